What follows belongs to an exercise in optimizing a design on an open flow for small area, a short achievable clock period and few clock cycles per item; a production flow would make more cautious choices. At most, simulation tests tie the RTL to the original design; equivalence was not proved. Runs are listed by start time; runs that overlapped did not see each other's results, and the first one shown may already differ from the original design. Some runs may be left out. An edit can pass the tests and still lose a function that they never use. The RTL of runs 2 to 6, 8 and 9 was laid out without a check of its function.

==> flow/design.v <==
`default_nettype none
package cnnDataPkg;
    typedef logic signed [7:0] pixel_t;
    typedef logic signed [19:0] convSum_t;
    typedef logic [6:0] feature_t;
    typedef logic signed [19:0] score_t;
    typedef logic [1:0] classIdx_t;
    typedef logic [7-1:0] memAddr_t;
endpackage
`default_nettype wire
`default_nettype none
package cnnCtrlPkg;
    typedef enum logic [2:0] {
        ConvIdle,
        ConvFetchPixel,
        ConvFetchWeight,
        ConvAccumulate,
        ConvPoolUpdate,
        ConvEmit,
        ConvFinish
    } convState_t;
    typedef enum logic [1:0] {
        DenseIdle,
        DenseFetchWeight,
        DenseAccumulate
    } denseState_t;
    typedef enum logic [1:0] {
        SelIdle,
        SelCompare,
        SelReport
    } selState_t;
    typedef enum logic [1:0] {
        ReqNone,
        ReqConv,
        ReqDense
    } requester_t;
endpackage
`default_nettype wire
`timescale 1ns/100ps
`default_nettype none
module paramMem
(
    input  logic     clk,
    input  logic     wrEn,
    input  cnnDataPkg::memAddr_t wrAddr,
    input  cnnDataPkg::pixel_t   wrData,
    input  cnnDataPkg::memAddr_t rdAddr,
    output cnnDataPkg::pixel_t   rdData
);
    cnnDataPkg::pixel_t mem [109];
    always_ff @(posedge clk) begin
        if (wrEn) begin
            mem[wrAddr] <= wrData;
        end
    end
    always_ff @(posedge clk) begin
        rdData <= mem[rdAddr];
    end
endmodule
`default_nettype wire
`timescale 1ns/100ps
`default_nettype none
module memArbiter
(
    input  logic     clk,
    input  logic     rst,
    input  logic     convReq,
    input  logic     denseReq,
    input  cnnDataPkg::memAddr_t convAddr,
    input  cnnDataPkg::memAddr_t denseAddr,
    output logic     convGrant,
    output logic     denseGrant,
    output cnnDataPkg::memAddr_t memAddr,
    input  cnnDataPkg::pixel_t   memData,
    output logic     convDataValid,
    output logic     denseDataValid,
    output cnnDataPkg::pixel_t   convData,
    output cnnDataPkg::pixel_t   denseData
);
    cnnCtrlPkg::requester_t lastGrant;
    assign denseGrant = denseReq;
    assign convGrant  = convReq && !denseReq;
    assign memAddr    = denseGrant ? denseAddr : convAddr;
    always_ff @(posedge clk or negedge rst) begin
        if (!rst) begin
            lastGrant <= cnnCtrlPkg::ReqNone;
        end else if (denseGrant) begin
            lastGrant <= cnnCtrlPkg::ReqDense;
        end else if (convGrant) begin
            lastGrant <= cnnCtrlPkg::ReqConv;
        end else begin
            lastGrant <= cnnCtrlPkg::ReqNone;
        end
    end
    assign convDataValid  = (lastGrant == cnnCtrlPkg::ReqConv);
    assign denseDataValid = (lastGrant == cnnCtrlPkg::ReqDense);
    assign convData       = convDataValid ? memData : '0;
    assign denseData      = denseDataValid ? memData : '0;
endmodule
`default_nettype wire
`timescale 1ns/100ps
`default_nettype none
module convPoolEngine
(
    input  logic     clk,
    input  logic     rst,
    input  logic     start,
    output logic     req,
    output cnnDataPkg::memAddr_t addr,
    input  logic     grant,
    input  logic     dataValid,
    input  cnnDataPkg::pixel_t   data,
    output logic     featValid,
    output cnnDataPkg::feature_t featData,
    output logic     running
);
    cnnCtrlPkg::convState_t state;
    logic [1:0] poolRow;
    logic [1:0] poolCol;
    logic [1:0] winIdx;
    logic [1:0] tapRow;
    logic [1:0] tapCol;
    logic [3:0] featCnt;
    logic [2:0] convRow;
    logic [2:0] convCol;
    cnnDataPkg::memAddr_t   pixAddr;
    cnnDataPkg::memAddr_t   kerAddr;
    cnnDataPkg::pixel_t     pixReg;
    logic signed [15:0] product;
    cnnDataPkg::convSum_t   acc;
    cnnDataPkg::convSum_t   poolMax;
    cnnDataPkg::convSum_t   shifted;
    assign convRow = {poolRow, winIdx[1]};
    assign convCol = {poolCol, winIdx[0]};
    assign pixAddr = cnnDataPkg::memAddr_t'(0 + (convRow + tapRow) * 8 + convCol + tapCol);
    assign kerAddr = cnnDataPkg::memAddr_t'(64 + tapRow * 3 + tapCol);
    assign req     = (state == cnnCtrlPkg::ConvFetchPixel) || (state == cnnCtrlPkg::ConvFetchWeight);
    assign addr    = (state == cnnCtrlPkg::ConvFetchPixel) ? pixAddr : kerAddr;
    assign running = (state != cnnCtrlPkg::ConvIdle);
    assign product = pixReg * data;
    always_ff @(posedge clk or negedge rst) begin
        if (!rst) begin
            state   <= cnnCtrlPkg::ConvIdle;
            poolRow <= '0;
            poolCol <= '0;
            winIdx  <= '0;
            tapRow  <= '0;
            tapCol  <= '0;
            featCnt <= '0;
        end else begin
            case (state)
                cnnCtrlPkg::ConvIdle: begin
                    if (start) begin
                        poolRow <= '0;
                        poolCol <= '0;
                        winIdx  <= '0;
                        tapRow  <= '0;
                        tapCol  <= '0;
                        featCnt <= '0;
                        state   <= cnnCtrlPkg::ConvFetchPixel;
                    end
                end
                cnnCtrlPkg::ConvFetchPixel: begin
                    if (grant) begin
                        state <= cnnCtrlPkg::ConvFetchWeight;
                    end
                end
                cnnCtrlPkg::ConvFetchWeight: begin
                    if (grant) begin
                        state <= cnnCtrlPkg::ConvAccumulate;
                    end
                end
                cnnCtrlPkg::ConvAccumulate: begin
                    if (dataValid) begin
                        if (tapCol == 2'(3 - 1)) begin
                            tapCol <= '0;
                            if (tapRow == 2'(3 - 1)) begin
                                tapRow <= '0;
                                state  <= cnnCtrlPkg::ConvPoolUpdate;
                            end else begin
                                tapRow <= tapRow + 2'd1;
                                state  <= cnnCtrlPkg::ConvFetchPixel;
                            end
                        end else begin
                            tapCol <= tapCol + 2'd1;
                            state  <= cnnCtrlPkg::ConvFetchPixel;
                        end
                    end
                end
                cnnCtrlPkg::ConvPoolUpdate: begin
                    winIdx <= winIdx + 2'd1;
                    state  <= (winIdx == 2'd3) ? cnnCtrlPkg::ConvEmit : cnnCtrlPkg::ConvFetchPixel;
                end
                cnnCtrlPkg::ConvEmit: begin
                    if (featCnt == 4'(9 - 1)) begin
                        state <= cnnCtrlPkg::ConvFinish;
                    end else begin
                        featCnt <= featCnt + 4'd1;
                        if (poolCol == 2'(3 - 1)) begin
                            poolCol <= '0;
                            poolRow <= poolRow + 2'd1;
                        end else begin
                            poolCol <= poolCol + 2'd1;
                        end
                        state <= cnnCtrlPkg::ConvFetchPixel;
                    end
                end
                cnnCtrlPkg::ConvFinish: begin
                    state <= cnnCtrlPkg::ConvIdle;
                end
                default: begin
                    state <= cnnCtrlPkg::ConvIdle;
                end
            endcase
        end
    end
    always_ff @(posedge clk) begin
        if (state == cnnCtrlPkg::ConvFetchWeight && dataValid) begin
            pixReg <= data;
        end
        if (state == cnnCtrlPkg::ConvIdle && start) begin
            acc <= '0;
        end else if (state == cnnCtrlPkg::ConvAccumulate && dataValid) begin
            acc <= acc + cnnDataPkg::convSum_t'(product);
        end else if (state == cnnCtrlPkg::ConvPoolUpdate) begin
            acc <= '0;
            if (winIdx == 2'd0 || acc > poolMax) begin
                poolMax <= acc;
            end
        end
    end
    assign shifted   = poolMax >>> 4;
    assign featValid = (state == cnnCtrlPkg::ConvEmit);
    always_comb begin
        if (poolMax < 0) begin
            featData = '0;
        end else if (shifted > cnnDataPkg::convSum_t'(127)) begin
            featData = cnnDataPkg::feature_t'(127);
        end else begin
            featData = shifted[6:0];
        end
    end
endmodule
`default_nettype wire
`timescale 1ns/100ps
`default_nettype none
module denseLayer
(
    input  logic     clk,
    input  logic     rst,
    input  logic     start,
    input  logic     featValid,
    input  cnnDataPkg::feature_t featData,
    output logic     req,
    output cnnDataPkg::memAddr_t addr,
    input  logic     grant,
    input  logic     dataValid,
    input  cnnDataPkg::pixel_t   data,
    output logic     scoresValid,
    output cnnDataPkg::score_t [4-1:0] scores
);
    cnnCtrlPkg::denseState_t state;
    cnnDataPkg::feature_t    featReg;
    logic [3:0]  featCnt;
    cnnDataPkg::classIdx_t   cls;
    logic signed [15:0] product;
    assign req     = (state == cnnCtrlPkg::DenseFetchWeight);
    assign addr    = cnnDataPkg::memAddr_t'(73 + featCnt * 4 + cls);
    assign product = signed'({1'b0, featReg}) * data;
    always_ff @(posedge clk or negedge rst) begin
        if (!rst) begin
            state       <= cnnCtrlPkg::DenseIdle;
            featCnt     <= '0;
            cls         <= '0;
            scoresValid <= 1'b0;
        end else begin
            scoresValid <= 1'b0;
            case (state)
                cnnCtrlPkg::DenseIdle: begin
                    if (start) begin
                        featCnt <= '0;
                    end else if (featValid) begin
                        cls   <= '0;
                        state <= cnnCtrlPkg::DenseFetchWeight;
                    end
                end
                cnnCtrlPkg::DenseFetchWeight: begin
                    if (grant) begin
                        state <= cnnCtrlPkg::DenseAccumulate;
                    end
                end
                cnnCtrlPkg::DenseAccumulate: begin
                    if (dataValid) begin
                        if (cls == 2'(4 - 1)) begin
                            cls   <= '0;
                            state <= cnnCtrlPkg::DenseIdle;
                            if (featCnt == 4'(9 - 1)) begin
                                featCnt     <= '0;
                                scoresValid <= 1'b1;
                            end else begin
                                featCnt <= featCnt + 4'd1;
                            end
                        end else begin
                            cls   <= cls + 2'd1;
                            state <= cnnCtrlPkg::DenseFetchWeight;
                        end
                    end
                end
                default: begin
                    state <= cnnCtrlPkg::DenseIdle;
                end
            endcase
        end
    end
    always_ff @(posedge clk) begin
        if (start) begin
            for (int c = 0; c < 4; c++) begin
                scores[c] <= '0;
            end
        end else if (state == cnnCtrlPkg::DenseAccumulate && dataValid) begin
            scores[cls] <= scores[cls] + cnnDataPkg::score_t'(product);
        end
        if (state == cnnCtrlPkg::DenseIdle && featValid) begin
            featReg <= featData;
        end
    end
endmodule
`default_nettype wire
`timescale 1ns/100ps
`default_nettype none
module classSelect
(
    input  logic      clk,
    input  logic      rst,
    input  logic      scoresValid,
    input  cnnDataPkg::score_t [4-1:0] scores,
    output logic      done,
    output cnnDataPkg::classIdx_t classIdx,
    output cnnDataPkg::score_t    bestScore
);
    cnnCtrlPkg::selState_t state;
    cnnDataPkg::classIdx_t cmpIdx;
    cnnDataPkg::classIdx_t bestIdx;
    cnnDataPkg::score_t    best;
    cnnDataPkg::score_t [4-1:0] latched;
    always_ff @(posedge clk or negedge rst) begin
        if (!rst) begin
            state  <= cnnCtrlPkg::SelIdle;
            cmpIdx <= '0;
            done   <= 1'b0;
        end else begin
            done <= 1'b0;
            case (state)
                cnnCtrlPkg::SelIdle: begin
                    if (scoresValid) begin
                        cmpIdx <= 2'd1;
                        state  <= cnnCtrlPkg::SelCompare;
                    end
                end
                cnnCtrlPkg::SelCompare: begin
                    cmpIdx <= cmpIdx + 2'd1;
                    if (cmpIdx == 2'(4 - 1)) begin
                        state <= cnnCtrlPkg::SelReport;
                    end
                end
                cnnCtrlPkg::SelReport: begin
                    done  <= 1'b1;
                    state <= cnnCtrlPkg::SelIdle;
                end
                default: begin
                    state <= cnnCtrlPkg::SelIdle;
                end
            endcase
        end
    end
    always_ff @(posedge clk) begin
        if (state == cnnCtrlPkg::SelIdle && scoresValid) begin
            latched <= scores;
            best    <= scores[0];
            bestIdx <= '0;
        end else if (state == cnnCtrlPkg::SelCompare && $signed(latched[cmpIdx]) > $signed(best)) begin
            best    <= latched[cmpIdx];
            bestIdx <= cmpIdx;
        end
        if (state == cnnCtrlPkg::SelReport) begin
            classIdx  <= bestIdx;
            bestScore <= best;
        end
    end
endmodule
`default_nettype wire
`timescale 1ns/100ps
`default_nettype none
module digitClassifier
(
    input  logic      clk,
    input  logic      rst,
    input  logic      start,
    input  logic      wrEn,
    input  cnnDataPkg::memAddr_t  wrAddr,
    input  cnnDataPkg::pixel_t    wrData,
    output logic      busy,
    output logic      done,
    output cnnDataPkg::classIdx_t classIdx,
    output cnnDataPkg::score_t    bestScore
);
    logic     accept;
    logic     memWrEn;
    cnnDataPkg::memAddr_t memAddr;
    cnnDataPkg::pixel_t   memData;
    logic     convReq;
    logic     convGrant;
    logic     convDataValid;
    logic     convRunning;
    cnnDataPkg::memAddr_t convAddr;
    cnnDataPkg::pixel_t   convData;
    logic     denseReq;
    logic     denseGrant;
    logic     denseDataValid;
    cnnDataPkg::memAddr_t denseAddr;
    cnnDataPkg::pixel_t   denseData;
    logic     featValid;
    cnnDataPkg::feature_t featData;
    logic     scoresValid;
    cnnDataPkg::score_t [4-1:0] scores;
    assign accept  = start && !busy && !convRunning;
    assign memWrEn = wrEn && !busy;
    always_ff @(posedge clk or negedge rst) begin
        if (!rst) begin
            busy <= 1'b0;
        end else if (accept) begin
            busy <= 1'b1;
        end else if (done) begin
            busy <= 1'b0;
        end
    end
    paramMem u_mem (
        .clk    (clk),
        .wrEn   (memWrEn),
        .wrAddr (wrAddr),
        .wrData (wrData),
        .rdAddr (memAddr),
        .rdData (memData)
    );
    memArbiter u_arb (
        .clk            (clk),
        .rst            (rst),
        .convReq        (convReq),
        .denseReq       (denseReq),
        .convAddr       (convAddr),
        .denseAddr      (denseAddr),
        .convGrant      (convGrant),
        .denseGrant     (denseGrant),
        .memAddr        (memAddr),
        .memData        (memData),
        .convDataValid  (convDataValid),
        .denseDataValid (denseDataValid),
        .convData       (convData),
        .denseData      (denseData)
    );
    convPoolEngine u_conv (
        .clk       (clk),
        .rst       (rst),
        .start     (accept),
        .req       (convReq),
        .addr      (convAddr),
        .grant     (convGrant),
        .dataValid (convDataValid),
        .data      (convData),
        .featValid (featValid),
        .featData  (featData),
        .running   (convRunning)
    );
    denseLayer u_dense (
        .clk         (clk),
        .rst         (rst),
        .start       (accept),
        .featValid   (featValid),
        .featData    (featData),
        .req         (denseReq),
        .addr        (denseAddr),
        .grant       (denseGrant),
        .dataValid   (denseDataValid),
        .data        (denseData),
        .scoresValid (scoresValid),
        .scores      (scores)
    );
    classSelect u_sel (
        .clk         (clk),
        .rst         (rst),
        .scoresValid (scoresValid),
        .scores      (scores),
        .done        (done),
        .classIdx    (classIdx),
        .bestScore   (bestScore)
    );
endmodule
`default_nettype wire
==> flow/run.sh <==
#!/bin/bash
# synth_recipe.tcl (not shown) runs the flow's synth.tcl, then flattens the netlist and writes it again
# the make line also repeats each setting of config.mk as NAME=value (left out here)
make -C /OpenROAD-flow-scripts/flow DESIGN_CONFIG=/design/flow/config.mk WORK_HOME=/design/flow/orfs CLKGATE_MAP_FILE= SYNTH_SCRIPT=/design/flow/synth_recipe.tcl finish
==> flow/config.mk <==
export PLATFORM = sky130hd
export DESIGN_NAME = digitClassifier
export DESIGN_NICKNAME = digitClassifier
export VERILOG_FILES = /design/flow/design.v
export SDC_FILE = /design/flow/constraint.sdc
export NUM_CORES = 4
export LEC_CHECK = 0
export CAP_MARGIN = 20
export CORE_MARGIN = 2
export CORE_UTILIZATION = 40
export SLEW_MARGIN = 20
==> flow/constraint.sdc <==
create_clock -name core_clock -period 10.0 [get_ports {clk}]
set_input_delay 2.0000 -clock core_clock [delete_from_list [all_inputs] [get_ports {clk}]]
set_output_delay 2.0000 -clock core_clock [all_outputs]
set_load 0.01 [all_outputs]
==> qor.csv, run 1 <==
metric,value,unit
status,finished clean,
ctsResizeCount,0,
rr_startpoint,u_arb.lastGrant[1],
worstPathRequired,10600,ps
post_cts_buffers,0,
layout_commonest_cell,edfxtp_1,
grt_max_degree,140,
nFillCells,12314,
drcViolationCount,0,
r2r-end,u_dense.scores[23],
postRouteAntennaNets,0,
io_pins,43,
yosysSeqAreaShare,61.1,%
clockBufferDepth,3,
busiest_layer,met2,
cp.depth,28,
ff2ff_setup_slack,1770,ps
endpoint,u_dense.scores[23],
postSynthAreaPerCell,12.4,um^2
yosysTopAreaCell,edfxtp_1,
synth_comb_area_leader,compound AO/OA/AOI/OAI gates,
routedWlPerCell,25.0,um
fin_setup_tns,0,ps
max_slew.worst_pin.slew,1230,ps
syn2layout_area_growth,12.1,%
synthTopCellsByArea,"edfxtp_1 (56%), fa_1 (4.5%), nand2_1 (4.0%), dfxtp_1 (4.0%), ha_1 (3.9%)",
synth_xor_area_share,0.912,%
clock_latency,800,ps
synthesis.area,0.0556,mm^2
startpoint,u_arb.lastGrant[1],
finClkSkew,38.9,ps
totalWireLength,159,mm
met2_usage,34.4,%
syn-num-nets,4780,
ys.flop_type,edfxtp_1,
finalCriticalPeriod,8230,ps
crit_slowest_cell,nor2b_2,
clk_pin_slew,60,ps
grt_use_total,22.3,%
use_met3,3.76,%
crit_arrival,8830,ps
critPathBufInv,4,
cpPeakStageDelay,630,ps
slew_viol_final,0,
critPathKind,flip-flop to flip-flop,
synth_simple_gate_area_share,10.7,%
ff2ff_path_depth,28,
maxCapViolCount,0,
synth_compound_gate_area_share,11.0,%
root_buffer,clkbuf_16,
mostFrequentLayoutCells,"edfxtp_1 (1029), nand2_1 (588), a21oi_1 (286), inv_1 (247), nor2_1 (237)",
die_w,377,um
critical_path.top_delay_family,compound AO/OA/AOI/OAI gates,
period_share,82.3,%
grt_pass1_wl,237,mm
ys_types,82,
synthCells,4465,
min_path_type,flip-flop to flip-flop,
antenna_found_initial,5,
fin_nets,4785,
synth_mux_area_share,4.25,%
ys_warn_count,6,
core_area,0.138,mm^2
cts.sinks,1173,
hold_viol,0,
cts_tree,built,
grt_pass1_vias,35653,
synthAdderAreaFrac,8.36,%
endpoint_kind,flip-flop,
h-tree-depth,4,
fmax,122,MHz
vias_per_cell,5.83,
drt-initial-drc-count,4012,
die-area,0.142,mm^2
cp_max_fo,35,
start_util,40.4,%
finalSetupViolCount,0,
synth_seq_cells,1173,
synth_edf_count,1029,
synth.top_cell.area_share,55.6,%
port_buffers,42,
critPathLaunchType,flip-flop,
num_rows,136,
overflow,0,
numCtsBuffers,131,
drive_gt1_share,8.47,%
globalplace.congestion,0.964,
vias,37085,
hold_buffers,0,
detailed_place_hpwl,103,mm
die_h,377,um
first_pass_iters,6,
rsz0062_at_grt,no,
use_met1,31.4,%
relSlewSlack,17.9,%
synthArstFlopShare,2.90,%
-- flip-flops by register name, indices dropped and copies added (netlist names), 4 cells and up --
register / count
u_conv.acc: 20
u_conv.featCnt: 4
u_conv.pixReg: 8
u_conv.poolMax: 20
u_dense.featCnt: 4
u_dense.featReg: 7
u_dense.scores: 80
u_mem.mem: 872
u_mem.rdData: 8
u_sel.best: 20
u_sel.bestScore: 20
u_sel.latched: 80
-- worst register-to-register path, delay by kind of cell (launching register included) --
family                   cells  cell delay [ps]
buffers and inverters        4              550
XOR/XNOR                     2              480
AND/OR/NAND/NOR              3             1280
AO/OA/AOI/OAI               13             2690
flip-flops                   1              370
adder cells (fa/ha/maj)      6             2690
-- layer usage --
layer  vias to the layer above  wire [um]
met5                         -         14
met1                     18608      68300
met4                         2       6110
met2                      1534      72900
met3                       293      11600
li1                      16648          -
-- cell usage after synthesis, types with 13 or more instances --
library cell,number
a211oi_1,56
a21o_1,25
a21oi_1,288
a221oi_1,52
a22oi_1,99
a311oi_1,29
a31oi_1,51
a32oi_1,33
and2_1,13
and3_1,124
buf_1,31
buf_2,57
clkbuf_1,160
dfrtp_1,34
dfxtp_1,110
edfxtp_1,1029
fa_1,124
ha_1,172
inv_1,247
mux2_2,22
mux2i_1,121
mux4_2,40
nand2_1,589
nand2b_1,15
nand3_1,146
nand4_1,41
nor2_1,240
nor2b_1,22
nor3_1,62
o211ai_1,21
o21a_1,13
o21ai_0,130
o22ai_1,29
or2_2,17
xnor2_1,29
xor2_1,23
-- worst min path at each step --
stage	cells past startpoint	slack, ps	start	end
after floorplan	0	410	u_sel.bestIdx[0]	u_sel.classIdx[0]
after global placement	0	420	u_sel.bestIdx[0]	u_sel.classIdx[0]
after detailed placement	0	420	u_sel.bestIdx[0]	u_sel.classIdx[0]
after CTS	0	430	u_sel.bestIdx[0]	u_sel.classIdx[0]
after global routing	0	450	u_sel.bestIdx[0]	u_sel.classIdx[0]
final	0	440	u_sel.bestIdx[0]	u_sel.classIdx[0]
-- cell type report --
type / count / area (um^2) / share of cell area (%)
timing repair buffer: 129 / 1170 / 1.88
sequential: 1173 / 34000 / 54.5
inverter: 250 / 938 / 1.51
clock inverter: 64 / 783 / 1.26
tap: 1794 / 2240 / 3.60
multi-input combinational: 2785 / 19700 / 31.6
clock buffer: 170 / 3480 / 5.59
antenna: 1 / 2.50 / 0.00402
-- logic make-up (layout without fill, tap and decap cells) --
family	after synthesis	in the layout
AO/OA/AOI/OAI	932	932
XOR/XNOR	54	54
adder cells (fa/ha/maj)	297	297
buffers and inverters	507	613
flip-flops	1173	1173
multiplexers	183	183
other	0	1
AND/OR/NAND/NOR	1319	1319
-- per-stage QoR --
stage / util [%] / worst slack (ps) / hold WS (ps) / instance area, um^2 / cells
floorplan: - / 2870 / 408 / 55600 / 4465
global placement: 42.2 / 1930 / 419 / 58000 / 6131
detailed placement: 42.2 / 1810 / 421 / 58000 / 6131
CTS: 45.3 / 1770 / 435 / 62300 / 6365
global route: 45.3 / 1080 / 448 / 62300 / 6366
finish: 45.3 / 1770 / 436 / 62300 / 6366
Testbench counts, summed over its fixed seeds: cycles 215,760, images 192.
Power of run 1 is not shown: the default activity estimate is doubtful for this run.
==> run 2, diff against run 1 <==
==> flow/design.v (replaced) <==
`default_nettype none
package cnnDataPkg;
    typedef logic signed [7:0] pixel_t;
    typedef logic signed [19:0] convSum_t;
    typedef logic [6:0] feature_t;
    typedef logic signed [19:0] score_t;
    typedef logic [1:0] classIdx_t;
    typedef logic [7-1:0] memAddr_t;
endpackage
`default_nettype wire
`default_nettype none
package cnnCtrlPkg;
    typedef enum logic [2:0] {
        ConvIdle,
        ConvFetchPixel,
        ConvFetchWeight,
        ConvAccumulate,
        ConvPoolUpdate,
        ConvEmit,
        ConvFinish
    } convState_t;
    typedef enum logic [1:0] {
        DenseIdle,
        DenseFetchWeight,
        DenseAccumulate
    } denseState_t;
    typedef enum logic [1:0] {
        SelIdle,
        SelCompare,
        SelReport
    } selState_t;
    typedef enum logic [1:0] {
        ReqNone,
        ReqConv,
        ReqDense
    } requester_t;
endpackage
`default_nettype wire
`timescale 1ns/100ps
`default_nettype none
module digitClassifier
(
    input  logic      clk,
    input  logic      rst,
    input  logic      start,
    input  logic      wrEn,
    input  cnnDataPkg::memAddr_t  wrAddr,
    input  cnnDataPkg::pixel_t    wrData,
    output logic      busy,
    output logic      done,
    output cnnDataPkg::classIdx_t classIdx,
    output cnnDataPkg::score_t    bestScore
);
    logic                 wv;        
    cnnDataPkg::memAddr_t wa;        
    cnnDataPkg::pixel_t   wd;        
    logic                 replay;    
    logic [5:0]           rcnt;      
    logic                 rv;        
    cnnDataPkg::pixel_t   rdData;    
    always_ff @(posedge clk) begin
        wv <= wrEn && !busy;
        if (replay) begin
            wa <= {1'b0, rcnt};
            wd <= rdData;
        end else begin
            wa <= wrAddr;
            wd <= wrData;
        end
    end
    cnnDataPkg::pixel_t mem [109];
    always_ff @(posedge clk) begin
        for (int a = 0; a < 109; a++) begin
            if (wv && wa == 7'(a)) begin
                mem[a] <= wd;
            end
        end
    end
    always_comb begin
        rdData = '0;
        for (int a = 0; a < 64; a++) begin
            if (rcnt == 6'(a)) begin
                rdData = rdData | mem[a];
            end
        end
    end
    logic       ev;         
    logic       evPrev;
    logic [5:0] nexp;       
    logic       passDone;   
    logic       passDoneNext;
    logic       accept;
    assign ev = rv || (wv && !wa[6] && (wa[5:0] == 6'd0 || (evPrev && wa[5:0] == nexp)));
    always_comb begin
        passDoneNext = passDone;
        if (ev && wa[5:0] == 6'd63) begin
            passDoneNext = 1'b1;
        end else if (wv) begin
            passDoneNext = 1'b0;
        end
    end
    assign accept = start && !busy;
    always_ff @(posedge clk or negedge rst) begin
        if (!rst) begin
            evPrev   <= 1'b0;
            passDone <= 1'b0;
            replay   <= 1'b0;
            rv       <= 1'b0;
        end else begin
            evPrev   <= ev;
            passDone <= passDoneNext;
            rv       <= replay;
            if (accept && !passDoneNext) begin
                replay <= 1'b1;
            end else if (rcnt == 6'd63) begin
                replay <= 1'b0;
            end
        end
    end
    always_ff @(posedge clk) begin
        nexp <= wa[5:0] + 6'd1;
        if (!replay) begin
            rcnt <= '0;
        end else begin
            rcnt <= rcnt + 6'd1;
        end
    end
    cnnDataPkg::pixel_t lb [18];    
    cnnDataPkg::pixel_t win [9];
    logic signed [19:0] convSum;
    always_ff @(posedge clk) begin
        lb[0] <= wd;
        for (int k = 1; k < 18; k++) begin
            lb[k] <= lb[k-1];
        end
    end
    assign win[8] = wd;      
    assign win[7] = lb[0];   
    assign win[6] = lb[1];   
    assign win[5] = lb[7];   
    assign win[4] = lb[8];
    assign win[3] = lb[9];
    assign win[2] = lb[15];  
    assign win[1] = lb[16];
    assign win[0] = lb[17];
    logic signed [15:0] prod [9];
    always_comb begin
        for (int t = 0; t < 9; t++) begin
            prod[t] = $signed(win[t]) * $signed(mem[64 + t]);
        end
    end
    assign convSum = 20'(prod[0]) + 20'(prod[1]) + 20'(prod[2])
                   + 20'(prod[3]) + 20'(prod[4]) + 20'(prod[5])
                   + 20'(prod[6]) + 20'(prod[7]) + 20'(prod[8]);
    logic               v1;
    logic [5:0]         pos1;
    logic signed [19:0] c1;
    always_ff @(posedge clk or negedge rst) begin
        if (!rst) begin
            v1 <= 1'b0;
        end else begin
            v1 <= ev && wa[5:4] != 2'b00 && wa[2:1] != 2'b00;
        end
    end
    always_ff @(posedge clk) begin
        pos1 <= wa[5:0];
        c1   <= convSum;
    end
    cnnDataPkg::feature_t q1;
    cnnDataPkg::feature_t hold1;     
    cnnDataPkg::feature_t pair1;
    cnnDataPkg::feature_t pq [3];    
    cnnDataPkg::feature_t poolMax;
    logic [1:0] pr1;
    logic [1:0] pc1;
    always_comb begin
        if (c1[19]) begin
            q1 = '0;
        end else if (c1[18:11] != '0) begin
            q1 = 7'(127);
        end else begin
            q1 = c1[10:4];
        end
    end
    assign pair1   = (q1 > hold1) ? q1 : hold1;
    assign poolMax = (pq[2] > pair1) ? pq[2] : pair1;
    assign pr1 = 2'((pos1[5:3] - 3'd2) >> 1);
    assign pc1 = 2'((pos1[2:0] - 3'd2) >> 1);
    logic                 v2;
    cnnDataPkg::feature_t f2;
    logic [8:0]           fsel2;     
    always_ff @(posedge clk or negedge rst) begin
        if (!rst) begin
            v2 <= 1'b0;
        end else begin
            v2 <= v1 && pos1[3] && pos1[0];
        end
    end
    always_ff @(posedge clk) begin
        if (v1 && !pos1[0]) begin
            hold1 <= q1;
        end
        if (v1 && pos1[0]) begin
            pq[0] <= pair1;
            pq[1] <= pq[0];
            pq[2] <= pq[1];
        end
        f2 <= poolMax;
        for (int i = 0; i < 9; i++) begin
            fsel2[i] <= (4'(pr1) * 4'd3 + 4'(pc1)) == 4'(i);
        end
    end
    cnnDataPkg::score_t [4-1:0] scores;
    cnnDataPkg::pixel_t [4-1:0] w2;
    logic signed [15:0] dprod [4];
    logic scoresFinal;
    always_comb begin
        for (int c = 0; c < 4; c++) begin
            w2[c] = '0;
            for (int i = 0; i < 9; i++) begin
                if (fsel2[i]) begin
                    w2[c] = w2[c] | mem[73 + i * 4 + c];
                end
            end
        end
    end
    always_comb begin
        for (int c = 0; c < 4; c++) begin
            dprod[c] = $signed({1'b0, f2}) * $signed(w2[c]);
        end
    end
    always_ff @(posedge clk) begin
        if (v2) begin
            for (int c = 0; c < 4; c++) begin
                scores[c] <= (fsel2[0] ? 20'sd0 : scores[c]) + 20'(dprod[c]);
            end
        end
    end
    always_ff @(posedge clk or negedge rst) begin
        if (!rst) begin
            scoresFinal <= 1'b0;
        end else if (v2) begin
            scoresFinal <= fsel2[8];
        end
    end
    logic                  report;
    logic                  sel01;
    logic                  sel23;
    logic                  selHi;
    cnnDataPkg::score_t    best01;
    cnnDataPkg::score_t    best23;
    assign report = busy && !done && !replay && !rv && scoresFinal;
    assign sel01  = $signed(scores[1]) > $signed(scores[0]);
    assign sel23  = $signed(scores[3]) > $signed(scores[2]);
    assign best01 = sel01 ? scores[1] : scores[0];
    assign best23 = sel23 ? scores[3] : scores[2];
    assign selHi  = $signed(best23) > $signed(best01);
    always_ff @(posedge clk or negedge rst) begin
        if (!rst) begin
            busy <= 1'b0;
            done <= 1'b0;
        end else begin
            done <= report;
            if (accept) begin
                busy <= 1'b1;
            end else if (done) begin
                busy <= 1'b0;
            end
        end
    end
    always_ff @(posedge clk) begin
        if (report) begin
            classIdx  <= selHi ? {1'b1, sel23} : {1'b0, sel01};
            bestScore <= selHi ? best23 : best01;
        end
    end
endmodule
`default_nettype wire
==> qor.csv, run 2 <==
metric,value,unit,change
yosysSeqAreaShare,43.4,%,-18 points
port_buffers,42,,unchanged
finClkSkew,62.9,ps,+24.0 ps
io_pins,43,,unchanged
numCtsBuffers,134,,+2.3%
synth_most_common_cell,inv_1,,
synthCells,6383,,+43%
routedWlPerCell,23.9,um,-4.3%
totalWireLength,223,mm,+40%
root_buffer,clkbuf_16,,
grt_pass1_vias,52691,,+48%
synthTopCellsByArea,"edfxtp_1 (38%), fa_1 (23%), ha_1 (8.1%), inv_1 (5.3%), dfxtp_1 (5.3%)",,
synth.top_cell.area_share,37.8,%,-18 points
syn-num-nets,7838,,+64%
largest_register_ffs,872,,unchanged
clockBufferDepth,3,,unchanged
yosysTopAreaCell,edfxtp_1,,
timing.critical_path.cells,and2_1 -> fa_1 -> fa_1 -> fa_1 -> inv_1 -> fa_1 -> inv_1 -> fa_1 -> fa_1 -> inv_1 -> fa_1 -> fa_1 -> fa_1 -> inv_1 -> fa_1 -> ha_1 -> inv_1 -> o21a_1 -> o311ai_0 -> a21oi_1 -> o21ai_0 -> a31oi_1 -> xnor2_1,,
relSlewSlack,12.0,%,-5.9 points
antenna_found_initial,5,,unchanged
globalplace.congestion,0.932,,-3.3%
cpPeakStageDelay,680,ps,+50 ps
ys.flop_type,edfxtp_1,,
syn2layout_area_growth,11.1,%,
endpoint_kind,flip-flop,,
cp_max_fo,36,,+2.9%
fin_setup_tns,0,ps,unchanged
finalSetupViolCount,0,,unchanged
overflow,0,,unchanged
detailed_place_hpwl,168,mm,+62%
vias,50048,,+35%
min_path_type,flip-flop to flip-flop,,
drt-initial-drc-count,4919,,+23%
grt_max_degree,84,,-40%
postSynthAreaPerCell,12.5,um^2,about the same
die_w,450,um,+19%
worstPathRequired,10680,ps,+80 ps
nFillCells,18100,,+47%
seq_area,0.0346,mm^2,+1.8%
status,finished clean,,
maxCapViolCount,0,,unchanged
crit_top_cell,fa_1,,
biggestRegsByFlops,"mem (872), lb (144), scores (80)",,
top_register,mem,,
ctsResizeCount,0,,unchanged
period_share,85.0,%,+2.8 points
synthesis.area,0.0795,mm^2,+43%
grt_use_total,22.3,%,about the same
grt_pass1_wl,338,mm,+42%
clk_pin_slew,60,ps,about the same
critPathKind,flip-flop to flip-flop,,
rsz0062_at_grt,no,,
critPathLaunchType,flip-flop,,
hold_viol,0,,unchanged
core_area,0.197,mm^2,+43%
fin_nets,8039,,+68%
finalCriticalPeriod,8500,ps,+277 ps
slew_viol_final,0,,unchanged
fmax,118,MHz,-3.3%
synthArstFlopShare,0.737,%,-2.2 points
cts.sinks,1221,,+4.1%
ys_warn_count,7,,+1
post_cts_buffers,0,,unchanged
crit_slowest_cell,dfxtp_4,,
vias_per_cell,5.36,,-7.9%
multiInputGateArea,0.0404,mm^2,+100%
synth_seq_cells,1221,,+4.1%
die_h,450,um,+19%
die-area,0.202,mm^2,+43%
ys_top_cells_by_count,"inv_1 (1124), edfxtp_1 (1002), fa_1 (919), ha_1 (517), nand2_1 (344)",,
cts_tree,built,,
h-tree-depth,4,,unchanged
hold_buffers,0,,unchanged
num_rows,163,,+20%
synth_edf_count,1002,,-2.6%
max_slew.worst_pin.slew,1320,ps,+88.5 ps
ys_types,76,,-7.3%
drive_gt1_share,6.07,%,-2.4 points
drcViolationCount,0,,unchanged
mostFrequentLayoutCells,"inv_1 (1124), edfxtp_1 (1002), fa_1 (919), ha_1 (517), nand2_1 (344)",,
layout_commonest_cell,inv_1,,
start_util,40.3,%,-0.11 points
crit_arrival,9190,ps,+360 ps
postRouteAntennaNets,0,,unchanged
first_pass_iters,9,,+3
clock_latency,810,ps,about the same
[run 2: cells by family (layout without fill, tap and decap cells)]
kind of cell / after synthesis / count (layout) / synth area share [%]
buffers and inverters: 1226 / 1533 / 5.85
DFF: 1221 / 1221 / 43.4
xor gates and xnor gates: 157 / 157 / 1.73
adders and majority gates: 1436 / 1436 / 31.3
and+or+nand+nor: 1532 / 1532 / 9.86
AOI/OAI and AO/OA: 727 / 727 / 6.79
other: 0 / 3 / 0
muxes: 84 / 84 / 1.08
[run 2: final timing paths]
| path | slack [ps] | to | depth (start not counted) | from |
|---|---|---|---|---|
| setup / recovery | 1500 | c1[19] | 23 | wd[7] |
| hold / removal | 310 | lb[15][7] | 0 | lb[14][7] |
| setup reg to reg | 1500 | c1[19] | 23 | wd[7] |
| hold reg to reg | 310 | lb[15][7] | 0 | lb[14][7] |
| max in group asynchronous | 8180 | v2 | 1 | rst |
| min in group asynchronous | 1500 | replay | 1 | rst |
[run 2: cell type report]
type	count	share of cell area, %
multi-input cells	3936	45.8
flip-flops and latches	1221	39.1
inverters	1124	4.78
clock buffers	166	4.06
well taps	2640	3.74
repair buffers	167	1.53
clock inverters	76	0.982
diodes	3	0.00850
[run 2: per-stage QoR]
step                area, um^2  setup WS (ps)  std cells  utilization [%]  hold slack (ps)
floorplan                79500           1010       6383                -              310
global route             88300           1140       9331             44.7              301
finish                   88300           1500       9333             44.7              305
CTS                      88300           1480       9329             44.7              311
detailed placement       83800           1490       9087             42.5              312
global placement         83800           1540       9084             42.4              310
[run 2: routing by layer]
| layer | part of all wire [%] | GRT usage, % |
|---|---|---|
| met4 | 4.0 | 8.11 |
| met5 | 0.0049 | 0 |
| met2 | 47 | 36.0 |
| met1 | 41 | 29.5 |
| met3 | 8.5 | 4.79 |
[run 2: worst max-delay path, delay by kind of cell (launching register included)]
family | cells | cell delay, ps
flip-flops | 1 | 680
AND/OR/NAND/NOR | 1 | 550
adder cells (fa/ha/maj) | 11 | 5250
XOR/XNOR | 1 | 140
buffers and inverters | 5 | 290
AO/OA/AOI/OAI | 5 | 1440
Power of run 2 is left out: the tool's default activity adds up to more than one toggle a clock period on the data nets, which glitch-free logic cannot reach.
--- run 3: outline of the changes from run 2 ---
flow/design.v: 278 -> 2493 lines; modules unchanged: 0
  digitClassifier: edited, 237 -> 2452 lines, shown in part
==> module digitClassifier, changes in run 3, first 39 of 2351 lines <==
@@ -87,8 +87,6 @@
     end
-    cnnDataPkg::pixel_t lb [18];    
-    cnnDataPkg::pixel_t win [9];
-    logic signed [19:0] convSum;
+    cnnDataPkg::pixel_t lb [15];
     always_ff @(posedge clk) begin
         lb[0] <= wd;
-        for (int k = 1; k < 18; k++) begin
+        for (int k = 1; k < 15; k++) begin
             lb[k] <= lb[k-1];
@@ -96,23 +94,1584 @@
     end
-    assign win[8] = wd;      
-    assign win[7] = lb[0];   
-    assign win[6] = lb[1];   
-    assign win[5] = lb[7];   
-    assign win[4] = lb[8];
-    assign win[3] = lb[9];
-    assign win[2] = lb[15];  
-    assign win[1] = lb[16];
-    assign win[0] = lb[17];
-    logic signed [15:0] prod [9];
+    logic [3:0] kOne [9];
+    logic [3:0] kTwo [9];
+    logic [3:0] kNeg [9];
+    assign kOne[0][0] = mem[64 + 0][0] ^ 1'b0;
+    assign kTwo[0][0] = (mem[64 + 0][1] & ~mem[64 + 0][0] & ~1'b0) | (~mem[64 + 0][1] & mem[64 + 0][0] & 1'b0);
+    assign kNeg[0][0] = mem[64 + 0][1];
+    assign kOne[0][1] = mem[64 + 0][2] ^ mem[64 + 0][1];
+    assign kTwo[0][1] = (mem[64 + 0][3] & ~mem[64 + 0][2] & ~mem[64 + 0][1]) | (~mem[64 + 0][3] & mem[64 + 0][2] & mem[64 + 0][1]);
+    assign kNeg[0][1] = mem[64 + 0][3];
+    assign kOne[0][2] = mem[64 + 0][4] ^ mem[64 + 0][3];
+    assign kTwo[0][2] = (mem[64 + 0][5] & ~mem[64 + 0][4] & ~mem[64 + 0][3]) | (~mem[64 + 0][5] & mem[64 + 0][4] & mem[64 + 0][3]);
+    assign kNeg[0][2] = mem[64 + 0][5];
+    assign kOne[0][3] = mem[64 + 0][6] ^ mem[64 + 0][5];
+    assign kTwo[0][3] = (mem[64 + 0][7] & ~mem[64 + 0][6] & ~mem[64 + 0][5]) | (~mem[64 + 0][7] & mem[64 + 0][6] & mem[64 + 0][5]);
+    assign kNeg[0][3] = mem[64 + 0][7];
+    assign kOne[1][0] = mem[64 + 1][0] ^ 1'b0;
==> qor.csv, run 3 <==
metric,value,unit,change
top_register,mem,,
yosysSeqAreaShare,50.0,%,+6.6 points
multiInputGateArea,0.0337,mm^2,-17%
critPathLaunchType,flip-flop,,
synth_most_common_cell,edfxtp_1,,
drive_gt1_share,6.91,%,+0.84 points
endpoint_kind,flip-flop,,
critPathKind,flip-flop to flip-flop,,
die-area,0.191,mm^2,-5.4%
num_rows,159,,-2.5%
mostFrequentLayoutCells,"edfxtp_1 (1002), inv_1 (620), nand2_1 (474), nor2_1 (443), fa_1 (415)",,
period_share,59.6,%,-25 points
vias,51921,,+3.7%
die_h,438,um,-2.7%
ff2ff_path_depth,24,,+4.3%
fin_setup_tns,0,ps,unchanged
overflow,0,,unchanged
synthArstFlopShare,0.655,%,-0.082 points
fin_nets,7268,,-9.6%
post_cts_buffers,0,,unchanged
layout_commonest_cell,edfxtp_1,,
synth_edf_count,1002,,unchanged
first_pass_iters,7,,-2
cp_max_fo,78,,+120%
hold_buffers,0,,unchanged
ys_top_cells_by_count,"edfxtp_1 (1002), inv_1 (620), nand2_1 (474), nor2_1 (458), fa_1 (415)",,
yosysTopAreaCell,edfxtp_1,,
status,finished clean,,
ys_warn_count,11,,+4
ys_types,87,,+14%
holdPathStages,0,,unchanged
postSynthAreaPerCell,11.3,um^2,-9.2%
grt_pass1_wl,322,mm,-4.7%
drt-initial-drc-count,5996,,+22%
slew_viol_final,0,,unchanged
syn-num-nets,7364,,-6.0%
cts.sinks,1374,,+13%
detailed_place_hpwl,152,mm,-9.5%
synthCells,6648,,+4.2%
rsz0062_at_grt,no,,
cts_tree,built,,
crit_arrival,6540,ps,-2650 ps
seq_area,0.0376,mm^2,+8.9%
port_buffers,42,,unchanged
antenna_found_initial,7,,+2
root_buffer,clkbuf_16,,
grt_use_total,22.3,%,about the same
clockBufferDepth,3,,unchanged
clk_pin_slew,60,ps,about the same
min_path_type,flip-flop to flip-flop,,
syn2layout_area_growth,10.8,%,
start_util,40.2,%,-0.095 points
maxCapViolCount,0,,unchanged
biggestRegsByFlops,"mem (872), lb (120), scores (80)",,
hold_viol,0,,unchanged
max_slew.worst_pin.slew,1210,ps,-103 ps
largest_register_ffs,872,,unchanged
routedWlPerCell,23.6,um,-1.1%
synthTopCellsByArea,"edfxtp_1 (40%), fa_1 (11%), dfxtp_1 (9.7%), ha_1 (4.7%), a22oi_1 (3.9%)",,
numCtsBuffers,152,,+13%
ys.flop_type,edfxtp_1,,
relSlewSlack,18.8,%,+6.9 points
grt_max_degree,87,,+3.6%
io_pins,43,,unchanged
clock_latency,830,ps,+20 ps
core_area,0.187,mm^2,-5.2%
die_w,438,um,-2.7%
synth.top_cell.area_share,40.0,%,+2.2 points
fmax,168,MHz,+43%
totalWireLength,217,mm,-2.8%
grt_pass1_vias,49792,,-5.5%
finClkSkew,80.6,ps,+17.7 ps
synthesis.area,0.0752,mm^2,-5.4%
finalCriticalPeriod,5960,ps,-2550 ps
globalplace.congestion,0.919,,-1.4%
h-tree-depth,4,,unchanged
drcViolationCount,0,,unchanged
ctsResizeCount,0,,unchanged
synth_seq_cells,1374,,+13%
vias_per_cell,5.66,,+5.6%
finalSetupViolCount,0,,unchanged
worstPathRequired,10580,ps,-100 ps
postRouteAntennaNets,0,,unchanged
nFillCells,17010,,-6.0%
[run 3: area by class of cell]
| class | instances | area share, % |
|---|---|---|
| clock inverters | 86 | 1.14 |
| diodes | 2 | 0.00601 |
| clock buffers | 190 | 4.91 |
| multi-input cells | 4215 | 40.5 |
| flip-flops and latches | 1374 | 45.2 |
| inverters | 629 | 2.83 |
| repair buffers | 180 | 1.75 |
| well taps | 2495 | 3.75 |
[run 3: cell families (layout without fill, tap and decap cells)]
| group | after synthesis | in the layout | synth area share [%] |
|---|---|---|---|
| flip-flops | 1374 | 1374 | 50.0 |
| AO/OA/AOI/OAI | 1530 | 1530 | 13.7 |
| AND/OR/NAND/NOR | 1507 | 1507 | 9.24 |
| XOR/XNOR | 284 | 284 | 3.31 |
| other | 0 | 2 | 0 |
| buffers and inverters | 1059 | 1085 | 5.35 |
| multiplexers | 135 | 135 | 1.84 |
| adder cells (fa/ha/maj) | 759 | 759 | 16.6 |
[run 3: critical path: stages, from the launching register on]
cell      delay, ps
edfxtp_1        450
ha_1            320
a21o_1          170
a21o_1          170
a21o_1          190
a21o_1          180
a221o_1         350
a21oi_1         150
nor2_1           50
o31a_2          330
buf_4           340
nand2_1         150
o21ai_1          80
ha_1            320
a21o_1          170
a21o_1          180
a21o_1          170
a21o_1          170
a21o_1          160
a21oi_1         150
nand2_1         100
o21ai_4         530
buf_4           440
nor2_1           80
a221oi_1        330
[run 3: stage by stage]
step,area (um^2),utilization (%),setup WS (ps),hold WS (ps),std cells
final,83300,44.5,4040,313,9171
after global placement,78200,41.8,4150,310,8892
after CTS,83300,44.5,4070,313,9169
after global routing,83300,44.5,3610,318,9170
after floorplan,75200,-,4970,310,6648
after detailed placement,78300,41.8,4110,312,8893
[run 3: metal layers]
layer	GRT usage [%]	vias to the layer above	part of all wire, %
met2	35.0	2318	46
met3	4.13	409	8.2
met4	8.30	4	3.7
met1	30.6	25688	42
met5	0	-	0.012
li1	-	23502	-
[run 3: final timing paths]
path                                     end  slack (ps)       start
min in group asynchronous               done        1480         rst
worst max-delay path            bestScore[2]        4040  scores[65]
worst max register to register  bestScore[2]        4040  scores[65]
worst min register to register      lb[3][6]         310    lb[2][6]
max in group asynchronous                 v2        8200         rst
worst min-delay path                lb[3][6]         310    lb[2][6]
Power of run 3 is not shown: the default activity estimate is doubtful for this run.
==> run 4: too many edits to list; what changed since run 3 <==
flow/design.v: 2493 -> 4172 lines; modules unchanged: 0
  digitClassifier: edited, 2452 -> 4131 lines, shown in part
==> module digitClassifier, changes in run 4, first 52 of 3142 lines <==
@@ -30,7 +30,38 @@
     end
-    cnnDataPkg::pixel_t mem [109];
+    cnnDataPkg::pixel_t pix [64];
+    cnnDataPkg::pixel_t fc [36];
+    logic [3:0] kOne [9];
+    logic [3:0] kTwo [9];
+    logic [3:0] kNeg [9];
+    logic [3:0] wdOne;
+    logic [3:0] wdTwo;
+    logic [3:0] wdNeg;
+    assign wdOne[0] = wd[0] ^ 1'b0;
+    assign wdTwo[0] = (wd[1] & ~wd[0] & ~1'b0) | (~wd[1] & wd[0] & 1'b0);
+    assign wdNeg[0] = wd[1];
+    assign wdOne[1] = wd[2] ^ wd[1];
+    assign wdTwo[1] = (wd[3] & ~wd[2] & ~wd[1]) | (~wd[3] & wd[2] & wd[1]);
+    assign wdNeg[1] = wd[3];
+    assign wdOne[2] = wd[4] ^ wd[3];
+    assign wdTwo[2] = (wd[5] & ~wd[4] & ~wd[3]) | (~wd[5] & wd[4] & wd[3]);
+    assign wdNeg[2] = wd[5];
+    assign wdOne[3] = wd[6] ^ wd[5];
+    assign wdTwo[3] = (wd[7] & ~wd[6] & ~wd[5]) | (~wd[7] & wd[6] & wd[5]);
+    assign wdNeg[3] = wd[7];
     always_ff @(posedge clk) begin
-        for (int a = 0; a < 109; a++) begin
-            if (wv && wa == 7'(a)) begin
-                mem[a] <= wd;
+        for (int a = 0; a < 64; a++) begin
+            if (wv && wa == 7'(0 + a)) begin
+                pix[a] <= wd;
+            end
+        end
+        for (int t = 0; t < 9; t++) begin
+            if (wv && wa == 7'(64 + t)) begin
+                kOne[t] <= wdOne;
+                kTwo[t] <= wdTwo;
+                kNeg[t] <= wdNeg;
+            end
+        end
+        for (int a = 0; a < 36; a++) begin
+            if (wv && wa == 7'(73 + a)) begin
+                fc[a] <= wd;
             end
@@ -42,3 +73,3 @@
             if (rcnt == 6'(a)) begin
-                rdData = rdData | mem[a];
+                rdData = rdData | pix[a];
             end
@@ -94,113 +125,2 @@
     end
-    logic [3:0] kOne [9];
-    logic [3:0] kTwo [9];
==> qor.csv, run 4 <==
metric,value,unit,change
startpoint,acc1[2][1],,
yosysSeqAreaShare,53.4,%,+3.5 points
largest_register_ffs,512,,-41%
routedWlPerCell,24.2,um,+2.5%
maxCapViolCount,0,,unchanged
critPathKind,flip-flop to flip-flop,,
synth_seq_cells,1554,,+13%
ys_types,74,,-15%
synthTopCellsByArea,"edfxtp_1 (37%), dfxtp_1 (16%), fa_1 (13%), a22oi_1 (5.3%), ha_1 (5.3%)",,
cp_max_fo,33,,-58%
vias_per_cell,5.46,,-3.6%
finalSetupViolCount,0,,unchanged
vias,46864,,-9.7%
clock_latency,840,ps,about the same
biggestRegsByFlops,"pix (512), fc (288), lb (120)",,
cts_tree,built,,
ctsResizeCount,0,,unchanged
die_h,440,um,+0.43%
antenna_found_initial,7,,unchanged
yosysTopAreaCell,edfxtp_1,,
hold_viol,0,,unchanged
cts.sinks,1554,,+13%
totalWireLength,208,mm,-4.0%
clockBufferDepth,3,,unchanged
ff2ff_setup_slack,4360,ps,+310 ps
detailed_place_hpwl,146,mm,-3.6%
die_w,440,um,+0.43%
mostFrequentLayoutCells,"edfxtp_1 (936), inv_1 (615), dfxtp_1 (597), a22oi_1 (534), fa_1 (475)",,
crit_arrival,6300,ps,-240 ps
top_register,pix,,
critPathLaunchType,flip-flop,,
synth.top_cell.area_share,37.0,%,-3.0 points
seq_area,0.0406,mm^2,+7.8%
status,finished clean,,
layout_commonest_cell,edfxtp_1,,
root_buffer,clkbuf_16,,
syn-num-nets,6742,,-8.4%
num_rows,159,,unchanged
holdPathStages,0,,unchanged
post_cts_buffers,0,,unchanged
rsz0062_at_grt,no,,
h-tree-depth,4,,unchanged
hold_end,lb[3][6],,
worstPathRequired,10660,ps,+80 ps
globalplace.congestion,0.953,,+3.6%
drcViolationCount,0,,unchanged
core_area,0.188,mm^2,+0.53%
ff2ff_path_depth,17,,-29%
fmax,177,MHz,+5.6%
start_util,40.3,%,+0.14 points
synthArstFlopShare,0.644,%,-0.012 points
multiInputGateArea,0.0320,mm^2,-5.1%
drive_gt1_share,8.10,%,+1.2 points
hold_buffers,0,,unchanged
endpoint_kind,flip-flop,,
min_path_type,flip-flop to flip-flop,,
grt_use_total,21.4,%,-0.88 points
grt_max_degree,99,,+14%
die-area,0.193,mm^2,+0.87%
relSlewSlack,16.9,%,-1.9 points
nFillCells,16900,,-0.65%
first_pass_iters,6,,-1
finClkSkew,69.9,ps,-10.7 ps
drt-initial-drc-count,4988,,-17%
numCtsBuffers,162,,+6.6%
grt_pass1_vias,46908,,-5.8%
port_buffers,42,,unchanged
postRouteAntennaNets,0,,unchanged
period_share,56.4,%,-3.1 points
fin_nets,6771,,-6.8%
postSynthAreaPerCell,12.8,um^2,+13%
rr_startpoint,acc1[2][1],,
synthesis.area,0.0759,mm^2,+0.88%
ys.flop_type,edfxtp_1,,
hold_path_startpoint,lb[2][6],,
slew_viol_final,0,,unchanged
grt_pass1_wl,308,mm,-4.3%
r2r-end,best23[0],,
synthCells,5928,,-11%
synth_most_common_cell,edfxtp_1,,
io_pins,43,,unchanged
clk_pin_slew,60,ps,about the same
syn2layout_area_growth,12.0,%,
fin_setup_tns,0,ps,unchanged
ys_top_cells_by_count,"edfxtp_1 (936), inv_1 (615), dfxtp_1 (608), a22oi_1 (534), fa_1 (475)",,
finalCriticalPeriod,5640,ps,-314 ps
max_slew.worst_pin.slew,1240,ps,+28.9 ps
synth_edf_count,936,,-6.6%
overflow,0,,unchanged
ys_warn_count,16,,+5
run 4: cell families after synthesis:
family,synth area share [%]
AO/OA/AOI/OAI,10.6
XOR/XNOR,6.47
adder cells (fa/ha/maj),17.8
buffers and inverters,4.54
flip-flops,53.4
multiplexers,1.20
AND/OR/NAND/NOR,5.93
run 4: cell type report:
| cell class | instances | area share [%] |
|---|---|---|
| Multi-Input combinational cell | 3461 | 37.7 |
| Clock buffer | 217 | 5.37 |
| Timing Repair Buffer | 159 | 1.53 |
| Clock inverter | 80 | 1.27 |
| Sequential cell | 1554 | 47.8 |
| Tap cell | 2495 | 3.67 |
| Antenna cell | 1 | 0.00295 |
| Inverter | 619 | 2.74 |
run 4: per-layer routing:
metal	up-vias	part of all wire (%)	track usage, %
li1	20886	-	-
met1	23586	41	28.6
met2	1951	46	33.9
met3	441	8.3	4.55
met4	0	4.3	8.67
met5	-	0	0
run 4: worst max-delay path by stage:
| stage | depth (start not counted) | end |
|---|---|---|
| after detailed placement | 17 | best23[0] |
| final | 17 | best23[0] |
| after global placement | 17 | f2[4] |
| after CTS | 17 | best23[0] |
| after global routing | 17 | best23[0] |
| after floorplan | 17 | f2[4] |
run 4: worst max-delay path, stage by stage, from the launching register on:
cell and delay, ps:
dfxtp_1 400, ha_1 280, a211o_1 320, a2111oi_0 590, o21ai_0 320, o22ai_1 460
o211ai_1 170, a21oi_1 200, xnor2_1 160, inv_1 70, ha_1 300, nand4_1 150
nor3_1 90, a221oi_1 310, o211ai_1 190, nor2_1 220, clkinv_1 720, mux2_2 550
run 4: stage by stage:
step | hold WS, ps | worst slack (ps) | instance area (um^2) | utilization [%] | instances
after floorplan | 310 | 5040 | 75900 | - | 5928
after global placement | 311 | 4370 | 79200 | 42.1 | 8281
after detailed placement | 312 | 4400 | 79200 | 42.1 | 8284
after CTS | 321 | 4380 | 84900 | 45.1 | 8581
after global routing | 323 | 3730 | 84900 | 45.1 | 8586
final | 323 | 4360 | 84900 | 45.1 | 8586
Power of run 4 is not shown: the default activity estimate is doubtful for this run.
==> run 5, diff against run 4 <==
--- a/flow/config.mk
+++ b/flow/config.mk
@@ -10,2 +10,3 @@
 export CORE_UTILIZATION = 40
+export SETUP_SLACK_MARGIN = 5
 export SLEW_MARGIN = 20
==> qor.csv, run 5 <==
metric,value,unit,change
synthesis.area,0.0759,mm^2,unchanged
synth_edf_count,936,,unchanged
endpoint_kind,flip-flop,,
syn-num-nets,6742,,unchanged
syn2layout_area_growth,12.3,%,
clockBufferDepth,3,,unchanged
core_area,0.188,mm^2,unchanged
vias,46945,,+0.17%
synth_seq_cells,1554,,unchanged
totalWireLength,208,mm,+0.14%
drt-initial-drc-count,5167,,+3.6%
relSlewSlack,18.1,%,+1.2 points
setup_ws,5220,ps,+861 ps
die_h,440,um,unchanged
antenna_found_initial,7,,unchanged
numCtsBuffers,162,,unchanged
layout_commonest_cell,edfxtp_1,,
yosysTopAreaCell,edfxtp_1,,
status,finished clean,,
cts_tree,built,,
postRouteAntennaNets,0,,unchanged
overflow,0,,unchanged
critPathLaunchType,flip-flop,,
drive_gt1_share,8.62,%,+0.52 points
first_pass_iters,6,,unchanged
routedWlPerCell,24.2,um,about the same
worstPathRequired,10700,ps,+40 ps
num_rows,159,,unchanged
synth_most_common_cell,edfxtp_1,,
slew_viol_final,0,,unchanged
mostFrequentLayoutCells,"edfxtp_1 (936), inv_1 (615), dfxtp_1 (597), a22oi_1 (534), fa_1 (475)",,
finalSetupViolCount,0,,unchanged
cpPeakStageDelay,510,ps,-210 ps
synthArstFlopShare,0.644,%,unchanged
fin_setup_tns,0,ps,unchanged
io_pins,43,,unchanged
hold_buffers,0,,unchanged
ys_top_cells_by_count,"edfxtp_1 (936), inv_1 (615), dfxtp_1 (608), a22oi_1 (534), fa_1 (475)",,
dp_slack,4400,ps,unchanged
period_share,47.8,%,-8.6 points
postSynthAreaPerCell,12.8,um^2,unchanged
cp_max_fo,7,,-79%
timing.critical_path.cells,ha_1 -> a211o_1 -> a211oi_4 -> a22oi_2 -> a31oi_2 -> nand3_1 -> a311o_4 -> o41a_1 -> ha_1 -> a21o_1 -> a21o_1 -> a221oi_4 -> a41oi_4 -> or3b_4 -> mux2i_1 -> mux2_2,,
max_slew.worst_pin.slew,1220,ps,-18.5 ps
clock_latency,830,ps,about the same
root_buffer,clkbuf_16,,
detailed_place_hpwl,146,mm,unchanged
yosysSeqAreaShare,53.4,%,unchanged
rr_startpoint,cs4a[8],,
grt_use_total,21.4,%,about the same
synthTopCellsByArea,"edfxtp_1 (37%), dfxtp_1 (16%), fa_1 (13%), a22oi_1 (5.3%), ha_1 (5.3%)",,
synthCells,5928,,unchanged
globalplace.congestion,0.953,,unchanged
ys.flop_type,edfxtp_1,,
critPathKind,flip-flop to flip-flop,,
finClkSkew,65.4,ps,-4.43 ps
cts.sinks,1554,,unchanged
top_register,pix,,
start_util,40.3,%,unchanged
holdWs,323,ps,-0.379 ps
fmax,209,MHz,+18%
vias_per_cell,5.46,,about the same
maxCapViolCount,0,,unchanged
startpoint,cs4a[8],,
die_w,440,um,unchanged
h-tree-depth,4,,unchanged
largest_register_ffs,512,,unchanged
critPathBufInv,0,,-2
crit_arrival,5480,ps,-820 ps
grt_pass1_wl,308,mm,about the same
hold_viol,0,,unchanged
ys_warn_count,16,,unchanged
crit_slowest_cell,or3b_4,,
fin_nets,6786,,+0.22%
clk_pin_slew,60,ps,about the same
rsz0062_at_grt,yes,,
ys_types,74,,unchanged
port_buffers,42,,unchanged
grt_max_degree,99,,unchanged
biggestRegsByFlops,"pix (512), fc (288), lb (120)",,
hold_path_startpoint,lb[1][3],,
min_path_type,flip-flop to flip-flop,,
die-area,0.193,mm^2,unchanged
drcViolationCount,0,,unchanged
ff2ff_setup_slack,5220,ps,+860 ps
critical_path.top_delay_family,compound AO/OA/AOI/OAI gates,,
synth.top_cell.area_share,37.0,%,unchanged
finalCriticalPeriod,4780,ps,-861 ps
grt_pass1_vias,46936,,+0.060%
-- run 5: cells by family after synthesis --
| family | share of synthesized area [%] |
|---|---|
| buffers and inverters | 4.54 |
| AOI/OAI and AO/OA | 10.6 |
| xor gates and xnor gates | 6.47 |
| adders and majority gates | 17.8 |
| and+or+nand+nor | 5.93 |
| muxes | 1.20 |
| DFF | 53.4 |
-- run 5: final cells by class --
type | instances | area (um^2)
sequential | 1554 | 40600
inverter | 619 | 2340
fill | 16875 | 103000
clock inverter | 80 | 1080
timing repair buffer | 174 | 1410
tap | 2495 | 3120
antenna | 1 | 2.50
clock buffer | 217 | 4560
multi-input combinational | 3461 | 32100
-- run 5: routing by layer --
metal | track usage, % | routed length (um) | vias up
li1 | - | - | 20914
met4 | 8.63 | 8860 | 0
met5 | 0 | 0 | -
met1 | 28.6 | 85600 | 23574
met2 | 33.9 | 96100 | 2007
met3 | 4.55 | 17600 | 450
-- run 5: final timing paths --
path,cells after the start,end
setup reg to reg,16,f2[4]
min in group asynchronous,1,v1
max in group asynchronous,1,replay
setup / recovery,16,f2[4]
hold reg to reg,0,lb[2][3]
hold / removal,0,lb[2][3]
-- run 5: repair_timing --
| action | CTS | global route |
|---|---|---|
| setup buffers | 3 | 12 |
| endpoints found under the setup margin | 28 | 36 |
| endpoints found under the hold margin | 0 | 0 |
| pin swaps | 2 | 10 |
| gates resized for setup | 12 | 16 |
| gates cloned | 0 | 0 |
-- run 5: worst register-to-register path, delay by kind of cell, from the launching register on --
family / cells / cell delay, ps
mux: 2 / 420
flops: 1 / 300
compound gates: 10 / 2660
simple gates: 2 / 640
fa+ha+maj: 2 / 660
-- run 5: metrics by stage --
stage / cells / utilization, % / area [um^2]
floorplan: 5928 / - / 75900
global placement: 8281 / 42.1 / 79200
detailed placement: 8284 / 42.1 / 79200
CTS: 8584 / 45.1 / 85000
global route: 8601 / 45.3 / 85200
finish: 8601 / 45.3 / 85200
Power of run 5 is not shown: the default activity estimate is doubtful for this run.
==> run 6, diff against run 5 <==
==> flow/flow/run.sh (new file) <==
#!/bin/bash
set -euo pipefail
bash standard.sh SETUP_SLACK_MARGIN=6 finish > standard_make.log 2>&1
==> flow/standard.sh (new file) <==
#!/bin/bash
# synth_recipe.tcl (not shown) runs the flow's synth.tcl, then flattens the netlist and writes it again
# the make line also repeats each setting of config.mk as NAME=value (left out here)
make -C /OpenROAD-flow-scripts/flow DESIGN_CONFIG=/design/flow/config.mk WORK_HOME=/design/flow/orfs CLKGATE_MAP_FILE= SYNTH_SCRIPT=/design/flow/synth_recipe.tcl "${@:-finish}"
--- a/flow/config.mk
+++ b/flow/config.mk
@@ -10,3 +10,2 @@
 export CORE_UTILIZATION = 40
-export SETUP_SLACK_MARGIN = 5
 export SLEW_MARGIN = 20
removed: flow/run.sh
==> qor.csv, run 6 <==
metric,value,unit,change
maxCapViolCount,0,,unchanged
critPathKind,flip-flop to flip-flop,,
ff2ff_path_depth,17,,+1
crit_arrival,5210,ps,-270 ps
synth_mux_area_share,1.20,%,unchanged
top_register,pix,,
globalplace.congestion,0.976,,+2.4%
numCtsBuffers,161,,-0.62%
drcViolationCount,0,,unchanged
nFillCells,16864,,-0.065%
synth_seq_cells,1554,,unchanged
wl_met3,17.6,mm,+0.46%
core_area,0.188,mm^2,unchanged
synthTopCellsByArea,"edfxtp_1 (37%), dfxtp_1 (16%), fa_1 (13%), a22oi_1 (5.3%), ha_1 (5.3%)",,
clockBufferDepth,3,,unchanged
mostFrequentLayoutCells,"edfxtp_1 (936), inv_1 (615), dfxtp_1 (585), a22oi_1 (534), fa_1 (470)",,
seq_area,0.0406,mm^2,about the same
synthCells,5928,,unchanged
ys_top_cells_by_count,"edfxtp_1 (936), inv_1 (615), dfxtp_1 (608), a22oi_1 (534), fa_1 (475)",,
cp_max_fo,7,,unchanged
dr_wl_met2,94.2,mm,-2.0%
slew_viol_final,0,,unchanged
io_pins,43,,unchanged
synthesis.area,0.0759,mm^2,unchanged
period_share,45.4,%,-2.4 points
first_pass_iters,6,,unchanged
syn-num-nets,6742,,unchanged
ys.flop_type,edfxtp_1,,
synth_comb_area_leader,adder cells,,
cts.sinks,1554,,unchanged
die-area,0.193,mm^2,unchanged
start_util,40.3,%,unchanged
synth_edf_count,936,,unchanged
die_w,440,um,unchanged
rsz0062_at_grt,yes,,
synth_xor_area_share,6.47,%,unchanged
routedWlPerCell,23.9,um,-1.1%
finalSetupViolCount,0,,unchanged
h-tree-depth,4,,unchanged
totalWireLength,208,mm,-0.17%
min_path_type,flip-flop to flip-flop,,
overflow,0,,unchanged
worstPathRequired,10670,ps,-30 ps
postLayoutCellArea,0.0865,mm^2,+1.5%
yosysTopAreaCell,edfxtp_1,,
finalCriticalPeriod,4540,ps,-245 ps
synth_simple_gate_area_share,5.93,%,unchanged
drt-initial-drc-count,5009,,-3.1%
largest_register_ffs,512,,unchanged
ys_types,74,,unchanged
endpoint_kind,flip-flop,,
grt_use_total,21.2,%,-0.15 points
drive_gt1_share,11.3,%,+2.7 points
postSynthAreaPerCell,12.8,um^2,unchanged
finClkSkew,36.8,ps,-28.7 ps
critPathLaunchType,flip-flop,,
postRouteAntennaNets,0,,unchanged
met1_length,88.8,mm,+3.8%
grt_max_degree,95,,-4.0%
multiInputGateArea,0.0328,mm^2,+2.1%
grt_pass1_vias,47401,,+0.99%
ys_warn_count,16,,unchanged
fin_nets,6864,,+1.1%
synthArstFlopShare,0.644,%,unchanged
vias_per_cell,5.44,,-0.37%
yosysSeqAreaShare,53.4,%,unchanged
fin_setup_tns,0,ps,unchanged
hold_viol,0,,unchanged
rr_startpoint,cs4a[8],,
holdPathStages,0,,unchanged
grt_pass1_wl,308,mm,about the same
num_rows,159,,unchanged
syn2layout_area_growth,14.0,%,
fmax,220,MHz,+5.4%
routed.top_layer,met5,,
antenna_found_initial,7,,unchanged
layout_commonest_cell,edfxtp_1,,
r2r-end,f2[2],,
synth.top_cell.area_share,37.0,%,unchanged
post_dp_cell_area,0.0792,mm^2,about the same
synth_compound_gate_area_share,10.6,%,unchanged
hold_path_startpoint,lb[8][3],,
clk_pin_slew,70,ps,about the same
clock_latency,820,ps,about the same
status,finished clean,,
hold_end,lb[9][3],,
root_buffer,clkbuf_16,,
ff2ff_setup_slack,5460,ps,+240 ps
relSlewSlack,17.0,%,-1.1 points
biggestRegsByFlops,"pix (512), fc (288), lb (120)",,
port_buffers,42,,unchanged
detailed_place_hpwl,145,mm,-0.81%
max_slew.worst_pin.slew,1240,ps,+19.8 ps
synthAdderAreaFrac,17.8,%,unchanged
synth_most_common_cell,edfxtp_1,,
cts_tree,built,,
die_h,440,um,unchanged
vias,47208,,+0.56%
[run 6: cell types whose count changed in the layout (fill, tap and decap cells not counted), moves of 8 or more]
cell	before	now
dfxtp_1	597	585
buf_6	0	15
clkinv_1	11	19
buf_4	128	188
ha_1	319	302
o21ai_2	0	16
nand2_1	181	173
a21oi_1	102	93
ha_4	1	13
a21oi_2	1	9
dfxtp_2	2	12
o21ai_0	97	74
[run 6: through the flow]
step	hold slack, ps	cells	worst slack [ps]	util, %
6_report	322	8681	5460	46.0
5_1_grt	332	8678	5240	45.9
4_1_cts	324	8631	5450	45.5
3_5_place_dp	312	8265	4760	42.1
3_3_place_gp	311	8262	4750	42.1
2_1_floorplan	310	5928	5450	-
[run 6: cell type report]
type	count	share of cell area, %
sequential	1554	46.9
multi-input combinational	3461	38.0
clock buffer	211	5.09
tap	2495	3.61
inverter	619	2.69
timing repair buffer	249	2.40
clock inverter	85	1.24
timing repair inverter	4	0.0694
antenna	3	0.00868
[run 6: timing repair]
action,4_1_cts,5_1_grt
endpoints found under the setup margin,72,67
pin swaps,34,62
gates resized for setup,83,112
hold buffers,0,0
setup buffers,66,42
gates cloned,4,1
[run 6: how the worst max path moves through the flow]
stage / endpoint / from / slack [ps] / cells after the start
after CTS: f2[2] / cs4a[8] / 5450 / 17
final: f2[2] / cs4a[8] / 5460 / 17
after detailed placement: f2[4] / cs4b[4] / 4760 / 15
after floorplan: f2[4] / cs4b[4] / 5450 / 17
after global placement: f2[4] / cs4a[8] / 4750 / 15
after global routing: f2[3] / cs4a[8] / 5240 / 17
[run 6: cell families (layout without fill, tap and decap cells)]
family,after synthesis,count (layout)
AND/OR/NAND/NOR,929,929
XOR/XNOR,560,560
other,0,3
adder cells (fa/ha/maj),795,795
flip-flops,1554,1554
multiplexers,85,85
AO/OA/AOI/OAI,1092,1092
buffers and inverters,913,1168
[run 6: routing by layer]
layer	track usage, %	vias up
li1	-	21099
met1	29.3	23846
met5	0	-
met3	4.64	367
met4	7.25	2
met2	33.2	1894
[run 6: critical path, cell delays in order, from the launching register on]
cell	delay [ps]
dfxtp_2	330
ha_4	230
a211o_1	290
a211oi_4	240
a22oi_2	140
a31oi_2	190
nand3_1	110
a311o_4	470
o41a_1	480
ha_1	300
a21o_1	150
a21o_1	190
a221oi_4	340
a41oi_4	80
or3b_4	460
buf_12	150
mux2i_1	160
mux2i_1	90
Power of run 6 is not shown: the default activity estimate is doubtful for this run.
## Run 7: large edit since run 6, in outline
flow/design.v: 4172 -> 4219 lines; modules unchanged: 0
  digitClassifier: edited, 4131 -> 4178 lines, shown in part
==> module digitClassifier, changes in run 7, first 73 of 2108 lines <==
@@ -118,6 +118,6 @@
     end
-    cnnDataPkg::pixel_t lb [15];
+    cnnDataPkg::pixel_t lb [14];
     always_ff @(posedge clk) begin
         lb[0] <= wd;
-        for (int k = 1; k < 15; k++) begin
+        for (int k = 1; k < 14; k++) begin
             lb[k] <= lb[k-1];
@@ -137,7 +137,7 @@
     cnnDataPkg::pixel_t px0;
-    assign px0 = lb[14];
+    assign px0 = lb[13];
     cnnDataPkg::pixel_t px1;
-    assign px1 = lb[13];
+    assign px1 = lb[12];
     cnnDataPkg::pixel_t px2;
-    assign px2 = lb[12];
+    assign px2 = lb[11];
     logic cs1t_s0;
@@ -551,5 +551,5 @@
     cnnDataPkg::pixel_t px3;
-    assign px3 = lb[7];
+    assign px3 = lb[6];
     cnnDataPkg::pixel_t px4;
-    assign px4 = lb[6];
+    assign px4 = lb[5];
     logic cs2t_s100;
@@ -899,5 +899,5 @@
     cnnDataPkg::pixel_t px5;
-    assign px5 = lb[6];
+    assign px5 = lb[5];
     cnnDataPkg::pixel_t px6;
-    assign px6 = lb[0];
+    assign px6 = wd;
     logic cs3t_s184;
@@ -1247,5 +1247,3 @@
     cnnDataPkg::pixel_t px7;
-    assign px7 = lb[0];
-    cnnDataPkg::pixel_t px8;
-    assign px8 = wd;
+    assign px7 = wd;
     logic cs4t_s268;
@@ -1344,247 +1342,99 @@
     logic cs4t_c314;
-    logic cs4t_s315;
-    logic cs4t_c315;
-    logic cs4t_s316;
-    logic cs4t_c316;
-    logic cs4t_s317;
-    logic cs4t_c317;
-    logic cs4t_s318;
-    logic cs4t_c318;
-    logic cs4t_s319;
-    logic cs4t_c319;
-    logic cs4t_s320;
-    logic cs4t_c320;
-    logic cs4t_s321;
-    logic cs4t_c321;
-    logic cs4t_s322;
-    logic cs4t_c322;
-    logic cs4t_s323;
-    logic cs4t_c323;
-    logic cs4t_s324;
-    logic cs4t_c324;
-    logic cs4t_s325;
-    logic cs4t_c325;
-    logic cs4t_s326;
-    logic cs4t_c326;
-    logic cs4t_s327;
-    logic cs4t_c327;
-    logic cs4t_s328;
-    logic cs4t_c328;
==> flow/flow/run.sh (replaced) <==
#!/bin/bash
set -euo pipefail
bash standard.sh SETUP_SLACK_MARGIN=6.5 finish > standard_make.log 2>&1
==> qor.csv, run 7 <==
metric,value,unit,change
status,finished clean,,
top_register,pix,,
ys_top_cells_by_count,"edfxtp_1 (936), inv_1 (643), dfxtp_1 (616), a22oi_1 (555), fa_1 (474)",,
io_pins,43,,unchanged
hold_path_startpoint,lb[4][7],,
routedWlPerCell,24.4,um,+1.8%
critPathLaunchType,flip-flop,,
hold_viol,0,,unchanged
critical_path.top_delay_family,adder cells,,
vias_per_cell,5.48,,+0.71%
crit_arrival,4960,ps,-250 ps
root_buffer,clkbuf_16,,
die-area,0.195,mm^2,+0.89%
endpoint_kind,flip-flop,,
postLayoutCellArea,0.0894,mm^2,+3.4%
rsz0062_at_grt,yes,,
fmax,234,MHz,+6.4%
postRouteAntennaNets,0,,unchanged
core_area,0.190,mm^2,+1.1%
synthCells,5986,,+0.98%
ys.flop_type,edfxtp_1,,
r2r-end,c1[17],,
syn-num-nets,6809,,+0.99%
grt_use_total,22.1,%,+0.87 points
max_slew.worst_pin.slew,1230,ps,-8.77 ps
finClkSkew,50.2,ps,+13.4 ps
num_rows,160,,+0.63%
syn2layout_area_growth,16.8,%,
yosysSeqAreaShare,53.2,%,-0.27 points
grt_max_degree,93,,-2.1%
rr_startpoint,wd[5],,
finalCriticalPeriod,4270,ps,-271 ps
largest_register_ffs,512,,unchanged
ys_warn_count,16,,unchanged
synth.top_cell.area_share,36.7,%,-0.33 points
globalplace.congestion,0.949,,-2.7%
timing.critical_path.cells,a22oi_2 -> xor2_2 -> fa_1 -> inv_1 -> fa_2 -> fa_2 -> ha_4 -> a21oi_4 -> o21ai_4 -> o31ai_4 -> o21ai_4 -> o41ai_4 -> buf_4 -> nor2b_4 -> o21ai_1 -> a21oi_1,,
drive_gt1_share,16.5,%,+5.3 points
layout_commonest_cell,edfxtp_1,,
synthesis.area,0.0765,mm^2,+0.90%
die_w,441,um,+0.45%
critPathKind,flip-flop to flip-flop,,
synth_most_common_cell,edfxtp_1,,
clockBufferDepth,3,,unchanged
holdWs,318,ps,-3.37 ps
antenna_found_initial,8,,+1
maxCapViolCount,0,,unchanged
drt-initial-drc-count,5203,,+3.9%
relSlewSlack,17.4,%,+0.37 points
numCtsBuffers,167,,+3.7%
synthTopCellsByArea,"edfxtp_1 (37%), dfxtp_1 (16%), fa_1 (12%), a22oi_1 (5.4%), ha_1 (5.4%)",,
grt_pass1_wl,321,mm,+4.3%
ff2ff_setup_slack,5730,ps,+270 ps
totalWireLength,217,mm,+4.6%
port_buffers,42,,unchanged
postSynthAreaPerCell,12.8,um^2,about the same
h-tree-depth,4,,unchanged
cpPeakStageDelay,550,ps,+70 ps
ff2ff_path_depth,16,,-1
yosysTopAreaCell,edfxtp_1,,
clock_latency,830,ps,about the same
first_pass_iters,8,,+2
post_dp_cell_area,0.0800,mm^2,+1.1%
biggestRegsByFlops,"pix (512), fc (288), lb (112)",,
critPathBufInv,2,,+1
fin_nets,7088,,+3.3%
synth_seq_cells,1562,,+0.51%
hold_buffers,0,,unchanged
clk_pin_slew,60,ps,about the same
cts_tree,built,,
period_share,42.7,%,-2.7 points
synth_edf_count,936,,unchanged
start_util,40.3,%,-0.061 points
synthArstFlopShare,0.640,%,-0.0033 points
ys_types,101,,+36%
setup_ws,5730,ps,+271 ps
cts.sinks,1562,,+0.51%
fin_setup_tns,0,ps,unchanged
holdPathStages,0,,unchanged
mostFrequentLayoutCells,"edfxtp_1 (936), inv_1 (627), dfxtp_1 (560), a22oi_1 (510), fa_1 (439)",,
slew_viol_final,0,,unchanged
die_h,441,um,+0.45%
detailed_place_hpwl,145,mm,-0.18%
nFillCells,16804,,-0.36%
worstPathRequired,10700,ps,+30 ps
drcViolationCount,0,,unchanged
cp_max_fo,15,,+8
finalSetupViolCount,0,,unchanged
dp_slack,5020,ps,+256 ps
min_path_type,flip-flop to flip-flop,,
grt_pass1_vias,48914,,+3.2%
vias,48864,,+3.5%
hold_end,lb[5][7],,
crit_slowest_cell,fa_1,,
overflow,0,,unchanged
==> run 7: cell count changes after synthesis, sizes merged, moves of 10 or more <==
cell,change
a221oi,-20
clkbuf,-21
buf,+28
a22oi,+21
mux2,-12
o21ai,+28
ha,+10
a22o,-15
inv,+28
a211oi,+10
==> run 7: per-layer routing <==
layer,share of wire [%],track usage [%],vias to the layer above
met1,41,29.9,24527
li1,-,-,21567
met5,0.018,0,-
met4,4.2,8.40,6
met2,46,35.0,2266
met3,8.6,4.57,498
==> run 7: worst max-delay path by stage <==
stage,from,to,slack [ps],depth (start not counted)
4_1_cts,kOne[8][1],c1[19],5800,16
5_1_grt,kOne[8][2],c1[16],5580,17
6_report,wd[5],c1[17],5730,16
3_3_place_gp,wd[4],c1[19],5080,15
2_1_floorplan,wd[7],c1[19],5400,17
3_5_place_dp,wd[4],c1[19],5020,15
==> run 7: what timing repair did <==
action,4_1_cts,5_1_grt
pin swaps,128,130
setup endpoints to repair,154,110
resized for setup,240,173
gates cloned,4,1
setup buffers,198,59
==> run 7: cells by family after synthesis <==
group                    share of synthesized area [%]
flip-flops                                        53.2
AO/OA/AOI/OAI                                     10.7
buffers and inverters                             4.79
AND/OR/NAND/NOR                                   6.00
adder cells (fa/ha/maj)                           17.8
XOR/XNOR                                          6.48
multiplexers                                      1.13
==> run 7: worst reg2reg max path: cells and delay by family (launching register included) <==
family / cells / cell delay, ps
XOR/XNOR: 1 / 180
AND/OR/NAND/NOR: 1 / 40
adder cells (fa/ha/maj): 4 / 1800
AO/OA/AOI/OAI: 8 / 1310
buffers and inverters: 2 / 250
flip-flops: 1 / 540
==> run 7: final cells by class <==
class	count	area, um^2	share of cell area [%]
flip-flops and latches	1562	40800	45.7
clock inverters	86	851	0.952
well taps	2511	3140	3.51
diodes	3	7.51	0.00840
repair buffers	411	3720	4.17
inverters	646	2430	2.71
multi-input cells	3477	33800	37.8
clock buffers	226	4630	5.18
==> run 7: metrics by stage <==
step,utilization (%),instances
final,47.0,8922
after global routing,47.0,8920
after CTS,46.3,8857
after detailed placement,42.1,8343
after global placement,42.1,8340
after floorplan,-,5986
Testbench counts for the RTL of run 7, summed over its fixed seeds: cycles 14,160, images 192.
Power of run 7 is not shown: the default activity estimate is doubtful for this run.
==> run 8, diff against run 7 <==
--- a/flow/design.v
+++ b/flow/design.v
@@ -56,11 +56,20 @@
     cnnDataPkg::pixel_t   wd;        
+    cnnDataPkg::pixel_t   wdm;       
     logic                 replay;    
     logic [5:0]           rcnt;      
+    logic                 rqv;       
     logic                 rv;        
+    logic [5:0]           rqa;
+    cnnDataPkg::pixel_t   rdq;
     cnnDataPkg::pixel_t   rdData;    
     always_ff @(posedge clk) begin
-        wv <= wrEn && !busy;
-        if (replay) begin
-            wa <= {1'b0, rcnt};
-            wd <= rdData;
+        wv  <= wrEn && !busy;
+        rdq <= rdData;
+        rqa <= rcnt;
+        if (wrEn) begin
+            wdm <= wrData;
+        end
+        if (rqv) begin
+            wa <= {1'b0, rqa};
+            wd <= rdq;
         end else begin
@@ -78,14 +87,14 @@
     logic [3:0] wdNeg;
-    assign wdOne[0] = wd[0] ^ 1'b0;
-    assign wdTwo[0] = (wd[1] & ~wd[0] & ~1'b0) | (~wd[1] & wd[0] & 1'b0);
-    assign wdNeg[0] = wd[1];
-    assign wdOne[1] = wd[2] ^ wd[1];
-    assign wdTwo[1] = (wd[3] & ~wd[2] & ~wd[1]) | (~wd[3] & wd[2] & wd[1]);
-    assign wdNeg[1] = wd[3];
-    assign wdOne[2] = wd[4] ^ wd[3];
-    assign wdTwo[2] = (wd[5] & ~wd[4] & ~wd[3]) | (~wd[5] & wd[4] & wd[3]);
-    assign wdNeg[2] = wd[5];
-    assign wdOne[3] = wd[6] ^ wd[5];
-    assign wdTwo[3] = (wd[7] & ~wd[6] & ~wd[5]) | (~wd[7] & wd[6] & wd[5]);
-    assign wdNeg[3] = wd[7];
+    assign wdOne[0] = wdm[0] ^ 1'b0;
+    assign wdTwo[0] = (wdm[1] & ~wdm[0] & ~1'b0) | (~wdm[1] & wdm[0] & 1'b0);
+    assign wdNeg[0] = wdm[1];
+    assign wdOne[1] = wdm[2] ^ wdm[1];
+    assign wdTwo[1] = (wdm[3] & ~wdm[2] & ~wdm[1]) | (~wdm[3] & wdm[2] & wdm[1]);
+    assign wdNeg[1] = wdm[3];
+    assign wdOne[2] = wdm[4] ^ wdm[3];
+    assign wdTwo[2] = (wdm[5] & ~wdm[4] & ~wdm[3]) | (~wdm[5] & wdm[4] & wdm[3]);
+    assign wdNeg[2] = wdm[5];
+    assign wdOne[3] = wdm[6] ^ wdm[5];
+    assign wdTwo[3] = (wdm[7] & ~wdm[6] & ~wdm[5]) | (~wdm[7] & wdm[6] & wdm[5]);
+    assign wdNeg[3] = wdm[7];
     always_ff @(posedge clk) begin
@@ -93,3 +102,3 @@
             if (wv && wa == 7'(0 + a)) begin
-                pix[a] <= wd;
+                pix[a] <= wdm;
             end
@@ -105,3 +114,3 @@
             if (wv && wa == 7'(73 + a)) begin
-                fc[a] <= wd;
+                fc[a] <= wdm;
             end
@@ -138,2 +147,3 @@
             replay   <= 1'b0;
+            rqv      <= 1'b0;
             rv       <= 1'b0;
@@ -142,3 +152,4 @@
             passDone <= passDoneNext;
-            rv       <= replay;
+            rqv      <= replay;
+            rv       <= rqv;
             if (accept && !passDoneNext) begin
@@ -4073,8 +4084,13 @@
     end
+    cnnDataPkg::score_t sc0, sc1, sc2, sc3;
     always_ff @(posedge clk) begin
-        sel01  <= s1gt0;
-        sel23  <= s3gt2;
-        best01 <= s1gt0 ? score1 : score0;
-        best23 <= s3gt2 ? score3 : score2;
+        sel01 <= s1gt0;
+        sel23 <= s3gt2;
+        sc0   <= score0;
+        sc1   <= score1;
+        sc2   <= score2;
+        sc3   <= score3;
     end
+    assign best01 = sel01 ? sc1 : sc0;
+    assign best23 = sel23 ? sc3 : sc2;
     logic selHi;
@@ -4199,3 +4215,3 @@
     logic report;
-    assign report = busy && !done && !replay && !rv && a2Final;
+    assign report = busy && !done && !replay && !rqv && !rv && a2Final;
     always_ff @(posedge clk or negedge rst) begin
==> qor.csv, run 8 <==
metric,value,unit,change
top_register,pix,,
synthesis.area,0.0778,mm^2,+1.6%
hold_end,lb[11][4],,
min_path_type,flip-flop to flip-flop,,
first_pass_iters,6,,-2
syn2layout_area_growth,15.1,%,
routedWlPerCell,24.4,um,about the same
fmax,236,MHz,+0.47%
ys.flop_type,edfxtp_1,,
clockBufferDepth,3,,unchanged
syn-num-nets,6868,,+0.87%
timing.critical_path.cells,a22oi_2 -> xor2_1 -> fa_1 -> inv_1 -> fa_1 -> fa_1 -> ha_4 -> and3_4 -> a221o_1 -> a22oi_2 -> a211oi_2 -> o31a_1 -> nor2_1 -> xnor2_1,,
yosysTopAreaCell,edfxtp_1,,
dp_slack,5510,ps,+493 ps
startpoint,wd[2],,
numCtsBuffers,173,,+3.6%
setup_ws,5750,ps,+20.0 ps
postSynthAreaPerCell,12.9,um^2,+0.65%
cts.sinks,1625,,+4.0%
critPathKind,flip-flop to flip-flop,,
postRouteAntennaNets,0,,unchanged
nFillCells,17144,,+2.0%
critical_path.top_delay_family,adder cells,,
grt_use_total,21.8,%,-0.30 points
synth.top_cell.area_share,36.4,%,-0.29 points
endpoint_kind,flip-flop,,
ff2ff_path_depth,14,,-2
io_pins,43,,unchanged
finalSetupViolCount,0,,unchanged
fin_setup_tns,0,ps,unchanged
h-tree-depth,4,,unchanged
grt_max_degree,101,,+8.6%
drt-initial-drc-count,5120,,-1.6%
max_slew.worst_pin.slew,1230,ps,-0.474 ps
crit_arrival,5000,ps,+40 ps
rsz0062_at_grt,yes,,
drive_gt1_share,14.0,%,-2.6 points
clk_pin_slew,60,ps,about the same
drcViolationCount,0,,unchanged
synth_edf_count,944,,+0.85%
crit_slowest_cell,fa_1,,
start_util,40.3,%,+0.068 points
period_share,42.5,%,-0.20 points
hold_viol,0,,unchanged
synthCells,6045,,+0.99%
synthArstFlopShare,0.677,%,+0.037 points
critPathBufInv,1,,-1
cpPeakStageDelay,550,ps,about the same
mostFrequentLayoutCells,"edfxtp_1 (944), dfxtp_1 (629), inv_1 (616), a22oi_1 (495), fa_1 (450)",,
critPathLaunchType,flip-flop,,
grt_pass1_wl,321,mm,about the same
grt_pass1_vias,48948,,+0.070%
yosysSeqAreaShare,54.0,%,+0.87 points
ys_warn_count,16,,unchanged
met1_length,87.3,mm,-2.6%
finClkSkew,58.1,ps,+7.90 ps
vias,48678,,-0.38%
slew_viol_final,0,,unchanged
ys_top_cells_by_count,"edfxtp_1 (944), dfxtp_1 (670), inv_1 (628), a22oi_1 (542), fa_1 (474)",,
layout_commonest_cell,edfxtp_1,,
die-area,0.198,mm^2,+1.6%
relSlewSlack,17.6,%,+0.25 points
core_area,0.193,mm^2,+1.5%
cp_max_fo,14,,-1
largest_register_ffs,512,,unchanged
status,finished clean,,
num_rows,161,,+0.63%
ys_types,70,,-31%
synth_most_common_cell,edfxtp_1,,
globalplace.congestion,0.977,,+2.9%
hold_path_startpoint,lb[10][4],,
placed_cells,8450,,+1.3%
die_w,445,um,+0.81%
finalCriticalPeriod,4250,ps,-20.0 ps
synth_seq_cells,1625,,+4.0%
fin_nets,7091,,+0.042%
biggestRegsByFlops,"pix (512), fc (288), lb (112)",,
crit_top_cell,fa_1,,
overflow,0,,unchanged
dr_wl_met2,103,mm,+2.8%
routed.top_layer,met5,,
die_h,445,um,+0.81%
r2r-end,c1[18],,
fin_util,46.4,%,-0.59 points
holdPathStages,0,,unchanged
detailed_place_hpwl,151,mm,+4.5%
wl_met3,18.2,mm,-3.1%
maxCapViolCount,0,,unchanged
clock_latency,860,ps,+30 ps
cts_tree,built,,
antenna_found_initial,11,,+3
port_buffers,42,,unchanged
vias_per_cell,5.44,,-0.63%
final_cells,8944,,+0.25%
worstPathRequired,10750,ps,+50 ps
ff2ff_setup_slack,5750,ps,+20 ps
synthTopCellsByArea,"edfxtp_1 (36%), dfxtp_1 (17%), fa_1 (12%), ha_1 (5.3%), a22oi_1 (5.2%)",,
rr_startpoint,wd[2],,
totalWireLength,218,mm,+0.21%
root_buffer,clkbuf_16,,
[run 8: area by class of cell]
class / count / area (um^2) / area share, %
well taps: 2526 / 3160 / 3.53
inverters: 631 / 2370 / 2.65
clock buffers: 219 / 4770 / 5.32
clock inverters: 100 / 1150 / 1.28
repair buffers: 337 / 2660 / 2.97
multi-input cells: 3500 / 33300 / 37.2
diodes: 6 / 15.0 / 0.0168
flip-flops and latches: 1625 / 42100 / 47.0
[run 8: metal layers]
| metal | track usage (%) | up-vias |
|---|---|---|
| li1 | - | 21732 |
| met1 | 28.4 | 24449 |
| met2 | 35.5 | 2045 |
| met3 | 4.51 | 448 |
| met4 | 8.73 | 4 |
| met5 | 0.391 | - |
[run 8: metrics by stage]
stage	instance area [um^2]	hold WS, ps
2_1_floorplan	78100	310
3_3_place_gp	81400	311
3_5_place_dp	81400	312
4_1_cts	88500	326
5_1_grt	89600	328
6_report	89600	325
[run 8: what timing repair did]
action | 4_1_cts | 5_1_grt
setup endpoints to repair | 74 | 79
hold buffers | 0 | 0
gates resized for setup | 145 | 127
setup buffers | 101 | 66
pin swaps | 73 | 85
[run 8: how the worst max path moves through the flow]
stage               endpoint  slack (ps)  depth (start not counted)
finish                c1[18]        5750                         14
CTS                   c1[18]        5770                         14
detailed placement    c1[18]        5510                         14
global route          c1[18]        5580                         15
global placement      c1[18]        5530                         14
floorplan             c1[18]        6060                         15
[run 8: cell families (layout without fill, tap and decap cells)]
family                     Yosys count  count (layout)  synth area share [%]
adders and majority gates          804             804                  17.5
buffers and inverters              920            1287                  4.51
and+or+nand+nor                    935             935                  6.00
other                                0               6                     0
muxes                               64              64                 0.881
AOI/OAI and AO/OA                 1124            1124                  10.6
DFF                               1625            1625                  54.0
xor gates and xnor gates           573             573                  6.45
[run 8: worst reg2reg max path, stage by stage (launching register included)]
cell and delay, ps:
dfxtp_4 490, a22oi_2 130, xor2_1 200, fa_1 550, inv_1 50, fa_1 450
fa_1 540, ha_4 210, and3_4 170, a221o_1 350, a22oi_2 310, a211oi_2 150
o31a_1 270, nor2_1 140, xnor2_1 120
Power of run 8 is not shown: the default activity estimate is doubtful for this run.
==> run 9, diff against run 8 <==
==> flow/flow/run.sh (replaced) <==
#!/bin/bash
set -euo pipefail
bash standard.sh SETUP_SLACK_MARGIN=7.5 finish > standard_make.log 2>&1
==> qor.csv, run 9 <==
metric,value,unit,change
status,finished clean,,
root_buffer,clkbuf_16,,
postRouteAntennaNets,0,,unchanged
synth_seq_cells,1625,,unchanged
grt_pass1_vias,51217,,+4.6%
postSynthAreaPerCell,12.9,um^2,unchanged
drt-initial-drc-count,5166,,+0.90%
maxCapViolCount,0,,unchanged
dr_wl_met2,110,mm,+7.3%
r2r-end,c1[18],,
ys_top_cells_by_count,"edfxtp_1 (944), dfxtp_1 (670), inv_1 (628), a22oi_1 (542), fa_1 (474)",,
synthArstFlopShare,0.677,%,unchanged
fin_setup_tns,0,ps,unchanged
io_pins,43,,unchanged
cp_max_fo,14,,unchanged
clk_pin_slew,60,ps,about the same
final_cells,9170,,+2.5%
overflow,0,,unchanged
dp_slack,5500,ps,-13.5 ps
max_slew.worst_pin.slew,1180,ps,-53.1 ps
core_area,0.193,mm^2,unchanged
globalplace.congestion,0.966,,-1.0%
synth_edf_count,944,,unchanged
totalWireLength,233,mm,+6.9%
hold_path_startpoint,lb[4][0],,
mostFrequentLayoutCells,"edfxtp_1 (944), dfxtp_1 (586), inv_1 (486), a22oi_1 (355), buf_4 (345)",,
slew_viol_final,0,,unchanged
synthTopCellsByArea,"edfxtp_1 (36%), dfxtp_1 (17%), fa_1 (12%), ha_1 (5.3%), a22oi_1 (5.2%)",,
met1_length,93.9,mm,+7.6%
die_h,445,um,unchanged
critPathLaunchType,flip-flop,,
die_w,445,um,unchanged
largest_register_ffs,512,,unchanged
top_register,pix,,
ff2ff_path_depth,14,,unchanged
placed_cells,8448,,-0.024%
numCtsBuffers,172,,-0.58%
clock_latency,840,ps,-20 ps
layout_commonest_cell,edfxtp_1,,
fin_nets,7312,,+3.1%
antenna_found_initial,7,,-4
synthesis.area,0.0778,mm^2,unchanged
grt_use_total,23.2,%,+1.4 points
worstPathRequired,10750,ps,about the same
hold_end,lb[5][0],,
drcViolationCount,0,,unchanged
hold_viol,0,,unchanged
ys_types,70,,unchanged
biggestRegsByFlops,"pix (512), fc (288), lb (112)",,
finalCriticalPeriod,4210,ps,-38.8 ps
finalSetupViolCount,0,,unchanged
port_buffers,42,,unchanged
detailed_place_hpwl,153,mm,+1.0%
drive_gt1_share,30.3,%,+16 points
h-tree-depth,4,,unchanged
die-area,0.198,mm^2,unchanged
cts_tree,built,,
synthCells,6045,,unchanged
wl_met3,18.8,mm,+3.2%
grt_pass1_wl,340,mm,+6.0%
syn-num-nets,6868,,unchanged
relSlewSlack,21.2,%,+3.6 points
first_pass_iters,7,,+1
vias,50326,,+3.4%
ff2ff_setup_slack,5790,ps,+40 ps
num_rows,161,,unchanged
nFillCells,16292,,-5.0%
period_share,42.1,%,-0.39 points
synth.top_cell.area_share,36.4,%,unchanged
grt_max_degree,101,,unchanged
crit_arrival,4950,ps,-50 ps
rsz0062_at_grt,yes,,
holdPathStages,0,,unchanged
vias_per_cell,5.49,,+0.84%
yosysSeqAreaShare,54.0,%,unchanged
critPathKind,flip-flop to flip-flop,,
cts.sinks,1625,,unchanged
endpoint_kind,flip-flop,,
start_util,40.3,%,unchanged
fmax,238,MHz,+0.92%
clockBufferDepth,3,,unchanged
ys.flop_type,edfxtp_1,,
routedWlPerCell,25.4,um,+4.3%
setup_ws,5790,ps,+38.8 ps
finClkSkew,76.4,ps,+18.3 ps
synth_most_common_cell,edfxtp_1,,
rr_startpoint,wd[3],,
yosysTopAreaCell,edfxtp_1,,
ys_warn_count,16,,unchanged
hold_buffers,0,,unchanged
syn2layout_area_growth,23.8,%,
min_path_type,flip-flop to flip-flop,,
routed.top_layer,met5,,
run 9: changes by cell type in the layout (fill, tap and decap cells not counted), sizes merged, moves of 3 or more:
| cell | before | now |
|---|---|---|
| buf | 295 | 536 |
| clkbuf | 221 | 225 |
| clkinvlp | 4 | 11 |
| inv | 647 | 638 |
| clkinv | 70 | 62 |
| bufinv | 10 | 19 |
| dlygate4sd2 | 20 | 0 |
| o21a | 24 | 27 |
run 9: how the worst max path moves through the flow:
stage | start | endpoint | slack (ps) | cells after the start
after detailed placement | wd[3] | c1[18] | 5500 | 14
after global routing | kOne[8][2] | c1[18] | 5630 | 14
after global placement | wd[2] | c1[18] | 5480 | 14
after floorplan | kOne[8][2] | c1[18] | 6060 | 15
after CTS | kOne[8][2] | c1[18] | 5780 | 14
final | wd[3] | c1[18] | 5790 | 14
run 9: layout make-up:
class	instances	area (um^2)	share of cell area, %
clock buffers	224	4700	4.88
repair buffers	556	5480	5.69
clock inverters	99	1300	1.35
inverters	631	2380	2.47
multi-input cells	3503	37100	38.5
well taps	2526	3160	3.28
flip-flops and latches	1625	42200	43.8
diodes	6	15.0	0.0156
run 9: logic make-up (layout without fill, tap and decap cells):
| family | count (synthesis) | in the layout | share of synthesized area [%] |
|---|---|---|---|
| other | 0 | 6 | 0 |
| buffers and inverters | 920 | 1510 | 4.51 |
| multiplexers | 64 | 64 | 0.881 |
| flip-flops | 1625 | 1625 | 54.0 |
| AND/OR/NAND/NOR | 935 | 935 | 6.00 |
| XOR/XNOR | 573 | 573 | 6.45 |
| AO/OA/AOI/OAI | 1124 | 1127 | 10.6 |
| adder cells (fa/ha/maj) | 804 | 804 | 17.5 |
run 9: layer usage:
layer | vias up | GRT usage [%]
li1 | 22212 | -
met1 | 25484 | 30.1
met2 | 2089 | 38.3
met3 | 537 | 4.92
met4 | 4 | 8.52
met5 | - | 0
run 9: what timing repair did:
action | CTS | global route
endpoints found under the setup margin | 1058 | 692
setup buffers | 269 | 105
hold endpoints to repair | 0 | 0
cloned | 15 | 3
gates resized for setup | 899 | 413
pin swaps | 291 | 266
run 9: worst max-delay path, stage by stage, from the launching register on:
cell	delay (ps)
dfxtp_4	510
a22oi_2	130
xor2_1	200
fa_1	550
inv_1	50
fa_1	450
fa_1	540
ha_4	220
a21o_1	160
a221o_1	370
a22oi_2	290
a211oi_2	130
o31a_1	260
nor2_1	140
xnor2_1	130
run 9: through the flow:
step	utilization [%]	instance area, um^2	hold WS [ps]
global placement	42.6	82200	310
finish	49.9	96400	280
floorplan	-	79600	310
detailed placement	42.6	82300	312
CTS	48.6	93800	286
global route	49.9	96400	291
Power of run 9 is not shown: the default activity estimate is doubtful for this run.
==> run 10, diff against run 9 <==
--- a/flow/design.v
+++ b/flow/design.v
@@ -118,2 +118,4 @@
     end
+    logic [7:0] rselHi;    
+    logic [7:0] rselLo;    
     always_comb begin
@@ -121,3 +123,3 @@
         for (int a = 0; a < 64; a++) begin
-            if (rcnt == 6'(a)) begin
+            if (rselHi[a / 8] && rselLo[a % 8]) begin
                 rdData = rdData | pix[a];
@@ -164,5 +166,11 @@
         if (!replay) begin
-            rcnt <= '0;
+            rcnt   <= '0;
+            rselHi <= 8'd1;
+            rselLo <= 8'd1;
         end else begin
-            rcnt <= rcnt + 6'd1;
+            rcnt   <= rcnt + 6'd1;
+            rselLo <= {rselLo[6:0], rselLo[7]};
+            if (rcnt[2:0] == 3'd7) begin
+                rselHi <= {rselHi[6:0], rselHi[7]};
+            end
         end
@@ -177,11 +185,15 @@
     logic [19:0] corr;
-    logic [19:0] corrNext;
-    always_comb begin
-        corrNext = 20'(852736);
-        for (int t = 0; t < 9; t++) begin
-            corrNext = corrNext + 20'({kNeg[t][3], 1'b0, kNeg[t][2], 1'b0, kNeg[t][1], 1'b0, kNeg[t][0]});
-        end
-    end
+    logic [9:0]  corrLo;
+    logic [9:0]  corrHi;
     always_ff @(posedge clk) begin
-        corr <= corrNext;
+        corrLo <= 10'({kNeg[0][3], 1'b0, kNeg[0][2], 1'b0, kNeg[0][1], 1'b0, kNeg[0][0]})
+                + 10'({kNeg[1][3], 1'b0, kNeg[1][2], 1'b0, kNeg[1][1], 1'b0, kNeg[1][0]})
+                + 10'({kNeg[2][3], 1'b0, kNeg[2][2], 1'b0, kNeg[2][1], 1'b0, kNeg[2][0]})
+                + 10'({kNeg[3][3], 1'b0, kNeg[3][2], 1'b0, kNeg[3][1], 1'b0, kNeg[3][0]});
+        corrHi <= 10'({kNeg[4][3], 1'b0, kNeg[4][2], 1'b0, kNeg[4][1], 1'b0, kNeg[4][0]})
+                + 10'({kNeg[5][3], 1'b0, kNeg[5][2], 1'b0, kNeg[5][1], 1'b0, kNeg[5][0]})
+                + 10'({kNeg[6][3], 1'b0, kNeg[6][2], 1'b0, kNeg[6][1], 1'b0, kNeg[6][0]})
+                + 10'({kNeg[7][3], 1'b0, kNeg[7][2], 1'b0, kNeg[7][1], 1'b0, kNeg[7][0]})
+                + 10'({kNeg[8][3], 1'b0, kNeg[8][2], 1'b0, kNeg[8][1], 1'b0, kNeg[8][0]});
+        corr   <= 20'(852736) + 20'(corrLo) + 20'(corrHi);
     end
@@ -1688,223 +1700,15 @@
     assign cs5t_r1 = {cs5t_s361, cs5t_s360, cs5t_s359, cs5t_s358, cs5t_s357, cs5t_s356, cs5t_s355, cs5t_s354, cs5t_s353, cs5t_s352, cs5t_s351, cs5t_s350, cs5t_s349, cs5t_s348, cs5t_s347, cs5t_s346, cs5t_s345, cs5t_s344, cs5t_s343, cs5t_s342};
-    logic [19:0] c1n_g0, c1n_p0, c1n;
-    assign c1n_g0 = cs5t_r0 & cs5t_r1;
-    assign c1n_p0 = cs5t_r0 ^ cs5t_r1;
-    logic [19:0] c1n_g1, c1n_p1;
-    assign c1n_g1[0] = c1n_g0[0];
-    assign c1n_p1[0] = c1n_p0[0];
-    assign c1n_g1[1] = c1n_g0[1] | (c1n_p0[1] & c1n_g0[0]);
-    assign c1n_p1[1] = c1n_p0[1] & c1n_p0[0];
-    assign c1n_g1[2] = c1n_g0[2] | (c1n_p0[2] & c1n_g0[1]);
-    assign c1n_p1[2] = c1n_p0[2] & c1n_p0[1];
-    assign c1n_g1[3] = c1n_g0[3] | (c1n_p0[3] & c1n_g0[2]);
-    assign c1n_p1[3] = c1n_p0[3] & c1n_p0[2];
-    assign c1n_g1[4] = c1n_g0[4] | (c1n_p0[4] & c1n_g0[3]);
-    assign c1n_p1[4] = c1n_p0[4] & c1n_p0[3];
-    assign c1n_g1[5] = c1n_g0[5] | (c1n_p0[5] & c1n_g0[4]);
-    assign c1n_p1[5] = c1n_p0[5] & c1n_p0[4];
-    assign c1n_g1[6] = c1n_g0[6] | (c1n_p0[6] & c1n_g0[5]);
-    assign c1n_p1[6] = c1n_p0[6] & c1n_p0[5];
-    assign c1n_g1[7] = c1n_g0[7] | (c1n_p0[7] & c1n_g0[6]);
-    assign c1n_p1[7] = c1n_p0[7] & c1n_p0[6];
-    assign c1n_g1[8] = c1n_g0[8] | (c1n_p0[8] & c1n_g0[7]);
-    assign c1n_p1[8] = c1n_p0[8] & c1n_p0[7];
-    assign c1n_g1[9] = c1n_g0[9] | (c1n_p0[9] & c1n_g0[8]);
-    assign c1n_p1[9] = c1n_p0[9] & c1n_p0[8];
-    assign c1n_g1[10] = c1n_g0[10] | (c1n_p0[10] & c1n_g0[9]);
-    assign c1n_p1[10] = c1n_p0[10] & c1n_p0[9];
-    assign c1n_g1[11] = c1n_g0[11] | (c1n_p0[11] & c1n_g0[10]);
-    assign c1n_p1[11] = c1n_p0[11] & c1n_p0[10];
-    assign c1n_g1[12] = c1n_g0[12] | (c1n_p0[12] & c1n_g0[11]);
-    assign c1n_p1[12] = c1n_p0[12] & c1n_p0[11];
-    assign c1n_g1[13] = c1n_g0[13] | (c1n_p0[13] & c1n_g0[12]);
-    assign c1n_p1[13] = c1n_p0[13] & c1n_p0[12];
-    assign c1n_g1[14] = c1n_g0[14] | (c1n_p0[14] & c1n_g0[13]);
-    assign c1n_p1[14] = c1n_p0[14] & c1n_p0[13];
-    assign c1n_g1[15] = c1n_g0[15] | (c1n_p0[15] & c1n_g0[14]);
-    assign c1n_p1[15] = c1n_p0[15] & c1n_p0[14];
-    assign c1n_g1[16] = c1n_g0[16] | (c1n_p0[16] & c1n_g0[15]);
-    assign c1n_p1[16] = c1n_p0[16] & c1n_p0[15];
-    assign c1n_g1[17] = c1n_g0[17] | (c1n_p0[17] & c1n_g0[16]);
-    assign c1n_p1[17] = c1n_p0[17] & c1n_p0[16];
-    assign c1n_g1[18] = c1n_g0[18] | (c1n_p0[18] & c1n_g0[17]);
-    assign c1n_p1[18] = c1n_p0[18] & c1n_p0[17];
-    assign c1n_g1[19] = c1n_g0[19] | (c1n_p0[19] & c1n_g0[18]);
-    assign c1n_p1[19] = c1n_p0[19] & c1n_p0[18];
-    logic [19:0] c1n_g2, c1n_p2;
-    assign c1n_g2[0] = c1n_g1[0];
-    assign c1n_p2[0] = c1n_p1[0];
-    assign c1n_g2[1] = c1n_g1[1];
-    assign c1n_p2[1] = c1n_p1[1];
-    assign c1n_g2[2] = c1n_g1[2] | (c1n_p1[2] & c1n_g1[0]);
-    assign c1n_p2[2] = c1n_p1[2] & c1n_p1[0];
-    assign c1n_g2[3] = c1n_g1[3] | (c1n_p1[3] & c1n_g1[1]);
-    assign c1n_p2[3] = c1n_p1[3] & c1n_p1[1];
-    assign c1n_g2[4] = c1n_g1[4] | (c1n_p1[4] & c1n_g1[2]);
-    assign c1n_p2[4] = c1n_p1[4] & c1n_p1[2];
-    assign c1n_g2[5] = c1n_g1[5] | (c1n_p1[5] & c1n_g1[3]);
-    assign c1n_p2[5] = c1n_p1[5] & c1n_p1[3];
-    assign c1n_g2[6] = c1n_g1[6] | (c1n_p1[6] & c1n_g1[4]);
-    assign c1n_p2[6] = c1n_p1[6] & c1n_p1[4];
-    assign c1n_g2[7] = c1n_g1[7] | (c1n_p1[7] & c1n_g1[5]);
-    assign c1n_p2[7] = c1n_p1[7] & c1n_p1[5];
-    assign c1n_g2[8] = c1n_g1[8] | (c1n_p1[8] & c1n_g1[6]);
-    assign c1n_p2[8] = c1n_p1[8] & c1n_p1[6];
-    assign c1n_g2[9] = c1n_g1[9] | (c1n_p1[9] & c1n_g1[7]);
-    assign c1n_p2[9] = c1n_p1[9] & c1n_p1[7];
-    assign c1n_g2[10] = c1n_g1[10] | (c1n_p1[10] & c1n_g1[8]);
-    assign c1n_p2[10] = c1n_p1[10] & c1n_p1[8];
-    assign c1n_g2[11] = c1n_g1[11] | (c1n_p1[11] & c1n_g1[9]);
-    assign c1n_p2[11] = c1n_p1[11] & c1n_p1[9];
-    assign c1n_g2[12] = c1n_g1[12] | (c1n_p1[12] & c1n_g1[10]);
-    assign c1n_p2[12] = c1n_p1[12] & c1n_p1[10];
-    assign c1n_g2[13] = c1n_g1[13] | (c1n_p1[13] & c1n_g1[11]);
-    assign c1n_p2[13] = c1n_p1[13] & c1n_p1[11];
-    assign c1n_g2[14] = c1n_g1[14] | (c1n_p1[14] & c1n_g1[12]);
-    assign c1n_p2[14] = c1n_p1[14] & c1n_p1[12];
-    assign c1n_g2[15] = c1n_g1[15] | (c1n_p1[15] & c1n_g1[13]);
-    assign c1n_p2[15] = c1n_p1[15] & c1n_p1[13];
-    assign c1n_g2[16] = c1n_g1[16] | (c1n_p1[16] & c1n_g1[14]);
-    assign c1n_p2[16] = c1n_p1[16] & c1n_p1[14];
-    assign c1n_g2[17] = c1n_g1[17] | (c1n_p1[17] & c1n_g1[15]);
-    assign c1n_p2[17] = c1n_p1[17] & c1n_p1[15];
-    assign c1n_g2[18] = c1n_g1[18] | (c1n_p1[18] & c1n_g1[16]);
-    assign c1n_p2[18] = c1n_p1[18] & c1n_p1[16];
-    assign c1n_g2[19] = c1n_g1[19] | (c1n_p1[19] & c1n_g1[17]);
-    assign c1n_p2[19] = c1n_p1[19] & c1n_p1[17];
-    logic [19:0] c1n_g3, c1n_p3;
-    assign c1n_g3[0] = c1n_g2[0];
-    assign c1n_p3[0] = c1n_p2[0];
-    assign c1n_g3[1] = c1n_g2[1];
-    assign c1n_p3[1] = c1n_p2[1];
-    assign c1n_g3[2] = c1n_g2[2];
-    assign c1n_p3[2] = c1n_p2[2];
-    assign c1n_g3[3] = c1n_g2[3];
-    assign c1n_p3[3] = c1n_p2[3];
-    assign c1n_g3[4] = c1n_g2[4] | (c1n_p2[4] & c1n_g2[0]);
-    assign c1n_p3[4] = c1n_p2[4] & c1n_p2[0];
-    assign c1n_g3[5] = c1n_g2[5] | (c1n_p2[5] & c1n_g2[1]);
-    assign c1n_p3[5] = c1n_p2[5] & c1n_p2[1];
-    assign c1n_g3[6] = c1n_g2[6] | (c1n_p2[6] & c1n_g2[2]);
-    assign c1n_p3[6] = c1n_p2[6] & c1n_p2[2];
-    assign c1n_g3[7] = c1n_g2[7] | (c1n_p2[7] & c1n_g2[3]);
-    assign c1n_p3[7] = c1n_p2[7] & c1n_p2[3];
-    assign c1n_g3[8] = c1n_g2[8] | (c1n_p2[8] & c1n_g2[4]);
-    assign c1n_p3[8] = c1n_p2[8] & c1n_p2[4];
-    assign c1n_g3[9] = c1n_g2[9] | (c1n_p2[9] & c1n_g2[5]);
-    assign c1n_p3[9] = c1n_p2[9] & c1n_p2[5];
-    assign c1n_g3[10] = c1n_g2[10] | (c1n_p2[10] & c1n_g2[6]);
-    assign c1n_p3[10] = c1n_p2[10] & c1n_p2[6];
-    assign c1n_g3[11] = c1n_g2[11] | (c1n_p2[11] & c1n_g2[7]);
-    assign c1n_p3[11] = c1n_p2[11] & c1n_p2[7];
-    assign c1n_g3[12] = c1n_g2[12] | (c1n_p2[12] & c1n_g2[8]);
-    assign c1n_p3[12] = c1n_p2[12] & c1n_p2[8];
-    assign c1n_g3[13] = c1n_g2[13] | (c1n_p2[13] & c1n_g2[9]);
-    assign c1n_p3[13] = c1n_p2[13] & c1n_p2[9];
-    assign c1n_g3[14] = c1n_g2[14] | (c1n_p2[14] & c1n_g2[10]);
-    assign c1n_p3[14] = c1n_p2[14] & c1n_p2[10];
-    assign c1n_g3[15] = c1n_g2[15] | (c1n_p2[15] & c1n_g2[11]);
-    assign c1n_p3[15] = c1n_p2[15] & c1n_p2[11];
-    assign c1n_g3[16] = c1n_g2[16] | (c1n_p2[16] & c1n_g2[12]);
-    assign c1n_p3[16] = c1n_p2[16] & c1n_p2[12];
-    assign c1n_g3[17] = c1n_g2[17] | (c1n_p2[17] & c1n_g2[13]);
-    assign c1n_p3[17] = c1n_p2[17] & c1n_p2[13];
-    assign c1n_g3[18] = c1n_g2[18] | (c1n_p2[18] & c1n_g2[14]);
-    assign c1n_p3[18] = c1n_p2[18] & c1n_p2[14];
-    assign c1n_g3[19] = c1n_g2[19] | (c1n_p2[19] & c1n_g2[15]);
-    assign c1n_p3[19] = c1n_p2[19] & c1n_p2[15];
-    logic [19:0] c1n_g4, c1n_p4;
-    assign c1n_g4[0] = c1n_g3[0];
-    assign c1n_p4[0] = c1n_p3[0];
-    assign c1n_g4[1] = c1n_g3[1];
-    assign c1n_p4[1] = c1n_p3[1];
-    assign c1n_g4[2] = c1n_g3[2];
-    assign c1n_p4[2] = c1n_p3[2];
-    assign c1n_g4[3] = c1n_g3[3];
-    assign c1n_p4[3] = c1n_p3[3];
-    assign c1n_g4[4] = c1n_g3[4];
-    assign c1n_p4[4] = c1n_p3[4];
-    assign c1n_g4[5] = c1n_g3[5];
-    assign c1n_p4[5] = c1n_p3[5];
-    assign c1n_g4[6] = c1n_g3[6];
-    assign c1n_p4[6] = c1n_p3[6];
-    assign c1n_g4[7] = c1n_g3[7];
-    assign c1n_p4[7] = c1n_p3[7];
-    assign c1n_g4[8] = c1n_g3[8] | (c1n_p3[8] & c1n_g3[0]);
-    assign c1n_p4[8] = c1n_p3[8] & c1n_p3[0];
-    assign c1n_g4[9] = c1n_g3[9] | (c1n_p3[9] & c1n_g3[1]);
-    assign c1n_p4[9] = c1n_p3[9] & c1n_p3[1];
-    assign c1n_g4[10] = c1n_g3[10] | (c1n_p3[10] & c1n_g3[2]);
-    assign c1n_p4[10] = c1n_p3[10] & c1n_p3[2];
-    assign c1n_g4[11] = c1n_g3[11] | (c1n_p3[11] & c1n_g3[3]);
-    assign c1n_p4[11] = c1n_p3[11] & c1n_p3[3];
-    assign c1n_g4[12] = c1n_g3[12] | (c1n_p3[12] & c1n_g3[4]);
-    assign c1n_p4[12] = c1n_p3[12] & c1n_p3[4];
-    assign c1n_g4[13] = c1n_g3[13] | (c1n_p3[13] & c1n_g3[5]);
-    assign c1n_p4[13] = c1n_p3[13] & c1n_p3[5];
-    assign c1n_g4[14] = c1n_g3[14] | (c1n_p3[14] & c1n_g3[6]);
-    assign c1n_p4[14] = c1n_p3[14] & c1n_p3[6];
-    assign c1n_g4[15] = c1n_g3[15] | (c1n_p3[15] & c1n_g3[7]);
-    assign c1n_p4[15] = c1n_p3[15] & c1n_p3[7];
-    assign c1n_g4[16] = c1n_g3[16] | (c1n_p3[16] & c1n_g3[8]);
-    assign c1n_p4[16] = c1n_p3[16] & c1n_p3[8];
-    assign c1n_g4[17] = c1n_g3[17] | (c1n_p3[17] & c1n_g3[9]);
-    assign c1n_p4[17] = c1n_p3[17] & c1n_p3[9];
-    assign c1n_g4[18] = c1n_g3[18] | (c1n_p3[18] & c1n_g3[10]);
-    assign c1n_p4[18] = c1n_p3[18] & c1n_p3[10];
-    assign c1n_g4[19] = c1n_g3[19] | (c1n_p3[19] & c1n_g3[11]);
-    assign c1n_p4[19] = c1n_p3[19] & c1n_p3[11];
-    logic [19:0] c1n_g5, c1n_p5;
-    assign c1n_g5[0] = c1n_g4[0];
-    assign c1n_p5[0] = c1n_p4[0];
-    assign c1n_g5[1] = c1n_g4[1];
-    assign c1n_p5[1] = c1n_p4[1];
-    assign c1n_g5[2] = c1n_g4[2];
-    assign c1n_p5[2] = c1n_p4[2];
-    assign c1n_g5[3] = c1n_g4[3];
-    assign c1n_p5[3] = c1n_p4[3];
-    assign c1n_g5[4] = c1n_g4[4];
-    assign c1n_p5[4] = c1n_p4[4];
-    assign c1n_g5[5] = c1n_g4[5];
-    assign c1n_p5[5] = c1n_p4[5];
-    assign c1n_g5[6] = c1n_g4[6];
-    assign c1n_p5[6] = c1n_p4[6];
-    assign c1n_g5[7] = c1n_g4[7];
-    assign c1n_p5[7] = c1n_p4[7];
-    assign c1n_g5[8] = c1n_g4[8];
-    assign c1n_p5[8] = c1n_p4[8];
-    assign c1n_g5[9] = c1n_g4[9];
-    assign c1n_p5[9] = c1n_p4[9];
-    assign c1n_g5[10] = c1n_g4[10];
-    assign c1n_p5[10] = c1n_p4[10];
-    assign c1n_g5[11] = c1n_g4[11];
-    assign c1n_p5[11] = c1n_p4[11];
-    assign c1n_g5[12] = c1n_g4[12];
-    assign c1n_p5[12] = c1n_p4[12];
-    assign c1n_g5[13] = c1n_g4[13];
-    assign c1n_p5[13] = c1n_p4[13];
-    assign c1n_g5[14] = c1n_g4[14];
-    assign c1n_p5[14] = c1n_p4[14];
-    assign c1n_g5[15] = c1n_g4[15];
-    assign c1n_p5[15] = c1n_p4[15];
-    assign c1n_g5[16] = c1n_g4[16] | (c1n_p4[16] & c1n_g4[0]);
-    assign c1n_p5[16] = c1n_p4[16] & c1n_p4[0];
-    assign c1n_g5[17] = c1n_g4[17] | (c1n_p4[17] & c1n_g4[1]);
-    assign c1n_p5[17] = c1n_p4[17] & c1n_p4[1];
-    assign c1n_g5[18] = c1n_g4[18] | (c1n_p4[18] & c1n_g4[2]);
-    assign c1n_p5[18] = c1n_p4[18] & c1n_p4[2];
-    assign c1n_g5[19] = c1n_g4[19] | (c1n_p4[19] & c1n_g4[3]);
-    assign c1n_p5[19] = c1n_p4[19] & c1n_p4[3];
-    assign c1n = c1n_p0 ^ {c1n_g5[18:0], 1'b0};
-    logic signed [19:0] c1;
+    logic [19:0] cs5a, cs5b;
     always_ff @(posedge clk) begin
-        c1 <= c1n;
+        cs5a <= cs5t_r0;
+        cs5b <= cs5t_r1;
     end
-    logic               v1;
-    logic [5:0]         pos1;
-    logic [8:0]         fsel1;       
+    logic               vC;
+    logic [5:0]         posC;
+    logic [8:0]         fselC;       
     always_ff @(posedge clk or negedge rst) begin
         if (!rst) begin
-            v1 <= 1'b0;
+            vC <= 1'b0;
         end else begin
-            v1 <= ev && wa[5:4] != 2'b00 && wa[2:1] != 2'b00;
+            vC <= ev && wa[5:4] != 2'b00 && wa[2:1] != 2'b00;
         end
@@ -1912,8 +1716,242 @@
     always_ff @(posedge clk) begin
-        pos1 <= wa[5:0];
+        posC <= wa[5:0];
         for (int i = 0; i < 9; i++) begin
-            fsel1[i] <= (4'((wa[5:3] - 3'd2) >> 1) * 4'd3 + 4'((wa[2:0] - 3'd2) >> 1)) == 4'(i);
+            fselC[i] <= (4'((wa[5:3] - 3'd2) >> 1) * 4'd3 + 4'((wa[2:0] - 3'd2) >> 1)) == 4'(i);
         end
     end
+    logic [19:0] c1_g0, c1_p0, c1;
+    assign c1_g0 = cs5a & cs5b;
+    assign c1_p0 = cs5a ^ cs5b;
+    logic [19:0] c1_g1, c1_p1;
+    assign c1_g1[0] = c1_g0[0];
+    assign c1_p1[0] = c1_p0[0];
+    assign c1_g1[1] = c1_g0[1] | (c1_p0[1] & c1_g0[0]);
+    assign c1_p1[1] = c1_p0[1] & c1_p0[0];
+    assign c1_g1[2] = c1_g0[2] | (c1_p0[2] & c1_g0[1]);
+    assign c1_p1[2] = c1_p0[2] & c1_p0[1];
+    assign c1_g1[3] = c1_g0[3] | (c1_p0[3] & c1_g0[2]);
+    assign c1_p1[3] = c1_p0[3] & c1_p0[2];
+    assign c1_g1[4] = c1_g0[4] | (c1_p0[4] & c1_g0[3]);
+    assign c1_p1[4] = c1_p0[4] & c1_p0[3];
+    assign c1_g1[5] = c1_g0[5] | (c1_p0[5] & c1_g0[4]);
+    assign c1_p1[5] = c1_p0[5] & c1_p0[4];
+    assign c1_g1[6] = c1_g0[6] | (c1_p0[6] & c1_g0[5]);
+    assign c1_p1[6] = c1_p0[6] & c1_p0[5];
+    assign c1_g1[7] = c1_g0[7] | (c1_p0[7] & c1_g0[6]);
+    assign c1_p1[7] = c1_p0[7] & c1_p0[6];
+    assign c1_g1[8] = c1_g0[8] | (c1_p0[8] & c1_g0[7]);
+    assign c1_p1[8] = c1_p0[8] & c1_p0[7];
+    assign c1_g1[9] = c1_g0[9] | (c1_p0[9] & c1_g0[8]);
+    assign c1_p1[9] = c1_p0[9] & c1_p0[8];
+    assign c1_g1[10] = c1_g0[10] | (c1_p0[10] & c1_g0[9]);
+    assign c1_p1[10] = c1_p0[10] & c1_p0[9];
+    assign c1_g1[11] = c1_g0[11] | (c1_p0[11] & c1_g0[10]);
+    assign c1_p1[11] = c1_p0[11] & c1_p0[10];
+    assign c1_g1[12] = c1_g0[12] | (c1_p0[12] & c1_g0[11]);
+    assign c1_p1[12] = c1_p0[12] & c1_p0[11];
+    assign c1_g1[13] = c1_g0[13] | (c1_p0[13] & c1_g0[12]);
+    assign c1_p1[13] = c1_p0[13] & c1_p0[12];
+    assign c1_g1[14] = c1_g0[14] | (c1_p0[14] & c1_g0[13]);
+    assign c1_p1[14] = c1_p0[14] & c1_p0[13];
+    assign c1_g1[15] = c1_g0[15] | (c1_p0[15] & c1_g0[14]);
+    assign c1_p1[15] = c1_p0[15] & c1_p0[14];
+    assign c1_g1[16] = c1_g0[16] | (c1_p0[16] & c1_g0[15]);
+    assign c1_p1[16] = c1_p0[16] & c1_p0[15];
+    assign c1_g1[17] = c1_g0[17] | (c1_p0[17] & c1_g0[16]);
+    assign c1_p1[17] = c1_p0[17] & c1_p0[16];
+    assign c1_g1[18] = c1_g0[18] | (c1_p0[18] & c1_g0[17]);
+    assign c1_p1[18] = c1_p0[18] & c1_p0[17];
+    assign c1_g1[19] = c1_g0[19] | (c1_p0[19] & c1_g0[18]);
+    assign c1_p1[19] = c1_p0[19] & c1_p0[18];
+    logic [19:0] c1_g2, c1_p2;
+    assign c1_g2[0] = c1_g1[0];
+    assign c1_p2[0] = c1_p1[0];
+    assign c1_g2[1] = c1_g1[1];
+    assign c1_p2[1] = c1_p1[1];
+    assign c1_g2[2] = c1_g1[2] | (c1_p1[2] & c1_g1[0]);
+    assign c1_p2[2] = c1_p1[2] & c1_p1[0];
+    assign c1_g2[3] = c1_g1[3] | (c1_p1[3] & c1_g1[1]);
+    assign c1_p2[3] = c1_p1[3] & c1_p1[1];
+    assign c1_g2[4] = c1_g1[4] | (c1_p1[4] & c1_g1[2]);
+    assign c1_p2[4] = c1_p1[4] & c1_p1[2];
+    assign c1_g2[5] = c1_g1[5] | (c1_p1[5] & c1_g1[3]);
+    assign c1_p2[5] = c1_p1[5] & c1_p1[3];
+    assign c1_g2[6] = c1_g1[6] | (c1_p1[6] & c1_g1[4]);
+    assign c1_p2[6] = c1_p1[6] & c1_p1[4];
+    assign c1_g2[7] = c1_g1[7] | (c1_p1[7] & c1_g1[5]);
+    assign c1_p2[7] = c1_p1[7] & c1_p1[5];
+    assign c1_g2[8] = c1_g1[8] | (c1_p1[8] & c1_g1[6]);
+    assign c1_p2[8] = c1_p1[8] & c1_p1[6];
+    assign c1_g2[9] = c1_g1[9] | (c1_p1[9] & c1_g1[7]);
+    assign c1_p2[9] = c1_p1[9] & c1_p1[7];
+    assign c1_g2[10] = c1_g1[10] | (c1_p1[10] & c1_g1[8]);
+    assign c1_p2[10] = c1_p1[10] & c1_p1[8];
+    assign c1_g2[11] = c1_g1[11] | (c1_p1[11] & c1_g1[9]);
+    assign c1_p2[11] = c1_p1[11] & c1_p1[9];
+    assign c1_g2[12] = c1_g1[12] | (c1_p1[12] & c1_g1[10]);
+    assign c1_p2[12] = c1_p1[12] & c1_p1[10];
+    assign c1_g2[13] = c1_g1[13] | (c1_p1[13] & c1_g1[11]);
+    assign c1_p2[13] = c1_p1[13] & c1_p1[11];
+    assign c1_g2[14] = c1_g1[14] | (c1_p1[14] & c1_g1[12]);
+    assign c1_p2[14] = c1_p1[14] & c1_p1[12];
+    assign c1_g2[15] = c1_g1[15] | (c1_p1[15] & c1_g1[13]);
+    assign c1_p2[15] = c1_p1[15] & c1_p1[13];
+    assign c1_g2[16] = c1_g1[16] | (c1_p1[16] & c1_g1[14]);
+    assign c1_p2[16] = c1_p1[16] & c1_p1[14];
+    assign c1_g2[17] = c1_g1[17] | (c1_p1[17] & c1_g1[15]);
+    assign c1_p2[17] = c1_p1[17] & c1_p1[15];
+    assign c1_g2[18] = c1_g1[18] | (c1_p1[18] & c1_g1[16]);
+    assign c1_p2[18] = c1_p1[18] & c1_p1[16];
+    assign c1_g2[19] = c1_g1[19] | (c1_p1[19] & c1_g1[17]);
+    assign c1_p2[19] = c1_p1[19] & c1_p1[17];
+    logic [19:0] c1_g3, c1_p3;
+    assign c1_g3[0] = c1_g2[0];
+    assign c1_p3[0] = c1_p2[0];
+    assign c1_g3[1] = c1_g2[1];
+    assign c1_p3[1] = c1_p2[1];
+    assign c1_g3[2] = c1_g2[2];
+    assign c1_p3[2] = c1_p2[2];
+    assign c1_g3[3] = c1_g2[3];
+    assign c1_p3[3] = c1_p2[3];
+    assign c1_g3[4] = c1_g2[4] | (c1_p2[4] & c1_g2[0]);
+    assign c1_p3[4] = c1_p2[4] & c1_p2[0];
+    assign c1_g3[5] = c1_g2[5] | (c1_p2[5] & c1_g2[1]);
+    assign c1_p3[5] = c1_p2[5] & c1_p2[1];
+    assign c1_g3[6] = c1_g2[6] | (c1_p2[6] & c1_g2[2]);
+    assign c1_p3[6] = c1_p2[6] & c1_p2[2];
+    assign c1_g3[7] = c1_g2[7] | (c1_p2[7] & c1_g2[3]);
+    assign c1_p3[7] = c1_p2[7] & c1_p2[3];
+    assign c1_g3[8] = c1_g2[8] | (c1_p2[8] & c1_g2[4]);
+    assign c1_p3[8] = c1_p2[8] & c1_p2[4];
+    assign c1_g3[9] = c1_g2[9] | (c1_p2[9] & c1_g2[5]);
+    assign c1_p3[9] = c1_p2[9] & c1_p2[5];
+    assign c1_g3[10] = c1_g2[10] | (c1_p2[10] & c1_g2[6]);
+    assign c1_p3[10] = c1_p2[10] & c1_p2[6];
+    assign c1_g3[11] = c1_g2[11] | (c1_p2[11] & c1_g2[7]);
+    assign c1_p3[11] = c1_p2[11] & c1_p2[7];
+    assign c1_g3[12] = c1_g2[12] | (c1_p2[12] & c1_g2[8]);
+    assign c1_p3[12] = c1_p2[12] & c1_p2[8];
+    assign c1_g3[13] = c1_g2[13] | (c1_p2[13] & c1_g2[9]);
+    assign c1_p3[13] = c1_p2[13] & c1_p2[9];
+    assign c1_g3[14] = c1_g2[14] | (c1_p2[14] & c1_g2[10]);
+    assign c1_p3[14] = c1_p2[14] & c1_p2[10];
+    assign c1_g3[15] = c1_g2[15] | (c1_p2[15] & c1_g2[11]);
+    assign c1_p3[15] = c1_p2[15] & c1_p2[11];
+    assign c1_g3[16] = c1_g2[16] | (c1_p2[16] & c1_g2[12]);
+    assign c1_p3[16] = c1_p2[16] & c1_p2[12];
+    assign c1_g3[17] = c1_g2[17] | (c1_p2[17] & c1_g2[13]);
+    assign c1_p3[17] = c1_p2[17] & c1_p2[13];
+    assign c1_g3[18] = c1_g2[18] | (c1_p2[18] & c1_g2[14]);
+    assign c1_p3[18] = c1_p2[18] & c1_p2[14];
+    assign c1_g3[19] = c1_g2[19] | (c1_p2[19] & c1_g2[15]);
+    assign c1_p3[19] = c1_p2[19] & c1_p2[15];
+    logic [19:0] c1_g4, c1_p4;
+    assign c1_g4[0] = c1_g3[0];
+    assign c1_p4[0] = c1_p3[0];
+    assign c1_g4[1] = c1_g3[1];
+    assign c1_p4[1] = c1_p3[1];
+    assign c1_g4[2] = c1_g3[2];
+    assign c1_p4[2] = c1_p3[2];
+    assign c1_g4[3] = c1_g3[3];
+    assign c1_p4[3] = c1_p3[3];
+    assign c1_g4[4] = c1_g3[4];
+    assign c1_p4[4] = c1_p3[4];
+    assign c1_g4[5] = c1_g3[5];
+    assign c1_p4[5] = c1_p3[5];
+    assign c1_g4[6] = c1_g3[6];
+    assign c1_p4[6] = c1_p3[6];
+    assign c1_g4[7] = c1_g3[7];
+    assign c1_p4[7] = c1_p3[7];
+    assign c1_g4[8] = c1_g3[8] | (c1_p3[8] & c1_g3[0]);
+    assign c1_p4[8] = c1_p3[8] & c1_p3[0];
+    assign c1_g4[9] = c1_g3[9] | (c1_p3[9] & c1_g3[1]);
+    assign c1_p4[9] = c1_p3[9] & c1_p3[1];
+    assign c1_g4[10] = c1_g3[10] | (c1_p3[10] & c1_g3[2]);
+    assign c1_p4[10] = c1_p3[10] & c1_p3[2];
+    assign c1_g4[11] = c1_g3[11] | (c1_p3[11] & c1_g3[3]);
+    assign c1_p4[11] = c1_p3[11] & c1_p3[3];
+    assign c1_g4[12] = c1_g3[12] | (c1_p3[12] & c1_g3[4]);
+    assign c1_p4[12] = c1_p3[12] & c1_p3[4];
+    assign c1_g4[13] = c1_g3[13] | (c1_p3[13] & c1_g3[5]);
+    assign c1_p4[13] = c1_p3[13] & c1_p3[5];
+    assign c1_g4[14] = c1_g3[14] | (c1_p3[14] & c1_g3[6]);
+    assign c1_p4[14] = c1_p3[14] & c1_p3[6];
+    assign c1_g4[15] = c1_g3[15] | (c1_p3[15] & c1_g3[7]);
+    assign c1_p4[15] = c1_p3[15] & c1_p3[7];
+    assign c1_g4[16] = c1_g3[16] | (c1_p3[16] & c1_g3[8]);
+    assign c1_p4[16] = c1_p3[16] & c1_p3[8];
+    assign c1_g4[17] = c1_g3[17] | (c1_p3[17] & c1_g3[9]);
+    assign c1_p4[17] = c1_p3[17] & c1_p3[9];
+    assign c1_g4[18] = c1_g3[18] | (c1_p3[18] & c1_g3[10]);
+    assign c1_p4[18] = c1_p3[18] & c1_p3[10];
+    assign c1_g4[19] = c1_g3[19] | (c1_p3[19] & c1_g3[11]);
+    assign c1_p4[19] = c1_p3[19] & c1_p3[11];
+    logic [19:0] c1_g5, c1_p5;
+    assign c1_g5[0] = c1_g4[0];
+    assign c1_p5[0] = c1_p4[0];
+    assign c1_g5[1] = c1_g4[1];
+    assign c1_p5[1] = c1_p4[1];
+    assign c1_g5[2] = c1_g4[2];
+    assign c1_p5[2] = c1_p4[2];
+    assign c1_g5[3] = c1_g4[3];
+    assign c1_p5[3] = c1_p4[3];
+    assign c1_g5[4] = c1_g4[4];
+    assign c1_p5[4] = c1_p4[4];
+    assign c1_g5[5] = c1_g4[5];
+    assign c1_p5[5] = c1_p4[5];
+    assign c1_g5[6] = c1_g4[6];
+    assign c1_p5[6] = c1_p4[6];
+    assign c1_g5[7] = c1_g4[7];
+    assign c1_p5[7] = c1_p4[7];
+    assign c1_g5[8] = c1_g4[8];
+    assign c1_p5[8] = c1_p4[8];
+    assign c1_g5[9] = c1_g4[9];
+    assign c1_p5[9] = c1_p4[9];
+    assign c1_g5[10] = c1_g4[10];
+    assign c1_p5[10] = c1_p4[10];
+    assign c1_g5[11] = c1_g4[11];
+    assign c1_p5[11] = c1_p4[11];
+    assign c1_g5[12] = c1_g4[12];
+    assign c1_p5[12] = c1_p4[12];
+    assign c1_g5[13] = c1_g4[13];
+    assign c1_p5[13] = c1_p4[13];
+    assign c1_g5[14] = c1_g4[14];
+    assign c1_p5[14] = c1_p4[14];
+    assign c1_g5[15] = c1_g4[15];
+    assign c1_p5[15] = c1_p4[15];
+    assign c1_g5[16] = c1_g4[16] | (c1_p4[16] & c1_g4[0]);
+    assign c1_p5[16] = c1_p4[16] & c1_p4[0];
+    assign c1_g5[17] = c1_g4[17] | (c1_p4[17] & c1_g4[1]);
+    assign c1_p5[17] = c1_p4[17] & c1_p4[1];
+    assign c1_g5[18] = c1_g4[18] | (c1_p4[18] & c1_g4[2]);
+    assign c1_p5[18] = c1_p4[18] & c1_p4[2];
+    assign c1_g5[19] = c1_g4[19] | (c1_p4[19] & c1_g4[3]);
+    assign c1_p5[19] = c1_p4[19] & c1_p4[3];
+    assign c1 = c1_p0 ^ {c1_g5[18:0], 1'b0};
+    cnnDataPkg::feature_t qn;
     cnnDataPkg::feature_t q1;
+    logic                 v1;
+    logic [5:0]           pos1;
+    logic [8:0]           fsel1;
+    always_comb begin
+        if (c1[19]) begin
+            qn = '0;
+        end else if (c1[18:11] != '0) begin
+            qn = 7'(127);
+        end else begin
+            qn = c1[10:4];
+        end
+    end
+    always_ff @(posedge clk or negedge rst) begin
+        if (!rst) begin
+            v1 <= 1'b0;
+        end else begin
+            v1 <= vC;
+        end
+    end
+    always_ff @(posedge clk) begin
+        q1    <= qn;
+        pos1  <= posC;
+        fsel1 <= fselC;
+    end
     cnnDataPkg::feature_t hold1;     
@@ -1925,11 +1963,2 @@
     logic                 hGtP;
-    always_comb begin
-        if (c1[19]) begin
-            q1 = '0;
-        end else if (c1[18:11] != '0) begin
-            q1 = 7'(127);
-        end else begin
-            q1 = c1[10:4];
-        end
-    end
     assign qGtH    = q1 > hold1;
==> flow/flow/run.sh (replaced) <==
#!/bin/bash
set -euo pipefail
bash standard.sh SETUP_SLACK_MARGIN=6.3 finish > standard_make.log 2>&1
--- a/flow/config.mk
+++ b/flow/config.mk
@@ -9,3 +9,4 @@
 export CORE_MARGIN = 2
-export CORE_UTILIZATION = 40
+export CORE_UTILIZATION = 60
+export CTS_BUF_LIST = sky130_fd_sc_hd__clkbuf_4 sky130_fd_sc_hd__clkbuf_8
 export SLEW_MARGIN = 20
==> qor.csv, run 10 <==
metric,value,unit,change
status,finished clean,,
die_w,370,um,-17%
rsz0062_at_grt,yes,,
synthesis.area,0.0802,mm^2,+3.1%
synth.top_cell.area_share,35.4,%,-1.1 points
relSlewSlack,18.1,%,-3.1 points
vias,49616,,-1.4%
fin_setup_tns,0,ps,unchanged
antenna_found_initial,11,,+4
root_buffer,clkbuf_8,,
start_util,60.2,%,+20 points
yosysSeqAreaShare,54.4,%,+0.35 points
ys_warn_count,16,,unchanged
synth_seq_cells,1703,,+4.8%
port_buffers,42,,unchanged
hold_buffers,0,,unchanged
die-area,0.137,mm^2,-31%
globalplace.congestion,0.939,,-2.8%
overflow,0,,unchanged
clockBufferDepth,4,,+1
ys_types,72,,+2.9%
synthArstFlopShare,0.705,%,+0.028 points
h-tree-depth,5,,+1
drt-initial-drc-count,5125,,-0.79%
grt_use_total,31.1,%,+7.9 points
synthTopCellsByArea,"edfxtp_1 (35%), dfxtp_1 (19%), fa_1 (12%), ha_1 (5.5%), a22oi_1 (4.6%)",,
synth_most_common_cell,edfxtp_1,,
synth_edf_count,944,,unchanged
grt_max_degree,97,,-4.0%
endpoint_kind,flip-flop,,
drive_gt1_share,11.5,%,-19 points
cts.sinks,1703,,+4.8%
postSynthAreaPerCell,12.8,um^2,-0.42%
syn-num-nets,7090,,+3.2%
clock_latency,990,ps,+150 ps
min_path_type,flip-flop to flip-flop,,
fin_nets,7222,,-1.2%
core_area,0.133,mm^2,-31%
max_slew.worst_pin.slew,1230,ps,+46.4 ps
synthCells,6256,,+3.5%
finalCriticalPeriod,3690,ps,-515 ps
grt_pass1_wl,315,mm,-7.4%
use_met1,42.0,%,+12 points
ys.flop_type,edfxtp_1,,
cts_tree,built,,
period_share,36.9,%,-5.1 points
met2_usage,49.5,%,+11 points
detailed_place_hpwl,146,mm,-4.6%
grt_pass1_vias,49908,,-2.6%
vias_per_cell,5.92,,+7.9%
top_register,pix,,
worstPathRequired,10820,ps,+70 ps
busiest_layer,met2,,
mostFrequentLayoutCells,"edfxtp_1 (944), dfxtp_1 (720), inv_1 (662), a22oi_1 (480), fa_1 (461)",,
numCtsBuffers,297,,+73%
hold_viol,0,,unchanged
finalSetupViolCount,0,,unchanged
die_h,370,um,-17%
first_pass_iters,10,,+3
cp_max_fo,7,,-7
drcViolationCount,0,,unchanged
maxCapViolCount,0,,unchanged
clk_pin_slew,60,ps,about the same
fin_util,66.8,%,+17 points
slew_viol_final,0,,unchanged
routedWlPerCell,25.3,um,-0.53%
startpoint,kOne[0][2],,
rr_startpoint,kOne[0][2],,
crit_arrival,4510,ps,-440 ps
totalWireLength,212,mm,-9.1%
io_pins,43,,unchanged
hold_path_startpoint,fselC[0],,
num_rows,134,,-17%
syn2layout_area_growth,10.9,%,
use_met3,5.89,%,+0.98 points
postRouteAntennaNets,0,,unchanged
fmax,271,MHz,+14%
largest_register_ffs,512,,unchanged
layout_commonest_cell,edfxtp_1,,
finClkSkew,85.1,ps,+8.71 ps
critPathKind,flip-flop to flip-flop,,
ys_top_cells_by_count,"edfxtp_1 (944), dfxtp_1 (747), inv_1 (663), a22oi_1 (488), fa_1 (465)",,
yosysTopAreaCell,edfxtp_1,,
biggestRegsByFlops,"pix (512), fc (288), lb (112)",,
critPathLaunchType,flip-flop,,
-- run 10: cell types whose count changed in the layout (fill, tap and decap cells not counted), moves of 176 or more --
cell | before | now
clkbuf_16 | 176 | 0
fa_2 | 221 | 4
inv_1 | 486 | 662
fa_1 | 253 | 461
buf_4 | 345 | 141
clkbuf_8 | 14 | 361
a22oi_2 | 187 | 8
-- run 10: per-layer routing --
metal / vias to the layer above / share of wire [%]
li1: 22228 / -
met1: 24473 / 41
met2: 2356 / 46
met3: 555 / 8.3
met4: 4 / 4.5
met5: - / 0.013
-- run 10: layout make-up --
cell class                      instances  area (um^2)
Antenna cell                            9         22.5
Clock inverter                         57          442
Clock buffer                          458         5700
Tap cell                             1768         2210
Sequential cell                      1703        43600
Multi-Input combinational cell       3533        32900
Fill cell                            9810        44200
Inverter                              665         2500
Timing Repair Buffer                  188         1510
-- run 10: worst paths after layout --
check                      endpoint  slack (ps)  depth (start not counted)
max                        cs1b[10]        6310                         11
min                        fsel1[0]         320                          0
max reg2reg                cs1b[10]        6310                         11
min reg2reg                fsel1[0]         320                          0
max in group asynchronous    evPrev        8260                          1
min in group asynchronous   a2Final        1370                          1
-- run 10: kinds of logic after synthesis --
group                    count (synthesis)  share of synthesized area [%]
flip-flops                            1703                           54.4
AO/OA/AOI/OAI                         1142                           10.6
buffers and inverters                 1020                           4.80
AND/OR/NAND/NOR                        895                           5.54
adder cells (fa/ha/maj)                815                           17.1
XOR/XNOR                               576                           6.29
multiplexers                           105                           1.35
-- run 10: worst max-delay path: stages, from the launching register on --
cell and delay (ps):
edfxtp_1 500, buf_4 190, a22oi_2 170, xor2_1 210, fa_1 490, fa_1 550, inv_1 60, fa_1 380
inv_1 90, fa_1 420, inv_1 80, fa_1 410
-- run 10: through the flow --
step / hold WS [ps] / std cells / instance area (um^2) / setup slack (ps)
finish: 321 / 8381 / 88900 / 6310
floorplan: 310 / 6256 / 80200 / 6510
detailed placement: 312 / 7805 / 82200 / 6320
CTS: 322 / 8321 / 88400 / 6060
global route: 324 / 8374 / 88900 / 6090
global placement: 310 / 7805 / 82200 / 6380
-- run 10: what timing repair did --
item	4_1_cts	5_1_grt
resized for setup	25	37
setup buffers	1	50
endpoints found under the setup margin	25	22
pin swaps	0	11
Testbench counts for the RTL of run 10, summed over its fixed seeds: cycles 14,352, images 192.
Power of run 10 is not shown: the default activity estimate is doubtful for this run.
==> run 11, diff against run 10 <==
--- a/flow/config.mk
+++ b/flow/config.mk
@@ -9,4 +9,3 @@
 export CORE_MARGIN = 2
-export CORE_UTILIZATION = 60
-export CTS_BUF_LIST = sky130_fd_sc_hd__clkbuf_4 sky130_fd_sc_hd__clkbuf_8
+export CORE_UTILIZATION = 40
 export SLEW_MARGIN = 20
==> qor.csv, run 11 <==
metric,value,unit,change
status,finished clean,,
rsz0062_at_grt,yes,,
hold_path_startpoint,lb[4][7],,
cts_tree,built,,
layout_commonest_cell,edfxtp_1,,
yosysSeqAreaShare,54.4,%,unchanged
grt_max_degree,90,,-7.2%
maxCapViolCount,0,,unchanged
largest_register_ffs,512,,unchanged
overflow,0,,unchanged
vias_per_cell,5.36,,-9.4%
critPathKind,flip-flop to flip-flop,,
crit_top_cell,fa_1,,
ff2ff_path_depth,11,,unchanged
max_slew.worst_pin.slew,1270,ps,+43.9 ps
synthesis.area,0.0802,mm^2,unchanged
port_buffers,42,,unchanged
postRouteAntennaNets,0,,unchanged
routedWlPerCell,23.4,um,-7.4%
grt_pass1_wl,319,mm,+1.2%
detailed_place_hpwl,146,mm,+0.21%
ys_top_cells_by_count,"edfxtp_1 (944), dfxtp_1 (747), inv_1 (663), a22oi_1 (488), fa_1 (465)",,
drt-initial-drc-count,4686,,-8.6%
core_area,0.199,mm^2,+50%
ys_types,72,,unchanged
clk_pin_slew,60,ps,about the same
die_w,452,um,+22%
r2r-end,cs1b[8],,
seq_area,0.0436,mm^2,about the same
grt_pass1_vias,49499,,-0.82%
first_pass_iters,8,,-2
cpPeakStageDelay,570,ps,+20 ps
timing.critical_path.cells,a22oi_1 -> xnor2_1 -> fa_1 -> inv_1 -> fa_1 -> inv_1 -> fa_1 -> inv_1 -> fa_1 -> inv_1 -> fa_1,,
yosysTopAreaCell,edfxtp_1,,
dp_slack,6220,ps,-102 ps
min_path_type,flip-flop to flip-flop,,
grt_use_total,20.8,%,-10 points
biggestRegsByFlops,"pix (512), fc (288), lb (112)",,
synth_seq_cells,1703,,unchanged
mostFrequentLayoutCells,"edfxtp_1 (944), dfxtp_1 (724), inv_1 (663), a22oi_1 (488), fa_1 (464)",,
synth_edf_count,944,,unchanged
startpoint,lb[12][0],,
use_met3,3.55,%,-2.3 points
use_met1,27.0,%,-15 points
syn2layout_area_growth,12.0,%,
hold_end,lb[5][7],,
io_pins,43,,unchanged
cp_max_fo,9,,+2
synth.top_cell.area_share,35.4,%,unchanged
worstPathRequired,10720,ps,-100 ps
h-tree-depth,4,,-1
synthCells,6256,,unchanged
top_register,pix,,
vias,48692,,-1.9%
holdPathStages,0,,unchanged
postSynthAreaPerCell,12.8,um^2,unchanged
finClkSkew,59.5,ps,-25.6 ps
clockBufferDepth,3,,-1
finalSetupViolCount,0,,unchanged
endpoint_kind,flip-flop,,
period_share,35.7,%,-1.2 points
drive_gt1_share,8.29,%,-3.3 points
die_h,452,um,+22%
setup_ws,6430,ps,+122 ps
synthTopCellsByArea,"edfxtp_1 (35%), dfxtp_1 (19%), fa_1 (12%), ha_1 (5.5%), a22oi_1 (4.6%)",,
numCtsBuffers,179,,-40%
root_buffer,clkbuf_16,,
synthArstFlopShare,0.705,%,unchanged
drcViolationCount,0,,unchanged
totalWireLength,212,mm,+0.33%
slew_viol_final,0,,unchanged
crit_arrival,4280,ps,-230 ps
cts.sinks,1703,,unchanged
start_util,40.2,%,-20 points
critPathLaunchType,flip-flop,,
ys_warn_count,16,,unchanged
globalplace.congestion,0.872,,-7.1%
busiest_layer,met2,,
hold_buffers,0,,unchanged
fin_nets,7105,,-1.6%
crit_slowest_cell,dfxtp_1,,
clock_latency,830,ps,-160 ps
ff2ff_setup_slack,6430,ps,+120 ps
syn-num-nets,7090,,unchanged
nFillCells,17953,,+83%
multiInputGateArea,0.0329,mm^2,about the same
relSlewSlack,14.5,%,-3.6 points
hold_viol,0,,unchanged
rr_startpoint,lb[12][0],,
antenna_found_initial,11,,unchanged
num_rows,164,,+22%
fin_setup_tns,0,ps,unchanged
finalCriticalPeriod,3570,ps,-122 ps
ys.flop_type,edfxtp_1,,
synth_most_common_cell,edfxtp_1,,
fmax,280,MHz,+3.4%
met2_usage,34.9,%,-15 points
die-area,0.204,mm^2,+49%
run 11: cell counts after synthesis:
No cell type changed its count.
run 11: logic make-up (layout without fill, tap and decap cells):
logic type / count (synthesis) / count (layout) / synth area share [%]
and+or+nand+nor: 895 / 895 / 5.54
xor gates and xnor gates: 576 / 576 / 6.29
muxes: 105 / 105 / 1.35
AOI/OAI and AO/OA: 1142 / 1142 / 10.6
buffers and inverters: 1020 / 1185 / 4.80
other: 0 / 1 / 0
DFF: 1703 / 1703 / 54.4
adders and majority gates: 815 / 815 / 17.1
run 11: area by class of cell:
class                   count  share of cell area, %
diodes                      1                0.00279
clock buffers             233                   5.45
clock inverters            98                   1.26
inverters                 665                   2.78
multi-input cells        3533                   36.6
flip-flops and latches   1703                   48.6
well taps                2656                   3.70
repair buffers            189                   1.66
run 11: critical path, delay by kind of cell, from the launching register on:
kind,cells,cell delay (ps)
buffers and inverters,4,290
flip-flops,1,570
XOR/XNOR,1,180
adder cells (fa/ha/maj),5,2230
AO/OA/AOI/OAI,1,170
run 11: timing repair:
item,4_1_cts,5_1_grt
endpoints found under the setup margin,25,20
pin swaps,0,4
setup buffers,0,41
gates resized for setup,26,23
run 11: routing by layer:
metal	vias to the layer above	wire length, um
li1	21941	-
met1	24402	86000
met2	1948	103000
met3	395	15800
met4	6	7740
met5	-	39
run 11: worst max-delay path by stage:
stage,endpoint,cells after the start,slack [ps]
global placement,sel01,17,6230
finish,cs1b[8],11,6430
detailed placement,sel01,17,6220
global route,sel01,17,6220
floorplan,cs3b[8],12,6510
CTS,sel23,17,6340
run 11: metrics by stage:
step / utilization [%] / instance area, um^2 / hold slack, ps / instances
final: 45.0 / 89800 / 309 / 9078
after detailed placement: 41.8 / 83400 / 312 / 8704
after global placement: 41.8 / 83400 / 310 / 8703
after CTS: 44.8 / 89400 / 317 / 9035
after floorplan: - / 80200 / 310 / 6256
after global routing: 45.0 / 89800 / 315 / 9078
Power of run 11 is not shown: the default activity estimate is doubtful for this run.
==> run 12: too many edits to list; what changed since run 11 <==
flow/design.v: 4264 -> 4247 lines; modules unchanged: 0
  digitClassifier: edited, 4223 -> 4206 lines, shown in part
==> module digitClassifier, changes in run 12, first 37 of 3768 lines <==
@@ -137,6 +137,6 @@
     end
-    cnnDataPkg::pixel_t lb [14];
+    cnnDataPkg::pixel_t lb [15];
     always_ff @(posedge clk) begin
         lb[0] <= wd;
-        for (int k = 1; k < 14; k++) begin
+        for (int k = 1; k < 15; k++) begin
             lb[k] <= lb[k-1];
@@ -144,23 +144,14 @@
     end
-    logic [19:0] corr;
-    logic [9:0]  corrLo;
-    logic [9:0]  corrHi;
+    logic [18:0] corr;
     always_ff @(posedge clk) begin
-        corrLo <= 10'({kNeg[0][3], 1'b0, kNeg[0][2], 1'b0, kNeg[0][1], 1'b0, kNeg[0][0]})
-                + 10'({kNeg[1][3], 1'b0, kNeg[1][2], 1'b0, kNeg[1][1], 1'b0, kNeg[1][0]})
-                + 10'({kNeg[2][3], 1'b0, kNeg[2][2], 1'b0, kNeg[2][1], 1'b0, kNeg[2][0]})
-                + 10'({kNeg[3][3], 1'b0, kNeg[3][2], 1'b0, kNeg[3][1], 1'b0, kNeg[3][0]});
-        corrHi <= 10'({kNeg[4][3], 1'b0, kNeg[4][2], 1'b0, kNeg[4][1], 1'b0, kNeg[4][0]})
-                + 10'({kNeg[5][3], 1'b0, kNeg[5][2], 1'b0, kNeg[5][1], 1'b0, kNeg[5][0]})
-                + 10'({kNeg[6][3], 1'b0, kNeg[6][2], 1'b0, kNeg[6][1], 1'b0, kNeg[6][0]})
-                + 10'({kNeg[7][3], 1'b0, kNeg[7][2], 1'b0, kNeg[7][1], 1'b0, kNeg[7][0]})
-                + 10'({kNeg[8][3], 1'b0, kNeg[8][2], 1'b0, kNeg[8][1], 1'b0, kNeg[8][0]});
-        corr   <= 20'(852736) + 20'(corrLo) + 20'(corrHi);
+        corr <= 19'(328448) + 19'({4'(kNeg[0][3]) + 4'(kNeg[1][3]) + 4'(kNeg[2][3])
+                                    + 4'(kNeg[3][3]) + 4'(kNeg[4][3]) + 4'(kNeg[5][3])
+                                    + 4'(kNeg[6][3]) + 4'(kNeg[7][3]) + 4'(kNeg[8][3]), 6'd0});
     end
     cnnDataPkg::pixel_t px0;
-    assign px0 = lb[13];
+    assign px0 = lb[14];
     cnnDataPkg::pixel_t px1;
-    assign px1 = lb[12];
+    assign px1 = lb[13];
     cnnDataPkg::pixel_t px2;
==> qor.csv, run 12 <==
metric,value,unit,change
critPathLaunchType,flip-flop,,
io_pins,43,,unchanged
clockBufferDepth,3,,unchanged
use_met1,27.3,%,+0.22 points
rr_startpoint,kOne[1][0],,
totalWireLength,201,mm,-5.5%
synthesis.area,0.0776,mm^2,-3.3%
crit_top_cell,fa_1,,
antenna_found_initial,4,,-7
hold_end,lb[4][1],,
synth_edf_count,944,,unchanged
cpPeakStageDelay,560,ps,about the same
grt_use_total,20.2,%,-0.58 points
synth_most_common_cell,edfxtp_1,,
ys_warn_count,16,,unchanged
numCtsBuffers,172,,-3.9%
ff2ff_path_depth,11,,unchanged
met2_usage,32.5,%,-2.4 points
min_path_type,flip-flop to flip-flop,,
ys_types,87,,+21%
h-tree-depth,4,,unchanged
first_pass_iters,6,,-2
finClkSkew,51.3,ps,-8.21 ps
num_rows,161,,-1.8%
grt_pass1_wl,303,mm,-5.1%
ys_top_cells_by_count,"edfxtp_1 (944), dfxtp_1 (677), inv_1 (601), a22oi_1 (500), fa_1 (463)",,
rsz0062_at_grt,yes,,
biggestRegsByFlops,"pix (512), fc (288), lb (120)",,
synth.top_cell.area_share,36.6,%,+1.2 points
use_met3,3.93,%,+0.38 points
r2r-end,cs1b[9],,
mostFrequentLayoutCells,"edfxtp_1 (944), dfxtp_1 (652), inv_1 (601), a22oi_1 (498), fa_1 (463)",,
postSynthAreaPerCell,12.8,um^2,-0.22%
drcViolationCount,0,,unchanged
ff2ff_setup_slack,6370,ps,-60 ps
vias_per_cell,5.40,,+0.69%
start_util,40.3,%,+0.068 points
crit_arrival,4320,ps,+40 ps
ys.flop_type,edfxtp_1,,
fin_util,45.0,%,about the same
hold_buffers,0,,unchanged
critPathKind,flip-flop to flip-flop,,
max_slew.worst_pin.slew,1200,ps,-66.7 ps
drt-initial-drc-count,4623,,-1.3%
vias,46956,,-3.6%
finalSetupViolCount,0,,unchanged
critical_path.top_delay_family,adder cells,,
worstPathRequired,10680,ps,-40 ps
period_share,36.3,%,+0.61 points
busiest_layer,met2,,
yosysTopAreaCell,edfxtp_1,,
cts.sinks,1633,,-4.1%
cp_max_fo,5,,-4
postRouteAntennaNets,0,,unchanged
layout_commonest_cell,edfxtp_1,,
cts_tree,built,,
slew_viol_final,0,,unchanged
root_buffer,clkbuf_16,,
crit_slowest_cell,fa_1,,
overflow,0,,unchanged
fin_setup_tns,0,ps,unchanged
port_buffers,42,,unchanged
holdWs,324,ps,+14.7 ps
synthCells,6064,,-3.1%
fmax,275,MHz,-1.7%
routedWlPerCell,23.1,um,-1.3%
fin_nets,6802,,-4.3%
clk_pin_slew,60,ps,about the same
finalCriticalPeriod,3630,ps,+61.4 ps
syn-num-nets,6841,,-3.5%
hold_viol,0,,unchanged
timing.critical_path.cells,buf_4 -> o21ai_0 -> xnor2_1 -> fa_1 -> fa_1 -> inv_1 -> fa_1 -> inv_1 -> fa_1 -> inv_1 -> fa_1,,
status,finished clean,,
endpoint_kind,flip-flop,,
die-area,0.197,mm^2,-3.3%
detailed_place_hpwl,136,mm,-7.1%
globalplace.congestion,0.883,,+1.2%
drive_gt1_share,8.84,%,+0.55 points
top_register,pix,,
largest_register_ffs,512,,unchanged
die_h,444,um,-1.6%
holdPathStages,0,,unchanged
synth_seq_cells,1633,,-4.1%
critPathBufInv,4,,unchanged
syn2layout_area_growth,11.8,%,
clock_latency,810,ps,-20 ps
core_area,0.193,mm^2,-3.4%
grt_max_degree,93,,+3.3%
grt_pass1_vias,47556,,-3.9%
synthTopCellsByArea,"edfxtp_1 (37%), dfxtp_1 (17%), fa_1 (12%), a22oi_1 (4.8%), ha_1 (4.8%)",,
setup_ws,6370,ps,-61.4 ps
relSlewSlack,19.5,%,+5.0 points
hold_path_startpoint,lb[3][1],,
maxCapViolCount,0,,unchanged
synthArstFlopShare,0.735,%,+0.030 points
dp_slack,6020,ps,-199 ps
yosysSeqAreaShare,54.4,%,about the same
die_w,444,um,-1.6%
## run 12: cell count changes after synthesis, moves of 13 or more
cell      before  now
a22o_1        86   51
nand2_1      174  152
inv_1        663  601
dfxtp_1      747  677
mux2i_1       83   44
a31oi_1       25    6
mux2_2        22   51
o21bai_1      22    9
ha_1         350  295
xnor2_1      352  329
nand3_1      104  174
nor2_1       235  252
## run 12: worst max path at each step
stage / startpoint / endpoint / slack [ps] / cells past startpoint
after floorplan: sel01 / classIdx[0] / 6420 / 13
after global placement: sel23 / classIdx[0] / 6010 / 11
after detailed placement: sel23 / classIdx[0] / 6020 / 11
after CTS: sel23 / classIdx[0] / 6280 / 11
after global routing: kOne[1][0] / cs1b[9] / 6220 / 11
final: kOne[1][0] / cs1b[9] / 6370 / 11
## run 12: layout make-up
type,instances,area (um^2)
antenna,1,2.50
clock buffer,236,4880
clock inverter,80,952
fill,17300,106000
inverter,608,2280
multi-input combinational,3460,32000
sequential,1633,42200
tap,2526,3160
timing repair buffer,150,1200
## run 12: metal layers
| layer | vias to the layer above | part of all wire [%] |
|---|---|---|
| met3 | 421 | 7.7 |
| met4 | 2 | 3.6 |
| met5 | - | 0.0065 |
| met2 | 1889 | 46 |
| li1 | 21204 | - |
| met1 | 23440 | 42 |
## run 12: kinds of logic after synthesis
| family | after synthesis | share of synthesized area (%) |
|---|---|---|
| fa+ha+maj | 758 | 16.7 |
| mux | 97 | 1.34 |
| buf+inv | 971 | 4.72 |
| flops | 1633 | 54.4 |
| xor+xnor | 554 | 6.26 |
| compound gates | 1093 | 10.4 |
| simple gates | 958 | 6.17 |
## run 12: what timing repair did
item,4_1_cts,5_1_grt
setup endpoints to repair,39,32
setup buffers,4,17
gates resized for setup,25,48
gates cloned,0,0
pin swaps,0,11
## run 12: metrics by stage
step | cells | instance area, um^2
6_report | 8694 | 86700
5_1_grt | 8693 | 86700
4_1_cts | 8676 | 86400
3_5_place_dp | 8356 | 80500
3_3_place_gp | 8356 | 80500
2_1_floorplan | 6064 | 77600
Testbench counts for the RTL of run 12, summed over its fixed seeds: cycles 14,352, images 192.
Power of run 12 is not shown: the default activity estimate is doubtful for this run.
==> run 13, diff against run 12 <==
--- a/flow/config.mk
+++ b/flow/config.mk
@@ -9,3 +9,3 @@
 export CORE_MARGIN = 2
-export CORE_UTILIZATION = 40
+export CORE_UTILIZATION = 65
 export SLEW_MARGIN = 20
==> qor.csv, run 13 <==
metric,value,unit,change
antenna_found_initial,6,,+2
ff2ff_setup_slack,6390,ps,+20 ps
routedWlPerCell,25.3,um,+9.7%
numCtsBuffers,163,,-5.2%
grt_pass1_vias,48308,,+1.6%
cp_max_fo,1,,-4
max_slew.worst_pin.slew,1240,ps,+36.1 ps
largest_register_ffs,512,,unchanged
min_path_type,flip-flop to flip-flop,,
postLayoutCellArea,0.0853,mm^2,-1.6%
grt_use_total,32.5,%,+12 points
num_rows,126,,-22%
cpPeakStageDelay,530,ps,-30 ps
drt-initial-drc-count,5787,,+25%
fmax,275,MHz,about the same
critPathLaunchType,flip-flop,,
hold_buffers,0,,unchanged
rr_startpoint,kTwo[0][3],,
synthTopCellsByArea,"edfxtp_1 (37%), dfxtp_1 (17%), fa_1 (12%), a22oi_1 (4.8%), ha_1 (4.8%)",,
period_share,36.3,%,about the same
drcViolationCount,0,,unchanged
mostFrequentLayoutCells,"edfxtp_1 (944), dfxtp_1 (652), inv_1 (601), a22oi_1 (492), fa_1 (461)",,
io_pins,43,,unchanged
start_util,65.6,%,+25 points
layout_commonest_cell,edfxtp_1,,
rsz0062_at_grt,yes,,
n_antenna_cell,0,,-1
r2r-end,cs1b[8],,
slew_viol_final,0,,unchanged
first_pass_iters,6,,unchanged
synthCells,6064,,unchanged
h-tree-depth,4,,unchanged
clock_latency,820,ps,about the same
holdPathStages,0,,unchanged
fin_setup_tns,0,ps,unchanged
grt_pass1_wl,295,mm,-2.4%
maxCapViolCount,0,,unchanged
synth_most_common_cell,edfxtp_1,,
busiest_layer,met2,,
ys_warn_count,16,,unchanged
endpoint_kind,primary output,,
final_cells,7709,,-11%
clk_pin_slew,60,ps,about the same
hold_viol,0,,unchanged
crit_slowest_cell,clkdlybuf4s50_1,,
globalplace.congestion,0.930,,+5.3%
postSynthAreaPerCell,12.8,um^2,unchanged
critical_path.top_delay_family,buffers and inverters,,
die_w,349,um,-21%
cts.sinks,1633,,unchanged
grt_max_degree,103,,+11%
synth.top_cell.area_share,36.6,%,unchanged
syn-num-nets,6841,,unchanged
relSlewSlack,17.0,%,-2.5 points
yosysSeqAreaShare,54.4,%,unchanged
ys_types,87,,unchanged
yosysTopAreaCell,edfxtp_1,,
ys_top_cells_by_count,"edfxtp_1 (944), dfxtp_1 (677), inv_1 (601), a22oi_1 (500), fa_1 (463)",,
critPathKind,flip-flop to primary output,,
top_register,pix,,
synthArstFlopShare,0.735,%,unchanged
critPathBufInv,1,,-3
finalSetupViolCount,0,,unchanged
core_area,0.118,mm^2,-39%
fin_util,72.2,%,+27 points
synth_seq_cells,1633,,unchanged
die_h,349,um,-21%
cts_tree,built,,
vias,47843,,+1.9%
placed_cells,7373,,-12%
finClkSkew,36.6,ps,-14.7 ps
ys.flop_type,edfxtp_1,,
root_buffer,clkbuf_16,,
biggestRegsByFlops,"pix (512), fc (288), lb (120)",,
hold_end,lb[4][5],,
synthesis.area,0.0776,mm^2,unchanged
status,finished clean,,
detailed_place_hpwl,134,mm,-1.6%
postRouteAntennaNets,0,,unchanged
overflow,0,,unchanged
met2_usage,53.8,%,+21 points
crit_arrival,1630,ps,-2690 ps
syn2layout_area_growth,10.0,%,
synth_edf_count,944,,unchanged
port_buffers,42,,unchanged
die-area,0.122,mm^2,-38%
post_dp_cell_area,0.0793,mm^2,-1.5%
ff2ff_path_depth,11,,unchanged
fin_nets,6816,,+0.21%
finalCriticalPeriod,3630,ps,-0.400 ps
totalWireLength,195,mm,-2.7%
nFillCells,8053,,-53%
use_met3,6.23,%,+2.3 points
worstPathRequired,8000,ps,-2680 ps
clockBufferDepth,3,,unchanged
hold_path_startpoint,lb[3][5],,
drive_gt1_share,8.60,%,-0.24 points
timing.critical_path.cells,clkdlybuf4s50_1,,
use_met1,42.0,%,+15 points
vias_per_cell,6.21,,+15%
## run 13: metal layers
metal	part of all wire (%)	wire [um]
met5	0.0067	13
met2	48	94100
met1	38	74100
met4	4.7	9240
met3	9.1	17800
## run 13: worst max path at each step
| stage | startpoint | to | slack (ps) | cells after the start |
|---|---|---|---|---|
| 2_1_floorplan | sel01 | classIdx[0] | 6420 | 13 |
| 3_3_place_gp | acc0[2][0] | sel23 | 6240 | 16 |
| 3_5_place_dp | kNeg[0][3] | corr[9] | 6210 | 10 |
| 4_1_cts | kNeg[3][3] | corr[9] | 6270 | 10 |
| 5_1_grt | acc0[2][0] | sel23 | 6240 | 16 |
| 6_report | bestScore[15] | bestScore[15] | 6370 | 1 |
## run 13: layout make-up
cell class / count / area, um^2 / area share (%)
sequential: 1633 / 42200 / 49.5
multi-input combinational: 3460 / 31900 / 37.4
clock buffer: 241 / 4790 / 5.62
inverter: 608 / 2280 / 2.67
tap: 1536 / 1920 / 2.25
timing repair buffer: 173 / 1440 / 1.68
clock inverter: 58 / 731 / 0.856
## run 13: stage by stage
step / worst slack (ps) / hold slack, ps
after floorplan: 6420 / 310
after global placement: 6240 / 310
after detailed placement: 6210 / 312
after CTS: 6270 / 322
after global routing: 6240 / 328
final: 6370 / 323
## run 13: timing repair
| action | CTS | global route |
|---|---|---|
| endpoints found under the setup margin | 14 | 25 |
| cloned | 0 | 0 |
| setup buffers | 4 | 29 |
| pin swaps | 0 | 12 |
| gates resized for setup | 11 | 48 |
## run 13: kinds of logic (layout without fill, tap and decap cells)
group | count (synthesis) | after routing | share of synthesized area, %
AO/OA/AOI/OAI | 1093 | 1093 | 10.4
XOR/XNOR | 554 | 554 | 6.26
adder cells (fa/ha/maj) | 758 | 758 | 16.7
buffers and inverters | 971 | 1080 | 4.72
flip-flops | 1633 | 1633 | 54.4
multiplexers | 97 | 97 | 1.34
AND/OR/NAND/NOR | 958 | 958 | 6.17
Power of run 13 is not shown: the default activity estimate is doubtful for this run.
==> run 14, diff against run 13 <==
==> flow/flow/run.sh (replaced) <==
#!/bin/bash
set -euo pipefail
bash standard.sh SETUP_SLACK_MARGIN=6.0 finish > standard_make.log 2>&1
==> qor.csv, run 14 <==
metric,value,unit,change
status,finished clean,,
period_share,38.0,%,+1.7 points
syn-num-nets,6841,,unchanged
synth_edf_count,944,,unchanged
grt_pass1_vias,48286,,-0.046%
finalCriticalPeriod,3800,ps,+170 ps
routedWlPerCell,25.3,um,about the same
syn2layout_area_growth,9.50,%,
detailed_place_hpwl,134,mm,unchanged
rsz0062_at_grt,no,,
numCtsBuffers,163,,unchanged
cp_max_fo,10,,+9
synth.top_cell.area_share,36.6,%,unchanged
nFillCells,8059,,+0.075%
globalplace.congestion,0.930,,unchanged
cts_tree,built,,
worstPathRequired,10690,ps,+2690 ps
io_pins,43,,unchanged
slew_viol_final,0,,unchanged
grt_max_degree,103,,unchanged
seq_area,0.0422,mm^2,about the same
clock_latency,810,ps,about the same
port_buffers,42,,unchanged
finalSetupViolCount,0,,unchanged
layout_commonest_cell,edfxtp_1,,
synth_most_common_cell,edfxtp_1,,
drive_gt1_share,7.44,%,-1.2 points
vias,47693,,-0.31%
top_register,pix,,
h-tree-depth,4,,unchanged
overflow,0,,unchanged
ys.flop_type,edfxtp_1,,
hold_buffers,0,,unchanged
min_path_type,flip-flop to flip-flop,,
root_buffer,clkbuf_16,,
yosysTopAreaCell,edfxtp_1,,
num_rows,126,,unchanged
drcViolationCount,0,,unchanged
multiInputGateArea,0.0318,mm^2,-0.42%
postRouteAntennaNets,0,,unchanged
grt_use_total,32.5,%,about the same
synthTopCellsByArea,"edfxtp_1 (37%), dfxtp_1 (17%), fa_1 (12%), a22oi_1 (4.8%), ha_1 (4.8%)",,
yosysSeqAreaShare,54.4,%,unchanged
drt-initial-drc-count,5737,,-0.86%
clockBufferDepth,3,,unchanged
clk_pin_slew,60,ps,about the same
synthesis.area,0.0776,mm^2,unchanged
maxCapViolCount,0,,unchanged
biggestRegsByFlops,"pix (512), fc (288), lb (120)",,
die-area,0.122,mm^2,unchanged
start_util,65.6,%,unchanged
relSlewSlack,18.2,%,+1.2 points
largest_register_ffs,512,,unchanged
max_slew.worst_pin.slew,1220,ps,-24.8 ps
crit_arrival,4490,ps,+2860 ps
ys_top_cells_by_count,"edfxtp_1 (944), dfxtp_1 (677), inv_1 (601), a22oi_1 (500), fa_1 (463)",,
critPathKind,flip-flop to flip-flop,,
fin_nets,6783,,-0.48%
fmax,263,MHz,-4.5%
hold_viol,0,,unchanged
mostFrequentLayoutCells,"edfxtp_1 (944), dfxtp_1 (667), inv_1 (602), a22oi_1 (500), fa_1 (463)",,
ys_warn_count,16,,unchanged
antenna_found_initial,6,,unchanged
vias_per_cell,6.21,,+0.10%
die_h,349,um,unchanged
cts.sinks,1633,,unchanged
totalWireLength,194,mm,-0.42%
postSynthAreaPerCell,12.8,um^2,unchanged
ys_types,87,,unchanged
finClkSkew,36.0,ps,-0.582 ps
grt_pass1_wl,295,mm,about the same
critPathLaunchType,flip-flop,,
fin_setup_tns,0,ps,unchanged
synthCells,6064,,unchanged
synth_seq_cells,1633,,unchanged
core_area,0.118,mm^2,unchanged
first_pass_iters,8,,+2
endpoint_kind,flip-flop,,
die_w,349,um,unchanged
synthArstFlopShare,0.735,%,unchanged
fin_util,71.8,%,-0.33 points
run 14: cell counts after synthesis:
No cell type changed its count.
run 14: timing repair:
action                                  4_1_cts  5_1_grt
endpoints found under the setup margin        0        1
hold endpoints to repair                      0        0
gates resized for setup                       0        1
setup buffers                                 0        0
run 14: cell type report:
| cell class | count | share of cell area, % |
|---|---|---|
| Sequential cell | 1633 | 49.7 |
| Multi-Input combinational cell | 3460 | 37.4 |
| Clock buffer | 241 | 5.64 |
| Inverter | 608 | 2.69 |
| Tap cell | 1536 | 2.26 |
| Timing Repair Buffer | 140 | 1.40 |
| Clock inverter | 58 | 0.860 |
| Antenna cell | 1 | 0.00295 |
run 14: cells by family (layout without fill, tap and decap cells):
group / after synthesis / after routing / share of synthesized area (%)
compound gates: 1093 / 1093 / 10.4
simple gates: 958 / 958 / 6.17
mux: 97 / 97 / 1.34
xor+xnor: 554 / 554 / 6.26
buf+inv: 971 / 1047 / 4.72
flops: 1633 / 1633 / 54.4
fa+ha+maj: 758 / 758 / 16.7
other cells: 0 / 1 / 0
run 14: worst paths after layout:
kind | slack, ps | from | end | cells after the start
max in group asynchronous | 8000 | rst | evPrev | 1
max reg2reg | 6200 | kNeg[0][3] | corr[9] | 10
min in group asynchronous | 1580 | rst | busy | 1
min | 320 | lb[3][5] | lb[4][5] | 0
min reg2reg | 320 | lb[3][5] | lb[4][5] | 0
max | 6200 | kNeg[0][3] | corr[9] | 10
run 14: stage by stage:
| step | setup slack, ps | instances | instance area, um^2 | hold WS [ps] |
|---|---|---|---|---|
| after floorplan | 6420 | 6064 | 77600 | 310 |
| after global placement | 6240 | 7372 | 79300 | 310 |
| after detailed placement | 6210 | 7373 | 79300 | 312 |
| after CTS | 6200 | 7672 | 84800 | 322 |
| after global routing | 6010 | 7676 | 84900 | 328 |
| final | 6200 | 7677 | 84900 | 322 |
run 14: per-layer routing:
layer	up-vias	GRT usage (%)	wire length [um]
met4	2	14.6	9020
met5	-	0	13
li1	21175	-	-
met1	23616	42.0	74100
met2	2397	53.6	93700
met3	503	6.23	17600
run 14: critical path: stages, from the launching register on:
cell and delay [ps]:
edfxtp_1 650, fa_1 620, inv_1 50, fa_1 450
fa_1 510, inv_1 60, fa_1 420, fa_1 450
xnor2_1 160, ha_1 290, inv_1 30
Power of run 14 is not shown: the default activity estimate is doubtful for this run.
==> run 15, diff against run 14 <==
==> flow/flow/run.sh (replaced) <==
#!/bin/bash
set -euo pipefail
bash standard.sh SETUP_SLACK_MARGIN=6.3 finish > standard_make.log 2>&1
--- a/flow/config.mk
+++ b/flow/config.mk
@@ -9,3 +9,3 @@
 export CORE_MARGIN = 2
-export CORE_UTILIZATION = 65
+export CORE_UTILIZATION = 55
 export SLEW_MARGIN = 20
==> qor.csv, run 15 <==
metric,value,unit,change
holdPathStages,0,,unchanged
hold_path_startpoint,lb[5][7],,
synthesis.area,0.0776,mm^2,unchanged
routedWlPerCell,24.8,um,-1.9%
cts.sinks,1633,,unchanged
cp_max_fo,2,,-8
grt_pass1_vias,47783,,-1.0%
postRouteAntennaNets,0,,unchanged
largest_register_ffs,512,,unchanged
yosysSeqAreaShare,54.4,%,unchanged
timing.critical_path.cells,clkdlybuf4s50_1,,
overflow,0,,unchanged
r2r-end,cs1b[8],,
antenna_found_initial,2,,-4
clockBufferDepth,3,,unchanged
rr_startpoint,kOne[1][0],,
endpoint_kind,primary output,,
fin_nets,6810,,+0.40%
die-area,0.144,mm^2,+18%
cpPeakStageDelay,530,ps,-120 ps
min_path_type,flip-flop to flip-flop,,
finClkSkew,35.4,ps,-0.685 ps
totalWireLength,200,mm,+2.9%
status,finished clean,,
fin_util,61.4,%,-10 points
wl_met3,14.9,mm,-15%
routed.top_layer,met5,,
die_w,380,um,+8.6%
synth_seq_cells,1633,,unchanged
fin_setup_tns,0,ps,unchanged
io_pins,43,,unchanged
slew_viol_final,0,,unchanged
crit_arrival,1640,ps,-2850 ps
start_util,55.5,%,-10 points
layout_commonest_cell,edfxtp_1,,
relSlewSlack,17.4,%,-0.79 points
drcViolationCount,0,,unchanged
critPathKind,flip-flop to primary output,,
die_h,380,um,+8.6%
met1_length,83.1,mm,+12%
vias,47046,,-1.4%
grt_max_degree,103,,unchanged
drive_gt1_share,8.61,%,+1.2 points
ys.flop_type,edfxtp_1,,
syn-num-nets,6841,,unchanged
dr_wl_met2,94.7,mm,+1.0%
drt-initial-drc-count,4775,,-17%
finalSetupViolCount,0,,unchanged
crit_slowest_cell,clkdlybuf4s50_1,,
synthTopCellsByArea,"edfxtp_1 (37%), dfxtp_1 (17%), fa_1 (12%), a22oi_1 (4.8%), ha_1 (4.8%)",,
hold_buffers,0,,unchanged
syn2layout_area_growth,10.6,%,
rsz0062_at_grt,yes,,
port_buffers,42,,unchanged
ff2ff_path_depth,10,,unchanged
hold_end,lb[6][7],,
fmax,275,MHz,+4.5%
synthCells,6064,,unchanged
ys_types,87,,unchanged
core_area,0.140,mm^2,+18%
first_pass_iters,8,,unchanged
grt_pass1_wl,302,mm,+2.4%
vias_per_cell,5.84,,-6.0%
finalCriticalPeriod,3640,ps,-162 ps
ff2ff_setup_slack,6430,ps,+230 ps
synth_most_common_cell,edfxtp_1,,
critPathBufInv,1,,-2
worstPathRequired,8000,ps,-2690 ps
period_share,36.4,%,-1.6 points
synth_edf_count,944,,unchanged
mostFrequentLayoutCells,"edfxtp_1 (944), dfxtp_1 (652), inv_1 (601), a22oi_1 (497), fa_1 (463)",,
clock_latency,830,ps,+20 ps
grt_use_total,27.8,%,-4.7 points
detailed_place_hpwl,137,mm,+2.5%
ys_warn_count,16,,unchanged
maxCapViolCount,0,,unchanged
synthArstFlopShare,0.735,%,unchanged
hold_viol,0,,unchanged
critical_path.top_delay_family,buffers and inverters,,
yosysTopAreaCell,edfxtp_1,,
ys_top_cells_by_count,"edfxtp_1 (944), dfxtp_1 (677), inv_1 (601), a22oi_1 (500), fa_1 (463)",,
numCtsBuffers,170,,+4.3%
clk_pin_slew,50,ps,about the same
critPathLaunchType,flip-flop,,
biggestRegsByFlops,"pix (512), fc (288), lb (120)",,
max_slew.worst_pin.slew,1230,ps,+18.6 ps
postSynthAreaPerCell,12.8,um^2,unchanged
root_buffer,clkbuf_16,,
cts_tree,built,,
num_rows,137,,+8.7%
h-tree-depth,4,,unchanged
synth.top_cell.area_share,36.6,%,unchanged
globalplace.congestion,0.906,,-2.5%
top_register,pix,,
## run 15: timing repair
item / in CTS / in global routing
endpoints found under the setup margin: 21 / 21
pin swaps: 0 / 7
resized for setup: 20 / 32
setup buffers: 3 / 22
## run 15: metrics by stage
| step | hold slack, ps | worst slack [ps] | instances | instance area, um^2 |
|---|---|---|---|---|
| 2_1_floorplan | 310 | 6420 | 6064 | 77600 |
| 5_1_grt | 327 | 6180 | 8053 | 85800 |
| 6_report | 325 | 6360 | 8057 | 85800 |
| 3_5_place_dp | 312 | 6210 | 7709 | 79700 |
| 4_1_cts | 325 | 6310 | 8028 | 85500 |
| 3_3_place_gp | 310 | 6300 | 7709 | 79700 |
## run 15: cell type report
class | count | area (um^2)
fill | 10997 | 53900
sequential | 1633 | 42200
multi-input combinational | 3460 | 31900
clock buffer | 221 | 4620
tap | 1876 | 2350
inverter | 608 | 2280
timing repair buffer | 160 | 1290
clock inverter | 95 | 1100
antenna | 4 | 10.0
## run 15: worst register-to-register path: cells and delay by family (launching register included)
kind	cells	cell delay [ps]
compound gates	1	240
xor+xnor	1	280
fa+ha+maj	5	2230
buf+inv	3	210
flops	1	510
## run 15: cell families after synthesis
| family | count (synthesis) | share of synthesized area, % |
|---|---|---|
| compound gates | 1093 | 10.4 |
| mux | 97 | 1.34 |
| simple gates | 958 | 6.17 |
| fa+ha+maj | 758 | 16.7 |
| flops | 1633 | 54.4 |
| buf+inv | 971 | 4.72 |
| xor+xnor | 554 | 6.26 |
## run 15: worst max-delay path by stage
stage	end	slack [ps]	cells past startpoint	from
final	bestScore[19]	6360	1	bestScore[18]
after global routing	sel23	6180	17	acc1[2][0]
after CTS	bestScore[2]	6310	1	bestScore[2]
after detailed placement	sel23	6210	16	acc0[2][0]
after global placement	corr[9]	6300	10	kNeg[0][3]
after floorplan	classIdx[0]	6420	13	sel01
## run 15: routing by layer
layer,GRT usage [%],up-vias
li1,-,21247
met1,37.5,23551
met2,45.7,1837
met3,4.66,409
met4,9.86,2
met5,0,-
Power of run 15 is not shown: the default activity estimate is doubtful for this run.
==> run 16, diff against run 15 <==
==> flow/flow/run.sh (replaced) <==
#!/bin/bash
set -euo pipefail
bash standard.sh SETUP_SLACK_MARGIN=6.6 finish > standard_make.log 2>&1
==> qor.csv, run 16 <==
metric,value,unit,change
h-tree-depth,4,,unchanged
max_slew.worst_pin.slew,1190,ps,-46.8 ps
synthAdderAreaFrac,16.7,%,unchanged
core_area,0.140,mm^2,unchanged
vias_per_cell,5.85,,+0.23%
period_share,35.9,%,-0.48 points
drcViolationCount,0,,unchanged
detailed_place_hpwl,137,mm,about the same
slew_viol_final,0,,unchanged
drt-initial-drc-count,4886,,+2.3%
layout_commonest_cell,edfxtp_1,,
crit_arrival,4260,ps,+2620 ps
finalCriticalPeriod,3590,ps,-47.6 ps
crit_slowest_cell,fa_2,,
yosysTopAreaCell,edfxtp_1,,
syn-num-nets,6841,,unchanged
root_buffer,clkbuf_16,,
cts_tree,built,,
cpPeakStageDelay,550,ps,+20 ps
relSlewSlack,20.8,%,+3.4 points
synth_most_common_cell,edfxtp_1,,
maxCapViolCount,0,,unchanged
die_w,380,um,unchanged
hold_viol,0,,unchanged
ys_types,87,,unchanged
cts.sinks,1633,,unchanged
critPathLaunchType,flip-flop,,
holdWs,316,ps,-8.73 ps
fin_nets,6921,,+1.6%
fmax,279,MHz,+1.3%
critPathBufInv,2,,+1
finalSetupViolCount,0,,unchanged
synth_simple_gate_area_share,6.17,%,unchanged
synth_seq_cells,1633,,unchanged
clk_pin_slew,60,ps,about the same
grt_max_degree,102,,-0.97%
syn2layout_area_growth,12.6,%,
ys_warn_count,16,,unchanged
postRouteAntennaNets,0,,unchanged
synthesis.area,0.0776,mm^2,unchanged
grt_pass1_vias,48341,,+1.2%
finClkSkew,28.6,ps,-6.81 ps
die-area,0.144,mm^2,unchanged
timing.critical_path.cells,buf_4 -> a22oi_2 -> xor2_2 -> fa_1 -> fa_1 -> fa_2 -> fa_1 -> inv_1 -> fa_1,,
port_buffers,42,,unchanged
totalWireLength,204,mm,+2.0%
vias,47786,,+1.6%
critical_path.top_delay_family,adder cells,,
clockBufferDepth,3,,unchanged
routedWlPerCell,25.0,um,+0.67%
postSynthAreaPerCell,12.8,um^2,unchanged
synth_compound_gate_area_share,10.4,%,unchanged
antenna_found_initial,4,,+2
ys_top_cells_by_count,"edfxtp_1 (944), dfxtp_1 (677), inv_1 (601), a22oi_1 (500), fa_1 (463)",,
synth_comb_area_leader,adder cells,,
start_util,55.5,%,unchanged
synth_edf_count,944,,unchanged
mostFrequentLayoutCells,"edfxtp_1 (944), dfxtp_1 (623), inv_1 (578), a22oi_1 (458), fa_1 (424)",,
synthTopCellsByArea,"edfxtp_1 (37%), dfxtp_1 (17%), fa_1 (12%), a22oi_1 (4.8%), ha_1 (4.8%)",,
num_rows,137,,unchanged
synth_xor_area_share,6.26,%,unchanged
largest_register_ffs,512,,unchanged
grt_pass1_wl,306,mm,+1.2%
rsz0062_at_grt,yes,,
io_pins,43,,unchanged
cp_max_fo,6,,+4
globalplace.congestion,0.899,,-0.81%
synthArstFlopShare,0.735,%,unchanged
grt_use_total,28.2,%,+0.34 points
synth_mux_area_share,1.34,%,unchanged
status,finished clean,,
endpoint_kind,flip-flop,,
fin_setup_tns,0,ps,unchanged
synth.top_cell.area_share,36.6,%,unchanged
clock_latency,820,ps,about the same
critPathKind,flip-flop to flip-flop,,
numCtsBuffers,170,,unchanged
biggestRegsByFlops,"pix (512), fc (288), lb (120)",,
crit_top_cell,fa_1,,
die_h,380,um,unchanged
min_path_type,flip-flop to flip-flop,,
top_register,pix,,
hold_buffers,0,,unchanged
worstPathRequired,10670,ps,+2670 ps
overflow,0,,unchanged
synthCells,6064,,unchanged
yosysSeqAreaShare,54.4,%,unchanged
first_pass_iters,6,,-2
ys.flop_type,edfxtp_1,,
drive_gt1_share,13.3,%,+4.6 points
-- run 16: cell types whose count changed in the layout (fill, tap and decap cells not counted), moves of 12 or more --
cell	delta
fa_1	-39
inv_1	-23
a21oi_1	-12
xor2_1	-17
dlygate4sd2_1	-19
fa_2	+39
a22oi_1	-39
a22oi_2	+39
xor2_2	+17
dfxtp_1	-29
buf_4	+102
dfxtp_2	+19
inv_2	+23
-- run 16: area by class of cell --
cell class | instances | area, um^2
Clock inverter | 76 | 815
Multi-Input combinational cell | 3460 | 32500
Sequential cell | 1633 | 42300
Timing Repair Buffer | 271 | 2200
Inverter | 608 | 2290
Fill cell | 10840 | 52400
Antenna cell | 3 | 7.51
Clock buffer | 238 | 4860
Tap cell | 1876 | 2350
-- run 16: path summary, 6_finish.rpt --
path,start,to,slack (ps),depth (start not counted)
worst max register to register,kTwo[0][1],cs1b[10],6410,9
max in group asynchronous,rst,v1,8080,1
min in group asynchronous,rst,done,1560,1
worst min-delay path,lb[1][2],lb[2][2],320,0
worst min register to register,lb[1][2],lb[2][2],320,0
worst max-delay path,kTwo[0][1],cs1b[10],6410,9
-- run 16: worst reg2reg max path, cell delays in order (launching register included) --
cell and delay [ps]:
edfxtp_1 530, buf_4 200, a22oi_2 170, xor2_2 200, fa_1 500, fa_1 430, fa_2 550, fa_1 400
inv_1 80, fa_1 410
-- run 16: logic make-up (layout without fill, tap and decap cells) --
| logic type | count (synthesis) | after routing |
|---|---|---|
| AO/OA/AOI/OAI | 1093 | 1093 |
| XOR/XNOR | 554 | 554 |
| adder cells (fa/ha/maj) | 758 | 758 |
| buffers and inverters | 971 | 1193 |
| flip-flops | 1633 | 1633 |
| multiplexers | 97 | 97 |
| other | 0 | 3 |
| AND/OR/NAND/NOR | 958 | 958 |
-- run 16: per-layer routing --
metal / global-route usage (%) / up-vias / share of wire, %
li1: - / 21451 / -
met1: 38.2 / 23993 / 41
met2: 46.1 / 1932 / 48
met3: 4.29 / 408 / 7.1
met4: 10.4 / 2 / 3.9
met5: 0 / - / 0.0064
-- run 16: what timing repair did --
item | in CTS | in global routing
pin swaps | 50 | 87
gates resized for setup | 167 | 160
setup buffers | 85 | 50
endpoints found under the setup margin | 75 | 44
cloned | 0 | 1
-- run 16: metrics by stage --
step | area [um^2] | util [%] | instances | setup WS (ps)
2_1_floorplan | 77600 | - | 6064 | 6590
3_3_place_gp | 79700 | 57.0 | 7709 | 6300
3_5_place_dp | 79700 | 57.1 | 7712 | 6300
4_1_cts | 86300 | 61.8 | 8111 | 6470
5_1_grt | 87300 | 62.5 | 8162 | 6290
6_report | 87300 | 62.5 | 8165 | 6410
Power of run 16 is not shown: the default activity estimate is doubtful for this run.

-- re-timing with driven ports --
No port has a modelled driver above. Below, the same layouts with a new extraction and two added sets of constraints.
Step 1, drivers: a clkbuf_16 drives clk and a buf_2 each remaining input, both assumed.
Step 2 times the ports against the registers' clock, not the clock port: input delays grow and output delays shrink by t, the midpoint of the rising clock arrivals with the driver on.
a / b / c = no drivers / after step 1 / after step 2; a / b = the first two.
run	t, ns	slack for setup (ns)	worst register clock-pin slew, ns	worst slew at a driven data input, ns	pins driven straight from the clock port
run 1	0.857	1.773 / 1.773 / 1.773	0.06 / 0.06	0.12	1
run 2	0.879	1.496 / 1.496 / 1.496	0.07 / 0.07	0.16	1
run 3	0.873	4.044 / 4.044 / 4.044	0.07 / 0.07	0.14	1
run 4	0.889	4.358 / 4.358 / 4.358	0.07 / 0.07	0.16	1
run 5	0.887	5.219 / 5.219 / 5.219	0.07 / 0.07	0.14	1
run 6	0.882	5.463 / 5.463 / 5.463	0.07 / 0.07	0.13	1
run 7	0.888	5.735 / 5.735 / 5.735	0.07 / 0.07	0.05	1
run 8	0.920	5.755 / 5.755 / 5.755	0.07 / 0.07	0.16	1
run 9	0.889	5.793 / 5.793 / 5.793	0.07 / 0.07	0.05	1
run 10	1.042	6.308 / 6.308 / 6.308	0.08 / 0.08	0.21	1
run 11	0.889	6.430 / 6.377 / 6.430	0.07 / 0.07	0.07	1
run 12	0.877	6.369 / 6.294 / 6.369	0.07 / 0.07	0.05	1
run 13	0.871	6.369 / 6.296 / 6.388	0.07 / 0.07	0.03	1
run 14	0.867	6.200 / 6.200 / 6.200	0.07 / 0.07	0.03	1
run 15	0.894	6.362 / 6.278 / 6.429	0.07 / 0.07	0.04	1
run 16	0.881	6.410 / 6.410 / 6.410	0.07 / 0.07	0.04	1
After both steps setup and hold are still met in every run listed.
